Background: an optimization exercise with open tools, aiming at small area, a short achievable clock period and few clock cycles. Do not read the settings as production practice.
Only simulation tests tie the RTL to the original design; equivalence was not proved.
The runs stand in the order in which they began. Some may have run side by side, so a run need not build on the results above it, and the first need not be the original design.
Not every run is shown, and edits may drop behaviour that the tests do not exercise.

==> flow/design.v <==
module izh_neuron_array #(
   parameter int N           = 16,
   parameter int V_WIDTH     = 20,
   parameter int FR_WIDTH    = 11,
   parameter int DT_SHIFT    = 2,
   parameter int COUNT_WIDTH = 8
) (
   input  logic                      clk,
   input  logic                      reset,
   input  logic                      start,
   input  logic [2*N-1:0]            mode,
   input  logic [N*V_WIDTH-1:0]      synin,
   input  logic [$clog2(N)-1:0]      probe_sel,
   output logic                      busy,
   output logic                      done,
   output logic [N-1:0]              spikes,
   output logic signed [V_WIDTH-1:0] vout,
   output logic signed [V_WIDTH-1:0] uout,
   output logic [COUNT_WIDTH-1:0]    spike_cnt
);
   localparam int H = N / 2;
   localparam logic [19:0] V_RST = 20'hDF800;    
   localparam logic [19:0] U_RST = 20'hF97E6;    
   localparam logic [24:0] Z_RST = 25'h1F7C96C;  
   localparam logic [20:0] W_RST = 21'h0;
   function automatic logic [19:0] fix_v(input logic [19:0] vr, input logic f, input logic [1:0] m);
      if (!f)          fix_v = vr;
      else if (m == 2'b01) fix_v = 20'hE4800;   
      else if (m == 2'b10) fix_v = 20'hE7000;   
      else             fix_v = 20'hDF800;       
   endfunction
   function automatic logic [7:0] fix_c(input logic [7:0] cr, input logic f);
      fix_c = (f && cr != 8'hFF) ? cr + 8'd1 : cr;
   endfunction
   function automatic logic [19:0] fix_u(input logic [19:0] ur, input logic f, input logic [1:0] m);
      logic [7:0] inc;
      case (m)
         2'b00:   inc = 8'd4;    
         2'b01:   inc = 8'd2;    
         default: inc = 8'd1;    
      endcase
      fix_u = f ? {ur[19:12] + inc, ur[11:0]} : ur;
   endfunction
   logic        par;
   logic        act;
   logic [19:0] v0 [H], u0 [H], v1 [H], u1 [H];
   logic [7:0]  c0 [H], c1 [H];
   logic [1:0]  m0 [H], m1 [H];
   logic [H-1:0] f0, f1;
   logic [24:0] za0 [H], zan [H], zb0 [H], zbn [H];
   logic [H-1:0] zc0, zcn;
   logic [20:0] w0 [H], wn [H];
   logic [19:0] vnx [H], unx [H];
   logic [7:0]  cnx [H];
   logic [1:0]  mnx [H];
   logic [H-1:0] sp;
   assign act = busy | start;
   for (genvar j = 0; j < H; j++) begin : g_dp
      logic [3:0] n;
      assign n = {par, 3'(j)};
      if (1) begin : s1
         logic [19:0] v;
         logic [19:0] u;
         logic [24:0] za;
         logic [24:0] zb;
         logic  zc;
         logic [20:0] w;
         wire ax_0 = v[0] ^ v[19];
         wire ax_1 = v[1] ^ v[19];
         wire ax_2 = v[2] ^ v[19];
         wire ax_3 = v[3] ^ v[19];
         wire ax_4 = v[4] ^ v[19];
         wire ax_5 = v[5] ^ v[19];
         wire ax_6 = v[6] ^ v[19];
         wire ax_7 = v[7] ^ v[19];
         wire ax_8 = v[8] ^ v[19];
         wire ax_9 = v[9] ^ v[19];
         wire ax_10 = v[10] ^ v[19];
         wire ax_11 = v[11] ^ v[19];
         wire ax_12 = v[12] ^ v[19];
         wire ax_13 = v[13] ^ v[19];
         wire ax_14 = v[14] ^ v[19];
         wire ax_15 = v[15] ^ v[19];
         wire ax_16 = v[16] ^ v[19];
         wire ax_17 = v[17] ^ v[19];
         wire ax_18 = v[18] ^ v[19];
         wire pp_0_1 = ax_0 & ax_1;
         wire pp_0_2 = ax_0 & ax_2;
         wire pp_0_3 = ax_0 & ax_3;
         wire pp_0_4 = ax_0 & ax_4;
         wire pp_0_5 = ax_0 & ax_5;
         wire pp_0_6 = ax_0 & ax_6;
         wire pp_0_7 = ax_0 & ax_7;
         wire pp_0_8 = ax_0 & ax_8;
         wire pp_0_9 = ax_0 & ax_9;
         wire pp_0_10 = ax_0 & ax_10;
         wire pp_0_11 = ax_0 & ax_11;
         wire pp_0_12 = ax_0 & ax_12;
         wire pp_0_13 = ax_0 & ax_13;
         wire pp_0_14 = ax_0 & ax_14;
         wire pp_0_15 = ax_0 & ax_15;
         wire pp_0_16 = ax_0 & ax_16;
         wire pp_0_17 = ax_0 & ax_17;
         wire pp_0_18 = ax_0 & ax_18;
         wire ps_0 = v[19] & ax_0;
         wire pp_1_2 = ax_1 & ax_2;
         wire pp_1_3 = ax_1 & ax_3;
         wire pp_1_4 = ax_1 & ax_4;
         wire pp_1_5 = ax_1 & ax_5;
         wire pp_1_6 = ax_1 & ax_6;
         wire pp_1_7 = ax_1 & ax_7;
         wire pp_1_8 = ax_1 & ax_8;
         wire pp_1_9 = ax_1 & ax_9;
         wire pp_1_10 = ax_1 & ax_10;
         wire pp_1_11 = ax_1 & ax_11;
         wire pp_1_12 = ax_1 & ax_12;
         wire pp_1_13 = ax_1 & ax_13;
         wire pp_1_14 = ax_1 & ax_14;
         wire pp_1_15 = ax_1 & ax_15;
         wire pp_1_16 = ax_1 & ax_16;
         wire pp_1_17 = ax_1 & ax_17;
         wire pp_1_18 = ax_1 & ax_18;
         wire ps_1 = v[19] & ax_1;
         wire pp_2_3 = ax_2 & ax_3;
         wire pp_2_4 = ax_2 & ax_4;
         wire pp_2_5 = ax_2 & ax_5;
         wire pp_2_6 = ax_2 & ax_6;
         wire pp_2_7 = ax_2 & ax_7;
         wire pp_2_8 = ax_2 & ax_8;
         wire pp_2_9 = ax_2 & ax_9;
         wire pp_2_10 = ax_2 & ax_10;
         wire pp_2_11 = ax_2 & ax_11;
         wire pp_2_12 = ax_2 & ax_12;
         wire pp_2_13 = ax_2 & ax_13;
         wire pp_2_14 = ax_2 & ax_14;
         wire pp_2_15 = ax_2 & ax_15;
         wire pp_2_16 = ax_2 & ax_16;
         wire pp_2_17 = ax_2 & ax_17;
         wire pp_2_18 = ax_2 & ax_18;
         wire ps_2 = v[19] & ax_2;
         wire pp_3_4 = ax_3 & ax_4;
         wire pp_3_5 = ax_3 & ax_5;
         wire pp_3_6 = ax_3 & ax_6;
         wire pp_3_7 = ax_3 & ax_7;
         wire pp_3_8 = ax_3 & ax_8;
         wire pp_3_9 = ax_3 & ax_9;
         wire pp_3_10 = ax_3 & ax_10;
         wire pp_3_11 = ax_3 & ax_11;
         wire pp_3_12 = ax_3 & ax_12;
         wire pp_3_13 = ax_3 & ax_13;
         wire pp_3_14 = ax_3 & ax_14;
         wire pp_3_15 = ax_3 & ax_15;
         wire pp_3_16 = ax_3 & ax_16;
         wire pp_3_17 = ax_3 & ax_17;
         wire pp_3_18 = ax_3 & ax_18;
         wire ps_3 = v[19] & ax_3;
         wire pp_4_5 = ax_4 & ax_5;
         wire pp_4_6 = ax_4 & ax_6;
         wire pp_4_7 = ax_4 & ax_7;
         wire pp_4_8 = ax_4 & ax_8;
         wire pp_4_9 = ax_4 & ax_9;
         wire pp_4_10 = ax_4 & ax_10;
         wire pp_4_11 = ax_4 & ax_11;
         wire pp_4_12 = ax_4 & ax_12;
         wire pp_4_13 = ax_4 & ax_13;
         wire pp_4_14 = ax_4 & ax_14;
         wire pp_4_15 = ax_4 & ax_15;
         wire pp_4_16 = ax_4 & ax_16;
         wire pp_4_17 = ax_4 & ax_17;
         wire pp_4_18 = ax_4 & ax_18;
         wire ps_4 = v[19] & ax_4;
         wire pp_5_6 = ax_5 & ax_6;
         wire pp_5_7 = ax_5 & ax_7;
         wire pp_5_8 = ax_5 & ax_8;
         wire pp_5_9 = ax_5 & ax_9;
         wire pp_5_10 = ax_5 & ax_10;
         wire pp_5_11 = ax_5 & ax_11;
         wire pp_5_12 = ax_5 & ax_12;
         wire pp_5_13 = ax_5 & ax_13;
         wire pp_5_14 = ax_5 & ax_14;
         wire pp_5_15 = ax_5 & ax_15;
         wire pp_5_16 = ax_5 & ax_16;
         wire pp_5_17 = ax_5 & ax_17;
         wire pp_5_18 = ax_5 & ax_18;
         wire ps_5 = v[19] & ax_5;
         wire pp_6_7 = ax_6 & ax_7;
         wire pp_6_8 = ax_6 & ax_8;
         wire pp_6_9 = ax_6 & ax_9;
         wire pp_6_10 = ax_6 & ax_10;
         wire pp_6_11 = ax_6 & ax_11;
         wire pp_6_12 = ax_6 & ax_12;
         wire pp_6_13 = ax_6 & ax_13;
         wire pp_6_14 = ax_6 & ax_14;
         wire pp_6_15 = ax_6 & ax_15;
         wire pp_6_16 = ax_6 & ax_16;
         wire pp_6_17 = ax_6 & ax_17;
         wire pp_6_18 = ax_6 & ax_18;
         wire ps_6 = v[19] & ax_6;
         wire pp_7_8 = ax_7 & ax_8;
         wire pp_7_9 = ax_7 & ax_9;
         wire pp_7_10 = ax_7 & ax_10;
         wire pp_7_11 = ax_7 & ax_11;
         wire pp_7_12 = ax_7 & ax_12;
         wire pp_7_13 = ax_7 & ax_13;
         wire pp_7_14 = ax_7 & ax_14;
         wire pp_7_15 = ax_7 & ax_15;
         wire pp_7_16 = ax_7 & ax_16;
         wire pp_7_17 = ax_7 & ax_17;
         wire pp_7_18 = ax_7 & ax_18;
         wire ps_7 = v[19] & ax_7;
         wire pp_8_9 = ax_8 & ax_9;
         wire pp_8_10 = ax_8 & ax_10;
         wire pp_8_11 = ax_8 & ax_11;
         wire pp_8_12 = ax_8 & ax_12;
         wire pp_8_13 = ax_8 & ax_13;
         wire pp_8_14 = ax_8 & ax_14;
         wire pp_8_15 = ax_8 & ax_15;
         wire pp_8_16 = ax_8 & ax_16;
         wire pp_8_17 = ax_8 & ax_17;
         wire pp_8_18 = ax_8 & ax_18;
         wire ps_8 = v[19] & ax_8;
         wire pp_9_10 = ax_9 & ax_10;
         wire pp_9_11 = ax_9 & ax_11;
         wire pp_9_12 = ax_9 & ax_12;
         wire pp_9_13 = ax_9 & ax_13;
         wire pp_9_14 = ax_9 & ax_14;
         wire pp_9_15 = ax_9 & ax_15;
         wire pp_9_16 = ax_9 & ax_16;
         wire pp_9_17 = ax_9 & ax_17;
         wire pp_9_18 = ax_9 & ax_18;
         wire ps_9 = v[19] & ax_9;
         wire pp_10_11 = ax_10 & ax_11;
         wire pp_10_12 = ax_10 & ax_12;
         wire pp_10_13 = ax_10 & ax_13;
         wire pp_10_14 = ax_10 & ax_14;
         wire pp_10_15 = ax_10 & ax_15;
         wire pp_10_16 = ax_10 & ax_16;
         wire pp_10_17 = ax_10 & ax_17;
         wire pp_10_18 = ax_10 & ax_18;
         wire ps_10 = v[19] & ax_10;
         wire pp_11_12 = ax_11 & ax_12;
         wire pp_11_13 = ax_11 & ax_13;
         wire pp_11_14 = ax_11 & ax_14;
         wire pp_11_15 = ax_11 & ax_15;
         wire pp_11_16 = ax_11 & ax_16;
         wire pp_11_17 = ax_11 & ax_17;
         wire pp_11_18 = ax_11 & ax_18;
         wire ps_11 = v[19] & ax_11;
         wire pp_12_13 = ax_12 & ax_13;
         wire pp_12_14 = ax_12 & ax_14;
         wire pp_12_15 = ax_12 & ax_15;
         wire pp_12_16 = ax_12 & ax_16;
         wire pp_12_17 = ax_12 & ax_17;
         wire pp_12_18 = ax_12 & ax_18;
         wire ps_12 = v[19] & ax_12;
         wire pp_13_14 = ax_13 & ax_14;
         wire pp_13_15 = ax_13 & ax_15;
         wire pp_13_16 = ax_13 & ax_16;
         wire pp_13_17 = ax_13 & ax_17;
         wire pp_13_18 = ax_13 & ax_18;
         wire ps_13 = v[19] & ax_13;
         wire pp_14_15 = ax_14 & ax_15;
         wire pp_14_16 = ax_14 & ax_16;
         wire pp_14_17 = ax_14 & ax_17;
         wire pp_14_18 = ax_14 & ax_18;
         wire ps_14 = v[19] & ax_14;
         wire pp_15_16 = ax_15 & ax_16;
         wire pp_15_17 = ax_15 & ax_17;
         wire pp_15_18 = ax_15 & ax_18;
         wire ps_15 = v[19] & ax_15;
         wire pp_16_17 = ax_16 & ax_17;
         wire pp_16_18 = ax_16 & ax_18;
         wire ps_16 = v[19] & ax_16;
         wire pp_17_18 = ax_17 & ax_18;
         wire ps_17 = v[19] & ax_17;
         wire ps_18 = v[19] & ax_18;
         wire sq_1, sq_2;
         izh_ha i_sq_1 (.a(pp_0_15), .b(pp_1_14), .s(sq_1), .co(sq_2));
         wire sq_3, sq_4;
         izh_ha i_sq_3 (.a(pp_0_16), .b(pp_1_15), .s(sq_3), .co(sq_4));
         wire sq_5, sq_6;
         izh_fa i_sq_5 (.a(pp_0_17), .b(pp_1_16), .c(pp_2_15), .s(sq_5), .co(sq_6));
         wire sq_7, sq_8;
         izh_ha i_sq_7 (.a(pp_3_14), .b(pp_4_13), .s(sq_7), .co(sq_8));
         wire sq_9, sq_10;
         izh_fa i_sq_9 (.a(pp_0_18), .b(pp_1_17), .c(pp_2_16), .s(sq_9), .co(sq_10));
         wire sq_11, sq_12;
         izh_ha i_sq_11 (.a(pp_3_15), .b(pp_4_14), .s(sq_11), .co(sq_12));
         wire sq_13, sq_14;
         izh_fa i_sq_13 (.a(pp_1_18), .b(pp_2_17), .c(pp_3_16), .s(sq_13), .co(sq_14));
         wire sq_15, sq_16;
         izh_ha i_sq_15 (.a(pp_4_15), .b(pp_5_14), .s(sq_15), .co(sq_16));
         wire sq_17, sq_18;
         izh_ha i_sq_17 (.a(pp_2_18), .b(pp_3_17), .s(sq_17), .co(sq_18));
         wire sq_19, sq_20;
         izh_ha i_sq_19 (.a(pp_3_18), .b(pp_4_17), .s(sq_19), .co(sq_20));
         wire sq_21, sq_22;
         izh_ha i_sq_21 (.a(pp_0_9), .b(pp_1_8), .s(sq_21), .co(sq_22));
         wire sq_23, sq_24;
         izh_ha i_sq_23 (.a(pp_0_10), .b(pp_1_9), .s(sq_23), .co(sq_24));
         wire sq_25, sq_26;
         izh_fa i_sq_25 (.a(pp_0_11), .b(pp_1_10), .c(pp_2_9), .s(sq_25), .co(sq_26));
         wire sq_27, sq_28;
         izh_ha i_sq_27 (.a(pp_3_8), .b(pp_4_7), .s(sq_27), .co(sq_28));
         wire sq_29, sq_30;
         izh_fa i_sq_29 (.a(pp_0_12), .b(pp_1_11), .c(pp_2_10), .s(sq_29), .co(sq_30));
         wire sq_31, sq_32;
         izh_ha i_sq_31 (.a(pp_3_9), .b(pp_4_8), .s(sq_31), .co(sq_32));
         wire sq_33, sq_34;
         izh_fa i_sq_33 (.a(pp_0_13), .b(pp_1_12), .c(pp_2_11), .s(sq_33), .co(sq_34));
         wire sq_35, sq_36;
         izh_fa i_sq_35 (.a(pp_3_10), .b(pp_4_9), .c(pp_5_8), .s(sq_35), .co(sq_36));
         wire sq_37, sq_38;
         izh_ha i_sq_37 (.a(pp_6_7), .b(ax_7), .s(sq_37), .co(sq_38));
         wire sq_39, sq_40;
         izh_fa i_sq_39 (.a(pp_0_14), .b(pp_1_13), .c(pp_2_12), .s(sq_39), .co(sq_40));
         wire sq_41, sq_42;
         izh_fa i_sq_41 (.a(pp_3_11), .b(pp_4_10), .c(pp_5_9), .s(sq_41), .co(sq_42));
         wire sq_43, sq_44;
         izh_ha i_sq_43 (.a(pp_6_8), .b(ps_14), .s(sq_43), .co(sq_44));
         wire sq_45, sq_46;
         izh_fa i_sq_45 (.a(pp_2_13), .b(pp_3_12), .c(pp_4_11), .s(sq_45), .co(sq_46));
         wire sq_47, sq_48;
         izh_fa i_sq_47 (.a(pp_5_10), .b(pp_6_9), .c(pp_7_8), .s(sq_47), .co(sq_48));
         wire sq_49, sq_50;
         izh_fa i_sq_49 (.a(ax_8), .b(ps_15), .c(sq_1), .s(sq_49), .co(sq_50));
         wire sq_51, sq_52;
         izh_fa i_sq_51 (.a(pp_2_14), .b(pp_3_13), .c(pp_4_12), .s(sq_51), .co(sq_52));
         wire sq_53, sq_54;
         izh_fa i_sq_53 (.a(pp_5_11), .b(pp_6_10), .c(pp_7_9), .s(sq_53), .co(sq_54));
         wire sq_55, sq_56;
         izh_fa i_sq_55 (.a(ps_16), .b(sq_2), .c(sq_3), .s(sq_55), .co(sq_56));
         wire sq_57, sq_58;
         izh_fa i_sq_57 (.a(pp_5_12), .b(pp_6_11), .c(pp_7_10), .s(sq_57), .co(sq_58));
         wire sq_59, sq_60;
         izh_fa i_sq_59 (.a(pp_8_9), .b(ax_9), .c(ps_17), .s(sq_59), .co(sq_60));
         wire sq_61, sq_62;
         izh_fa i_sq_61 (.a(sq_4), .b(sq_5), .c(sq_7), .s(sq_61), .co(sq_62));
         wire sq_63, sq_64;
         izh_fa i_sq_63 (.a(pp_5_13), .b(pp_6_12), .c(pp_7_11), .s(sq_63), .co(sq_64));
         wire sq_65, sq_66;
         izh_fa i_sq_65 (.a(pp_8_10), .b(ps_18), .c(sq_6), .s(sq_65), .co(sq_66));
         wire sq_67, sq_68;
         izh_fa i_sq_67 (.a(sq_8), .b(sq_9), .c(sq_11), .s(sq_67), .co(sq_68));
         wire sq_69, sq_70;
         izh_fa i_sq_69 (.a(pp_6_13), .b(pp_7_12), .c(pp_8_11), .s(sq_69), .co(sq_70));
         wire sq_71, sq_72;
         izh_fa i_sq_71 (.a(pp_9_10), .b(ax_10), .c(sq_10), .s(sq_71), .co(sq_72));
         wire sq_73, sq_74;
         izh_fa i_sq_73 (.a(sq_12), .b(sq_13), .c(sq_15), .s(sq_73), .co(sq_74));
         wire sq_75, sq_76;
         izh_fa i_sq_75 (.a(pp_4_16), .b(pp_5_15), .c(pp_6_14), .s(sq_75), .co(sq_76));
         wire sq_77, sq_78;
         izh_fa i_sq_77 (.a(pp_7_13), .b(pp_8_12), .c(pp_9_11), .s(sq_77), .co(sq_78));
         wire sq_79, sq_80;
         izh_fa i_sq_79 (.a(sq_14), .b(sq_16), .c(sq_17), .s(sq_79), .co(sq_80));
         wire sq_81, sq_82;
         izh_fa i_sq_81 (.a(pp_5_16), .b(pp_6_15), .c(pp_7_14), .s(sq_81), .co(sq_82));
         wire sq_83, sq_84;
         izh_fa i_sq_83 (.a(pp_8_13), .b(pp_9_12), .c(pp_10_11), .s(sq_83), .co(sq_84));
         wire sq_85, sq_86;
         izh_fa i_sq_85 (.a(ax_11), .b(sq_18), .c(sq_19), .s(sq_85), .co(sq_86));
         wire sq_87, sq_88;
         izh_fa i_sq_87 (.a(pp_4_18), .b(pp_5_17), .c(pp_6_16), .s(sq_87), .co(sq_88));
         wire sq_89, sq_90;
         izh_fa i_sq_89 (.a(pp_7_15), .b(pp_8_14), .c(pp_9_13), .s(sq_89), .co(sq_90));
         wire sq_91, sq_92;
         izh_ha i_sq_91 (.a(pp_10_12), .b(sq_20), .s(sq_91), .co(sq_92));
         wire sq_93, sq_94;
         izh_fa i_sq_93 (.a(pp_5_18), .b(pp_6_17), .c(pp_7_16), .s(sq_93), .co(sq_94));
         wire sq_95, sq_96;
         izh_fa i_sq_95 (.a(pp_8_15), .b(pp_9_14), .c(pp_10_13), .s(sq_95), .co(sq_96));
         wire sq_97, sq_98;
         izh_ha i_sq_97 (.a(pp_11_12), .b(ax_12), .s(sq_97), .co(sq_98));
         wire sq_99, sq_100;
         izh_fa i_sq_99 (.a(pp_6_18), .b(pp_7_17), .c(pp_8_16), .s(sq_99), .co(sq_100));
         wire sq_101, sq_102;
         izh_ha i_sq_101 (.a(pp_9_15), .b(pp_10_14), .s(sq_101), .co(sq_102));
         wire sq_103, sq_104;
         izh_fa i_sq_103 (.a(pp_7_18), .b(pp_8_17), .c(pp_9_16), .s(sq_103), .co(sq_104));
         wire sq_105, sq_106;
         izh_ha i_sq_105 (.a(pp_10_15), .b(pp_11_14), .s(sq_105), .co(sq_106));
         wire sq_107, sq_108;
         izh_ha i_sq_107 (.a(pp_8_18), .b(pp_9_17), .s(sq_107), .co(sq_108));
         wire sq_109, sq_110;
         izh_ha i_sq_109 (.a(pp_9_18), .b(pp_10_17), .s(sq_109), .co(sq_110));
         wire sq_111, sq_112;
         izh_ha i_sq_111 (.a(pp_0_5), .b(pp_1_4), .s(sq_111), .co(sq_112));
         wire sq_113, sq_114;
         izh_ha i_sq_113 (.a(pp_0_6), .b(pp_1_5), .s(sq_113), .co(sq_114));
         wire sq_115, sq_116;
         izh_fa i_sq_115 (.a(pp_0_7), .b(pp_1_6), .c(pp_2_5), .s(sq_115), .co(sq_116));
         wire sq_117, sq_118;
         izh_ha i_sq_117 (.a(pp_3_4), .b(ax_4), .s(sq_117), .co(sq_118));
         wire sq_119, sq_120;
         izh_fa i_sq_119 (.a(pp_0_8), .b(pp_1_7), .c(pp_2_6), .s(sq_119), .co(sq_120));
         wire sq_121, sq_122;
         izh_ha i_sq_121 (.a(pp_3_5), .b(ps_8), .s(sq_121), .co(sq_122));
         wire sq_123, sq_124;
         izh_fa i_sq_123 (.a(pp_2_7), .b(pp_3_6), .c(pp_4_5), .s(sq_123), .co(sq_124));
         wire sq_125, sq_126;
         izh_fa i_sq_125 (.a(ax_5), .b(ps_9), .c(sq_21), .s(sq_125), .co(sq_126));
         wire sq_127, sq_128;
         izh_fa i_sq_127 (.a(pp_2_8), .b(pp_3_7), .c(pp_4_6), .s(sq_127), .co(sq_128));
         wire sq_129, sq_130;
         izh_fa i_sq_129 (.a(ps_10), .b(sq_22), .c(sq_23), .s(sq_129), .co(sq_130));
         wire sq_131, sq_132;
         izh_fa i_sq_131 (.a(pp_5_6), .b(ax_6), .c(ps_11), .s(sq_131), .co(sq_132));
         wire sq_133, sq_134;
         izh_fa i_sq_133 (.a(sq_24), .b(sq_25), .c(sq_27), .s(sq_133), .co(sq_134));
         wire sq_135, sq_136;
         izh_fa i_sq_135 (.a(pp_5_7), .b(ps_12), .c(sq_26), .s(sq_135), .co(sq_136));
         wire sq_137, sq_138;
         izh_fa i_sq_137 (.a(sq_28), .b(sq_29), .c(sq_31), .s(sq_137), .co(sq_138));
         wire sq_139, sq_140;
         izh_fa i_sq_139 (.a(ps_13), .b(sq_30), .c(sq_32), .s(sq_139), .co(sq_140));
         wire sq_141, sq_142;
         izh_fa i_sq_141 (.a(sq_33), .b(sq_35), .c(sq_37), .s(sq_141), .co(sq_142));
         wire sq_143, sq_144;
         izh_fa i_sq_143 (.a(sq_34), .b(sq_36), .c(sq_38), .s(sq_143), .co(sq_144));
         wire sq_145, sq_146;
         izh_fa i_sq_145 (.a(sq_39), .b(sq_41), .c(sq_43), .s(sq_145), .co(sq_146));
         wire sq_147, sq_148;
         izh_fa i_sq_147 (.a(sq_40), .b(sq_42), .c(sq_44), .s(sq_147), .co(sq_148));
         wire sq_149, sq_150;
         izh_fa i_sq_149 (.a(sq_45), .b(sq_47), .c(sq_49), .s(sq_149), .co(sq_150));
         wire sq_151, sq_152;
         izh_fa i_sq_151 (.a(sq_46), .b(sq_48), .c(sq_50), .s(sq_151), .co(sq_152));
         wire sq_153, sq_154;
         izh_fa i_sq_153 (.a(sq_51), .b(sq_53), .c(sq_55), .s(sq_153), .co(sq_154));
         wire sq_155, sq_156;
         izh_fa i_sq_155 (.a(sq_52), .b(sq_54), .c(sq_56), .s(sq_155), .co(sq_156));
         wire sq_157, sq_158;
         izh_fa i_sq_157 (.a(sq_57), .b(sq_59), .c(sq_61), .s(sq_157), .co(sq_158));
         wire sq_159, sq_160;
         izh_fa i_sq_159 (.a(sq_58), .b(sq_60), .c(sq_62), .s(sq_159), .co(sq_160));
         wire sq_161, sq_162;
         izh_fa i_sq_161 (.a(sq_63), .b(sq_65), .c(sq_67), .s(sq_161), .co(sq_162));
         wire sq_163, sq_164;
         izh_fa i_sq_163 (.a(sq_64), .b(sq_66), .c(sq_68), .s(sq_163), .co(sq_164));
         wire sq_165, sq_166;
         izh_fa i_sq_165 (.a(sq_69), .b(sq_71), .c(sq_73), .s(sq_165), .co(sq_166));
         wire sq_167, sq_168;
         izh_fa i_sq_167 (.a(sq_70), .b(sq_72), .c(sq_74), .s(sq_167), .co(sq_168));
         wire sq_169, sq_170;
         izh_fa i_sq_169 (.a(sq_75), .b(sq_77), .c(sq_79), .s(sq_169), .co(sq_170));
         wire sq_171, sq_172;
         izh_fa i_sq_171 (.a(sq_76), .b(sq_78), .c(sq_80), .s(sq_171), .co(sq_172));
         wire sq_173, sq_174;
         izh_fa i_sq_173 (.a(sq_81), .b(sq_83), .c(sq_85), .s(sq_173), .co(sq_174));
         wire sq_175, sq_176;
         izh_fa i_sq_175 (.a(sq_82), .b(sq_84), .c(sq_86), .s(sq_175), .co(sq_176));
         wire sq_177, sq_178;
         izh_fa i_sq_177 (.a(sq_87), .b(sq_89), .c(sq_91), .s(sq_177), .co(sq_178));
         wire sq_179, sq_180;
         izh_fa i_sq_179 (.a(sq_88), .b(sq_90), .c(sq_92), .s(sq_179), .co(sq_180));
         wire sq_181, sq_182;
         izh_fa i_sq_181 (.a(sq_93), .b(sq_95), .c(sq_97), .s(sq_181), .co(sq_182));
         wire sq_183, sq_184;
         izh_fa i_sq_183 (.a(pp_11_13), .b(sq_94), .c(sq_96), .s(sq_183), .co(sq_184));
         wire sq_185, sq_186;
         izh_fa i_sq_185 (.a(sq_98), .b(sq_99), .c(sq_101), .s(sq_185), .co(sq_186));
         wire sq_187, sq_188;
         izh_fa i_sq_187 (.a(pp_12_13), .b(ax_13), .c(sq_100), .s(sq_187), .co(sq_188));
         wire sq_189, sq_190;
         izh_fa i_sq_189 (.a(sq_102), .b(sq_103), .c(sq_105), .s(sq_189), .co(sq_190));
         wire sq_191, sq_192;
         izh_fa i_sq_191 (.a(pp_10_16), .b(pp_11_15), .c(pp_12_14), .s(sq_191), .co(sq_192));
         wire sq_193, sq_194;
         izh_fa i_sq_193 (.a(sq_104), .b(sq_106), .c(sq_107), .s(sq_193), .co(sq_194));
         wire sq_195, sq_196;
         izh_fa i_sq_195 (.a(pp_11_16), .b(pp_12_15), .c(pp_13_14), .s(sq_195), .co(sq_196));
         wire sq_197, sq_198;
         izh_fa i_sq_197 (.a(ax_14), .b(sq_108), .c(sq_109), .s(sq_197), .co(sq_198));
         wire sq_199, sq_200;
         izh_fa i_sq_199 (.a(pp_10_18), .b(pp_11_17), .c(pp_12_16), .s(sq_199), .co(sq_200));
         wire sq_201, sq_202;
         izh_ha i_sq_201 (.a(pp_13_15), .b(sq_110), .s(sq_201), .co(sq_202));
         wire sq_203, sq_204;
         izh_fa i_sq_203 (.a(pp_11_18), .b(pp_12_17), .c(pp_13_16), .s(sq_203), .co(sq_204));
         wire sq_205, sq_206;
         izh_ha i_sq_205 (.a(pp_14_15), .b(ax_15), .s(sq_205), .co(sq_206));
         wire sq_207, sq_208;
         izh_ha i_sq_207 (.a(pp_12_18), .b(pp_13_17), .s(sq_207), .co(sq_208));
         wire sq_209, sq_210;
         izh_ha i_sq_209 (.a(pp_13_18), .b(pp_14_17), .s(sq_209), .co(sq_210));
         wire sq_211, sq_212;
         izh_ha i_sq_211 (.a(pp_0_3), .b(pp_1_2), .s(sq_211), .co(sq_212));
         wire sq_213, sq_214;
         izh_ha i_sq_213 (.a(pp_0_4), .b(pp_1_3), .s(sq_213), .co(sq_214));
         wire sq_215, sq_216;
         izh_fa i_sq_215 (.a(pp_2_3), .b(ax_3), .c(ps_5), .s(sq_215), .co(sq_216));
         wire sq_217, sq_218;
         izh_fa i_sq_217 (.a(pp_2_4), .b(ps_6), .c(sq_112), .s(sq_217), .co(sq_218));
         wire sq_219, sq_220;
         izh_fa i_sq_219 (.a(ps_7), .b(sq_114), .c(sq_115), .s(sq_219), .co(sq_220));
         wire sq_221, sq_222;
         izh_fa i_sq_221 (.a(sq_116), .b(sq_118), .c(sq_119), .s(sq_221), .co(sq_222));
         wire sq_223, sq_224;
         izh_fa i_sq_223 (.a(sq_120), .b(sq_122), .c(sq_123), .s(sq_223), .co(sq_224));
         wire sq_225, sq_226;
         izh_fa i_sq_225 (.a(sq_124), .b(sq_126), .c(sq_127), .s(sq_225), .co(sq_226));
         wire sq_227, sq_228;
         izh_fa i_sq_227 (.a(sq_128), .b(sq_130), .c(sq_131), .s(sq_227), .co(sq_228));
         wire sq_229, sq_230;
         izh_fa i_sq_229 (.a(sq_132), .b(sq_134), .c(sq_135), .s(sq_229), .co(sq_230));
         wire sq_231, sq_232;
         izh_fa i_sq_231 (.a(sq_136), .b(sq_138), .c(sq_139), .s(sq_231), .co(sq_232));
         wire sq_233, sq_234;
         izh_fa i_sq_233 (.a(sq_140), .b(sq_142), .c(sq_143), .s(sq_233), .co(sq_234));
         wire sq_235, sq_236;
         izh_fa i_sq_235 (.a(sq_144), .b(sq_146), .c(sq_147), .s(sq_235), .co(sq_236));
         wire sq_237, sq_238;
         izh_fa i_sq_237 (.a(sq_148), .b(sq_150), .c(sq_151), .s(sq_237), .co(sq_238));
         wire sq_239, sq_240;
         izh_fa i_sq_239 (.a(sq_152), .b(sq_154), .c(sq_155), .s(sq_239), .co(sq_240));
         wire sq_241, sq_242;
         izh_fa i_sq_241 (.a(sq_156), .b(sq_158), .c(sq_159), .s(sq_241), .co(sq_242));
         wire sq_243, sq_244;
         izh_fa i_sq_243 (.a(sq_160), .b(sq_162), .c(sq_163), .s(sq_243), .co(sq_244));
         wire sq_245, sq_246;
         izh_fa i_sq_245 (.a(sq_164), .b(sq_166), .c(sq_167), .s(sq_245), .co(sq_246));
         wire sq_247, sq_248;
         izh_fa i_sq_247 (.a(sq_168), .b(sq_170), .c(sq_171), .s(sq_247), .co(sq_248));
         wire sq_249, sq_250;
         izh_fa i_sq_249 (.a(sq_172), .b(sq_174), .c(sq_175), .s(sq_249), .co(sq_250));
         wire sq_251, sq_252;
         izh_fa i_sq_251 (.a(sq_176), .b(sq_178), .c(sq_179), .s(sq_251), .co(sq_252));
         wire sq_253, sq_254;
         izh_fa i_sq_253 (.a(sq_180), .b(sq_182), .c(sq_183), .s(sq_253), .co(sq_254));
         wire sq_255, sq_256;
         izh_fa i_sq_255 (.a(sq_184), .b(sq_186), .c(sq_187), .s(sq_255), .co(sq_256));
         wire sq_257, sq_258;
         izh_fa i_sq_257 (.a(sq_188), .b(sq_190), .c(sq_191), .s(sq_257), .co(sq_258));
         wire sq_259, sq_260;
         izh_fa i_sq_259 (.a(sq_192), .b(sq_194), .c(sq_195), .s(sq_259), .co(sq_260));
         wire sq_261, sq_262;
         izh_fa i_sq_261 (.a(sq_196), .b(sq_198), .c(sq_199), .s(sq_261), .co(sq_262));
         wire sq_263, sq_264;
         izh_fa i_sq_263 (.a(sq_200), .b(sq_202), .c(sq_203), .s(sq_263), .co(sq_264));
         wire sq_265, sq_266;
         izh_fa i_sq_265 (.a(pp_14_16), .b(sq_204), .c(sq_206), .s(sq_265), .co(sq_266));
         wire sq_267, sq_268;
         izh_fa i_sq_267 (.a(pp_15_16), .b(ax_16), .c(sq_208), .s(sq_267), .co(sq_268));
         wire sq_269, sq_270;
         izh_ha i_sq_269 (.a(pp_14_18), .b(pp_15_17), .s(sq_269), .co(sq_270));
         wire sq_271, sq_272;
         izh_ha i_sq_271 (.a(pp_15_18), .b(pp_16_17), .s(sq_271), .co(sq_272));
         wire sq_273, sq_274;
         izh_ha i_sq_273 (.a(pp_0_1), .b(ax_1), .s(sq_273), .co(sq_274));
         wire sq_275, sq_276;
         izh_ha i_sq_275 (.a(pp_0_2), .b(ps_2), .s(sq_275), .co(sq_276));
         wire sq_277, sq_278;
         izh_fa i_sq_277 (.a(ax_2), .b(ps_3), .c(sq_211), .s(sq_277), .co(sq_278));
         wire sq_279, sq_280;
         izh_fa i_sq_279 (.a(ps_4), .b(sq_212), .c(sq_213), .s(sq_279), .co(sq_280));
         wire sq_281, sq_282;
         izh_fa i_sq_281 (.a(sq_111), .b(sq_214), .c(sq_215), .s(sq_281), .co(sq_282));
         wire sq_283, sq_284;
         izh_fa i_sq_283 (.a(sq_113), .b(sq_216), .c(sq_217), .s(sq_283), .co(sq_284));
         wire sq_285, sq_286;
         izh_fa i_sq_285 (.a(sq_117), .b(sq_218), .c(sq_219), .s(sq_285), .co(sq_286));
         wire sq_287, sq_288;
         izh_fa i_sq_287 (.a(sq_121), .b(sq_220), .c(sq_221), .s(sq_287), .co(sq_288));
         wire sq_289, sq_290;
         izh_fa i_sq_289 (.a(sq_125), .b(sq_222), .c(sq_223), .s(sq_289), .co(sq_290));
         wire sq_291, sq_292;
         izh_fa i_sq_291 (.a(sq_129), .b(sq_224), .c(sq_225), .s(sq_291), .co(sq_292));
         wire sq_293, sq_294;
         izh_fa i_sq_293 (.a(sq_133), .b(sq_226), .c(sq_227), .s(sq_293), .co(sq_294));
         wire sq_295, sq_296;
         izh_fa i_sq_295 (.a(sq_137), .b(sq_228), .c(sq_229), .s(sq_295), .co(sq_296));
         wire sq_297, sq_298;
         izh_fa i_sq_297 (.a(sq_141), .b(sq_230), .c(sq_231), .s(sq_297), .co(sq_298));
         wire sq_299, sq_300;
         izh_fa i_sq_299 (.a(sq_145), .b(sq_232), .c(sq_233), .s(sq_299), .co(sq_300));
         wire sq_301, sq_302;
         izh_fa i_sq_301 (.a(sq_149), .b(sq_234), .c(sq_235), .s(sq_301), .co(sq_302));
         wire sq_303, sq_304;
         izh_fa i_sq_303 (.a(sq_153), .b(sq_236), .c(sq_237), .s(sq_303), .co(sq_304));
         wire sq_305, sq_306;
         izh_fa i_sq_305 (.a(sq_157), .b(sq_238), .c(sq_239), .s(sq_305), .co(sq_306));
         wire sq_307, sq_308;
         izh_fa i_sq_307 (.a(sq_161), .b(sq_240), .c(sq_241), .s(sq_307), .co(sq_308));
         wire sq_309, sq_310;
         izh_fa i_sq_309 (.a(sq_165), .b(sq_242), .c(sq_243), .s(sq_309), .co(sq_310));
         wire sq_311, sq_312;
         izh_fa i_sq_311 (.a(sq_169), .b(sq_244), .c(sq_245), .s(sq_311), .co(sq_312));
         wire sq_313, sq_314;
         izh_fa i_sq_313 (.a(sq_173), .b(sq_246), .c(sq_247), .s(sq_313), .co(sq_314));
         wire sq_315, sq_316;
         izh_fa i_sq_315 (.a(sq_177), .b(sq_248), .c(sq_249), .s(sq_315), .co(sq_316));
         wire sq_317, sq_318;
         izh_fa i_sq_317 (.a(sq_181), .b(sq_250), .c(sq_251), .s(sq_317), .co(sq_318));
         wire sq_319, sq_320;
         izh_fa i_sq_319 (.a(sq_185), .b(sq_252), .c(sq_253), .s(sq_319), .co(sq_320));
         wire sq_321, sq_322;
         izh_fa i_sq_321 (.a(sq_189), .b(sq_254), .c(sq_255), .s(sq_321), .co(sq_322));
         wire sq_323, sq_324;
         izh_fa i_sq_323 (.a(sq_193), .b(sq_256), .c(sq_257), .s(sq_323), .co(sq_324));
         wire sq_325, sq_326;
         izh_fa i_sq_325 (.a(sq_197), .b(sq_258), .c(sq_259), .s(sq_325), .co(sq_326));
         wire sq_327, sq_328;
         izh_fa i_sq_327 (.a(sq_201), .b(sq_260), .c(sq_261), .s(sq_327), .co(sq_328));
         wire sq_329, sq_330;
         izh_fa i_sq_329 (.a(sq_205), .b(sq_262), .c(sq_263), .s(sq_329), .co(sq_330));
         wire sq_331, sq_332;
         izh_fa i_sq_331 (.a(sq_207), .b(sq_264), .c(sq_265), .s(sq_331), .co(sq_332));
         wire sq_333, sq_334;
         izh_fa i_sq_333 (.a(sq_209), .b(sq_266), .c(sq_267), .s(sq_333), .co(sq_334));
         wire sq_335, sq_336;
         izh_fa i_sq_335 (.a(sq_210), .b(sq_268), .c(sq_269), .s(sq_335), .co(sq_336));
         wire sq_337, sq_338;
         izh_fa i_sq_337 (.a(ax_17), .b(sq_270), .c(sq_271), .s(sq_337), .co(sq_338));
         wire sq_339, sq_340;
         izh_ha i_sq_339 (.a(pp_16_18), .b(sq_272), .s(sq_339), .co(sq_340));
         wire sq_341, sq_342;
         izh_ha i_sq_341 (.a(pp_17_18), .b(ax_18), .s(sq_341), .co(sq_342));
         wire [38:0] sq_ra = {1'b0, sq_342, sq_340, sq_338, sq_336, sq_334, sq_332, sq_330, sq_328, sq_326, sq_324, sq_322, sq_320, sq_318, sq_316, sq_314, sq_312, sq_310, sq_308, sq_306, sq_304, sq_302, sq_300, sq_298, sq_296, sq_294, sq_292, sq_290, sq_288, sq_286, sq_284, sq_282, sq_280, sq_278, sq_276, sq_274, ps_1, ps_0, ax_0};
         wire [38:0] sq_rb = {1'b0, 1'b0, sq_341, sq_339, sq_337, sq_335, sq_333, sq_331, sq_329, sq_327, sq_325, sq_323, sq_321, sq_319, sq_317, sq_315, sq_313, sq_311, sq_309, sq_307, sq_305, sq_303, sq_301, sq_299, sq_297, sq_295, sq_293, sq_291, sq_289, sq_287, sq_285, sq_283, sq_281, sq_279, sq_277, sq_275, sq_273, 1'b0, v[19]};
         wire [11:0] sq_lo = {1'b0, sq_ra[10:0]} + {1'b0, sq_rb[10:0]};
         wire c11 = sq_lo[11];
         wire t2_1, t2_2;
         izh_ha i_t2_1 (.a(v[10]), .b(v[13]), .s(t2_1), .co(t2_2));
         wire t2_3, t2_4;
         izh_fa i_t2_3 (.a(v[11]), .b(v[14]), .c(~u[14]), .s(t2_3), .co(t2_4));
         wire t2_5, t2_6;
         izh_ha i_t2_5 (.a(v[12]), .b(v[15]), .s(t2_5), .co(t2_6));
         wire t2_7, t2_8;
         izh_ha i_t2_7 (.a(v[13]), .b(v[16]), .s(t2_7), .co(t2_8));
         wire t2_9, t2_10;
         izh_ha i_t2_9 (.a(v[14]), .b(v[17]), .s(t2_9), .co(t2_10));
         wire t2_11, t2_12;
         izh_fa i_t2_11 (.a(v[15]), .b(v[18]), .c(~u[18]), .s(t2_11), .co(t2_12));
         wire t2_13, t2_14;
         izh_ha i_t2_13 (.a(v[16]), .b(~v[19]), .s(t2_13), .co(t2_14));
         wire t2_15, t2_16;
         izh_ha i_t2_15 (.a(v[0]), .b(~u[0]), .s(t2_15), .co(t2_16));
         wire t2_17, t2_18;
         izh_ha i_t2_17 (.a(v[1]), .b(~u[1]), .s(t2_17), .co(t2_18));
         wire t2_19, t2_20;
         izh_ha i_t2_19 (.a(v[2]), .b(~u[2]), .s(t2_19), .co(t2_20));
         wire t2_21, t2_22;
         izh_fa i_t2_21 (.a(v[0]), .b(v[3]), .c(~u[3]), .s(t2_21), .co(t2_22));
         wire t2_23, t2_24;
         izh_fa i_t2_23 (.a(v[1]), .b(v[4]), .c(~u[4]), .s(t2_23), .co(t2_24));
         wire t2_25, t2_26;
         izh_fa i_t2_25 (.a(v[2]), .b(v[5]), .c(~u[5]), .s(t2_25), .co(t2_26));
         wire t2_27, t2_28;
         izh_fa i_t2_27 (.a(v[3]), .b(v[6]), .c(~u[6]), .s(t2_27), .co(t2_28));
         wire t2_29, t2_30;
         izh_fa i_t2_29 (.a(v[4]), .b(v[7]), .c(~u[7]), .s(t2_29), .co(t2_30));
         wire t2_31, t2_32;
         izh_fa i_t2_31 (.a(v[5]), .b(v[8]), .c(~u[8]), .s(t2_31), .co(t2_32));
         wire t2_33, t2_34;
         izh_fa i_t2_33 (.a(v[6]), .b(v[9]), .c(~u[9]), .s(t2_33), .co(t2_34));
         wire t2_35, t2_36;
         izh_fa i_t2_35 (.a(v[7]), .b(v[10]), .c(~u[10]), .s(t2_35), .co(t2_36));
         wire t2_37, t2_38;
         izh_fa i_t2_37 (.a(v[8]), .b(v[11]), .c(~u[11]), .s(t2_37), .co(t2_38));
         wire t2_39, t2_40;
         izh_fa i_t2_39 (.a(v[9]), .b(v[12]), .c(~u[12]), .s(t2_39), .co(t2_40));
         wire t2_41 = ~(~u[13] ^ t2_1);
         wire t2_42 = ~u[13] | t2_1;
         wire t2_43 = ~(t2_2 ^ t2_3);
         wire t2_44 = t2_2 | t2_3;
         wire t2_45, t2_46;
         izh_fa i_t2_45 (.a(~u[15]), .b(t2_4), .c(t2_5), .s(t2_45), .co(t2_46));
         wire t2_47, t2_48;
         izh_fa i_t2_47 (.a(~u[16]), .b(t2_6), .c(t2_7), .s(t2_47), .co(t2_48));
         wire t2_49, t2_50;
         izh_fa i_t2_49 (.a(~u[17]), .b(t2_8), .c(t2_9), .s(t2_49), .co(t2_50));
         wire t2_51 = ~(t2_10 ^ t2_11);
         wire t2_52 = t2_10 | t2_11;
         wire t2_53, t2_54;
         izh_fa i_t2_53 (.a(u[19]), .b(t2_12), .c(t2_13), .s(t2_53), .co(t2_54));
         wire t2_55 = ~(v[17] ^ t2_14);
         wire t2_56 = v[17] | t2_14;
         wire t2_57 = ~(v[18]);
         wire t2_58 = v[18];
         wire t2_59, t2_60;
         izh_ha i_t2_59 (.a(sq_ra[11]), .b(sq_ra[13]), .s(t2_59), .co(t2_60));
         wire t2_61, t2_62;
         izh_ha i_t2_61 (.a(sq_ra[12]), .b(sq_ra[14]), .s(t2_61), .co(t2_62));
         wire t2_63, t2_64;
         izh_ha i_t2_63 (.a(sq_ra[13]), .b(sq_ra[15]), .s(t2_63), .co(t2_64));
         wire t2_65, t2_66;
         izh_ha i_t2_65 (.a(sq_ra[14]), .b(sq_ra[16]), .s(t2_65), .co(t2_66));
         wire t2_67, t2_68;
         izh_ha i_t2_67 (.a(sq_ra[15]), .b(sq_ra[17]), .s(t2_67), .co(t2_68));
         wire t2_69 = ~(t2_15 ^ sq_ra[16]);
         wire t2_70 = t2_15 | sq_ra[16];
         wire t2_71, t2_72;
         izh_ha i_t2_71 (.a(sq_ra[18]), .b(sq_ra[21]), .s(t2_71), .co(t2_72));
         wire t2_73, t2_74;
         izh_fa i_t2_73 (.a(t2_16), .b(t2_17), .c(sq_ra[17]), .s(t2_73), .co(t2_74));
         wire t2_75, t2_76;
         izh_fa i_t2_75 (.a(sq_ra[19]), .b(sq_ra[22]), .c(sq_rb[17]), .s(t2_75), .co(t2_76));
         wire t2_77, t2_78;
         izh_fa i_t2_77 (.a(t2_18), .b(t2_19), .c(sq_ra[18]), .s(t2_77), .co(t2_78));
         wire t2_79, t2_80;
         izh_fa i_t2_79 (.a(sq_ra[20]), .b(sq_ra[23]), .c(sq_rb[18]), .s(t2_79), .co(t2_80));
         wire t2_81, t2_82;
         izh_fa i_t2_81 (.a(t2_20), .b(t2_21), .c(sq_ra[19]), .s(t2_81), .co(t2_82));
         wire t2_83, t2_84;
         izh_fa i_t2_83 (.a(sq_ra[21]), .b(sq_ra[24]), .c(sq_rb[19]), .s(t2_83), .co(t2_84));
         wire t2_85, t2_86;
         izh_fa i_t2_85 (.a(t2_22), .b(t2_23), .c(sq_ra[20]), .s(t2_85), .co(t2_86));
         wire t2_87, t2_88;
         izh_fa i_t2_87 (.a(sq_ra[22]), .b(sq_ra[25]), .c(sq_rb[20]), .s(t2_87), .co(t2_88));
         wire t2_89, t2_90;
         izh_fa i_t2_89 (.a(t2_24), .b(t2_25), .c(sq_ra[21]), .s(t2_89), .co(t2_90));
         wire t2_91, t2_92;
         izh_fa i_t2_91 (.a(sq_ra[23]), .b(sq_ra[26]), .c(sq_rb[21]), .s(t2_91), .co(t2_92));
         wire t2_93, t2_94;
         izh_fa i_t2_93 (.a(t2_26), .b(t2_27), .c(sq_ra[22]), .s(t2_93), .co(t2_94));
         wire t2_95, t2_96;
         izh_fa i_t2_95 (.a(sq_ra[24]), .b(sq_ra[27]), .c(sq_rb[22]), .s(t2_95), .co(t2_96));
         wire t2_97, t2_98;
         izh_fa i_t2_97 (.a(t2_28), .b(t2_29), .c(sq_ra[23]), .s(t2_97), .co(t2_98));
         wire t2_99, t2_100;
         izh_fa i_t2_99 (.a(sq_ra[25]), .b(sq_ra[28]), .c(sq_rb[23]), .s(t2_99), .co(t2_100));
         wire t2_101, t2_102;
         izh_fa i_t2_101 (.a(t2_30), .b(t2_31), .c(sq_ra[24]), .s(t2_101), .co(t2_102));
         wire t2_103, t2_104;
         izh_fa i_t2_103 (.a(sq_ra[26]), .b(sq_ra[29]), .c(sq_rb[24]), .s(t2_103), .co(t2_104));
         wire t2_105, t2_106;
         izh_fa i_t2_105 (.a(t2_32), .b(t2_33), .c(sq_ra[25]), .s(t2_105), .co(t2_106));
         wire t2_107, t2_108;
         izh_fa i_t2_107 (.a(sq_ra[27]), .b(sq_ra[30]), .c(sq_rb[25]), .s(t2_107), .co(t2_108));
         wire t2_109, t2_110;
         izh_fa i_t2_109 (.a(t2_34), .b(t2_35), .c(sq_ra[26]), .s(t2_109), .co(t2_110));
         wire t2_111, t2_112;
         izh_fa i_t2_111 (.a(sq_ra[28]), .b(sq_ra[31]), .c(sq_rb[26]), .s(t2_111), .co(t2_112));
         wire t2_113, t2_114;
         izh_fa i_t2_113 (.a(t2_36), .b(t2_37), .c(sq_ra[27]), .s(t2_113), .co(t2_114));
         wire t2_115, t2_116;
         izh_fa i_t2_115 (.a(sq_ra[29]), .b(sq_ra[32]), .c(sq_rb[27]), .s(t2_115), .co(t2_116));
         wire t2_117, t2_118;
         izh_fa i_t2_117 (.a(t2_38), .b(t2_39), .c(sq_ra[28]), .s(t2_117), .co(t2_118));
         wire t2_119, t2_120;
         izh_fa i_t2_119 (.a(sq_ra[30]), .b(sq_ra[33]), .c(sq_rb[28]), .s(t2_119), .co(t2_120));
         wire t2_121, t2_122;
         izh_fa i_t2_121 (.a(t2_40), .b(t2_41), .c(sq_ra[29]), .s(t2_121), .co(t2_122));
         wire t2_123, t2_124;
         izh_fa i_t2_123 (.a(sq_ra[31]), .b(sq_ra[34]), .c(sq_rb[29]), .s(t2_123), .co(t2_124));
         wire t2_125, t2_126;
         izh_fa i_t2_125 (.a(t2_42), .b(t2_43), .c(sq_ra[30]), .s(t2_125), .co(t2_126));
         wire t2_127, t2_128;
         izh_fa i_t2_127 (.a(sq_ra[32]), .b(sq_ra[35]), .c(sq_rb[30]), .s(t2_127), .co(t2_128));
         wire t2_129, t2_130;
         izh_fa i_t2_129 (.a(t2_44), .b(t2_45), .c(sq_ra[31]), .s(t2_129), .co(t2_130));
         wire t2_131, t2_132;
         izh_fa i_t2_131 (.a(sq_ra[33]), .b(sq_ra[36]), .c(sq_rb[31]), .s(t2_131), .co(t2_132));
         wire t2_133, t2_134;
         izh_fa i_t2_133 (.a(t2_46), .b(t2_47), .c(sq_ra[32]), .s(t2_133), .co(t2_134));
         wire t2_135, t2_136;
         izh_fa i_t2_135 (.a(sq_ra[34]), .b(sq_ra[37]), .c(sq_rb[32]), .s(t2_135), .co(t2_136));
         wire t2_137, t2_138;
         izh_fa i_t2_137 (.a(t2_48), .b(t2_49), .c(sq_ra[33]), .s(t2_137), .co(t2_138));
         wire t2_139, t2_140;
         izh_fa i_t2_139 (.a(sq_ra[35]), .b(sq_ra[38]), .c(sq_rb[33]), .s(t2_139), .co(t2_140));
         wire t2_141, t2_142;
         izh_fa i_t2_141 (.a(t2_50), .b(t2_51), .c(sq_ra[34]), .s(t2_141), .co(t2_142));
         wire t2_143, t2_144;
         izh_ha i_t2_143 (.a(t2_52), .b(t2_53), .s(t2_143), .co(t2_144));
         wire t2_145, t2_146;
         izh_ha i_t2_145 (.a(t2_54), .b(t2_55), .s(t2_145), .co(t2_146));
         wire t2_147, t2_148;
         izh_ha i_t2_147 (.a(sq_ra[11]), .b(sq_ra[14]), .s(t2_147), .co(t2_148));
         wire t2_149, t2_150;
         izh_ha i_t2_149 (.a(sq_ra[12]), .b(sq_ra[15]), .s(t2_149), .co(t2_150));
         wire t2_151, t2_152;
         izh_fa i_t2_151 (.a(sq_ra[16]), .b(sq_rb[11]), .c(sq_rb[13]), .s(t2_151), .co(t2_152));
         wire t2_153, t2_154;
         izh_ha i_t2_153 (.a(sq_rb[16]), .b(c11), .s(t2_153), .co(t2_154));
         wire t2_155, t2_156;
         izh_fa i_t2_155 (.a(sq_ra[17]), .b(sq_rb[12]), .c(sq_rb[14]), .s(t2_155), .co(t2_156));
         wire t2_157, t2_158;
         izh_fa i_t2_157 (.a(sq_rb[17]), .b(t2_60), .c(t2_61), .s(t2_157), .co(t2_158));
         wire t2_159, t2_160;
         izh_fa i_t2_159 (.a(sq_ra[18]), .b(sq_rb[13]), .c(sq_rb[15]), .s(t2_159), .co(t2_160));
         wire t2_161, t2_162;
         izh_fa i_t2_161 (.a(sq_rb[18]), .b(t2_62), .c(t2_63), .s(t2_161), .co(t2_162));
         wire t2_163, t2_164;
         izh_fa i_t2_163 (.a(sq_ra[19]), .b(sq_rb[14]), .c(sq_rb[16]), .s(t2_163), .co(t2_164));
         wire t2_165, t2_166;
         izh_fa i_t2_165 (.a(sq_rb[19]), .b(t2_64), .c(t2_65), .s(t2_165), .co(t2_166));
         wire t2_167, t2_168;
         izh_fa i_t2_167 (.a(sq_ra[20]), .b(sq_rb[15]), .c(sq_rb[17]), .s(t2_167), .co(t2_168));
         wire t2_169, t2_170;
         izh_fa i_t2_169 (.a(sq_rb[20]), .b(t2_66), .c(t2_67), .s(t2_169), .co(t2_170));
         wire t2_171, t2_172;
         izh_fa i_t2_171 (.a(sq_rb[16]), .b(sq_rb[18]), .c(sq_rb[21]), .s(t2_171), .co(t2_172));
         wire t2_173, t2_174;
         izh_fa i_t2_173 (.a(t2_68), .b(t2_69), .c(t2_71), .s(t2_173), .co(t2_174));
         wire t2_175, t2_176;
         izh_fa i_t2_175 (.a(sq_rb[19]), .b(sq_rb[22]), .c(t2_70), .s(t2_175), .co(t2_176));
         wire t2_177, t2_178;
         izh_fa i_t2_177 (.a(t2_72), .b(t2_73), .c(t2_75), .s(t2_177), .co(t2_178));
         wire t2_179, t2_180;
         izh_fa i_t2_179 (.a(sq_rb[20]), .b(sq_rb[23]), .c(t2_74), .s(t2_179), .co(t2_180));
         wire t2_181, t2_182;
         izh_fa i_t2_181 (.a(t2_76), .b(t2_77), .c(t2_79), .s(t2_181), .co(t2_182));
         wire t2_183, t2_184;
         izh_fa i_t2_183 (.a(sq_rb[21]), .b(sq_rb[24]), .c(t2_78), .s(t2_183), .co(t2_184));
         wire t2_185, t2_186;
         izh_fa i_t2_185 (.a(t2_80), .b(t2_81), .c(t2_83), .s(t2_185), .co(t2_186));
         wire t2_187, t2_188;
         izh_fa i_t2_187 (.a(sq_rb[22]), .b(sq_rb[25]), .c(t2_82), .s(t2_187), .co(t2_188));
         wire t2_189, t2_190;
         izh_fa i_t2_189 (.a(t2_84), .b(t2_85), .c(t2_87), .s(t2_189), .co(t2_190));
         wire t2_191, t2_192;
         izh_fa i_t2_191 (.a(sq_rb[23]), .b(sq_rb[26]), .c(t2_86), .s(t2_191), .co(t2_192));
         wire t2_193, t2_194;
         izh_fa i_t2_193 (.a(t2_88), .b(t2_89), .c(t2_91), .s(t2_193), .co(t2_194));
         wire t2_195, t2_196;
         izh_fa i_t2_195 (.a(sq_rb[24]), .b(sq_rb[27]), .c(t2_90), .s(t2_195), .co(t2_196));
         wire t2_197, t2_198;
         izh_fa i_t2_197 (.a(t2_92), .b(t2_93), .c(t2_95), .s(t2_197), .co(t2_198));
         wire t2_199, t2_200;
         izh_fa i_t2_199 (.a(sq_rb[25]), .b(sq_rb[28]), .c(t2_94), .s(t2_199), .co(t2_200));
         wire t2_201, t2_202;
         izh_fa i_t2_201 (.a(t2_96), .b(t2_97), .c(t2_99), .s(t2_201), .co(t2_202));
         wire t2_203, t2_204;
         izh_fa i_t2_203 (.a(sq_rb[26]), .b(sq_rb[29]), .c(t2_98), .s(t2_203), .co(t2_204));
         wire t2_205, t2_206;
         izh_fa i_t2_205 (.a(t2_100), .b(t2_101), .c(t2_103), .s(t2_205), .co(t2_206));
         wire t2_207, t2_208;
         izh_fa i_t2_207 (.a(sq_rb[27]), .b(sq_rb[30]), .c(t2_102), .s(t2_207), .co(t2_208));
         wire t2_209, t2_210;
         izh_fa i_t2_209 (.a(t2_104), .b(t2_105), .c(t2_107), .s(t2_209), .co(t2_210));
         wire t2_211, t2_212;
         izh_fa i_t2_211 (.a(sq_rb[28]), .b(sq_rb[31]), .c(t2_106), .s(t2_211), .co(t2_212));
         wire t2_213, t2_214;
         izh_fa i_t2_213 (.a(t2_108), .b(t2_109), .c(t2_111), .s(t2_213), .co(t2_214));
         wire t2_215, t2_216;
         izh_fa i_t2_215 (.a(sq_rb[29]), .b(sq_rb[32]), .c(t2_110), .s(t2_215), .co(t2_216));
         wire t2_217, t2_218;
         izh_fa i_t2_217 (.a(t2_112), .b(t2_113), .c(t2_115), .s(t2_217), .co(t2_218));
         wire t2_219, t2_220;
         izh_fa i_t2_219 (.a(sq_rb[30]), .b(sq_rb[33]), .c(t2_114), .s(t2_219), .co(t2_220));
         wire t2_221, t2_222;
         izh_fa i_t2_221 (.a(t2_116), .b(t2_117), .c(t2_119), .s(t2_221), .co(t2_222));
         wire t2_223, t2_224;
         izh_fa i_t2_223 (.a(sq_rb[31]), .b(sq_rb[34]), .c(t2_118), .s(t2_223), .co(t2_224));
         wire t2_225, t2_226;
         izh_fa i_t2_225 (.a(t2_120), .b(t2_121), .c(t2_123), .s(t2_225), .co(t2_226));
         wire t2_227, t2_228;
         izh_fa i_t2_227 (.a(sq_rb[32]), .b(sq_rb[35]), .c(t2_122), .s(t2_227), .co(t2_228));
         wire t2_229, t2_230;
         izh_fa i_t2_229 (.a(t2_124), .b(t2_125), .c(t2_127), .s(t2_229), .co(t2_230));
         wire t2_231, t2_232;
         izh_fa i_t2_231 (.a(sq_rb[33]), .b(sq_rb[36]), .c(t2_126), .s(t2_231), .co(t2_232));
         wire t2_233, t2_234;
         izh_fa i_t2_233 (.a(t2_128), .b(t2_129), .c(t2_131), .s(t2_233), .co(t2_234));
         wire t2_235, t2_236;
         izh_fa i_t2_235 (.a(sq_rb[34]), .b(sq_rb[37]), .c(t2_130), .s(t2_235), .co(t2_236));
         wire t2_237, t2_238;
         izh_fa i_t2_237 (.a(t2_132), .b(t2_133), .c(t2_135), .s(t2_237), .co(t2_238));
         wire t2_239, t2_240;
         izh_fa i_t2_239 (.a(sq_rb[35]), .b(sq_rb[38]), .c(t2_134), .s(t2_239), .co(t2_240));
         wire t2_241, t2_242;
         izh_fa i_t2_241 (.a(t2_136), .b(t2_137), .c(t2_139), .s(t2_241), .co(t2_242));
         wire t2_243, t2_244;
         izh_fa i_t2_243 (.a(sq_ra[36]), .b(sq_rb[34]), .c(sq_rb[36]), .s(t2_243), .co(t2_244));
         wire t2_245, t2_246;
         izh_fa i_t2_245 (.a(t2_138), .b(t2_140), .c(t2_141), .s(t2_245), .co(t2_246));
         wire t2_247, t2_248;
         izh_fa i_t2_247 (.a(sq_ra[35]), .b(sq_ra[37]), .c(sq_rb[35]), .s(t2_247), .co(t2_248));
         wire t2_249, t2_250;
         izh_fa i_t2_249 (.a(sq_rb[37]), .b(t2_142), .c(t2_143), .s(t2_249), .co(t2_250));
         wire t2_251, t2_252;
         izh_fa i_t2_251 (.a(sq_ra[36]), .b(sq_ra[38]), .c(sq_rb[36]), .s(t2_251), .co(t2_252));
         wire t2_253, t2_254;
         izh_fa i_t2_253 (.a(sq_rb[38]), .b(t2_144), .c(t2_145), .s(t2_253), .co(t2_254));
         wire t2_255, t2_256;
         izh_fa i_t2_255 (.a(t2_56), .b(t2_57), .c(sq_ra[37]), .s(t2_255), .co(t2_256));
         wire t2_257, t2_258;
         izh_ha i_t2_257 (.a(sq_rb[37]), .b(t2_146), .s(t2_257), .co(t2_258));
         wire t2_259, t2_260;
         izh_fa i_t2_259 (.a(~v[19]), .b(t2_58), .c(sq_ra[38]), .s(t2_259), .co(t2_260));
         wire t2_261, t2_262;
         izh_ha i_t2_261 (.a(sq_rb[11]), .b(sq_rb[14]), .s(t2_261), .co(t2_262));
         wire t2_263, t2_264;
         izh_fa i_t2_263 (.a(sq_rb[12]), .b(sq_rb[15]), .c(t2_148), .s(t2_263), .co(t2_264));
         wire t2_265, t2_266;
         izh_fa i_t2_265 (.a(t2_59), .b(t2_150), .c(t2_151), .s(t2_265), .co(t2_266));
         wire t2_267, t2_268;
         izh_fa i_t2_267 (.a(t2_152), .b(t2_154), .c(t2_155), .s(t2_267), .co(t2_268));
         wire t2_269, t2_270;
         izh_fa i_t2_269 (.a(t2_156), .b(t2_158), .c(t2_159), .s(t2_269), .co(t2_270));
         wire t2_271, t2_272;
         izh_fa i_t2_271 (.a(t2_160), .b(t2_162), .c(t2_163), .s(t2_271), .co(t2_272));
         wire t2_273, t2_274;
         izh_fa i_t2_273 (.a(t2_164), .b(t2_166), .c(t2_167), .s(t2_273), .co(t2_274));
         wire t2_275, t2_276;
         izh_fa i_t2_275 (.a(t2_168), .b(t2_170), .c(t2_171), .s(t2_275), .co(t2_276));
         wire t2_277, t2_278;
         izh_fa i_t2_277 (.a(t2_172), .b(t2_174), .c(t2_175), .s(t2_277), .co(t2_278));
         wire t2_279, t2_280;
         izh_fa i_t2_279 (.a(t2_176), .b(t2_178), .c(t2_179), .s(t2_279), .co(t2_280));
         wire t2_281, t2_282;
         izh_fa i_t2_281 (.a(t2_180), .b(t2_182), .c(t2_183), .s(t2_281), .co(t2_282));
         wire t2_283, t2_284;
         izh_fa i_t2_283 (.a(t2_184), .b(t2_186), .c(t2_187), .s(t2_283), .co(t2_284));
         wire t2_285, t2_286;
         izh_fa i_t2_285 (.a(t2_188), .b(t2_190), .c(t2_191), .s(t2_285), .co(t2_286));
         wire t2_287, t2_288;
         izh_fa i_t2_287 (.a(t2_192), .b(t2_194), .c(t2_195), .s(t2_287), .co(t2_288));
         wire t2_289, t2_290;
         izh_fa i_t2_289 (.a(t2_196), .b(t2_198), .c(t2_199), .s(t2_289), .co(t2_290));
         wire t2_291, t2_292;
         izh_fa i_t2_291 (.a(t2_200), .b(t2_202), .c(t2_203), .s(t2_291), .co(t2_292));
         wire t2_293, t2_294;
         izh_fa i_t2_293 (.a(t2_204), .b(t2_206), .c(t2_207), .s(t2_293), .co(t2_294));
         wire t2_295, t2_296;
         izh_fa i_t2_295 (.a(t2_208), .b(t2_210), .c(t2_211), .s(t2_295), .co(t2_296));
         wire t2_297, t2_298;
         izh_fa i_t2_297 (.a(t2_212), .b(t2_214), .c(t2_215), .s(t2_297), .co(t2_298));
         wire t2_299, t2_300;
         izh_fa i_t2_299 (.a(t2_216), .b(t2_218), .c(t2_219), .s(t2_299), .co(t2_300));
         wire t2_301, t2_302;
         izh_fa i_t2_301 (.a(t2_220), .b(t2_222), .c(t2_223), .s(t2_301), .co(t2_302));
         wire t2_303, t2_304;
         izh_fa i_t2_303 (.a(t2_224), .b(t2_226), .c(t2_227), .s(t2_303), .co(t2_304));
         wire t2_305, t2_306;
         izh_fa i_t2_305 (.a(t2_228), .b(t2_230), .c(t2_231), .s(t2_305), .co(t2_306));
         wire t2_307, t2_308;
         izh_fa i_t2_307 (.a(t2_232), .b(t2_234), .c(t2_235), .s(t2_307), .co(t2_308));
         wire t2_309, t2_310;
         izh_fa i_t2_309 (.a(t2_236), .b(t2_238), .c(t2_239), .s(t2_309), .co(t2_310));
         wire t2_311, t2_312;
         izh_fa i_t2_311 (.a(t2_240), .b(t2_242), .c(t2_243), .s(t2_311), .co(t2_312));
         wire t2_313, t2_314;
         izh_fa i_t2_313 (.a(t2_244), .b(t2_246), .c(t2_247), .s(t2_313), .co(t2_314));
         wire t2_315, t2_316;
         izh_fa i_t2_315 (.a(t2_248), .b(t2_250), .c(t2_251), .s(t2_315), .co(t2_316));
         wire t2_317, t2_318;
         izh_fa i_t2_317 (.a(t2_252), .b(t2_254), .c(t2_255), .s(t2_317), .co(t2_318));
         wire t2_319, t2_320;
         izh_fa i_t2_319 (.a(sq_rb[38]), .b(t2_256), .c(t2_258), .s(t2_319), .co(t2_320));
         wire t2_321, t2_322;
         izh_ha i_t2_321 (.a(sq_ra[11]), .b(sq_rb[11]), .s(t2_321), .co(t2_322));
         wire t2_323, t2_324;
         izh_ha i_t2_323 (.a(sq_ra[12]), .b(sq_rb[12]), .s(t2_323), .co(t2_324));
         wire t2_325, t2_326;
         izh_ha i_t2_325 (.a(sq_ra[13]), .b(sq_rb[13]), .s(t2_325), .co(t2_326));
         wire t2_327, t2_328;
         izh_fa i_t2_327 (.a(c11), .b(t2_147), .c(t2_261), .s(t2_327), .co(t2_328));
         wire t2_329, t2_330;
         izh_fa i_t2_329 (.a(t2_149), .b(t2_262), .c(t2_263), .s(t2_329), .co(t2_330));
         wire t2_331, t2_332;
         izh_fa i_t2_331 (.a(t2_153), .b(t2_264), .c(t2_265), .s(t2_331), .co(t2_332));
         wire t2_333, t2_334;
         izh_fa i_t2_333 (.a(t2_157), .b(t2_266), .c(t2_267), .s(t2_333), .co(t2_334));
         wire t2_335, t2_336;
         izh_fa i_t2_335 (.a(t2_161), .b(t2_268), .c(t2_269), .s(t2_335), .co(t2_336));
         wire t2_337, t2_338;
         izh_fa i_t2_337 (.a(t2_165), .b(t2_270), .c(t2_271), .s(t2_337), .co(t2_338));
         wire t2_339, t2_340;
         izh_fa i_t2_339 (.a(t2_169), .b(t2_272), .c(t2_273), .s(t2_339), .co(t2_340));
         wire t2_341, t2_342;
         izh_fa i_t2_341 (.a(t2_173), .b(t2_274), .c(t2_275), .s(t2_341), .co(t2_342));
         wire t2_343, t2_344;
         izh_fa i_t2_343 (.a(t2_177), .b(t2_276), .c(t2_277), .s(t2_343), .co(t2_344));
         wire t2_345, t2_346;
         izh_fa i_t2_345 (.a(t2_181), .b(t2_278), .c(t2_279), .s(t2_345), .co(t2_346));
         wire t2_347, t2_348;
         izh_fa i_t2_347 (.a(t2_185), .b(t2_280), .c(t2_281), .s(t2_347), .co(t2_348));
         wire t2_349, t2_350;
         izh_fa i_t2_349 (.a(t2_189), .b(t2_282), .c(t2_283), .s(t2_349), .co(t2_350));
         wire t2_351, t2_352;
         izh_fa i_t2_351 (.a(t2_193), .b(t2_284), .c(t2_285), .s(t2_351), .co(t2_352));
         wire t2_353, t2_354;
         izh_fa i_t2_353 (.a(t2_197), .b(t2_286), .c(t2_287), .s(t2_353), .co(t2_354));
         wire t2_355, t2_356;
         izh_fa i_t2_355 (.a(t2_201), .b(t2_288), .c(t2_289), .s(t2_355), .co(t2_356));
         wire t2_357, t2_358;
         izh_fa i_t2_357 (.a(t2_205), .b(t2_290), .c(t2_291), .s(t2_357), .co(t2_358));
         wire t2_359, t2_360;
         izh_fa i_t2_359 (.a(t2_209), .b(t2_292), .c(t2_293), .s(t2_359), .co(t2_360));
         wire t2_361, t2_362;
         izh_fa i_t2_361 (.a(t2_213), .b(t2_294), .c(t2_295), .s(t2_361), .co(t2_362));
         wire t2_363, t2_364;
         izh_fa i_t2_363 (.a(t2_217), .b(t2_296), .c(t2_297), .s(t2_363), .co(t2_364));
         wire t2_365, t2_366;
         izh_fa i_t2_365 (.a(t2_221), .b(t2_298), .c(t2_299), .s(t2_365), .co(t2_366));
         wire t2_367, t2_368;
         izh_fa i_t2_367 (.a(t2_225), .b(t2_300), .c(t2_301), .s(t2_367), .co(t2_368));
         wire t2_369, t2_370;
         izh_fa i_t2_369 (.a(t2_229), .b(t2_302), .c(t2_303), .s(t2_369), .co(t2_370));
         wire t2_371, t2_372;
         izh_fa i_t2_371 (.a(t2_233), .b(t2_304), .c(t2_305), .s(t2_371), .co(t2_372));
         wire t2_373, t2_374;
         izh_fa i_t2_373 (.a(t2_237), .b(t2_306), .c(t2_307), .s(t2_373), .co(t2_374));
         wire t2_375, t2_376;
         izh_fa i_t2_375 (.a(t2_241), .b(t2_308), .c(t2_309), .s(t2_375), .co(t2_376));
         wire t2_377, t2_378;
         izh_fa i_t2_377 (.a(t2_245), .b(t2_310), .c(t2_311), .s(t2_377), .co(t2_378));
         wire t2_379, t2_380;
         izh_fa i_t2_379 (.a(t2_249), .b(t2_312), .c(t2_313), .s(t2_379), .co(t2_380));
         wire t2_381, t2_382;
         izh_fa i_t2_381 (.a(t2_253), .b(t2_314), .c(t2_315), .s(t2_381), .co(t2_382));
         wire t2_383, t2_384;
         izh_fa i_t2_383 (.a(t2_257), .b(t2_316), .c(t2_317), .s(t2_383), .co(t2_384));
         wire t2_385, t2_386;
         izh_fa i_t2_385 (.a(t2_259), .b(t2_318), .c(t2_319), .s(t2_385), .co(t2_386));
         wire t2_387 = ~(t2_260 ^ t2_320);
         wire t2_388 = t2_260 | t2_320;
         wire [34:0] x_ra = {1'b1, t2_386, t2_384, t2_382, t2_380, t2_378, t2_376, t2_374, t2_372, t2_370, t2_368, t2_366, t2_364, t2_362, t2_360, t2_358, t2_356, t2_354, t2_352, t2_350, t2_348, t2_346, t2_344, t2_342, t2_340, t2_338, t2_336, t2_334, t2_332, t2_330, t2_328, t2_326, t2_324, t2_322, c11};
         wire [34:0] x_rb = {t2_388, t2_387, t2_385, t2_383, t2_381, t2_379, t2_377, t2_375, t2_373, t2_371, t2_369, t2_367, t2_365, t2_363, t2_361, t2_359, t2_357, t2_355, t2_353, t2_351, t2_349, t2_347, t2_345, t2_343, t2_341, t2_339, t2_337, t2_335, t2_333, t2_331, t2_329, t2_327, t2_325, t2_323, t2_321};
         wire [10:0] x_lo = {1'b0, x_ra[9:0]} + {1'b0, x_rb[9:0]};
         assign za = x_ra[34:10];
         assign zb = x_rb[34:10];
         assign zc = x_lo[10];
         wire wt_1, wt_2;
         izh_ha i_wt_1 (.a(v[3]), .b(v[4]), .s(wt_1), .co(wt_2));
         wire wt_3, wt_4;
         izh_ha i_wt_3 (.a(v[4]), .b(v[5]), .s(wt_3), .co(wt_4));
         wire wt_5, wt_6;
         izh_ha i_wt_5 (.a(v[5]), .b(v[6]), .s(wt_5), .co(wt_6));
         wire wt_7, wt_8;
         izh_ha i_wt_7 (.a(v[6]), .b(v[7]), .s(wt_7), .co(wt_8));
         wire wt_9, wt_10;
         izh_ha i_wt_9 (.a(v[7]), .b(v[8]), .s(wt_9), .co(wt_10));
         wire wt_11, wt_12;
         izh_ha i_wt_11 (.a(v[8]), .b(v[9]), .s(wt_11), .co(wt_12));
         wire wt_13, wt_14;
         izh_ha i_wt_13 (.a(v[9]), .b(v[10]), .s(wt_13), .co(wt_14));
         wire wt_15, wt_16;
         izh_ha i_wt_15 (.a(v[10]), .b(v[11]), .s(wt_15), .co(wt_16));
         wire wt_17, wt_18;
         izh_ha i_wt_17 (.a(v[11]), .b(v[12]), .s(wt_17), .co(wt_18));
         wire wt_19, wt_20;
         izh_fa i_wt_19 (.a(v[12]), .b(v[13]), .c(v[16]), .s(wt_19), .co(wt_20));
         wire wt_21, wt_22;
         izh_ha i_wt_21 (.a(v[13]), .b(v[14]), .s(wt_21), .co(wt_22));
         wire wt_23, wt_24;
         izh_ha i_wt_23 (.a(v[0]), .b(v[1]), .s(wt_23), .co(wt_24));
         wire wt_25, wt_26;
         izh_fa i_wt_25 (.a(v[1]), .b(v[2]), .c(v[5]), .s(wt_25), .co(wt_26));
         wire wt_27, wt_28;
         izh_fa i_wt_27 (.a(v[2]), .b(v[3]), .c(v[6]), .s(wt_27), .co(wt_28));
         wire wt_29, wt_30;
         izh_fa i_wt_29 (.a(v[7]), .b(v[8]), .c(v[10]), .s(wt_29), .co(wt_30));
         wire wt_31 = ~(~u[0]);
         wire wt_32 = ~u[0];
         wire wt_33, wt_34;
         izh_fa i_wt_33 (.a(v[8]), .b(v[9]), .c(v[11]), .s(wt_33), .co(wt_34));
         wire wt_35, wt_36;
         izh_fa i_wt_35 (.a(~u[1]), .b(wt_2), .c(wt_3), .s(wt_35), .co(wt_36));
         wire wt_37, wt_38;
         izh_fa i_wt_37 (.a(v[9]), .b(v[10]), .c(v[12]), .s(wt_37), .co(wt_38));
         wire wt_39, wt_40;
         izh_fa i_wt_39 (.a(~u[2]), .b(wt_4), .c(wt_5), .s(wt_39), .co(wt_40));
         wire wt_41, wt_42;
         izh_fa i_wt_41 (.a(v[10]), .b(v[11]), .c(v[13]), .s(wt_41), .co(wt_42));
         wire wt_43, wt_44;
         izh_fa i_wt_43 (.a(~u[3]), .b(wt_6), .c(wt_7), .s(wt_43), .co(wt_44));
         wire wt_45, wt_46;
         izh_fa i_wt_45 (.a(v[11]), .b(v[12]), .c(v[14]), .s(wt_45), .co(wt_46));
         wire wt_47, wt_48;
         izh_fa i_wt_47 (.a(~u[4]), .b(wt_8), .c(wt_9), .s(wt_47), .co(wt_48));
         wire wt_49, wt_50;
         izh_fa i_wt_49 (.a(v[12]), .b(v[13]), .c(v[15]), .s(wt_49), .co(wt_50));
         wire wt_51, wt_52;
         izh_fa i_wt_51 (.a(~u[5]), .b(wt_10), .c(wt_11), .s(wt_51), .co(wt_52));
         wire wt_53, wt_54;
         izh_fa i_wt_53 (.a(v[13]), .b(v[14]), .c(v[16]), .s(wt_53), .co(wt_54));
         wire wt_55, wt_56;
         izh_fa i_wt_55 (.a(~u[6]), .b(wt_12), .c(wt_13), .s(wt_55), .co(wt_56));
         wire wt_57, wt_58;
         izh_fa i_wt_57 (.a(v[14]), .b(v[15]), .c(v[17]), .s(wt_57), .co(wt_58));
         wire wt_59, wt_60;
         izh_fa i_wt_59 (.a(~u[7]), .b(wt_14), .c(wt_15), .s(wt_59), .co(wt_60));
         wire wt_61, wt_62;
         izh_fa i_wt_61 (.a(v[15]), .b(v[16]), .c(v[18]), .s(wt_61), .co(wt_62));
         wire wt_63, wt_64;
         izh_fa i_wt_63 (.a(~u[8]), .b(wt_16), .c(wt_17), .s(wt_63), .co(wt_64));
         wire wt_65, wt_66;
         izh_fa i_wt_65 (.a(v[17]), .b(~v[19]), .c(~u[9]), .s(wt_65), .co(wt_66));
         wire wt_67 = ~(wt_18 ^ wt_19);
         wire wt_68 = wt_18 | wt_19;
         wire wt_69, wt_70;
         izh_fa i_wt_69 (.a(v[17]), .b(v[18]), .c(~u[10]), .s(wt_69), .co(wt_70));
         wire wt_71 = ~(wt_20 ^ wt_21);
         wire wt_72 = wt_20 | wt_21;
         wire wt_73, wt_74;
         izh_fa i_wt_73 (.a(v[14]), .b(v[15]), .c(v[18]), .s(wt_73), .co(wt_74));
         wire wt_75, wt_76;
         izh_fa i_wt_75 (.a(~v[19]), .b(~u[11]), .c(wt_22), .s(wt_75), .co(wt_76));
         wire wt_77, wt_78;
         izh_fa i_wt_77 (.a(v[15]), .b(v[16]), .c(~v[19]), .s(wt_77), .co(wt_78));
         wire wt_79, wt_80;
         izh_ha i_wt_79 (.a(v[16]), .b(v[17]), .s(wt_79), .co(wt_80));
         wire wt_81, wt_82;
         izh_ha i_wt_81 (.a(v[17]), .b(v[18]), .s(wt_81), .co(wt_82));
         wire wt_83, wt_84;
         izh_ha i_wt_83 (.a(v[0]), .b(v[3]), .s(wt_83), .co(wt_84));
         wire wt_85, wt_86;
         izh_fa i_wt_85 (.a(v[4]), .b(v[5]), .c(v[7]), .s(wt_85), .co(wt_86));
         wire wt_87, wt_88;
         izh_fa i_wt_87 (.a(v[6]), .b(v[8]), .c(wt_24), .s(wt_87), .co(wt_88));
         wire wt_89, wt_90;
         izh_fa i_wt_89 (.a(v[7]), .b(v[9]), .c(wt_26), .s(wt_89), .co(wt_90));
         wire wt_91, wt_92;
         izh_fa i_wt_91 (.a(wt_1), .b(wt_28), .c(wt_29), .s(wt_91), .co(wt_92));
         wire wt_93, wt_94;
         izh_fa i_wt_93 (.a(wt_30), .b(wt_32), .c(wt_33), .s(wt_93), .co(wt_94));
         wire wt_95, wt_96;
         izh_fa i_wt_95 (.a(wt_34), .b(wt_36), .c(wt_37), .s(wt_95), .co(wt_96));
         wire wt_97, wt_98;
         izh_fa i_wt_97 (.a(wt_38), .b(wt_40), .c(wt_41), .s(wt_97), .co(wt_98));
         wire wt_99, wt_100;
         izh_fa i_wt_99 (.a(wt_42), .b(wt_44), .c(wt_45), .s(wt_99), .co(wt_100));
         wire wt_101, wt_102;
         izh_fa i_wt_101 (.a(wt_46), .b(wt_48), .c(wt_49), .s(wt_101), .co(wt_102));
         wire wt_103, wt_104;
         izh_fa i_wt_103 (.a(wt_50), .b(wt_52), .c(wt_53), .s(wt_103), .co(wt_104));
         wire wt_105, wt_106;
         izh_fa i_wt_105 (.a(wt_54), .b(wt_56), .c(wt_57), .s(wt_105), .co(wt_106));
         wire wt_107, wt_108;
         izh_fa i_wt_107 (.a(wt_58), .b(wt_60), .c(wt_61), .s(wt_107), .co(wt_108));
         wire wt_109, wt_110;
         izh_fa i_wt_109 (.a(wt_62), .b(wt_64), .c(wt_65), .s(wt_109), .co(wt_110));
         wire wt_111, wt_112;
         izh_fa i_wt_111 (.a(wt_66), .b(wt_68), .c(wt_69), .s(wt_111), .co(wt_112));
         wire wt_113, wt_114;
         izh_fa i_wt_113 (.a(wt_70), .b(wt_72), .c(wt_73), .s(wt_113), .co(wt_114));
         wire wt_115, wt_116;
         izh_fa i_wt_115 (.a(~u[12]), .b(wt_74), .c(wt_76), .s(wt_115), .co(wt_116));
         wire wt_117 = ~(~u[13] ^ wt_78);
         wire wt_118 = ~u[13] | wt_78;
         wire wt_119 = ~(~u[14] ^ wt_80);
         wire wt_120 = ~u[14] | wt_80;
         wire wt_121, wt_122;
         izh_fa i_wt_121 (.a(v[18]), .b(~v[19]), .c(~u[15]), .s(wt_121), .co(wt_122));
         wire wt_123, wt_124;
         izh_ha i_wt_123 (.a(v[0]), .b(v[1]), .s(wt_123), .co(wt_124));
         wire wt_125, wt_126;
         izh_fa i_wt_125 (.a(v[1]), .b(v[2]), .c(v[4]), .s(wt_125), .co(wt_126));
         wire wt_127, wt_128;
         izh_fa i_wt_127 (.a(v[2]), .b(v[3]), .c(v[5]), .s(wt_127), .co(wt_128));
         wire wt_129, wt_130;
         izh_fa i_wt_129 (.a(v[4]), .b(v[6]), .c(wt_83), .s(wt_129), .co(wt_130));
         wire wt_131, wt_132;
         izh_fa i_wt_131 (.a(wt_23), .b(wt_84), .c(wt_85), .s(wt_131), .co(wt_132));
         wire wt_133, wt_134;
         izh_fa i_wt_133 (.a(wt_25), .b(wt_86), .c(wt_87), .s(wt_133), .co(wt_134));
         wire wt_135, wt_136;
         izh_fa i_wt_135 (.a(wt_27), .b(wt_88), .c(wt_89), .s(wt_135), .co(wt_136));
         wire wt_137, wt_138;
         izh_fa i_wt_137 (.a(wt_31), .b(wt_90), .c(wt_91), .s(wt_137), .co(wt_138));
         wire wt_139, wt_140;
         izh_fa i_wt_139 (.a(wt_35), .b(wt_92), .c(wt_93), .s(wt_139), .co(wt_140));
         wire wt_141, wt_142;
         izh_fa i_wt_141 (.a(wt_39), .b(wt_94), .c(wt_95), .s(wt_141), .co(wt_142));
         wire wt_143, wt_144;
         izh_fa i_wt_143 (.a(wt_43), .b(wt_96), .c(wt_97), .s(wt_143), .co(wt_144));
         wire wt_145, wt_146;
         izh_fa i_wt_145 (.a(wt_47), .b(wt_98), .c(wt_99), .s(wt_145), .co(wt_146));
         wire wt_147, wt_148;
         izh_fa i_wt_147 (.a(wt_51), .b(wt_100), .c(wt_101), .s(wt_147), .co(wt_148));
         wire wt_149, wt_150;
         izh_fa i_wt_149 (.a(wt_55), .b(wt_102), .c(wt_103), .s(wt_149), .co(wt_150));
         wire wt_151, wt_152;
         izh_fa i_wt_151 (.a(wt_59), .b(wt_104), .c(wt_105), .s(wt_151), .co(wt_152));
         wire wt_153, wt_154;
         izh_fa i_wt_153 (.a(wt_63), .b(wt_106), .c(wt_107), .s(wt_153), .co(wt_154));
         wire wt_155, wt_156;
         izh_fa i_wt_155 (.a(wt_67), .b(wt_108), .c(wt_109), .s(wt_155), .co(wt_156));
         wire wt_157, wt_158;
         izh_fa i_wt_157 (.a(wt_71), .b(wt_110), .c(wt_111), .s(wt_157), .co(wt_158));
         wire wt_159, wt_160;
         izh_fa i_wt_159 (.a(wt_75), .b(wt_112), .c(wt_113), .s(wt_159), .co(wt_160));
         wire wt_161, wt_162;
         izh_fa i_wt_161 (.a(wt_77), .b(wt_114), .c(wt_115), .s(wt_161), .co(wt_162));
         wire wt_163, wt_164;
         izh_fa i_wt_163 (.a(wt_79), .b(wt_116), .c(wt_117), .s(wt_163), .co(wt_164));
         wire wt_165, wt_166;
         izh_fa i_wt_165 (.a(wt_81), .b(wt_118), .c(wt_119), .s(wt_165), .co(wt_166));
         wire wt_167, wt_168;
         izh_fa i_wt_167 (.a(wt_82), .b(wt_120), .c(wt_121), .s(wt_167), .co(wt_168));
         wire wt_169, wt_170;
         izh_fa i_wt_169 (.a(~v[19]), .b(~u[16]), .c(wt_122), .s(wt_169), .co(wt_170));
         wire wt_171 = ~(~u[17]);
         wire wt_172 = ~u[17];
         wire wt_173 = ~(~u[18]);
         wire wt_174 = ~u[18];
         wire [31:0] wt_ra = {1'b1, u[19], wt_172, wt_170, wt_168, wt_166, wt_164, wt_162, wt_160, wt_158, wt_156, wt_154, wt_152, wt_150, wt_148, wt_146, wt_144, wt_142, wt_140, wt_138, wt_136, wt_134, wt_132, wt_130, wt_128, wt_126, wt_124, v[3], v[0], v[1], v[0], 1'b0};
         wire [31:0] wt_rb = {1'b0, wt_174, wt_173, wt_171, wt_169, wt_167, wt_165, wt_163, wt_161, wt_159, wt_157, wt_155, wt_153, wt_151, wt_149, wt_147, wt_145, wt_143, wt_141, wt_139, wt_137, wt_135, wt_133, wt_131, wt_129, wt_127, wt_125, wt_123, v[2], 1'b0, 1'b0, 1'b0};
         wire [31:0] wsum = wt_ra + wt_rb;
         assign w = wsum[31:11];
         assign v = fix_v(v1[j], f1[j], m1[j]);
         assign u = fix_u(u1[j], f1[j], m1[j]);
         assign zan[j] = za;
         assign zbn[j] = zb;
         assign zcn[j] = zc;
         assign wn[j] = w;
      end
      if (1) begin : s2
         logic [24:0] za;
         logic [24:0] zb;
         logic  zc;
         logic [20:0] w;
         logic [19:0] u;
         logic [19:0] i;
         logic [1:0] m;
         logic  spk;
         logic [19:0] vnew;
         logic [19:0] unew;
         wire ts_1, ts_2;
         izh_ha i_ts_1 (.a(za[19]), .b(zb[19]), .s(ts_1), .co(ts_2));
         wire ts_3, ts_4;
         izh_ha i_ts_3 (.a(za[20]), .b(zb[20]), .s(ts_3), .co(ts_4));
         wire ts_5, ts_6;
         izh_ha i_ts_5 (.a(za[21]), .b(zb[21]), .s(ts_5), .co(ts_6));
         wire ts_7, ts_8;
         izh_ha i_ts_7 (.a(za[22]), .b(zb[22]), .s(ts_7), .co(ts_8));
         wire ts_9, ts_10;
         izh_ha i_ts_9 (.a(za[23]), .b(zb[23]), .s(ts_9), .co(ts_10));
         wire ts_11, ts_12;
         izh_ha i_ts_11 (.a(za[24]), .b(zb[24]), .s(ts_11), .co(ts_12));
         wire ts_13, ts_14;
         izh_ha i_ts_13 (.a(za[0]), .b(zb[0]), .s(ts_13), .co(ts_14));
         wire ts_15, ts_16;
         izh_fa i_ts_15 (.a(za[1]), .b(zb[1]), .c(i[1]), .s(ts_15), .co(ts_16));
         wire ts_17, ts_18;
         izh_fa i_ts_17 (.a(za[2]), .b(zb[2]), .c(i[2]), .s(ts_17), .co(ts_18));
         wire ts_19, ts_20;
         izh_fa i_ts_19 (.a(za[3]), .b(zb[3]), .c(i[3]), .s(ts_19), .co(ts_20));
         wire ts_21, ts_22;
         izh_fa i_ts_21 (.a(za[4]), .b(zb[4]), .c(i[4]), .s(ts_21), .co(ts_22));
         wire ts_23, ts_24;
         izh_fa i_ts_23 (.a(za[5]), .b(zb[5]), .c(i[5]), .s(ts_23), .co(ts_24));
         wire ts_25, ts_26;
         izh_fa i_ts_25 (.a(za[6]), .b(zb[6]), .c(i[6]), .s(ts_25), .co(ts_26));
         wire ts_27, ts_28;
         izh_fa i_ts_27 (.a(za[7]), .b(zb[7]), .c(i[7]), .s(ts_27), .co(ts_28));
         wire ts_29, ts_30;
         izh_fa i_ts_29 (.a(za[8]), .b(zb[8]), .c(i[8]), .s(ts_29), .co(ts_30));
         wire ts_31, ts_32;
         izh_fa i_ts_31 (.a(za[9]), .b(zb[9]), .c(i[9]), .s(ts_31), .co(ts_32));
         wire ts_33, ts_34;
         izh_fa i_ts_33 (.a(za[10]), .b(zb[10]), .c(i[10]), .s(ts_33), .co(ts_34));
         wire ts_35, ts_36;
         izh_fa i_ts_35 (.a(za[11]), .b(zb[11]), .c(i[11]), .s(ts_35), .co(ts_36));
         wire ts_37, ts_38;
         izh_fa i_ts_37 (.a(za[12]), .b(zb[12]), .c(i[12]), .s(ts_37), .co(ts_38));
         wire ts_39, ts_40;
         izh_fa i_ts_39 (.a(za[13]), .b(zb[13]), .c(i[13]), .s(ts_39), .co(ts_40));
         wire ts_41, ts_42;
         izh_fa i_ts_41 (.a(za[14]), .b(zb[14]), .c(i[14]), .s(ts_41), .co(ts_42));
         wire ts_43, ts_44;
         izh_fa i_ts_43 (.a(za[15]), .b(zb[15]), .c(i[15]), .s(ts_43), .co(ts_44));
         wire ts_45, ts_46;
         izh_fa i_ts_45 (.a(za[16]), .b(zb[16]), .c(i[16]), .s(ts_45), .co(ts_46));
         wire ts_47, ts_48;
         izh_fa i_ts_47 (.a(za[17]), .b(zb[17]), .c(i[17]), .s(ts_47), .co(ts_48));
         wire ts_49, ts_50;
         izh_fa i_ts_49 (.a(za[18]), .b(zb[18]), .c(i[18]), .s(ts_49), .co(ts_50));
         wire ts_51 = ~(~i[19] ^ ts_1);
         wire ts_52 = ~i[19] | ts_1;
         wire ts_53 = ~(ts_2 ^ ts_3);
         wire ts_54 = ts_2 | ts_3;
         wire ts_55 = ~(ts_4 ^ ts_5);
         wire ts_56 = ts_4 | ts_5;
         wire ts_57 = ~(ts_6 ^ ts_7);
         wire ts_58 = ts_6 | ts_7;
         wire ts_59 = ~(ts_8 ^ ts_9);
         wire ts_60 = ts_8 | ts_9;
         wire ts_61 = ~(ts_10 ^ ts_11);
         wire ts_62 = ts_10 | ts_11;
         wire [24:0] s_ra = {ts_60, ts_58, ts_56, ts_54, ts_52, ts_50, ts_48, ts_46, ts_44, ts_42, ts_40, ts_38, ts_36, ts_34, ts_32, ts_30, ts_28, ts_26, ts_24, ts_22, ts_20, ts_18, ts_16, ts_14, i[0]};
         wire [24:0] s_rb = {ts_61, ts_59, ts_57, ts_55, ts_53, ts_51, ts_49, ts_47, ts_45, ts_43, ts_41, ts_39, ts_37, ts_35, ts_33, ts_31, ts_29, ts_27, ts_25, ts_23, ts_21, ts_19, ts_17, ts_15, ts_13};
         wire [25:0] s_x = {s_ra, 1'b1} + {s_rb, zc};
         wire [24:0] s = s_x[25:1];    
         assign spk = ~s[24] & ((|s[23:18]) | (&s[17:14]));    
         wire [19:0] vn = s[21:2];
         wire ta_1, ta_2;
         izh_ha i_ta_1 (.a(w[15]), .b(w[17]), .s(ta_1), .co(ta_2));
         wire ta_3, ta_4;
         izh_ha i_ta_3 (.a(w[16]), .b(w[18]), .s(ta_3), .co(ta_4));
         wire ta_5, ta_6;
         izh_ha i_ta_5 (.a(w[17]), .b(w[19]), .s(ta_5), .co(ta_6));
         wire ta_7, ta_8;
         izh_ha i_ta_7 (.a(w[0]), .b(w[2]), .s(ta_7), .co(ta_8));
         wire ta_9, ta_10;
         izh_fa i_ta_9 (.a(w[1]), .b(w[3]), .c(w[6]), .s(ta_9), .co(ta_10));
         wire ta_11, ta_12;
         izh_fa i_ta_11 (.a(w[2]), .b(w[4]), .c(w[7]), .s(ta_11), .co(ta_12));
         wire ta_13, ta_14;
         izh_fa i_ta_13 (.a(w[3]), .b(w[5]), .c(w[8]), .s(ta_13), .co(ta_14));
         wire ta_15, ta_16;
         izh_fa i_ta_15 (.a(w[4]), .b(w[6]), .c(w[9]), .s(ta_15), .co(ta_16));
         wire ta_17, ta_18;
         izh_fa i_ta_17 (.a(w[5]), .b(w[7]), .c(w[10]), .s(ta_17), .co(ta_18));
         wire ta_19, ta_20;
         izh_fa i_ta_19 (.a(w[6]), .b(w[8]), .c(w[11]), .s(ta_19), .co(ta_20));
         wire ta_21, ta_22;
         izh_fa i_ta_21 (.a(w[7]), .b(w[9]), .c(w[12]), .s(ta_21), .co(ta_22));
         wire ta_23, ta_24;
         izh_fa i_ta_23 (.a(w[8]), .b(w[10]), .c(w[13]), .s(ta_23), .co(ta_24));
         wire ta_25, ta_26;
         izh_fa i_ta_25 (.a(w[9]), .b(w[11]), .c(w[14]), .s(ta_25), .co(ta_26));
         wire ta_27, ta_28;
         izh_fa i_ta_27 (.a(w[10]), .b(w[12]), .c(w[15]), .s(ta_27), .co(ta_28));
         wire ta_29, ta_30;
         izh_fa i_ta_29 (.a(w[11]), .b(w[13]), .c(w[16]), .s(ta_29), .co(ta_30));
         wire ta_31, ta_32;
         izh_fa i_ta_31 (.a(w[12]), .b(w[14]), .c(w[17]), .s(ta_31), .co(ta_32));
         wire ta_33, ta_34;
         izh_fa i_ta_33 (.a(w[13]), .b(w[15]), .c(w[18]), .s(ta_33), .co(ta_34));
         wire ta_35, ta_36;
         izh_fa i_ta_35 (.a(w[14]), .b(w[16]), .c(w[19]), .s(ta_35), .co(ta_36));
         wire ta_37 = ~(~w[20] ^ ta_1);
         wire ta_38 = ~w[20] | ta_1;
         wire ta_39 = ~(ta_2 ^ ta_3);
         wire ta_40 = ta_2 | ta_3;
         wire ta_41 = ~(ta_4 ^ ta_5);
         wire ta_42 = ta_4 | ta_5;
         wire ta_43, ta_44;
         izh_fa i_ta_43 (.a(w[18]), .b(~w[20]), .c(ta_6), .s(ta_43), .co(ta_44));
         wire ta_45 = ~(w[19]);
         wire ta_46 = w[19];
         wire [25:0] ta_ra = {~w[20], ta_44, ta_42, ta_40, ta_38, ta_36, ta_34, ta_32, ta_30, ta_28, ta_26, ta_24, ta_22, ta_20, ta_18, ta_16, ta_14, ta_12, ta_10, ta_8, w[5], w[1], w[0], w[2], w[1], w[0]};
         wire [25:0] ta_rb = {ta_46, ta_45, ta_43, ta_41, ta_39, ta_37, ta_35, ta_33, ta_31, ta_29, ta_27, ta_25, ta_23, ta_21, ta_19, ta_17, ta_15, ta_13, ta_11, ta_9, ta_7, w[4], w[3], 1'b0, 1'b0, 1'b0};
         wire [25:0] t41 = ta_ra + ta_rb;
         wire [19:0] un41 = u + {{7{t41[25]}}, t41[25:13]};
         wire tb_1, tb_2;
         izh_ha i_tb_1 (.a(u[12]), .b(~t41[25]), .s(tb_1), .co(tb_2));
         wire tb_3, tb_4;
         izh_ha i_tb_3 (.a(u[13]), .b(t41[24]), .s(tb_3), .co(tb_4));
         wire tb_5, tb_6;
         izh_ha i_tb_5 (.a(u[0]), .b(t41[13]), .s(tb_5), .co(tb_6));
         wire tb_7, tb_8;
         izh_fa i_tb_7 (.a(u[1]), .b(t41[14]), .c(t41[12]), .s(tb_7), .co(tb_8));
         wire tb_9, tb_10;
         izh_fa i_tb_9 (.a(u[2]), .b(t41[15]), .c(t41[13]), .s(tb_9), .co(tb_10));
         wire tb_11, tb_12;
         izh_fa i_tb_11 (.a(u[3]), .b(t41[16]), .c(t41[14]), .s(tb_11), .co(tb_12));
         wire tb_13, tb_14;
         izh_fa i_tb_13 (.a(u[4]), .b(t41[17]), .c(t41[15]), .s(tb_13), .co(tb_14));
         wire tb_15, tb_16;
         izh_fa i_tb_15 (.a(u[5]), .b(t41[18]), .c(t41[16]), .s(tb_15), .co(tb_16));
         wire tb_17, tb_18;
         izh_fa i_tb_17 (.a(u[6]), .b(t41[19]), .c(t41[17]), .s(tb_17), .co(tb_18));
         wire tb_19, tb_20;
         izh_fa i_tb_19 (.a(u[7]), .b(t41[20]), .c(t41[18]), .s(tb_19), .co(tb_20));
         wire tb_21, tb_22;
         izh_fa i_tb_21 (.a(u[8]), .b(t41[21]), .c(t41[19]), .s(tb_21), .co(tb_22));
         wire tb_23, tb_24;
         izh_fa i_tb_23 (.a(u[9]), .b(t41[22]), .c(t41[20]), .s(tb_23), .co(tb_24));
         wire tb_25, tb_26;
         izh_fa i_tb_25 (.a(u[10]), .b(t41[23]), .c(t41[21]), .s(tb_25), .co(tb_26));
         wire tb_27, tb_28;
         izh_fa i_tb_27 (.a(u[11]), .b(t41[24]), .c(t41[22]), .s(tb_27), .co(tb_28));
         wire tb_29 = ~(t41[23] ^ tb_1);
         wire tb_30 = t41[23] | tb_1;
         wire tb_31 = ~(tb_2 ^ tb_3);
         wire tb_32 = tb_2 | tb_3;
         wire tb_33, tb_34;
         izh_fa i_tb_33 (.a(u[14]), .b(~t41[25]), .c(tb_4), .s(tb_33), .co(tb_34));
         wire tb_35 = ~(u[15]);
         wire tb_36 = u[15];
         wire tb_37 = ~(u[16]);
         wire tb_38 = u[16];
         wire tb_39 = ~(u[17]);
         wire tb_40 = u[17];
         wire tb_41 = ~(u[18]);
         wire tb_42 = u[18];
         wire [32:0] tb_ra = {~u[19], tb_40, tb_38, tb_36, tb_34, tb_32, tb_30, tb_28, tb_26, tb_24, tb_22, tb_20, tb_18, tb_16, tb_14, tb_12, tb_10, tb_8, tb_6, t41[11], t41[12], t41[11], t41[10], t41[9], t41[8], t41[7], t41[6], t41[5], t41[4], t41[3], t41[2], t41[1], t41[0]};
         wire [32:0] tb_rb = {tb_42, tb_41, tb_39, tb_37, tb_35, tb_33, tb_31, tb_29, tb_27, tb_25, tb_23, tb_21, tb_19, tb_17, tb_15, tb_13, tb_11, tb_9, tb_7, tb_5, t41[10], t41[9], t41[8], t41[7], t41[6], t41[5], t41[4], t41[3], t41[2], t41[1], t41[0], 1'b0, 1'b0};
         wire [32:0] s205 = tb_ra + tb_rb;
         wire [19:0] un205 = s205[32:13];
         assign unew = (m == 2'b11) ? un205 : un41;
         assign vnew = vn;
         assign za = za0[j];
         assign zb = zb0[j];
         assign zc = zc0[j];
         assign w = w0[j];
         assign u = fix_u(u0[j], f0[j], m0[j]);
         assign i = synin[n*V_WIDTH +: V_WIDTH];
         assign m = mode[2*n +: 2];
         assign sp[j] = spk;
         assign vnx[j] = vnew;
         assign unx[j] = unew;
      end
      assign cnx[j] = fix_c(c0[j], f0[j]);
      assign mnx[j] = mode[2*n +: 2];
   end
   always_ff @(posedge clk) begin
      if (reset) begin
         par  <= 1'b0;
         busy <= 1'b0;
         done <= 1'b0;
         f0   <= '0;
         f1   <= '0;
         for (int j = 0; j < H; j++) begin
            v0[j] <= V_RST; u0[j] <= U_RST; c0[j] <= '0; m0[j] <= '0;
            v1[j] <= V_RST; u1[j] <= U_RST; c1[j] <= '0; m1[j] <= '0;
            za0[j] <= Z_RST; zb0[j] <= '0; zc0[j] <= 1'b0; w0[j] <= W_RST;
         end
      end else begin
         par  <= ~par;
         busy <= start & ~busy;
         done <= busy;
         f0   <= f1;
         f1   <= act ? sp : f0;
         for (int j = 0; j < H; j++) begin
            v0[j] <= v1[j]; u0[j] <= u1[j]; c0[j] <= c1[j]; m0[j] <= m1[j];
            za0[j] <= zan[j]; zb0[j] <= zbn[j]; zc0[j] <= zcn[j]; w0[j] <= wn[j];
            if (act) begin
               v1[j] <= vnx[j]; u1[j] <= unx[j]; c1[j] <= cnx[j]; m1[j] <= mnx[j];
            end else begin
               v1[j] <= v0[j]; u1[j] <= u0[j]; c1[j] <= c0[j]; m1[j] <= m0[j];
            end
         end
      end
   end
   always_ff @(posedge clk) begin
      if (act) begin
         if (par) spikes[N-1:H] <= sp;
         else     spikes[H-1:0] <= sp;
      end
   end
   logic [19:0] pv, pu;
   logic [7:0]  pc;
   logic        pf;
   logic [1:0]  pm;
   always_ff @(posedge clk) begin
      logic [2:0] k;
      k = probe_sel[2:0];
      if (reset) begin
         pv <= V_RST; pu <= U_RST; pc <= '0; pf <= 1'b0; pm <= '0;
      end else if (probe_sel[3] ^ par) begin
         pv <= v1[k]; pu <= u1[k]; pc <= c1[k]; pf <= f1[k]; pm <= m1[k];
      end else begin
         pv <= v0[k]; pu <= u0[k]; pc <= c0[k]; pf <= f0[k]; pm <= m0[k];
      end
   end
   assign vout      = fix_v(pv, pf, pm);
   assign uout      = fix_u(pu, pf, pm);
   assign spike_cnt = fix_c(pc, pf);
endmodule
module izh_fa (input logic a, b, c, output logic s, co);
   assign s  = a ^ b ^ c;
   assign co = (a & b) | (a & c) | (b & c);
endmodule
module izh_ha (input logic a, b, output logic s, co);
   assign s  = a ^ b;
   assign co = a & b;
endmodule
==> flow/run.sh <==
#!/bin/bash
# synth_recipe.tcl (not shown) runs the flow's synth.tcl, then flattens the netlist and writes it again
# the make line also repeats each setting of config.mk as NAME=value (left out here)
make -C /OpenROAD-flow-scripts/flow DESIGN_CONFIG=/design/flow/config.mk WORK_HOME=/design/flow/orfs CLKGATE_MAP_FILE= SYNTH_SCRIPT=/design/flow/synth_recipe.tcl finish
==> flow/config.mk <==
export PLATFORM = sky130hd
export DESIGN_NAME = izh_neuron_array
export DESIGN_NICKNAME = izh_neuron_array
export VERILOG_FILES = /design/flow/design.v
export SDC_FILE = /design/flow/constraint.sdc
export NUM_CORES = 4
export LEC_CHECK = 0
export CAP_MARGIN = 20
export CORE_MARGIN = 2
export CORE_UTILIZATION = 40
export SLEW_MARGIN = 20
export SYNTH_HIERARCHICAL = 1
export SYNTH_MINIMUM_KEEP_SIZE = 0
==> flow/constraint.sdc <==
create_clock -name core_clock -period 21.0 [get_ports {clk}]
set_input_delay 4.2000 -clock core_clock [delete_from_list [all_inputs] [get_ports {clk}]]
set_output_delay 4.2000 -clock core_clock [all_outputs]
set_load 0.01 [all_outputs]
==> impl_metrics.prom, run 1 <==
# TYPE chip_impl_metric gauge
chip_impl_metric{name="drt.antenna.violating_nets",unit=""} 0
chip_impl_info{name="tritoncts",value="built"} 1
chip_impl_metric{name="inserted_clock_buffers",unit=""} 186
chip_impl_metric{name="fp.coreArea",unit="um2"} 460000
chip_impl_metric{name="detailed_place.area",unit="um2"} 196000
chip_impl_metric{name="slew_headroom",unit="%"} 13.4
chip_impl_metric{name="num_io_pins",unit=""} 425
chip_impl_info{name="worst_path_max_delay_cell",value="dfxtp_2"} 1
chip_impl_metric{name="ff2ff_path_depth",unit=""} 21
chip_impl_metric{name="fin_crit_sh",unit="%"} 41.5
chip_impl_metric{name="critPathBufInv",unit=""} 2
chip_impl_info{name="setup.worst_path.class",value="flop to primary output"} 1
chip_impl_metric{name="timing.reg2reg.setup_slack",unit="ns"} 13.22
chip_impl_metric{name="yosys_warnings",unit=""} 25
chip_impl_info{name="worst_hold_path_type",value="flop to flop"} 1
chip_impl_metric{name="drtPass1Iterations",unit=""} 7
chip_impl_info{name="clock_tree.root_cell",value="clkbuf_16"} 1
chip_impl_metric{name="final_util",unit="%"} 43.9
chip_impl_metric{name="final-max-slew-violation-count",unit=""} 0
chip_impl_metric{name="synth_area_per_cell",unit="um2"} 10.2
chip_impl_metric{name="post-cts-setup-buffer-count",unit=""} 0
chip_impl_metric{name="die_area",unit="um2"} 468000
chip_impl_info{name="worst_setup_path_startpoint",value="pf"} 1
chip_impl_info{name="worstReg2RegEnd",value="zc0[1]"} 1
chip_impl_metric{name="cts.sink_count",unit=""} 1454
chip_impl_metric{name="synth_cell_type_count",unit=""} 106
chip_impl_metric{name="grt_start_max_net_pins",unit=""} 133
chip_impl_metric{name="worstSkewPairLatency",unit="ns"} 0.96
chip_impl_metric{name="cts-hold-fix-buffers",unit=""} 0
chip_impl_metric{name="grt_usage",unit="%"} 26.9
chip_impl_metric{name="cts-resized-gates",unit=""} 0
chip_impl_metric{name="area_growth_synth_to_finish",unit="%"} 9.18
chip_impl_info{name="most-common-layout-cells",value="fa_1 (3305), nor2_1 (2331), ha_1 (2223)"} 1
chip_impl_info{name="timing.critical_path.from_type",value="flop"} 1
chip_impl_metric{name="synth_edf_count",unit=""} 16
chip_impl_metric{name="synthArstFlopShare",unit="%"} 0
chip_impl_metric{name="gp_routability_congestion",unit=""} 1.03
chip_impl_metric{name="first_global_vias",unit=""} 141781
chip_impl_metric{name="clock_tree.htree_level_count",unit=""} 4
chip_impl_metric{name="synth_sequential_area_ratio",unit="%"} 15.8
chip_impl_metric{name="place_hpwl",unit="um"} 522000
chip_impl_metric{name="portBuffers",unit=""} 424
chip_impl_metric{name="finClkSkew",unit="ns"} 0.0774
chip_impl_info{name="worst_setup_path_end_kind",value="primary output"} 1
chip_impl_metric{name="design_area",unit="um2"} 202000
chip_impl_metric{name="min_period",unit="ns"} 8.70
chip_impl_metric{name="dr.first_iter.drc_count",unit=""} 10827
chip_impl_metric{name="synthesis.area",unit="um2"} 185000
chip_impl_info{name="critical-path-top-delay-family",value="buffers and inverters"} 1
chip_impl_metric{name="path_depth",unit=""} 6
chip_impl_metric{name="setup_viol",unit=""} 0
chip_impl_info{name="crit_path_end",value="spike_cnt[7]"} 1
chip_impl_metric{name="setup_tns",unit="ns"} 0
chip_impl_metric{name="timing.critical_path.arrival",unit="ns"} 4.50
chip_impl_metric{name="postSynthRegisterBits",unit=""} 1454
chip_impl_info{name="synthFlopType",value="dfxtp_1"} 1
chip_impl_metric{name="ctsLongestPathBuffers",unit=""} 4
chip_impl_metric{name="critical-path-max-stage-delay",unit="ns"} 1.02
chip_impl_metric{name="worst_ep_required_time",unit="ns"} 16.80
chip_impl_metric{name="vias_per_cell",unit=""} 5.53
chip_impl_metric{name="final_net_count",unit=""} 24079
chip_impl_metric{name="worst_slew_pin_slew",unit="ns"} 1.29
chip_impl_metric{name="grt_pass1_wl",unit="um"} 937000
chip_impl_metric{name="drc",unit=""} 0
chip_impl_metric{name="gr-total-overflow",unit=""} 0
chip_impl_metric{name="fmax",unit="MHz"} 115
chip_impl_metric{name="placement_rows",unit=""} 249
chip_impl_metric{name="synthCells",unit=""} 18145
chip_impl_metric{name="die-width",unit="um"} 684
chip_impl_metric{name="clk_transition_reported_paths",unit="ns"} 0.07
chip_impl_metric{name="number_of_antenna_violations_at_the_first_check_in_global_routing",unit=""} 58
chip_impl_metric{name="drive_above_1_share",unit="%"} 5.93
chip_impl_metric{name="timing.max_cap.violations",unit=""} 0
chip_impl_metric{name="num_vias",unit=""} 135716
chip_impl_info{name="outcome",value="complete, no violations"} 1
chip_impl_metric{name="start_util",unit="%"} 40.2
chip_impl_metric{name="drt-total-wl",unit="um"} 629000
chip_impl_metric{name="die_height",unit="um"} 684
chip_impl_info{name="path_cells",value="inv_1 > a31oi_1 > nand4_1 > nor3_1 > xor2_1 > clkdlybuf4s50_1"} 1
chip_impl_metric{name="critical_path_peak_fanout",unit=""} 29
chip_impl_info{name="commonest_non_fill_non_tap_cell_in_the_layout",value="fa_1"} 1
chip_impl_info{name="reg2reg_from",value="f1[1]"} 1
chip_impl_metric{name="report.final.hold_viol_count",unit=""} 0
chip_impl_metric{name="avgRoutedWirePerCell",unit="um"} 25.6
chip_impl_info{name="unrepaired_setup_endpoints_after_global_routing",value="no"} 1
-- kinds of logic (layout without fill, tap and decap cells) --
group                    after synthesis  in the layout  synth area share, %
flip-flops                          1454           1454                 15.8
AO/OA/AOI/OAI                       2799           2799                 9.89
other                                  2            127              0.00406
XOR/XNOR                             801            801                 3.80
buffers and inverters               2101           2216                 4.29
AND/OR/NAND/NOR                     5053           5053                 12.6
adder cells (fa/ha/maj)             5528           5528                 50.8
multiplexers                         407            407                 2.85
-- per-module statistics from Yosys (local to each module, per instance) --
module            cells  times used  area, um2
izh_neuron_array  14169           1     111000
izh_fa                1        3272       20.0
izh_ha                1         704       12.5
-- per-layer routing --
metal  share of wire (%)  vias to the layer above  wire, um  track usage, %
met1                  39                    68819    247000            33.4
met3                 7.8                     1316     49200            5.78
met5               0.046                        -       288           0.265
met4                 7.8                       20     49300            17.0
met2                  45                     4806    283000            42.5
li1                    -                    60755         -               -
-- sequential cells by signal, summed over array words and instances (netlist names) --
register    cells
u1            160
pm              2
v1            160
busy            1
pv             20
c0             64
zb0           200
spikes         16
pu             20
u0            160
f0              8
zc0             8
par             1
pc              8
m0             16
m1             16
f1              8
c1             64
g_dp.s2.za    192
v0            160
pf              1
done            1
w0            168
-- cell usage after synthesis, types with 210 or more instances --
cell,instances,area [um2]
fa_1,3305,66200
nor2_1,2338,8780
ha_1,2223,27800
dfxtp_1,1438,28800
inv_1,1335,5010
a21oi_1,829,4150
nand2_1,827,3100
nor2b_1,601,3760
clkbuf_1,584,2190
xnor2_1,517,4530
o21ai_0,490,2450
a21o_1,298,2240
xor2_1,282,2470
or2_2,278,1740
nor3_1,258,1290
mux2_2,210,2360
-- per-stage QoR --
stage	setup WS (ns)	std cells	hold slack, ns
floorplan	13.11	18223	0.411
global placement	11.94	24153	0.431
detailed placement	11.95	24153	0.433
CTS	12.31	24487	0.432
global route	12.25	24508	0.455
finish	12.30	24534	0.418
-- area by class of cell --
class / instances / area (um2)
Multi-Input combinational cell: 14668 / 148000
Fill cell: 44004 / 258000
Clock buffer: 242 / 5200
Timing Repair Buffer: 546 / 5260
Sequential cell: 1454 / 29300
Tap cell: 6149 / 7690
Inverter: 1336 / 5020
Clock inverter: 92 / 1230
Antenna cell: 47 / 118
-- worst min-delay path by stage --
| stage | startpoint | endpoint | slack, ns | depth (start not counted) |
|---|---|---|---|---|
| final | c1[1][0] | c0[1][0] | 0.42 | 1 |
| after global routing | c1[1][0] | c0[1][0] | 0.45 | 1 |
| after CTS | c1[1][0] | c0[1][0] | 0.43 | 1 |
| after detailed placement | c1[2][2] | c0[2][2] | 0.43 | 2 |
| after global placement | c1[1][3] | c0[1][3] | 0.43 | 2 |
| after floorplan | v1[2][16] | v0[2][16] | 0.41 | 2 |
Testbench counts, summed over its fixed seeds: cycles 32,000.
Power of run 1 is not shown: default switching activity piles up to over one toggle a cycle in this logic, so the estimate is an artifact.
==> inputs of run 2 (changes only) <==
--- a/flow/design.v
+++ b/flow/design.v
@@ -54,10 +54,18 @@
    logic [7:0]  cnx [H];
    logic [1:0]  mnx [H];
    logic [H-1:0] sp;
+   logic [19:0] vf0 [H], uf0 [H], vf1 [H], uf1 [H];    
+   logic [7:0]  cf0 [H], cf1 [H];
    assign act = busy | start;
    for (genvar j = 0; j < H; j++) begin : g_dp
       logic [3:0] n;
       assign n = {par, 3'(j)};
+      assign vf0[j] = fix_v(v0[j], f0[j], m0[j]);
+      assign uf0[j] = fix_u(u0[j], f0[j], m0[j]);
+      assign cf0[j] = fix_c(c0[j], f0[j]);
+      assign vf1[j] = fix_v(v1[j], f1[j], m1[j]);
+      assign uf1[j] = fix_u(u1[j], f1[j], m1[j]);
+      assign cf1[j] = fix_c(c1[j], f1[j]);
       if (1) begin : s1
          logic [19:0] v;
          logic [19:0] u;
@@ -1192,18 +1200,14 @@
          wire [31:0] wt_rb = {1'b0, wt_174, wt_173, wt_171, wt_169, wt_167, wt_165, wt_163, wt_161, wt_159, wt_157, wt_155, wt_153, wt_151, wt_149, wt_147, wt_145, wt_143, wt_141, wt_139, wt_137, wt_135, wt_133, wt_131, wt_129, wt_127, wt_125, wt_123, v[2], 1'b0, 1'b0, 1'b0};
          wire [31:0] wsum = wt_ra + wt_rb;
          assign w = wsum[31:11];
-         assign v = fix_v(v1[j], f1[j], m1[j]);
-         assign u = fix_u(u1[j], f1[j], m1[j]);
+         assign v = vf1[j];
+         assign u = uf1[j];
          assign zan[j] = za;
          assign zbn[j] = zb;
          assign zcn[j] = zc;
          assign wn[j] = w;
       end
       if (1) begin : s2
-         logic [24:0] za;
-         logic [24:0] zb;
-         logic  zc;
-         logic [20:0] w;
          logic [19:0] u;
          logic [19:0] i;
          logic [1:0] m;
@@ -1211,55 +1215,55 @@
          logic [19:0] vnew;
          logic [19:0] unew;
          wire ts_1, ts_2;
-         izh_ha i_ts_1 (.a(za[19]), .b(zb[19]), .s(ts_1), .co(ts_2));
+         izh_ha i_ts_1 (.a(za0[j][19]), .b(zb0[j][19]), .s(ts_1), .co(ts_2));
          wire ts_3, ts_4;
-         izh_ha i_ts_3 (.a(za[20]), .b(zb[20]), .s(ts_3), .co(ts_4));
+         izh_ha i_ts_3 (.a(za0[j][20]), .b(zb0[j][20]), .s(ts_3), .co(ts_4));
          wire ts_5, ts_6;
-         izh_ha i_ts_5 (.a(za[21]), .b(zb[21]), .s(ts_5), .co(ts_6));
+         izh_ha i_ts_5 (.a(za0[j][21]), .b(zb0[j][21]), .s(ts_5), .co(ts_6));
          wire ts_7, ts_8;
-         izh_ha i_ts_7 (.a(za[22]), .b(zb[22]), .s(ts_7), .co(ts_8));
+         izh_ha i_ts_7 (.a(za0[j][22]), .b(zb0[j][22]), .s(ts_7), .co(ts_8));
          wire ts_9, ts_10;
-         izh_ha i_ts_9 (.a(za[23]), .b(zb[23]), .s(ts_9), .co(ts_10));
+         izh_ha i_ts_9 (.a(za0[j][23]), .b(zb0[j][23]), .s(ts_9), .co(ts_10));
          wire ts_11, ts_12;
-         izh_ha i_ts_11 (.a(za[24]), .b(zb[24]), .s(ts_11), .co(ts_12));
+         izh_ha i_ts_11 (.a(za0[j][24]), .b(zb0[j][24]), .s(ts_11), .co(ts_12));
          wire ts_13, ts_14;
-         izh_ha i_ts_13 (.a(za[0]), .b(zb[0]), .s(ts_13), .co(ts_14));
+         izh_ha i_ts_13 (.a(za0[j][0]), .b(zb0[j][0]), .s(ts_13), .co(ts_14));
          wire ts_15, ts_16;
-         izh_fa i_ts_15 (.a(za[1]), .b(zb[1]), .c(i[1]), .s(ts_15), .co(ts_16));
+         izh_fa i_ts_15 (.a(za0[j][1]), .b(zb0[j][1]), .c(i[1]), .s(ts_15), .co(ts_16));
          wire ts_17, ts_18;
-         izh_fa i_ts_17 (.a(za[2]), .b(zb[2]), .c(i[2]), .s(ts_17), .co(ts_18));
+         izh_fa i_ts_17 (.a(za0[j][2]), .b(zb0[j][2]), .c(i[2]), .s(ts_17), .co(ts_18));
          wire ts_19, ts_20;
-         izh_fa i_ts_19 (.a(za[3]), .b(zb[3]), .c(i[3]), .s(ts_19), .co(ts_20));
+         izh_fa i_ts_19 (.a(za0[j][3]), .b(zb0[j][3]), .c(i[3]), .s(ts_19), .co(ts_20));
          wire ts_21, ts_22;
-         izh_fa i_ts_21 (.a(za[4]), .b(zb[4]), .c(i[4]), .s(ts_21), .co(ts_22));
+         izh_fa i_ts_21 (.a(za0[j][4]), .b(zb0[j][4]), .c(i[4]), .s(ts_21), .co(ts_22));
          wire ts_23, ts_24;
-         izh_fa i_ts_23 (.a(za[5]), .b(zb[5]), .c(i[5]), .s(ts_23), .co(ts_24));
+         izh_fa i_ts_23 (.a(za0[j][5]), .b(zb0[j][5]), .c(i[5]), .s(ts_23), .co(ts_24));
          wire ts_25, ts_26;
-         izh_fa i_ts_25 (.a(za[6]), .b(zb[6]), .c(i[6]), .s(ts_25), .co(ts_26));
+         izh_fa i_ts_25 (.a(za0[j][6]), .b(zb0[j][6]), .c(i[6]), .s(ts_25), .co(ts_26));
          wire ts_27, ts_28;
-         izh_fa i_ts_27 (.a(za[7]), .b(zb[7]), .c(i[7]), .s(ts_27), .co(ts_28));
+         izh_fa i_ts_27 (.a(za0[j][7]), .b(zb0[j][7]), .c(i[7]), .s(ts_27), .co(ts_28));
          wire ts_29, ts_30;
-         izh_fa i_ts_29 (.a(za[8]), .b(zb[8]), .c(i[8]), .s(ts_29), .co(ts_30));
+         izh_fa i_ts_29 (.a(za0[j][8]), .b(zb0[j][8]), .c(i[8]), .s(ts_29), .co(ts_30));
          wire ts_31, ts_32;
-         izh_fa i_ts_31 (.a(za[9]), .b(zb[9]), .c(i[9]), .s(ts_31), .co(ts_32));
+         izh_fa i_ts_31 (.a(za0[j][9]), .b(zb0[j][9]), .c(i[9]), .s(ts_31), .co(ts_32));
          wire ts_33, ts_34;
-         izh_fa i_ts_33 (.a(za[10]), .b(zb[10]), .c(i[10]), .s(ts_33), .co(ts_34));
+         izh_fa i_ts_33 (.a(za0[j][10]), .b(zb0[j][10]), .c(i[10]), .s(ts_33), .co(ts_34));
          wire ts_35, ts_36;
-         izh_fa i_ts_35 (.a(za[11]), .b(zb[11]), .c(i[11]), .s(ts_35), .co(ts_36));
+         izh_fa i_ts_35 (.a(za0[j][11]), .b(zb0[j][11]), .c(i[11]), .s(ts_35), .co(ts_36));
          wire ts_37, ts_38;
-         izh_fa i_ts_37 (.a(za[12]), .b(zb[12]), .c(i[12]), .s(ts_37), .co(ts_38));
+         izh_fa i_ts_37 (.a(za0[j][12]), .b(zb0[j][12]), .c(i[12]), .s(ts_37), .co(ts_38));
          wire ts_39, ts_40;
-         izh_fa i_ts_39 (.a(za[13]), .b(zb[13]), .c(i[13]), .s(ts_39), .co(ts_40));
+         izh_fa i_ts_39 (.a(za0[j][13]), .b(zb0[j][13]), .c(i[13]), .s(ts_39), .co(ts_40));
          wire ts_41, ts_42;
-         izh_fa i_ts_41 (.a(za[14]), .b(zb[14]), .c(i[14]), .s(ts_41), .co(ts_42));
+         izh_fa i_ts_41 (.a(za0[j][14]), .b(zb0[j][14]), .c(i[14]), .s(ts_41), .co(ts_42));
          wire ts_43, ts_44;
-         izh_fa i_ts_43 (.a(za[15]), .b(zb[15]), .c(i[15]), .s(ts_43), .co(ts_44));
+         izh_fa i_ts_43 (.a(za0[j][15]), .b(zb0[j][15]), .c(i[15]), .s(ts_43), .co(ts_44));
          wire ts_45, ts_46;
-         izh_fa i_ts_45 (.a(za[16]), .b(zb[16]), .c(i[16]), .s(ts_45), .co(ts_46));
+         izh_fa i_ts_45 (.a(za0[j][16]), .b(zb0[j][16]), .c(i[16]), .s(ts_45), .co(ts_46));
          wire ts_47, ts_48;
-         izh_fa i_ts_47 (.a(za[17]), .b(zb[17]), .c(i[17]), .s(ts_47), .co(ts_48));
+         izh_fa i_ts_47 (.a(za0[j][17]), .b(zb0[j][17]), .c(i[17]), .s(ts_47), .co(ts_48));
          wire ts_49, ts_50;
-         izh_fa i_ts_49 (.a(za[18]), .b(zb[18]), .c(i[18]), .s(ts_49), .co(ts_50));
+         izh_fa i_ts_49 (.a(za0[j][18]), .b(zb0[j][18]), .c(i[18]), .s(ts_49), .co(ts_50));
          wire ts_51 = ~(~i[19] ^ ts_1);
          wire ts_52 = ~i[19] | ts_1;
          wire ts_53 = ~(ts_2 ^ ts_3);
@@ -1274,58 +1278,83 @@
          wire ts_62 = ts_10 | ts_11;
          wire [24:0] s_ra = {ts_60, ts_58, ts_56, ts_54, ts_52, ts_50, ts_48, ts_46, ts_44, ts_42, ts_40, ts_38, ts_36, ts_34, ts_32, ts_30, ts_28, ts_26, ts_24, ts_22, ts_20, ts_18, ts_16, ts_14, i[0]};
          wire [24:0] s_rb = {ts_61, ts_59, ts_57, ts_55, ts_53, ts_51, ts_49, ts_47, ts_45, ts_43, ts_41, ts_39, ts_37, ts_35, ts_33, ts_31, ts_29, ts_27, ts_25, ts_23, ts_21, ts_19, ts_17, ts_15, ts_13};
-         wire [25:0] s_x = {s_ra, 1'b1} + {s_rb, zc};
+         wire [25:0] s_x = {s_ra, 1'b1} + {s_rb, zc0[j]};
          wire [24:0] s = s_x[25:1];    
-         assign spk = ~s[24] & ((|s[23:18]) | (&s[17:14]));    
+         wire tk_1, tk_2;
+         izh_ha i_tk_1 (.a(s_ra[14]), .b(s_rb[14]), .s(tk_1), .co(tk_2));
+         wire tk_3, tk_4;
+         izh_ha i_tk_3 (.a(s_ra[15]), .b(s_rb[15]), .s(tk_3), .co(tk_4));
+         wire tk_5, tk_6;
+         izh_ha i_tk_5 (.a(s_ra[16]), .b(s_rb[16]), .s(tk_5), .co(tk_6));
+         wire tk_7, tk_8;
+         izh_ha i_tk_7 (.a(s_ra[17]), .b(s_rb[17]), .s(tk_7), .co(tk_8));
+         wire tk_9 = ~(s_ra[18] ^ s_rb[18]);
+         wire tk_10 = s_ra[18] | s_rb[18];
+         wire tk_11 = ~(s_ra[19] ^ s_rb[19]);
+         wire tk_12 = s_ra[19] | s_rb[19];
+         wire tk_13 = ~(s_ra[20] ^ s_rb[20]);
+         wire tk_14 = s_ra[20] | s_rb[20];
+         wire tk_15 = ~(s_ra[21] ^ s_rb[21]);
+         wire tk_16 = s_ra[21] | s_rb[21];
+         wire tk_17 = ~(s_ra[22] ^ s_rb[22]);
+         wire tk_18 = s_ra[22] | s_rb[22];
+         wire tk_19 = ~(s_ra[23] ^ s_rb[23]);
+         wire tk_20 = s_ra[23] | s_rb[23];
+         wire tk_21 = ~(s_ra[24] ^ s_rb[24]);
+         wire tk_22 = s_ra[24] | s_rb[24];
+         wire [24:0] k_ra = {tk_20, tk_18, tk_16, tk_14, tk_12, tk_10, tk_8, tk_6, tk_4, tk_2, 1'b1, s_ra[13], s_ra[12], s_ra[11], s_ra[10], s_ra[9], s_ra[8], s_ra[7], s_ra[6], s_ra[5], s_ra[4], s_ra[3], s_ra[2], s_ra[1], s_ra[0]};
+         wire [24:0] k_rb = {tk_21, tk_19, tk_17, tk_15, tk_13, tk_11, tk_9, tk_7, tk_5, tk_3, tk_1, s_rb[13], s_rb[12], s_rb[11], s_rb[10], s_rb[9], s_rb[8], s_rb[7], s_rb[6], s_rb[5], s_rb[4], s_rb[3], s_rb[2], s_rb[1], s_rb[0]};
+         wire [25:0] k_x = {k_ra, 1'b1} + {k_rb, zc0[j]};
+         assign spk = ~k_x[25];    
          wire [19:0] vn = s[21:2];
          wire ta_1, ta_2;
-         izh_ha i_ta_1 (.a(w[15]), .b(w[17]), .s(ta_1), .co(ta_2));
+         izh_ha i_ta_1 (.a(w0[j][15]), .b(w0[j][17]), .s(ta_1), .co(ta_2));
          wire ta_3, ta_4;
-         izh_ha i_ta_3 (.a(w[16]), .b(w[18]), .s(ta_3), .co(ta_4));
+         izh_ha i_ta_3 (.a(w0[j][16]), .b(w0[j][18]), .s(ta_3), .co(ta_4));
          wire ta_5, ta_6;
-         izh_ha i_ta_5 (.a(w[17]), .b(w[19]), .s(ta_5), .co(ta_6));
+         izh_ha i_ta_5 (.a(w0[j][17]), .b(w0[j][19]), .s(ta_5), .co(ta_6));
          wire ta_7, ta_8;
-         izh_ha i_ta_7 (.a(w[0]), .b(w[2]), .s(ta_7), .co(ta_8));
+         izh_ha i_ta_7 (.a(w0[j][0]), .b(w0[j][2]), .s(ta_7), .co(ta_8));
          wire ta_9, ta_10;
-         izh_fa i_ta_9 (.a(w[1]), .b(w[3]), .c(w[6]), .s(ta_9), .co(ta_10));
+         izh_fa i_ta_9 (.a(w0[j][1]), .b(w0[j][3]), .c(w0[j][6]), .s(ta_9), .co(ta_10));
          wire ta_11, ta_12;
-         izh_fa i_ta_11 (.a(w[2]), .b(w[4]), .c(w[7]), .s(ta_11), .co(ta_12));
+         izh_fa i_ta_11 (.a(w0[j][2]), .b(w0[j][4]), .c(w0[j][7]), .s(ta_11), .co(ta_12));
          wire ta_13, ta_14;
-         izh_fa i_ta_13 (.a(w[3]), .b(w[5]), .c(w[8]), .s(ta_13), .co(ta_14));
+         izh_fa i_ta_13 (.a(w0[j][3]), .b(w0[j][5]), .c(w0[j][8]), .s(ta_13), .co(ta_14));
          wire ta_15, ta_16;
-         izh_fa i_ta_15 (.a(w[4]), .b(w[6]), .c(w[9]), .s(ta_15), .co(ta_16));
+         izh_fa i_ta_15 (.a(w0[j][4]), .b(w0[j][6]), .c(w0[j][9]), .s(ta_15), .co(ta_16));
          wire ta_17, ta_18;
-         izh_fa i_ta_17 (.a(w[5]), .b(w[7]), .c(w[10]), .s(ta_17), .co(ta_18));
+         izh_fa i_ta_17 (.a(w0[j][5]), .b(w0[j][7]), .c(w0[j][10]), .s(ta_17), .co(ta_18));
          wire ta_19, ta_20;
-         izh_fa i_ta_19 (.a(w[6]), .b(w[8]), .c(w[11]), .s(ta_19), .co(ta_20));
+         izh_fa i_ta_19 (.a(w0[j][6]), .b(w0[j][8]), .c(w0[j][11]), .s(ta_19), .co(ta_20));
          wire ta_21, ta_22;
-         izh_fa i_ta_21 (.a(w[7]), .b(w[9]), .c(w[12]), .s(ta_21), .co(ta_22));
+         izh_fa i_ta_21 (.a(w0[j][7]), .b(w0[j][9]), .c(w0[j][12]), .s(ta_21), .co(ta_22));
          wire ta_23, ta_24;
-         izh_fa i_ta_23 (.a(w[8]), .b(w[10]), .c(w[13]), .s(ta_23), .co(ta_24));
+         izh_fa i_ta_23 (.a(w0[j][8]), .b(w0[j][10]), .c(w0[j][13]), .s(ta_23), .co(ta_24));
          wire ta_25, ta_26;
-         izh_fa i_ta_25 (.a(w[9]), .b(w[11]), .c(w[14]), .s(ta_25), .co(ta_26));
+         izh_fa i_ta_25 (.a(w0[j][9]), .b(w0[j][11]), .c(w0[j][14]), .s(ta_25), .co(ta_26));
          wire ta_27, ta_28;
-         izh_fa i_ta_27 (.a(w[10]), .b(w[12]), .c(w[15]), .s(ta_27), .co(ta_28));
+         izh_fa i_ta_27 (.a(w0[j][10]), .b(w0[j][12]), .c(w0[j][15]), .s(ta_27), .co(ta_28));
          wire ta_29, ta_30;
-         izh_fa i_ta_29 (.a(w[11]), .b(w[13]), .c(w[16]), .s(ta_29), .co(ta_30));
+         izh_fa i_ta_29 (.a(w0[j][11]), .b(w0[j][13]), .c(w0[j][16]), .s(ta_29), .co(ta_30));
          wire ta_31, ta_32;
-         izh_fa i_ta_31 (.a(w[12]), .b(w[14]), .c(w[17]), .s(ta_31), .co(ta_32));
+         izh_fa i_ta_31 (.a(w0[j][12]), .b(w0[j][14]), .c(w0[j][17]), .s(ta_31), .co(ta_32));
          wire ta_33, ta_34;
-         izh_fa i_ta_33 (.a(w[13]), .b(w[15]), .c(w[18]), .s(ta_33), .co(ta_34));
+         izh_fa i_ta_33 (.a(w0[j][13]), .b(w0[j][15]), .c(w0[j][18]), .s(ta_33), .co(ta_34));
          wire ta_35, ta_36;
-         izh_fa i_ta_35 (.a(w[14]), .b(w[16]), .c(w[19]), .s(ta_35), .co(ta_36));
-         wire ta_37 = ~(~w[20] ^ ta_1);
-         wire ta_38 = ~w[20] | ta_1;
+         izh_fa i_ta_35 (.a(w0[j][14]), .b(w0[j][16]), .c(w0[j][19]), .s(ta_35), .co(ta_36));
+         wire ta_37 = ~(~w0[j][20] ^ ta_1);
+         wire ta_38 = ~w0[j][20] | ta_1;
          wire ta_39 = ~(ta_2 ^ ta_3);
          wire ta_40 = ta_2 | ta_3;
          wire ta_41 = ~(ta_4 ^ ta_5);
          wire ta_42 = ta_4 | ta_5;
          wire ta_43, ta_44;
-         izh_fa i_ta_43 (.a(w[18]), .b(~w[20]), .c(ta_6), .s(ta_43), .co(ta_44));
-         wire ta_45 = ~(w[19]);
-         wire ta_46 = w[19];
-         wire [25:0] ta_ra = {~w[20], ta_44, ta_42, ta_40, ta_38, ta_36, ta_34, ta_32, ta_30, ta_28, ta_26, ta_24, ta_22, ta_20, ta_18, ta_16, ta_14, ta_12, ta_10, ta_8, w[5], w[1], w[0], w[2], w[1], w[0]};
-         wire [25:0] ta_rb = {ta_46, ta_45, ta_43, ta_41, ta_39, ta_37, ta_35, ta_33, ta_31, ta_29, ta_27, ta_25, ta_23, ta_21, ta_19, ta_17, ta_15, ta_13, ta_11, ta_9, ta_7, w[4], w[3], 1'b0, 1'b0, 1'b0};
+         izh_fa i_ta_43 (.a(w0[j][18]), .b(~w0[j][20]), .c(ta_6), .s(ta_43), .co(ta_44));
+         wire ta_45 = ~(w0[j][19]);
+         wire ta_46 = w0[j][19];
+         wire [25:0] ta_ra = {~w0[j][20], ta_44, ta_42, ta_40, ta_38, ta_36, ta_34, ta_32, ta_30, ta_28, ta_26, ta_24, ta_22, ta_20, ta_18, ta_16, ta_14, ta_12, ta_10, ta_8, w0[j][5], w0[j][1], w0[j][0], w0[j][2], w0[j][1], w0[j][0]};
+         wire [25:0] ta_rb = {ta_46, ta_45, ta_43, ta_41, ta_39, ta_37, ta_35, ta_33, ta_31, ta_29, ta_27, ta_25, ta_23, ta_21, ta_19, ta_17, ta_15, ta_13, ta_11, ta_9, ta_7, w0[j][4], w0[j][3], 1'b0, 1'b0, 1'b0};
          wire [25:0] t41 = ta_ra + ta_rb;
          wire [19:0] un41 = u + {{7{t41[25]}}, t41[25:13]};
          wire tb_1, tb_2;
@@ -1376,18 +1405,14 @@
          wire [19:0] un205 = s205[32:13];
          assign unew = (m == 2'b11) ? un205 : un41;
          assign vnew = vn;
-         assign za = za0[j];
-         assign zb = zb0[j];
-         assign zc = zc0[j];
-         assign w = w0[j];
-         assign u = fix_u(u0[j], f0[j], m0[j]);
+         assign u = uf0[j];
          assign i = synin[n*V_WIDTH +: V_WIDTH];
          assign m = mode[2*n +: 2];
          assign sp[j] = spk;
          assign vnx[j] = vnew;
          assign unx[j] = unew;
       end
-      assign cnx[j] = fix_c(c0[j], f0[j]);
+      assign cnx[j] = cf0[j];
       assign mnx[j] = mode[2*n +: 2];
    end
    always_ff @(posedge clk) begin
@@ -1425,24 +1450,17 @@
          else     spikes[H-1:0] <= sp;
       end
    end
-   logic [19:0] pv, pu;
-   logic [7:0]  pc;
-   logic        pf;
-   logic [1:0]  pm;
    always_ff @(posedge clk) begin
       logic [2:0] k;
       k = probe_sel[2:0];
       if (reset) begin
-         pv <= V_RST; pu <= U_RST; pc <= '0; pf <= 1'b0; pm <= '0;
+         vout <= V_RST; uout <= U_RST; spike_cnt <= '0;
       end else if (probe_sel[3] ^ par) begin
-         pv <= v1[k]; pu <= u1[k]; pc <= c1[k]; pf <= f1[k]; pm <= m1[k];
+         vout <= vf1[k]; uout <= uf1[k]; spike_cnt <= cf1[k];
       end else begin
-         pv <= v0[k]; pu <= u0[k]; pc <= c0[k]; pf <= f0[k]; pm <= m0[k];
+         vout <= vf0[k]; uout <= uf0[k]; spike_cnt <= cf0[k];
       end
    end
-   assign vout      = fix_v(pv, pf, pm);
-   assign uout      = fix_u(pu, pf, pm);
-   assign spike_cnt = fix_c(pc, pf);
 endmodule
 module izh_fa (input logic a, b, c, output logic s, co);
    assign s  = a ^ b ^ c;
--- a/flow/config.mk
+++ b/flow/config.mk
@@ -7,7 +7,7 @@
 export LEC_CHECK = 0
 export CAP_MARGIN = 20
 export CORE_MARGIN = 2
-export CORE_UTILIZATION = 40
+export CORE_UTILIZATION = 50
 export SLEW_MARGIN = 20
 export SYNTH_HIERARCHICAL = 1
 export SYNTH_MINIMUM_KEEP_SIZE = 0
==> run 2 against run 1 <==
Still clean; cell area is 0.62% higher; register-to-register slack worse by 0.37 ns; via count is 2.6% higher; count of clock-buffer cells in the layout increased by 10; critical path depth up 15; wire length grew 6.9%; sequential cell count down 3; maximum frequency up 6.8%; global-route usage increased by 8.9 points; final cell count fell by 2.7%; critical endpoint is now zc0[7]; highest routed layer unchanged.
==> impl_metrics.prom, run 2 <==
# TYPE chip_impl_metric gauge
chip_impl_info{name="top_register",value="zb0"} 1
chip_impl_metric{name="final_net_count",unit=""} 24738
chip_impl_metric{name="drt.antenna.violating_nets",unit=""} 0
chip_impl_metric{name="synth_edf_count",unit=""} 16
chip_impl_metric{name="critical_path_peak_fanout",unit=""} 20
chip_impl_metric{name="synth_area_per_cell",unit="um2"} 10.1
chip_impl_metric{name="grt_start_max_net_pins",unit=""} 96
chip_impl_info{name="netlist_top_cells_area",value="fa_1 (35%), ha_1 (16%), dfxtp_1 (15%)"} 1
chip_impl_metric{name="gp_routability_congestion",unit=""} 1.05
chip_impl_metric{name="grt_usage",unit="%"} 35.8
chip_impl_metric{name="dr.first_iter.drc_count",unit=""} 11807
chip_impl_info{name="timing.critical_path.from_type",value="flop"} 1
chip_impl_metric{name="portBuffers",unit=""} 424
chip_impl_info{name="commonest_non_fill_non_tap_cell_in_the_layout",value="fa_1"} 1
chip_impl_info{name="synth.top_cells.by_count",value="fa_1 (3304), nor2_1 (2442), ha_1 (2376)"} 1
chip_impl_metric{name="placement_rows",unit=""} 224
chip_impl_metric{name="vias_per_cell",unit=""} 5.84
chip_impl_metric{name="ctsLongestPathBuffers",unit=""} 4
chip_impl_metric{name="report.final.hold_viol_count",unit=""} 0
chip_impl_metric{name="timing.critical_path.arrival",unit="ns"} 8.97
chip_impl_metric{name="groute.layer.met2.usage",unit="%"} 54.7
chip_impl_metric{name="use_met3",unit="%"} 6.60
chip_impl_metric{name="clk_transition_reported_paths",unit="ns"} 0.06
chip_impl_info{name="worst_setup_path_end_kind",value="flop"} 1
chip_impl_info{name="path_cells",value="buf_4 > nor2_1 > inv_1 > ha_1 > nor2_1 > fa_1 > fa_1 > fa_1 > fa_1 > fa_1 > fa_1 > fa_1 > ha_1 > o21ai_0 > nand2b_1 > a21oi_1 > nor2b_1 > o21ai_0 > nand2b_1 > a21oi_1 > o22ai_1"} 1
chip_impl_info{name="clock_tree.root_cell",value="clkbuf_16"} 1
chip_impl_metric{name="critPathBufInv",unit=""} 2
chip_impl_info{name="tritoncts",value="built"} 1
chip_impl_metric{name="cts-resized-gates",unit=""} 0
chip_impl_metric{name="worstSkewPairLatency",unit="ns"} 0.96
chip_impl_metric{name="inserted_clock_buffers",unit=""} 190
chip_impl_metric{name="worst_slew_pin_slew",unit="ns"} 1.30
chip_impl_metric{name="first_global_vias",unit=""} 142717
chip_impl_info{name="worst_path_max_delay_cell",value="ha_1"} 1
chip_impl_metric{name="timing.max_cap.violations",unit=""} 0
chip_impl_metric{name="number_of_antenna_violations_at_the_first_check_in_global_routing",unit=""} 57
chip_impl_metric{name="fmax",unit="MHz"} 123
chip_impl_metric{name="setup_tns",unit="ns"} 0
chip_impl_metric{name="finClkSkew",unit="ns"} 0.0758
chip_impl_metric{name="die_area",unit="um2"} 378000
chip_impl_metric{name="fp.coreArea",unit="um2"} 372000
chip_impl_metric{name="synth_sequential_area_ratio",unit="%"} 15.6
chip_impl_metric{name="final_util",unit="%"} 54.6
chip_impl_metric{name="critical-path-max-stage-delay",unit="ns"} 1.13
chip_impl_metric{name="avgRoutedWirePerCell",unit="um"} 28.2
chip_impl_metric{name="area_growth_synth_to_finish",unit="%"} 8.90
chip_impl_metric{name="setup_viol",unit=""} 0
chip_impl_metric{name="clock_tree.htree_level_count",unit=""} 4
chip_impl_info{name="worst_hold_path_type",value="flop to flop"} 1
chip_impl_metric{name="synthArstFlopShare",unit="%"} 0
chip_impl_info{name="yosys.cell_count.top_type",value="fa_1"} 1
chip_impl_metric{name="fin_crit_sh",unit="%"} 38.8
chip_impl_metric{name="drc",unit=""} 0
chip_impl_metric{name="synthCells",unit=""} 18530
chip_impl_metric{name="gr-total-overflow",unit=""} 0
chip_impl_info{name="globalRoute.busiestLayer",value="met2"} 1
chip_impl_metric{name="ff2ff_path_depth",unit=""} 21
chip_impl_metric{name="synthesis.area",unit="um2"} 187000
chip_impl_info{name="cpMostUsedCell",value="fa_1"} 1
chip_impl_metric{name="fillCellCount",unit=""} 33496
chip_impl_metric{name="cts-hold-fix-buffers",unit=""} 0
chip_impl_metric{name="die-width",unit="um"} 615
chip_impl_metric{name="synth_cell_type_count",unit=""} 93
chip_impl_info{name="unrepaired_setup_endpoints_after_global_routing",value="no"} 1
chip_impl_metric{name="path_depth",unit=""} 21
chip_impl_metric{name="die_height",unit="um"} 615
chip_impl_metric{name="start_util",unit="%"} 50.2
chip_impl_metric{name="post-cts-setup-buffer-count",unit=""} 0
chip_impl_metric{name="slew_headroom",unit="%"} 13.2
chip_impl_metric{name="global_route.usage.met1",unit="%"} 48.6
chip_impl_metric{name="num_io_pins",unit=""} 425
chip_impl_info{name="synth.largest_area_cell",value="fa_1"} 1
chip_impl_metric{name="yosys_warnings",unit=""} 55
chip_impl_metric{name="min_period",unit="ns"} 8.15
chip_impl_info{name="outcome",value="complete, no violations"} 1
chip_impl_info{name="synthFlopType",value="dfxtp_1"} 1
chip_impl_info{name="setup.worst_path.class",value="flop to flop"} 1
chip_impl_metric{name="place_hpwl",unit="um"} 561000
chip_impl_metric{name="final-max-slew-violation-count",unit=""} 0
chip_impl_metric{name="postSynthRegisterBits",unit=""} 1451
chip_impl_metric{name="drtPass1Iterations",unit=""} 7
chip_impl_metric{name="drt-total-wl",unit="um"} 672000
chip_impl_metric{name="drive_above_1_share",unit="%"} 5.82
chip_impl_metric{name="cts.sink_count",unit=""} 1451
chip_impl_metric{name="worst_ep_required_time",unit="ns"} 21.82
chip_impl_metric{name="largest_register_ffs",unit=""} 200
chip_impl_metric{name="hold_depth",unit=""} 2
chip_impl_metric{name="grt_pass1_wl",unit="um"} 988000
chip_impl_metric{name="synth_top_area_share",unit="%"} 35.4
chip_impl_info{name="most-common-layout-cells",value="fa_1 (3304), nor2_1 (2432), ha_1 (2376)"} 1
chip_impl_metric{name="num_vias",unit=""} 139286
chip_impl_info{name="critical-path-top-delay-family",value="adder cells"} 1
[run 2: cell types whose count changed after synthesis, moves of 56 or more]
cell,previous run,this run
ha_1,2223,2376
nor2_1,2338,2442
a21oi_1,829,918
xnor2_1,517,591
a21o_1,298,370
mux4_2,75,13
inv_1,1335,1391
[run 2: layout make-up]
type / instances / area [um2] / area share [%]
clock inverters: 96 / 1170 / 0.577
well taps: 4972 / 6220 / 3.06
diodes: 42 / 105 / 0.0517
inverters: 1396 / 5250 / 2.58
multi-input cells: 15011 / 150000 / 73.8
clock buffers: 252 / 5460 / 2.69
flip-flops and latches: 1451 / 29200 / 14.4
repair buffers: 649 / 5960 / 2.93
[run 2: layer usage]
layer / vias to the layer above / share of wire (%) / routed length [um]
li1: 62254 / - / -
met1: 70935 / 42 / 283000
met2: 4923 / 44 / 297000
met3: 1146 / 7.6 / 51100
met4: 28 / 6.2 / 42000
met5: - / 0.024 / 160
[run 2: modules after synthesis, one instance, submodules excluded]
module            cells inside  copies in the design  area, um2  flip-flops and latches
izh_fa                       1                  3272       20.0                       0
izh_ha                       1                   736       12.5                       0
izh_neuron_array         14522                     1     112000                    1451
[run 2: worst reg2reg max path: stages, from the launching register on]
cell and delay [ns]:
dfxtp_1 0.29, buf_4 0.21, nor2_1 0.80, inv_1 0.76, ha_1 1.15, nor2_1 0.15
fa_1 0.54, fa_1 0.45, fa_1 0.48, fa_1 0.63, fa_1 0.47, fa_1 0.51
fa_1 0.42, ha_1 0.30, o21ai_0 0.08, nand2b_1 0.08, a21oi_1 0.15, nor2b_1 0.06
o21ai_0 0.16, nand2b_1 0.07, a21oi_1 0.15, o22ai_1 0.10
[run 2: cells by family (layout without fill, tap and decap cells)]
| group | count (synthesis) | in the layout | synth area share, % |
|---|---|---|---|
| AND/OR/NAND/NOR | 5037 | 5037 | 12.3 |
| other | 2 | 122 | 0.00402 |
| XOR/XNOR | 926 | 926 | 4.36 |
| AO/OA/AOI/OAI | 2998 | 2998 | 10.3 |
| multiplexers | 290 | 290 | 1.78 |
| buffers and inverters | 2146 | 2393 | 4.31 |
| adder cells (fa/ha/maj) | 5680 | 5680 | 51.3 |
| flip-flops | 1451 | 1451 | 15.6 |
[run 2: metrics by stage]
step	hold WS (ns)	instances	area (um2)	setup slack, ns
floorplan	0.388	18608	187000	13.38
global placement	0.407	23479	197000	11.93
detailed placement	0.407	23479	197000	11.92
CTS	0.427	23827	203000	12.89
global route	0.453	23849	203000	12.39
finish	0.425	23869	203000	12.85
[run 2: path summary, 6_finish.rpt]
path             start        end  slack [ns]
max              f1[7]     zc0[7]       12.85
min          v1[0][12]  v0[0][12]        0.42
max reg2reg      f1[7]     zc0[7]       12.85
min reg2reg  v1[0][12]  v0[0][12]        0.42
Testbench counts for the RTL of run 2, summed over its fixed seeds: cycles 32,000.
Power of run 2 is left out for the same reason.
==> inputs of run 3 (changes only) <==
--- a/flow/design.v
+++ b/flow/design.v
@@ -1444,12 +1444,12 @@
          end
       end
    end
+   logic [H-1:0] sq0, sq1;
    always_ff @(posedge clk) begin
-      if (act) begin
-         if (par) spikes[N-1:H] <= sp;
-         else     spikes[H-1:0] <= sp;
-      end
+      sq1 <= sp;
+      sq0 <= sq1;
    end
+   assign spikes = par ? {sq0, sq1} : {sq1, sq0};
    always_ff @(posedge clk) begin
       logic [2:0] k;
       k = probe_sel[2:0];
--- a/flow/config.mk
+++ b/flow/config.mk
@@ -7,7 +7,8 @@
 export LEC_CHECK = 0
 export CAP_MARGIN = 20
 export CORE_MARGIN = 2
-export CORE_UTILIZATION = 50
+export CORE_UTILIZATION = 60
+export PLACE_DENSITY = 0.7
 export SLEW_MARGIN = 20
 export SYNTH_HIERARCHICAL = 1
 export SYNTH_MINIMUM_KEEP_SIZE = 0
==> run 3 against run 2 <==
Register-to-register slack is essentially flat; first-iteration DRC count up 9.7%; die area decreased by 17%; clock skew is 0.015 ns lower; critical path type unchanged; largest cell class unchanged.
==> impl_metrics.prom, run 3 <==
# TYPE chip_impl_metric gauge
chip_impl_info{name="synth.largest_area_cell",value="fa_1"} 1
chip_impl_metric{name="gr-total-overflow",unit=""} 0
chip_impl_metric{name="setup_viol",unit=""} 0
chip_impl_info{name="top_register",value="zb0"} 1
chip_impl_metric{name="largest_register_ffs",unit=""} 200
chip_impl_metric{name="worst_ep_required_time",unit="ns"} 21.83
chip_impl_metric{name="grt_usage",unit="%"} 41.1
chip_impl_metric{name="slew_headroom",unit="%"} 11.2
chip_impl_metric{name="final-max-slew-violation-count",unit=""} 0
chip_impl_metric{name="cts-resized-gates",unit=""} 0
chip_impl_info{name="yosys.cell_count.top_type",value="fa_1"} 1
chip_impl_metric{name="synthArstFlopShare",unit="%"} 0
chip_impl_info{name="outcome",value="complete, no violations"} 1
chip_impl_info{name="synth.top_cells.by_count",value="fa_1 (3304), nor2_1 (2423), ha_1 (2376)"} 1
chip_impl_metric{name="final_util",unit="%"} 65.3
chip_impl_metric{name="first_global_vias",unit=""} 144463
chip_impl_metric{name="die_height",unit="um"} 562
chip_impl_metric{name="portBuffers",unit=""} 424
chip_impl_info{name="unrepaired_setup_endpoints_after_global_routing",value="no"} 1
chip_impl_metric{name="die_area",unit="um2"} 315000
chip_impl_info{name="synthFlopType",value="dfxtp_1"} 1
chip_impl_metric{name="area_growth_synth_to_finish",unit="%"} 8.14
chip_impl_metric{name="fillCellCount",unit=""} 25057
chip_impl_metric{name="synthCells",unit=""} 18500
chip_impl_metric{name="post-cts-setup-buffer-count",unit=""} 0
chip_impl_metric{name="min_period",unit="ns"} 8.15
chip_impl_info{name="timing.critical_path.from_type",value="flop"} 1
chip_impl_metric{name="timing.reg2reg.setup_slack",unit="ns"} 12.85
chip_impl_metric{name="drt-total-wl",unit="um"} 641000
chip_impl_metric{name="synth_top_area_share",unit="%"} 35.4
chip_impl_metric{name="placement_rows",unit=""} 204
chip_impl_metric{name="number_of_antenna_violations_at_the_first_check_in_global_routing",unit=""} 80
chip_impl_metric{name="timing.critical_path.arrival",unit="ns"} 8.98
chip_impl_metric{name="synth_sequential_area_ratio",unit="%"} 15.6
chip_impl_metric{name="ff2ff_path_depth",unit=""} 18
chip_impl_info{name="netlist_top_cells_area",value="fa_1 (35%), ha_1 (16%), dfxtp_1 (16%)"} 1
chip_impl_metric{name="yosys_warnings",unit=""} 55
chip_impl_metric{name="avgRoutedWirePerCell",unit="um"} 27.9
chip_impl_info{name="commonest_non_fill_non_tap_cell_in_the_layout",value="fa_1"} 1
chip_impl_metric{name="gp_routability_congestion",unit=""} 1.11
chip_impl_info{name="holdPathEnd",value="sq0[7]"} 1
chip_impl_metric{name="drt.antenna.violating_nets",unit=""} 0
chip_impl_info{name="clock_tree.root_cell",value="clkbuf_16"} 1
chip_impl_metric{name="hold_depth",unit=""} 0
chip_impl_info{name="worst_hold_path_type",value="flop to flop"} 1
chip_impl_metric{name="drc",unit=""} 0
chip_impl_metric{name="report.final.hold_viol_count",unit=""} 0
chip_impl_info{name="worst_setup_path_end_kind",value="flop"} 1
chip_impl_metric{name="vias_per_cell",unit=""} 6.17
chip_impl_metric{name="cts-hold-fix-buffers",unit=""} 0
chip_impl_metric{name="ctsLongestPathBuffers",unit=""} 4
chip_impl_metric{name="worst_slew_pin_slew",unit="ns"} 1.33
chip_impl_metric{name="start_util",unit="%"} 60.4
chip_impl_metric{name="num_vias",unit=""} 141581
chip_impl_metric{name="clk_transition_reported_paths",unit="ns"} 0.07
chip_impl_metric{name="synth_edf_count",unit=""} 0
chip_impl_metric{name="final_net_count",unit=""} 24670
chip_impl_info{name="tritoncts",value="built"} 1
chip_impl_metric{name="place_hpwl",unit="um"} 533000
chip_impl_metric{name="timing.max_cap.violations",unit=""} 0
chip_impl_metric{name="cts.sink_count",unit=""} 1451
chip_impl_info{name="most-common-layout-cells",value="fa_1 (3304), nor2_1 (2413), ha_1 (2376)"} 1
chip_impl_metric{name="inserted_clock_buffers",unit=""} 182
chip_impl_metric{name="synth_area_per_cell",unit="um2"} 10.1
chip_impl_metric{name="detailed_place.area",unit="um2"} 195000
chip_impl_metric{name="num_io_pins",unit=""} 425
chip_impl_metric{name="critical_path_peak_fanout",unit=""} 19
chip_impl_metric{name="fmax",unit="MHz"} 123
chip_impl_info{name="setup.worst_path.class",value="flop to flop"} 1
chip_impl_metric{name="drtPass1Iterations",unit=""} 8
chip_impl_metric{name="grt_start_max_net_pins",unit=""} 140
chip_impl_metric{name="clock_tree.htree_level_count",unit=""} 4
chip_impl_metric{name="setup_tns",unit="ns"} 0
chip_impl_metric{name="drive_above_1_share",unit="%"} 5.46
chip_impl_metric{name="grt_pass1_wl",unit="um"} 951000
chip_impl_metric{name="synth_cell_type_count",unit=""} 84
chip_impl_metric{name="die-width",unit="um"} 562
chip_impl_metric{name="finClkSkew",unit="ns"} 0.0610
chip_impl_metric{name="postSynthRegisterBits",unit=""} 1451
chip_impl_info{name="hp-start",value="sq1[7]"} 1
chip_impl_metric{name="dr.first_iter.drc_count",unit=""} 12958
chip_impl_info{name="worstReg2RegEnd",value="zc0[3]"} 1
chip_impl_metric{name="worstSkewPairLatency",unit="ns"} 0.94
chip_impl_metric{name="synthesis.area",unit="um2"} 187000
chip_impl_metric{name="fp.coreArea",unit="um2"} 309000
chip_impl_metric{name="design_area",unit="um2"} 202000
chip_impl_info{name="reg2reg_from",value="f1[3]"} 1
chip_impl_metric{name="fin_crit_sh",unit="%"} 38.8
## run 3: cell types whose count changed in the layout (fill, tap and decap cells not counted), sizes merged, moves of 21 or more
cell,before,now
nand2b,111,155
inv,1410,1374
o21ai,570,606
buf,228,195
a21oi,919,888
a31oi,106,81
nand3,227,252
a21o,370,349
## run 3: kinds of logic after synthesis
logic type	after synthesis	synth area share, %
AOI/OAI and AO/OA	3003	10.4
xor gates and xnor gates	917	4.31
adders and majority gates	5680	51.4
buffers and inverters	2111	4.25
DFF	1451	15.6
muxes	305	1.83
other	2	0.00402
and+or+nand+nor	5031	12.3
## run 3: worst max path at each step
stage	cells past startpoint	from	end	slack, ns
2_1_floorplan	14	synin[241]	v1[4][17]	13.24
3_3_place_gp	15	synin[122]	v1[6][19]	12.31
3_5_place_dp	15	synin[121]	v1[6][19]	12.29
4_1_cts	18	f1[3]	zc0[3]	12.98
5_1_grt	20	f1[3]	zc0[3]	12.46
6_report	18	f1[3]	zc0[3]	12.85
## run 3: layout make-up
cell class	instances	area, um2	area share (%)
clock inverter	94	1350	0.669
tap	4120	5150	2.55
clock buffer	238	5150	2.55
antenna	52	130	0.0645
multi-input combinational	15016	150000	74.4
timing repair buffer	615	5750	2.85
sequential	1451	29100	14.4
inverter	1365	5130	2.54
## run 3: worst max-delay path, stage by stage, from the launching register on
cell and delay (ns):
dfxtp_1 0.31, buf_4 0.28, clkinv_1 0.71, nor2_1 0.38, a21o_1 0.60, inv_1 0.11, ha_1 0.79, nor2_1 0.13
fa_1 0.58, fa_1 0.45, fa_1 0.40, fa_1 0.53, fa_1 0.53, fa_1 0.49, fa_1 0.53, fa_1 0.42
ha_1 0.31, nand4_1 0.13, o41ai_1 0.34
## run 3: routing by layer
metal | GRT usage [%] | vias up | wire [um]
met4 | 25.8 | 30 | 48800
met5 | 0 | - | 227
li1 | - | 62205 | -
met1 | 54.3 | 71568 | 254000
met2 | 61.0 | 6334 | 276000
met3 | 9.94 | 1444 | 62000
## run 3: Yosys stat by module, one instance, submodules excluded
module	flip-flops and latches	cells inside
izh_fa	0	1
izh_neuron_array	1451	14492
izh_ha	0	1
## run 3: through the flow
stage | worst slack [ns] | instances | hold WS (ns)
5_1_grt | 12.46 | 22908 | 0.381
2_1_floorplan | 13.24 | 18578 | 0.342
3_5_place_dp | 12.29 | 22567 | 0.356
6_report | 12.85 | 22951 | 0.363
4_1_cts | 12.98 | 22899 | 0.364
3_3_place_gp | 12.31 | 22567 | 0.352
Testbench counts for the RTL of run 3, summed over its fixed seeds: cycles 32,000.
Power of run 3 is left out for the same reason.
==> run 4: too many edits to list; what changed since run 3 <==
flow/design.v: 1472 -> 2117 lines; modules unchanged: 2
  izh_neuron_array: edited, 1464 -> 2102 lines, shown in part
  izh_gp: new, 4 lines
  izh_g: new, 3 lines
==> module izh_neuron_array, changes in run 4, first 52 of 2442 lines <==
@@ -67,1051 +67,1186 @@
       assign uf1[j] = fix_u(u1[j], f1[j], m1[j]);
       assign cf1[j] = fix_c(c1[j], f1[j]);
       if (1) begin : s1
-         logic [19:0] v;
-         logic [19:0] u;
+         logic [19:0] vr;
+         logic [19:0] ur;
+         logic [19:0] vf;
+         logic [19:0] uf;
+         logic  f;
+         logic [1:0] m;
          logic [24:0] za;
          logic [24:0] zb;
          logic  zc;
          logic [20:0] w;
-         wire ax_0 = v[0] ^ v[19];
-         wire ax_1 = v[1] ^ v[19];
-         wire ax_2 = v[2] ^ v[19];
-         wire ax_3 = v[3] ^ v[19];
-         wire ax_4 = v[4] ^ v[19];
-         wire ax_5 = v[5] ^ v[19];
-         wire ax_6 = v[6] ^ v[19];
-         wire ax_7 = v[7] ^ v[19];
-         wire ax_8 = v[8] ^ v[19];
-         wire ax_9 = v[9] ^ v[19];
-         wire ax_10 = v[10] ^ v[19];
-         wire ax_11 = v[11] ^ v[19];
-         wire ax_12 = v[12] ^ v[19];
-         wire ax_13 = v[13] ^ v[19];
-         wire ax_14 = v[14] ^ v[19];
-         wire ax_15 = v[15] ^ v[19];
-         wire ax_16 = v[16] ^ v[19];
-         wire ax_17 = v[17] ^ v[19];
-         wire ax_18 = v[18] ^ v[19];
-         wire pp_0_1 = ax_0 & ax_1;
-         wire pp_0_2 = ax_0 & ax_2;
-         wire pp_0_3 = ax_0 & ax_3;
-         wire pp_0_4 = ax_0 & ax_4;
-         wire pp_0_5 = ax_0 & ax_5;
-         wire pp_0_6 = ax_0 & ax_6;
-         wire pp_0_7 = ax_0 & ax_7;
-         wire pp_0_8 = ax_0 & ax_8;
-         wire pp_0_9 = ax_0 & ax_9;
-         wire pp_0_10 = ax_0 & ax_10;
-         wire pp_0_11 = ax_0 & ax_11;
-         wire pp_0_12 = ax_0 & ax_12;
-         wire pp_0_13 = ax_0 & ax_13;
-         wire pp_0_14 = ax_0 & ax_14;
-         wire pp_0_15 = ax_0 & ax_15;
-         wire pp_0_16 = ax_0 & ax_16;
-         wire pp_0_17 = ax_0 & ax_17;
==> module izh_gp as of run 4 <==
module izh_gp (input logic gh, ph, gl, pl, output logic g, p);
   assign g = gh | (ph & gl);
   assign p = ph & pl;
endmodule
==> module izh_g as of run 4 <==
module izh_g (input logic gh, ph, gl, output logic g);
   assign g = gh | (ph & gl);
endmodule
--- a/flow/config.mk
+++ b/flow/config.mk
@@ -7,8 +7,7 @@
 export LEC_CHECK = 0
 export CAP_MARGIN = 20
 export CORE_MARGIN = 2
-export CORE_UTILIZATION = 60
-export PLACE_DENSITY = 0.7
+export CORE_UTILIZATION = 50
 export SLEW_MARGIN = 20
 export SYNTH_HIERARCHICAL = 1
 export SYNTH_MINIMUM_KEEP_SIZE = 0
==> run 4 against run 3 <==
Still clean; wire length rose by 13%; first-iteration DRC count decreased by 1.3%; synthesized cell count grew 7.9%; core utilization shrank 10 points; sequential cell count increased by 9; maximum frequency grew 9.2%; non-clock buffer count rose by 157; critical path type is now flop to primary output; critical endpoint is now spikes[14]; highest routed layer unchanged.
==> impl_metrics.prom, run 4 <==
# TYPE chip_impl_metric gauge
chip_impl_metric{name="timing.max_cap.violations",unit=""} 0
chip_impl_metric{name="synthCells",unit=""} 19962
chip_impl_metric{name="first_global_vias",unit=""} 157413
chip_impl_metric{name="cts-hold-fix-buffers",unit=""} 0
chip_impl_metric{name="num_vias",unit=""} 152061
chip_impl_info{name="hp-start",value="sq1[4]"} 1
chip_impl_info{name="reg2reg_from",value="w0[1][6]"} 1
chip_impl_info{name="netlist_top_cells_area",value="fa_1 (34%), dfxtp_1 (15%), ha_1 (14%)"} 1
chip_impl_metric{name="final-max-slew-violation-count",unit=""} 0
chip_impl_metric{name="dr.first_iter.drc_count",unit=""} 12786
chip_impl_metric{name="slew_headroom",unit="%"} 6.62
chip_impl_metric{name="synth_cell_type_count",unit=""} 99
chip_impl_metric{name="die_height",unit="um"} 637
chip_impl_metric{name="gp_routability_congestion",unit=""} 1.06
chip_impl_info{name="critical-path-top-delay-family",value="buffers and inverters"} 1
chip_impl_metric{name="die-width",unit="um"} 637
chip_impl_metric{name="grt_usage",unit="%"} 36.1
chip_impl_info{name="commonest_non_fill_non_tap_cell_in_the_layout",value="fa_1"} 1
chip_impl_metric{name="drt.antenna.violating_nets",unit=""} 0
chip_impl_info{name="synth.top_cells.by_count",value="fa_1 (3384), ha_1 (2264), and2_1 (1987)"} 1
chip_impl_metric{name="setup_tns",unit="ns"} 0
chip_impl_metric{name="worst_ep_required_time",unit="ns"} 16.80
chip_impl_metric{name="cts.sink_count",unit=""} 1460
chip_impl_info{name="path_cells",value="buf_4 > mux2_2 > clkdlybuf4s50_1"} 1
chip_impl_metric{name="yosys_warnings",unit=""} 55
chip_impl_info{name="worst_path_max_delay_cell",value="edfxtp_1"} 1
chip_impl_metric{name="inserted_clock_buffers",unit=""} 195
chip_impl_metric{name="synth_top_area_share",unit="%"} 33.8
chip_impl_metric{name="cts-resized-gates",unit=""} 0
chip_impl_info{name="synthFlopType",value="dfxtp_1"} 1
chip_impl_metric{name="final_net_count",unit=""} 26303
chip_impl_metric{name="dp.cells",unit=""} 25363
chip_impl_metric{name="fp.coreArea",unit="um2"} 399000
chip_impl_info{name="worst_setup_path_end_kind",value="primary output"} 1
chip_impl_metric{name="critical-path-max-stage-delay",unit="ns"} 0.73
chip_impl_metric{name="die_area",unit="um2"} 406000
chip_impl_metric{name="fillCellCount",unit=""} 36153
chip_impl_metric{name="grt_pass1_wl",unit="um"} 1080000
chip_impl_metric{name="clock_tree.htree_level_count",unit=""} 4
chip_impl_metric{name="vias_per_cell",unit=""} 5.91
chip_impl_metric{name="avgRoutedWirePerCell",unit="um"} 28.3
chip_impl_metric{name="timing.critical_path.arrival",unit="ns"} 3.26
chip_impl_metric{name="drt-total-wl",unit="um"} 727000
chip_impl_metric{name="place_hpwl",unit="um"} 608000
chip_impl_metric{name="detailed_place.area",unit="um2"} 212000
chip_impl_metric{name="setup_viol",unit=""} 0
chip_impl_metric{name="synthesis.area",unit="um2"} 201000
chip_impl_info{name="unrepaired_setup_endpoints_after_global_routing",value="no"} 1
chip_impl_metric{name="synthArstFlopShare",unit="%"} 0
chip_impl_metric{name="critical_path_peak_fanout",unit=""} 9
chip_impl_metric{name="ctsLongestPathBuffers",unit=""} 4
chip_impl_info{name="worst_hold_path_type",value="flop to flop"} 1
chip_impl_info{name="clock_tree.root_cell",value="clkbuf_16"} 1
chip_impl_metric{name="synth_sequential_area_ratio",unit="%"} 14.6
chip_impl_metric{name="fin_crit_sh",unit="%"} 35.5
chip_impl_metric{name="final_cell_count_no_fill",unit=""} 25741
chip_impl_info{name="setup.worst_path.class",value="flop to primary output"} 1
chip_impl_info{name="most-common-layout-cells",value="fa_1 (3384), ha_1 (2264), and2_1 (1987)"} 1
chip_impl_metric{name="placement_rows",unit=""} 232
chip_impl_info{name="worst_setup_path_startpoint",value="g0"} 1
chip_impl_info{name="tritoncts",value="built"} 1
chip_impl_metric{name="synth_edf_count",unit=""} 1
chip_impl_metric{name="worst_slew_pin_slew",unit="ns"} 1.39
chip_impl_metric{name="drc",unit=""} 0
chip_impl_metric{name="drtPass1Iterations",unit=""} 8
chip_impl_metric{name="fmax",unit="MHz"} 134
chip_impl_metric{name="area_growth_synth_to_finish",unit="%"} 9.17
chip_impl_info{name="synth.largest_area_cell",value="fa_1"} 1
chip_impl_info{name="yosys.cell_count.top_type",value="fa_1"} 1
chip_impl_metric{name="clk_transition_reported_paths",unit="ns"} 0.06
chip_impl_metric{name="final.hold.worst_slack",unit="ns"} 0.366
chip_impl_metric{name="portBuffers",unit=""} 424
chip_impl_metric{name="worstSkewPairLatency",unit="ns"} 0.99
chip_impl_info{name="timing.critical_path.from_type",value="flop"} 1
chip_impl_metric{name="grt_start_max_net_pins",unit=""} 152
chip_impl_metric{name="post-cts-setup-buffer-count",unit=""} 0
chip_impl_metric{name="number_of_antenna_violations_at_the_first_check_in_global_routing",unit=""} 73
chip_impl_metric{name="critPathBufInv",unit=""} 2
chip_impl_metric{name="design_area",unit="um2"} 219000
chip_impl_metric{name="finClkSkew",unit="ns"} 0.0826
chip_impl_metric{name="report.final.hold_viol_count",unit=""} 0
chip_impl_metric{name="drive_above_1_share",unit="%"} 5.28
chip_impl_metric{name="min_period",unit="ns"} 7.46
chip_impl_metric{name="num_io_pins",unit=""} 425
chip_impl_metric{name="synth_area_per_cell",unit="um2"} 10.0
chip_impl_info{name="outcome",value="complete, no violations"} 1
chip_impl_metric{name="gr-total-overflow",unit=""} 0
chip_impl_metric{name="postSynthRegisterBits",unit=""} 1460
chip_impl_metric{name="start_util",unit="%"} 50.2
==> run 4: changes by cell type after synthesis, sizes merged, moves of 107 or more <==
cell | previous run | this run
ha | 2376 | 2264
mux2i | 90 | 210
buf | 166 | 58
inv | 1358 | 1250
or2 | 245 | 53
nor2 | 2423 | 1544
nor2b | 564 | 329
a211oi | 158 | 265
a21oi | 888 | 704
a21o | 349 | 1276
and2 | 31 | 1988
==> run 4: per-layer routing <==
layer	part of all wire [%]	track usage, %
met4	6.2	18.1
met1	43	49.0
met2	44	55.7
met3	7.2	6.19
met5	0.025	0
==> run 4: worst paths after layout <==
check / endpoint / slack (ns) / depth (start not counted)
max: spikes[14] / 13.54 / 3
min: sq0[4] / 0.37 / 0
max reg2reg: u1[1][17] / 14.12 / 19
min reg2reg: sq0[4] / 0.37 / 0
==> run 4: through the flow <==
stage | util, % | setup WS, ns
6_report | 54.8 | 13.54
3_5_place_dp | 53.1 | 12.68
4_1_cts | 54.8 | 13.39
5_1_grt | 54.8 | 13.38
3_3_place_gp | 53.1 | 12.68
2_1_floorplan | - | 14.32
==> run 4: layout make-up <==
cell class,instances,area (um2),area share [%]
Multi-Input combinational cell,16597,164000,75.1
Sequential cell,1460,29300,13.4
Timing Repair Buffer,772,6940,3.17
Tap cell,5265,6590,3.01
Clock buffer,250,5460,2.49
Inverter,1270,4780,2.18
Clock inverter,98,1420,0.650
Antenna cell,29,72.6,0.0331
==> run 4: logic make-up after synthesis <==
| group | synth area share [%] |
|---|---|
| other | 0.00374 |
| and+or+nand+nor | 14.7 |
| muxes | 2.36 |
| buffers and inverters | 3.76 |
| xor gates and xnor gates | 3.84 |
| DFF | 14.6 |
| adders and majority gates | 47.9 |
| AOI/OAI and AO/OA | 12.9 |
==> run 4: per-module statistics from Yosys (local to each module, per instance) <==
module	flops+latches	area [um2]	cells inside	times used
izh_neuron_array	1460	108000	13818	1
izh_gp	0	13.8	2	704
izh_ha	0	12.5	1	1144
izh_fa	0	20.0	1	3352
izh_g	0	7.51	1	240
==> run 4: worst register-to-register path, cell delays in order, from the launching register on <==
cell and delay [ns]:
dfxtp_1 0.47, fa_1 0.47, ha_1 0.33, o21ai_1 0.13, a21boi_1 0.17, o41ai_2 0.37
a31oi_1 0.25, a41oi_1 0.55, a21oi_1 0.21, nor2_1 0.38, fa_1 0.49, ha_1 0.34
and3_1 0.20, a22o_1 0.23, a211oi_1 0.71, o21ai_0 0.40, a21oi_1 0.31, o211ai_1 0.13
a311oi_1 0.45, o21ai_0 0.14
Testbench counts for the RTL of run 4, summed over its fixed seeds: cycles 32,000.
Power of run 4 is left out for the same reason.
==> inputs of run 5 (changes only) <==
--- a/flow/config.mk
+++ b/flow/config.mk
@@ -8,6 +8,8 @@
 export CAP_MARGIN = 20
 export CORE_MARGIN = 2
 export CORE_UTILIZATION = 50
+export CTS_CLUSTER_DIAMETER = 100
+export CTS_CLUSTER_SIZE = 30
 export SLEW_MARGIN = 20
 export SYNTH_HIERARCHICAL = 1
 export SYNTH_MINIMUM_KEEP_SIZE = 0
==> run 5 against run 4 <==
Hold slack is essentially flat; final cell count shrank 0.53%; synthesized cell count is the same; sequential share of layout area grew 0.13 points; still clean on timing, DRC and antenna; non-clock buffer count is the same; core utilization shrank 0.53 points; critical endpoint is now spikes[6].
==> impl_metrics.prom, run 5 <==
# TYPE chip_impl_metric gauge
chip_impl_info{name="outcome",value="complete, no violations"} 1
chip_impl_metric{name="die_height",unit="um"} 637
chip_impl_metric{name="start_util",unit="%"} 50.2
chip_impl_info{name="worst_hold_path_type",value="flop to flop"} 1
chip_impl_metric{name="portBuffers",unit=""} 424
chip_impl_metric{name="worst_ep_required_time",unit="ns"} 16.80
chip_impl_metric{name="slew_headroom",unit="%"} 11.7
chip_impl_metric{name="setup_tns",unit="ns"} 0
chip_impl_info{name="commonest_non_fill_non_tap_cell_in_the_layout",value="fa_1"} 1
chip_impl_metric{name="number_of_antenna_violations_at_the_first_check_in_global_routing",unit=""} 72
chip_impl_metric{name="worstSkewPairLatency",unit="ns"} 1.00
chip_impl_info{name="tritoncts",value="built"} 1
chip_impl_metric{name="gp_routability_congestion",unit=""} 1.06
chip_impl_metric{name="cts-hold-fix-buffers",unit=""} 0
chip_impl_metric{name="num_io_pins",unit=""} 425
chip_impl_metric{name="first_global_vias",unit=""} 156467
chip_impl_metric{name="timing.max_cap.violations",unit=""} 0
chip_impl_metric{name="synthArstFlopShare",unit="%"} 0
chip_impl_metric{name="postSynthRegisterBits",unit=""} 1460
chip_impl_metric{name="synthCells",unit=""} 19962
chip_impl_metric{name="drive_above_1_share",unit="%"} 4.74
chip_impl_metric{name="vias_per_cell",unit=""} 5.90
chip_impl_metric{name="critical_path_peak_fanout",unit=""} 9
chip_impl_metric{name="area_growth_synth_to_finish",unit="%"} 8.13
chip_impl_metric{name="drc",unit=""} 0
chip_impl_metric{name="synth_sequential_area_ratio",unit="%"} 14.6
chip_impl_metric{name="synth_cell_type_count",unit=""} 99
chip_impl_info{name="most-common-layout-cells",value="fa_1 (3384), ha_1 (2264), and2_1 (1987)"} 1
chip_impl_info{name="synth.top_cells.by_count",value="fa_1 (3384), ha_1 (2264), and2_1 (1987)"} 1
chip_impl_metric{name="avgRoutedWirePerCell",unit="um"} 28.3
chip_impl_info{name="worst_setup_path_end_kind",value="primary output"} 1
chip_impl_metric{name="synthesis.area",unit="um2"} 201000
chip_impl_metric{name="grt_usage",unit="%"} 36.0
chip_impl_info{name="yosys.cell_count.top_type",value="fa_1"} 1
chip_impl_metric{name="final-max-slew-violation-count",unit=""} 0
chip_impl_metric{name="drt.antenna.violating_nets",unit=""} 0
chip_impl_metric{name="setup_viol",unit=""} 0
chip_impl_metric{name="finClkSkew",unit="ns"} 0.0938
chip_impl_metric{name="final_net_count",unit=""} 26223
chip_impl_metric{name="num_vias",unit=""} 151126
chip_impl_metric{name="ctsLongestPathBuffers",unit=""} 4
chip_impl_metric{name="fmax",unit="MHz"} 132
chip_impl_metric{name="gr-total-overflow",unit=""} 0
chip_impl_metric{name="place_hpwl",unit="um"} 608000
chip_impl_metric{name="cts-resized-gates",unit=""} 0
chip_impl_metric{name="fin_crit_sh",unit="%"} 36.0
chip_impl_info{name="unrepaired_setup_endpoints_after_global_routing",value="no"} 1
chip_impl_metric{name="placement_rows",unit=""} 232
chip_impl_metric{name="post-cts-setup-buffer-count",unit=""} 0
chip_impl_metric{name="min_period",unit="ns"} 7.55
chip_impl_metric{name="inserted_clock_buffers",unit=""} 115
chip_impl_metric{name="drtPass1Iterations",unit=""} 6
chip_impl_metric{name="cts.sink_count",unit=""} 1460
chip_impl_metric{name="grt_pass1_wl",unit="um"} 1070000
chip_impl_metric{name="yosys_warnings",unit=""} 55
chip_impl_metric{name="die_area",unit="um2"} 406000
chip_impl_metric{name="clk_transition_reported_paths",unit="ns"} 0.11
chip_impl_metric{name="clock_tree.htree_level_count",unit=""} 3
chip_impl_metric{name="timing.critical_path.arrival",unit="ns"} 3.35
chip_impl_metric{name="synth_top_area_share",unit="%"} 33.8
chip_impl_info{name="setup.worst_path.class",value="flop to primary output"} 1
chip_impl_metric{name="dr.first_iter.drc_count",unit=""} 12561
chip_impl_info{name="netlist_top_cells_area",value="fa_1 (34%), dfxtp_1 (15%), ha_1 (14%)"} 1
chip_impl_info{name="timing.critical_path.from_type",value="flop"} 1
chip_impl_metric{name="synth_area_per_cell",unit="um2"} 10.0
chip_impl_metric{name="drt-total-wl",unit="um"} 724000
chip_impl_metric{name="die-width",unit="um"} 637
chip_impl_metric{name="timing.reg2reg.setup_slack",unit="ns"} 14.10
chip_impl_info{name="clock_tree.root_cell",value="clkbuf_16"} 1
chip_impl_info{name="synthFlopType",value="dfxtp_1"} 1
chip_impl_metric{name="grt_start_max_net_pins",unit=""} 152
chip_impl_metric{name="synth_edf_count",unit=""} 1
chip_impl_metric{name="fp.coreArea",unit="um2"} 399000
chip_impl_metric{name="worst_slew_pin_slew",unit="ns"} 1.29
chip_impl_metric{name="report.final.hold_viol_count",unit=""} 0
chip_impl_info{name="synth.largest_area_cell",value="fa_1"} 1
run 5: cell count changes in the layout (fill, tap and decap cells not counted), sizes merged:
cell / previous run / this run
clkbuf: 250 / 121
bufinv: 27 / 3
clkinv: 60 / 62
inv: 1265 / 1294
clkinvlp: 16 / 1
run 5: routing by layer:
layer | vias up | routed length (um) | GRT usage (%) | share of wire, %
met3 | 1131 | 52200 | 6.17 | 7.2
met4 | 36 | 44700 | 17.9 | 6.2
met1 | 77265 | 308000 | 48.8 | 42
met2 | 4880 | 319000 | 55.6 | 44
li1 | 67814 | - | - | -
met5 | - | 247 | 0 | 0.034
run 5: cells by family after synthesis:
group           synth area share (%)
xor+xnor                        3.84
mux                             2.36
compound gates                  12.9
other cells                  0.00374
flops                           14.6
simple gates                    14.7
buf+inv                         3.76
fa+ha+maj                       47.9
run 5: metrics by stage:
| stage | setup slack [ns] | hold WS [ns] | area (um2) | util (%) | cells |
|---|---|---|---|---|---|
| floorplan | 14.32 | 0.342 | 201000 | - | 20064 |
| global placement | 12.68 | 0.353 | 212000 | 53.1 | 25362 |
| finish | 13.45 | 0.366 | 217000 | 54.3 | 25604 |
| detailed placement | 12.68 | 0.359 | 212000 | 53.1 | 25363 |
| CTS | 13.34 | 0.365 | 217000 | 54.3 | 25574 |
| global route | 13.40 | 0.380 | 217000 | 54.3 | 25582 |
run 5: worst paths after layout:
check	cells after the start	endpoint	from
max	3	spikes[6]	g0
min	0	sq0[4]	sq1[4]
max reg2reg	23	u1[4][18]	w0[4][2]
min reg2reg	0	sq0[4]	sq1[4]
run 5: area by class of cell:
type,count,area [um2]
Inverter,1270,4780
Clock buffer,121,2930
Timing Repair Buffer,772,6940
Multi-Input combinational cell,16597,164000
Clock inverter,90,1850
Antenna cell,29,72.6
Fill cell,36335,183000
Tap cell,5265,6590
Sequential cell,1460,29300
run 5: worst max-delay path: stages, from the launching register on:
cell and delay (ns):
edfxtp_1 0.79, buf_4 0.61, mux2_2 0.40, clkdlybuf4s50_1 0.53
run 5: modules after synthesis, one instance, submodules excluded:
module | cell area (um2) | flops+latches | cells inside
izh_fa | 20.0 | 0 | 1
izh_g | 7.51 | 0 | 1
izh_gp | 13.8 | 0 | 2
izh_ha | 12.5 | 0 | 1
izh_neuron_array | 108000 | 1460 | 13818
Power of run 5 is left out for the same reason.
==> inputs of run 6 (changes only) <==
--- a/flow/design.v
+++ b/flow/design.v
@@ -1469,215 +1469,117 @@
          izh_ha i_sx_h24 (.a(s_ra[24]), .b(s_rb[24]), .s(sx_p0_24), .co(sx_g0_24));
          wire sx_gc;
          izh_g i_sx_gc (.gh(sx_g0_0), .ph(sx_p0_0), .gl(zc0[j]), .g(sx_gc));
-         wire sx_g1_1;
-         izh_g i_sx_g1_1 (.gh(sx_g0_1), .ph(sx_p0_1), .gl(sx_gc), .g(sx_g1_1));
-         wire sx_g1_2, sx_p1_2;
-         izh_gp i_sx_g1_2 (.gh(sx_g0_2), .ph(sx_p0_2), .gl(sx_g0_1), .pl(sx_p0_1), .g(sx_g1_2), .p(sx_p1_2));
-         wire sx_g1_3, sx_p1_3;
-         izh_gp i_sx_g1_3 (.gh(sx_g0_3), .ph(sx_p0_3), .gl(sx_g0_2), .pl(sx_p0_2), .g(sx_g1_3), .p(sx_p1_3));
-         wire sx_g1_4, sx_p1_4;
-         izh_gp i_sx_g1_4 (.gh(sx_g0_4), .ph(sx_p0_4), .gl(sx_g0_3), .pl(sx_p0_3), .g(sx_g1_4), .p(sx_p1_4));
-         wire sx_g1_5, sx_p1_5;
-         izh_gp i_sx_g1_5 (.gh(sx_g0_5), .ph(sx_p0_5), .gl(sx_g0_4), .pl(sx_p0_4), .g(sx_g1_5), .p(sx_p1_5));
-         wire sx_g1_6, sx_p1_6;
-         izh_gp i_sx_g1_6 (.gh(sx_g0_6), .ph(sx_p0_6), .gl(sx_g0_5), .pl(sx_p0_5), .g(sx_g1_6), .p(sx_p1_6));
-         wire sx_g1_7, sx_p1_7;
-         izh_gp i_sx_g1_7 (.gh(sx_g0_7), .ph(sx_p0_7), .gl(sx_g0_6), .pl(sx_p0_6), .g(sx_g1_7), .p(sx_p1_7));
-         wire sx_g1_8, sx_p1_8;
-         izh_gp i_sx_g1_8 (.gh(sx_g0_8), .ph(sx_p0_8), .gl(sx_g0_7), .pl(sx_p0_7), .g(sx_g1_8), .p(sx_p1_8));
-         wire sx_g1_9, sx_p1_9;
-         izh_gp i_sx_g1_9 (.gh(sx_g0_9), .ph(sx_p0_9), .gl(sx_g0_8), .pl(sx_p0_8), .g(sx_g1_9), .p(sx_p1_9));
-         wire sx_g1_10, sx_p1_10;
-         izh_gp i_sx_g1_10 (.gh(sx_g0_10), .ph(sx_p0_10), .gl(sx_g0_9), .pl(sx_p0_9), .g(sx_g1_10), .p(sx_p1_10));
-         wire sx_g1_11, sx_p1_11;
-         izh_gp i_sx_g1_11 (.gh(sx_g0_11), .ph(sx_p0_11), .gl(sx_g0_10), .pl(sx_p0_10), .g(sx_g1_11), .p(sx_p1_11));
-         wire sx_g1_12, sx_p1_12;
-         izh_gp i_sx_g1_12 (.gh(sx_g0_12), .ph(sx_p0_12), .gl(sx_g0_11), .pl(sx_p0_11), .g(sx_g1_12), .p(sx_p1_12));
-         wire sx_g1_13, sx_p1_13;
-         izh_gp i_sx_g1_13 (.gh(sx_g0_13), .ph(sx_p0_13), .gl(sx_g0_12), .pl(sx_p0_12), .g(sx_g1_13), .p(sx_p1_13));
-         wire sx_g1_14, sx_p1_14;
-         izh_gp i_sx_g1_14 (.gh(sx_g0_14), .ph(sx_p0_14), .gl(sx_g0_13), .pl(sx_p0_13), .g(sx_g1_14), .p(sx_p1_14));
-         wire sx_g1_15, sx_p1_15;
-         izh_gp i_sx_g1_15 (.gh(sx_g0_15), .ph(sx_p0_15), .gl(sx_g0_14), .pl(sx_p0_14), .g(sx_g1_15), .p(sx_p1_15));
-         wire sx_g1_16, sx_p1_16;
-         izh_gp i_sx_g1_16 (.gh(sx_g0_16), .ph(sx_p0_16), .gl(sx_g0_15), .pl(sx_p0_15), .g(sx_g1_16), .p(sx_p1_16));
-         wire sx_g1_17, sx_p1_17;
-         izh_gp i_sx_g1_17 (.gh(sx_g0_17), .ph(sx_p0_17), .gl(sx_g0_16), .pl(sx_p0_16), .g(sx_g1_17), .p(sx_p1_17));
-         wire sx_g1_18, sx_p1_18;
-         izh_gp i_sx_g1_18 (.gh(sx_g0_18), .ph(sx_p0_18), .gl(sx_g0_17), .pl(sx_p0_17), .g(sx_g1_18), .p(sx_p1_18));
-         wire sx_g1_19, sx_p1_19;
-         izh_gp i_sx_g1_19 (.gh(sx_g0_19), .ph(sx_p0_19), .gl(sx_g0_18), .pl(sx_p0_18), .g(sx_g1_19), .p(sx_p1_19));
-         wire sx_g1_20, sx_p1_20;
-         izh_gp i_sx_g1_20 (.gh(sx_g0_20), .ph(sx_p0_20), .gl(sx_g0_19), .pl(sx_p0_19), .g(sx_g1_20), .p(sx_p1_20));
-         wire sx_g1_21, sx_p1_21;
-         izh_gp i_sx_g1_21 (.gh(sx_g0_21), .ph(sx_p0_21), .gl(sx_g0_20), .pl(sx_p0_20), .g(sx_g1_21), .p(sx_p1_21));
-         wire sx_g1_22, sx_p1_22;
-         izh_gp i_sx_g1_22 (.gh(sx_g0_22), .ph(sx_p0_22), .gl(sx_g0_21), .pl(sx_p0_21), .g(sx_g1_22), .p(sx_p1_22));
-         wire sx_g1_23, sx_p1_23;
-         izh_gp i_sx_g1_23 (.gh(sx_g0_23), .ph(sx_p0_23), .gl(sx_g0_22), .pl(sx_p0_22), .g(sx_g1_23), .p(sx_p1_23));
-         wire sx_g1_24, sx_p1_24;
-         izh_gp i_sx_g1_24 (.gh(sx_g0_24), .ph(sx_p0_24), .gl(sx_g0_23), .pl(sx_p0_23), .g(sx_g1_24), .p(sx_p1_24));
-         wire sx_g2_2;
-         izh_g i_sx_g2_2 (.gh(sx_g1_2), .ph(sx_p1_2), .gl(sx_gc), .g(sx_g2_2));
-         wire sx_g2_3;
-         izh_g i_sx_g2_3 (.gh(sx_g1_3), .ph(sx_p1_3), .gl(sx_g1_1), .g(sx_g2_3));
-         wire sx_g2_4, sx_p2_4;
-         izh_gp i_sx_g2_4 (.gh(sx_g1_4), .ph(sx_p1_4), .gl(sx_g1_2), .pl(sx_p1_2), .g(sx_g2_4), .p(sx_p2_4));
-         wire sx_g2_5, sx_p2_5;
-         izh_gp i_sx_g2_5 (.gh(sx_g1_5), .ph(sx_p1_5), .gl(sx_g1_3), .pl(sx_p1_3), .g(sx_g2_5), .p(sx_p2_5));
-         wire sx_g2_6, sx_p2_6;
-         izh_gp i_sx_g2_6 (.gh(sx_g1_6), .ph(sx_p1_6), .gl(sx_g1_4), .pl(sx_p1_4), .g(sx_g2_6), .p(sx_p2_6));
-         wire sx_g2_7, sx_p2_7;
-         izh_gp i_sx_g2_7 (.gh(sx_g1_7), .ph(sx_p1_7), .gl(sx_g1_5), .pl(sx_p1_5), .g(sx_g2_7), .p(sx_p2_7));
-         wire sx_g2_8, sx_p2_8;
-         izh_gp i_sx_g2_8 (.gh(sx_g1_8), .ph(sx_p1_8), .gl(sx_g1_6), .pl(sx_p1_6), .g(sx_g2_8), .p(sx_p2_8));
-         wire sx_g2_9, sx_p2_9;
-         izh_gp i_sx_g2_9 (.gh(sx_g1_9), .ph(sx_p1_9), .gl(sx_g1_7), .pl(sx_p1_7), .g(sx_g2_9), .p(sx_p2_9));
-         wire sx_g2_10, sx_p2_10;
-         izh_gp i_sx_g2_10 (.gh(sx_g1_10), .ph(sx_p1_10), .gl(sx_g1_8), .pl(sx_p1_8), .g(sx_g2_10), .p(sx_p2_10));
-         wire sx_g2_11, sx_p2_11;
-         izh_gp i_sx_g2_11 (.gh(sx_g1_11), .ph(sx_p1_11), .gl(sx_g1_9), .pl(sx_p1_9), .g(sx_g2_11), .p(sx_p2_11));
-         wire sx_g2_12, sx_p2_12;
-         izh_gp i_sx_g2_12 (.gh(sx_g1_12), .ph(sx_p1_12), .gl(sx_g1_10), .pl(sx_p1_10), .g(sx_g2_12), .p(sx_p2_12));
-         wire sx_g2_13, sx_p2_13;
-         izh_gp i_sx_g2_13 (.gh(sx_g1_13), .ph(sx_p1_13), .gl(sx_g1_11), .pl(sx_p1_11), .g(sx_g2_13), .p(sx_p2_13));
-         wire sx_g2_14, sx_p2_14;
-         izh_gp i_sx_g2_14 (.gh(sx_g1_14), .ph(sx_p1_14), .gl(sx_g1_12), .pl(sx_p1_12), .g(sx_g2_14), .p(sx_p2_14));
-         wire sx_g2_15, sx_p2_15;
-         izh_gp i_sx_g2_15 (.gh(sx_g1_15), .ph(sx_p1_15), .gl(sx_g1_13), .pl(sx_p1_13), .g(sx_g2_15), .p(sx_p2_15));
-         wire sx_g2_16, sx_p2_16;
-         izh_gp i_sx_g2_16 (.gh(sx_g1_16), .ph(sx_p1_16), .gl(sx_g1_14), .pl(sx_p1_14), .g(sx_g2_16), .p(sx_p2_16));
-         wire sx_g2_17, sx_p2_17;
-         izh_gp i_sx_g2_17 (.gh(sx_g1_17), .ph(sx_p1_17), .gl(sx_g1_15), .pl(sx_p1_15), .g(sx_g2_17), .p(sx_p2_17));
-         wire sx_g2_18, sx_p2_18;
-         izh_gp i_sx_g2_18 (.gh(sx_g1_18), .ph(sx_p1_18), .gl(sx_g1_16), .pl(sx_p1_16), .g(sx_g2_18), .p(sx_p2_18));
-         wire sx_g2_19, sx_p2_19;
-         izh_gp i_sx_g2_19 (.gh(sx_g1_19), .ph(sx_p1_19), .gl(sx_g1_17), .pl(sx_p1_17), .g(sx_g2_19), .p(sx_p2_19));
-         wire sx_g2_20, sx_p2_20;
-         izh_gp i_sx_g2_20 (.gh(sx_g1_20), .ph(sx_p1_20), .gl(sx_g1_18), .pl(sx_p1_18), .g(sx_g2_20), .p(sx_p2_20));
-         wire sx_g2_21, sx_p2_21;
-         izh_gp i_sx_g2_21 (.gh(sx_g1_21), .ph(sx_p1_21), .gl(sx_g1_19), .pl(sx_p1_19), .g(sx_g2_21), .p(sx_p2_21));
-         wire sx_g2_22, sx_p2_22;
-         izh_gp i_sx_g2_22 (.gh(sx_g1_22), .ph(sx_p1_22), .gl(sx_g1_20), .pl(sx_p1_20), .g(sx_g2_22), .p(sx_p2_22));
-         wire sx_g2_23, sx_p2_23;
-         izh_gp i_sx_g2_23 (.gh(sx_g1_23), .ph(sx_p1_23), .gl(sx_g1_21), .pl(sx_p1_21), .g(sx_g2_23), .p(sx_p2_23));
-         wire sx_g2_24, sx_p2_24;
-         izh_gp i_sx_g2_24 (.gh(sx_g1_24), .ph(sx_p1_24), .gl(sx_g1_22), .pl(sx_p1_22), .g(sx_g2_24), .p(sx_p2_24));
-         wire sx_g3_4;
-         izh_g i_sx_g3_4 (.gh(sx_g2_4), .ph(sx_p2_4), .gl(sx_gc), .g(sx_g3_4));
-         wire sx_g3_5;
-         izh_g i_sx_g3_5 (.gh(sx_g2_5), .ph(sx_p2_5), .gl(sx_g1_1), .g(sx_g3_5));
-         wire sx_g3_6;
-         izh_g i_sx_g3_6 (.gh(sx_g2_6), .ph(sx_p2_6), .gl(sx_g2_2), .g(sx_g3_6));
-         wire sx_g3_7;
-         izh_g i_sx_g3_7 (.gh(sx_g2_7), .ph(sx_p2_7), .gl(sx_g2_3), .g(sx_g3_7));
-         wire sx_g3_8, sx_p3_8;
-         izh_gp i_sx_g3_8 (.gh(sx_g2_8), .ph(sx_p2_8), .gl(sx_g2_4), .pl(sx_p2_4), .g(sx_g3_8), .p(sx_p3_8));
-         wire sx_g3_9, sx_p3_9;
-         izh_gp i_sx_g3_9 (.gh(sx_g2_9), .ph(sx_p2_9), .gl(sx_g2_5), .pl(sx_p2_5), .g(sx_g3_9), .p(sx_p3_9));
-         wire sx_g3_10, sx_p3_10;
-         izh_gp i_sx_g3_10 (.gh(sx_g2_10), .ph(sx_p2_10), .gl(sx_g2_6), .pl(sx_p2_6), .g(sx_g3_10), .p(sx_p3_10));
-         wire sx_g3_11, sx_p3_11;
-         izh_gp i_sx_g3_11 (.gh(sx_g2_11), .ph(sx_p2_11), .gl(sx_g2_7), .pl(sx_p2_7), .g(sx_g3_11), .p(sx_p3_11));
-         wire sx_g3_12, sx_p3_12;
-         izh_gp i_sx_g3_12 (.gh(sx_g2_12), .ph(sx_p2_12), .gl(sx_g2_8), .pl(sx_p2_8), .g(sx_g3_12), .p(sx_p3_12));
-         wire sx_g3_13, sx_p3_13;
-         izh_gp i_sx_g3_13 (.gh(sx_g2_13), .ph(sx_p2_13), .gl(sx_g2_9), .pl(sx_p2_9), .g(sx_g3_13), .p(sx_p3_13));
-         wire sx_g3_14, sx_p3_14;
-         izh_gp i_sx_g3_14 (.gh(sx_g2_14), .ph(sx_p2_14), .gl(sx_g2_10), .pl(sx_p2_10), .g(sx_g3_14), .p(sx_p3_14));
-         wire sx_g3_15, sx_p3_15;
-         izh_gp i_sx_g3_15 (.gh(sx_g2_15), .ph(sx_p2_15), .gl(sx_g2_11), .pl(sx_p2_11), .g(sx_g3_15), .p(sx_p3_15));
-         wire sx_g3_16, sx_p3_16;
-         izh_gp i_sx_g3_16 (.gh(sx_g2_16), .ph(sx_p2_16), .gl(sx_g2_12), .pl(sx_p2_12), .g(sx_g3_16), .p(sx_p3_16));
-         wire sx_g3_17, sx_p3_17;
-         izh_gp i_sx_g3_17 (.gh(sx_g2_17), .ph(sx_p2_17), .gl(sx_g2_13), .pl(sx_p2_13), .g(sx_g3_17), .p(sx_p3_17));
-         wire sx_g3_18, sx_p3_18;
-         izh_gp i_sx_g3_18 (.gh(sx_g2_18), .ph(sx_p2_18), .gl(sx_g2_14), .pl(sx_p2_14), .g(sx_g3_18), .p(sx_p3_18));
-         wire sx_g3_19, sx_p3_19;
-         izh_gp i_sx_g3_19 (.gh(sx_g2_19), .ph(sx_p2_19), .gl(sx_g2_15), .pl(sx_p2_15), .g(sx_g3_19), .p(sx_p3_19));
-         wire sx_g3_20, sx_p3_20;
-         izh_gp i_sx_g3_20 (.gh(sx_g2_20), .ph(sx_p2_20), .gl(sx_g2_16), .pl(sx_p2_16), .g(sx_g3_20), .p(sx_p3_20));
-         wire sx_g3_21, sx_p3_21;
-         izh_gp i_sx_g3_21 (.gh(sx_g2_21), .ph(sx_p2_21), .gl(sx_g2_17), .pl(sx_p2_17), .g(sx_g3_21), .p(sx_p3_21));
-         wire sx_g3_22, sx_p3_22;
-         izh_gp i_sx_g3_22 (.gh(sx_g2_22), .ph(sx_p2_22), .gl(sx_g2_18), .pl(sx_p2_18), .g(sx_g3_22), .p(sx_p3_22));
-         wire sx_g3_23, sx_p3_23;
-         izh_gp i_sx_g3_23 (.gh(sx_g2_23), .ph(sx_p2_23), .gl(sx_g2_19), .pl(sx_p2_19), .g(sx_g3_23), .p(sx_p3_23));
-         wire sx_g3_24, sx_p3_24;
-         izh_gp i_sx_g3_24 (.gh(sx_g2_24), .ph(sx_p2_24), .gl(sx_g2_20), .pl(sx_p2_20), .g(sx_g3_24), .p(sx_p3_24));
-         wire sx_g4_8;
-         izh_g i_sx_g4_8 (.gh(sx_g3_8), .ph(sx_p3_8), .gl(sx_gc), .g(sx_g4_8));
-         wire sx_g4_9;
-         izh_g i_sx_g4_9 (.gh(sx_g3_9), .ph(sx_p3_9), .gl(sx_g1_1), .g(sx_g4_9));
-         wire sx_g4_10;
-         izh_g i_sx_g4_10 (.gh(sx_g3_10), .ph(sx_p3_10), .gl(sx_g2_2), .g(sx_g4_10));
-         wire sx_g4_11;
-         izh_g i_sx_g4_11 (.gh(sx_g3_11), .ph(sx_p3_11), .gl(sx_g2_3), .g(sx_g4_11));
-         wire sx_g4_12;
-         izh_g i_sx_g4_12 (.gh(sx_g3_12), .ph(sx_p3_12), .gl(sx_g3_4), .g(sx_g4_12));
-         wire sx_g4_13;
-         izh_g i_sx_g4_13 (.gh(sx_g3_13), .ph(sx_p3_13), .gl(sx_g3_5), .g(sx_g4_13));
-         wire sx_g4_14;
-         izh_g i_sx_g4_14 (.gh(sx_g3_14), .ph(sx_p3_14), .gl(sx_g3_6), .g(sx_g4_14));
-         wire sx_g4_15;
-         izh_g i_sx_g4_15 (.gh(sx_g3_15), .ph(sx_p3_15), .gl(sx_g3_7), .g(sx_g4_15));
-         wire sx_g4_16, sx_p4_16;
-         izh_gp i_sx_g4_16 (.gh(sx_g3_16), .ph(sx_p3_16), .gl(sx_g3_8), .pl(sx_p3_8), .g(sx_g4_16), .p(sx_p4_16));
-         wire sx_g4_17, sx_p4_17;
-         izh_gp i_sx_g4_17 (.gh(sx_g3_17), .ph(sx_p3_17), .gl(sx_g3_9), .pl(sx_p3_9), .g(sx_g4_17), .p(sx_p4_17));
-         wire sx_g4_18, sx_p4_18;
-         izh_gp i_sx_g4_18 (.gh(sx_g3_18), .ph(sx_p3_18), .gl(sx_g3_10), .pl(sx_p3_10), .g(sx_g4_18), .p(sx_p4_18));
-         wire sx_g4_19, sx_p4_19;
-         izh_gp i_sx_g4_19 (.gh(sx_g3_19), .ph(sx_p3_19), .gl(sx_g3_11), .pl(sx_p3_11), .g(sx_g4_19), .p(sx_p4_19));
-         wire sx_g4_20, sx_p4_20;
-         izh_gp i_sx_g4_20 (.gh(sx_g3_20), .ph(sx_p3_20), .gl(sx_g3_12), .pl(sx_p3_12), .g(sx_g4_20), .p(sx_p4_20));
-         wire sx_g4_21, sx_p4_21;
-         izh_gp i_sx_g4_21 (.gh(sx_g3_21), .ph(sx_p3_21), .gl(sx_g3_13), .pl(sx_p3_13), .g(sx_g4_21), .p(sx_p4_21));
-         wire sx_g4_22, sx_p4_22;
-         izh_gp i_sx_g4_22 (.gh(sx_g3_22), .ph(sx_p3_22), .gl(sx_g3_14), .pl(sx_p3_14), .g(sx_g4_22), .p(sx_p4_22));
-         wire sx_g4_23, sx_p4_23;
-         izh_gp i_sx_g4_23 (.gh(sx_g3_23), .ph(sx_p3_23), .gl(sx_g3_15), .pl(sx_p3_15), .g(sx_g4_23), .p(sx_p4_23));
-         wire sx_g4_24, sx_p4_24;
-         izh_gp i_sx_g4_24 (.gh(sx_g3_24), .ph(sx_p3_24), .gl(sx_g3_16), .pl(sx_p3_16), .g(sx_g4_24), .p(sx_p4_24));
-         wire sx_g5_16;
-         izh_g i_sx_g5_16 (.gh(sx_g4_16), .ph(sx_p4_16), .gl(sx_gc), .g(sx_g5_16));
-         wire sx_g5_17;
-         izh_g i_sx_g5_17 (.gh(sx_g4_17), .ph(sx_p4_17), .gl(sx_g1_1), .g(sx_g5_17));
-         wire sx_g5_18;
-         izh_g i_sx_g5_18 (.gh(sx_g4_18), .ph(sx_p4_18), .gl(sx_g2_2), .g(sx_g5_18));
-         wire sx_g5_19;
-         izh_g i_sx_g5_19 (.gh(sx_g4_19), .ph(sx_p4_19), .gl(sx_g2_3), .g(sx_g5_19));
-         wire sx_g5_20;
-         izh_g i_sx_g5_20 (.gh(sx_g4_20), .ph(sx_p4_20), .gl(sx_g3_4), .g(sx_g5_20));
-         wire sx_g5_21;
-         izh_g i_sx_g5_21 (.gh(sx_g4_21), .ph(sx_p4_21), .gl(sx_g3_5), .g(sx_g5_21));
-         wire sx_g5_22;
-         izh_g i_sx_g5_22 (.gh(sx_g4_22), .ph(sx_p4_22), .gl(sx_g3_6), .g(sx_g5_22));
-         wire sx_g5_23;
-         izh_g i_sx_g5_23 (.gh(sx_g4_23), .ph(sx_p4_23), .gl(sx_g3_7), .g(sx_g5_23));
-         wire sx_g5_24;
-         izh_g i_sx_g5_24 (.gh(sx_g4_24), .ph(sx_p4_24), .gl(sx_g4_8), .g(sx_g5_24));
+         wire sx_l1_19, sx_l1p_19;
+         izh_gp i_sx_l1_19 (.gh(sx_g0_19), .ph(sx_p0_19), .gl(sx_g0_18), .pl(sx_p0_18), .g(sx_l1_19), .p(sx_l1p_19));
+         wire sx_l1_17, sx_l1p_17;
+         izh_gp i_sx_l1_17 (.gh(sx_g0_17), .ph(sx_p0_17), .gl(sx_g0_16), .pl(sx_p0_16), .g(sx_l1_17), .p(sx_l1p_17));
+         wire sx_l1_15, sx_l1p_15;
+         izh_gp i_sx_l1_15 (.gh(sx_g0_15), .ph(sx_p0_15), .gl(sx_g0_14), .pl(sx_p0_14), .g(sx_l1_15), .p(sx_l1p_15));
+         wire sx_l1_13, sx_l1p_13;
+         izh_gp i_sx_l1_13 (.gh(sx_g0_13), .ph(sx_p0_13), .gl(sx_g0_12), .pl(sx_p0_12), .g(sx_l1_13), .p(sx_l1p_13));
+         wire sx_l1_11, sx_l1p_11;
+         izh_gp i_sx_l1_11 (.gh(sx_g0_11), .ph(sx_p0_11), .gl(sx_g0_10), .pl(sx_p0_10), .g(sx_l1_11), .p(sx_l1p_11));
+         wire sx_l1_9, sx_l1p_9;
+         izh_gp i_sx_l1_9 (.gh(sx_g0_9), .ph(sx_p0_9), .gl(sx_g0_8), .pl(sx_p0_8), .g(sx_l1_9), .p(sx_l1p_9));
+         wire sx_l1_7, sx_l1p_7;
+         izh_gp i_sx_l1_7 (.gh(sx_g0_7), .ph(sx_p0_7), .gl(sx_g0_6), .pl(sx_p0_6), .g(sx_l1_7), .p(sx_l1p_7));
+         wire sx_l1_5, sx_l1p_5;
+         izh_gp i_sx_l1_5 (.gh(sx_g0_5), .ph(sx_p0_5), .gl(sx_g0_4), .pl(sx_p0_4), .g(sx_l1_5), .p(sx_l1p_5));
+         wire sx_l1_3, sx_l1p_3;
+         izh_gp i_sx_l1_3 (.gh(sx_g0_3), .ph(sx_p0_3), .gl(sx_g0_2), .pl(sx_p0_2), .g(sx_l1_3), .p(sx_l1p_3));
+         wire sx_l1_1;
+         izh_g i_sx_l1_1 (.gh(sx_g0_1), .ph(sx_p0_1), .gl(sx_gc), .g(sx_l1_1));
+         wire sx_l2_19, sx_l2p_19;
+         izh_gp i_sx_l2_19 (.gh(sx_l1_19), .ph(sx_l1p_19), .gl(sx_l1_17), .pl(sx_l1p_17), .g(sx_l2_19), .p(sx_l2p_19));
+         wire sx_l2_17, sx_l2p_17;
+         izh_gp i_sx_l2_17 (.gh(sx_l1_17), .ph(sx_l1p_17), .gl(sx_l1_15), .pl(sx_l1p_15), .g(sx_l2_17), .p(sx_l2p_17));
+         wire sx_l2_15, sx_l2p_15;
+         izh_gp i_sx_l2_15 (.gh(sx_l1_15), .ph(sx_l1p_15), .gl(sx_l1_13), .pl(sx_l1p_13), .g(sx_l2_15), .p(sx_l2p_15));
+         wire sx_l2_13, sx_l2p_13;
+         izh_gp i_sx_l2_13 (.gh(sx_l1_13), .ph(sx_l1p_13), .gl(sx_l1_11), .pl(sx_l1p_11), .g(sx_l2_13), .p(sx_l2p_13));
+         wire sx_l2_11, sx_l2p_11;
+         izh_gp i_sx_l2_11 (.gh(sx_l1_11), .ph(sx_l1p_11), .gl(sx_l1_9), .pl(sx_l1p_9), .g(sx_l2_11), .p(sx_l2p_11));
+         wire sx_l2_9, sx_l2p_9;
+         izh_gp i_sx_l2_9 (.gh(sx_l1_9), .ph(sx_l1p_9), .gl(sx_l1_7), .pl(sx_l1p_7), .g(sx_l2_9), .p(sx_l2p_9));
+         wire sx_l2_7, sx_l2p_7;
+         izh_gp i_sx_l2_7 (.gh(sx_l1_7), .ph(sx_l1p_7), .gl(sx_l1_5), .pl(sx_l1p_5), .g(sx_l2_7), .p(sx_l2p_7));
+         wire sx_l2_5, sx_l2p_5;
+         izh_gp i_sx_l2_5 (.gh(sx_l1_5), .ph(sx_l1p_5), .gl(sx_l1_3), .pl(sx_l1p_3), .g(sx_l2_5), .p(sx_l2p_5));
+         wire sx_l2_3;
+         izh_g i_sx_l2_3 (.gh(sx_l1_3), .ph(sx_l1p_3), .gl(sx_l1_1), .g(sx_l2_3));
+         wire sx_l3_19, sx_l3p_19;
+         izh_gp i_sx_l3_19 (.gh(sx_l2_19), .ph(sx_l2p_19), .gl(sx_l2_15), .pl(sx_l2p_15), .g(sx_l3_19), .p(sx_l3p_19));
+         wire sx_l3_17, sx_l3p_17;
+         izh_gp i_sx_l3_17 (.gh(sx_l2_17), .ph(sx_l2p_17), .gl(sx_l2_13), .pl(sx_l2p_13), .g(sx_l3_17), .p(sx_l3p_17));
+         wire sx_l3_15, sx_l3p_15;
+         izh_gp i_sx_l3_15 (.gh(sx_l2_15), .ph(sx_l2p_15), .gl(sx_l2_11), .pl(sx_l2p_11), .g(sx_l3_15), .p(sx_l3p_15));
+         wire sx_l3_13, sx_l3p_13;
+         izh_gp i_sx_l3_13 (.gh(sx_l2_13), .ph(sx_l2p_13), .gl(sx_l2_9), .pl(sx_l2p_9), .g(sx_l3_13), .p(sx_l3p_13));
+         wire sx_l3_11, sx_l3p_11;
+         izh_gp i_sx_l3_11 (.gh(sx_l2_11), .ph(sx_l2p_11), .gl(sx_l2_7), .pl(sx_l2p_7), .g(sx_l3_11), .p(sx_l3p_11));
+         wire sx_l3_9, sx_l3p_9;
+         izh_gp i_sx_l3_9 (.gh(sx_l2_9), .ph(sx_l2p_9), .gl(sx_l2_5), .pl(sx_l2p_5), .g(sx_l3_9), .p(sx_l3p_9));
+         wire sx_l3_7;
+         izh_g i_sx_l3_7 (.gh(sx_l2_7), .ph(sx_l2p_7), .gl(sx_l2_3), .g(sx_l3_7));
+         wire sx_l3_5;
+         izh_g i_sx_l3_5 (.gh(sx_l2_5), .ph(sx_l2p_5), .gl(sx_l1_1), .g(sx_l3_5));
+         wire sx_l4_19, sx_l4p_19;
+         izh_gp i_sx_l4_19 (.gh(sx_l3_19), .ph(sx_l3p_19), .gl(sx_l3_11), .pl(sx_l3p_11), .g(sx_l4_19), .p(sx_l4p_19));
+         wire sx_l4_17, sx_l4p_17;
+         izh_gp i_sx_l4_17 (.gh(sx_l3_17), .ph(sx_l3p_17), .gl(sx_l3_9), .pl(sx_l3p_9), .g(sx_l4_17), .p(sx_l4p_17));
+         wire sx_l4_15;
+         izh_g i_sx_l4_15 (.gh(sx_l3_15), .ph(sx_l3p_15), .gl(sx_l3_7), .g(sx_l4_15));
+         wire sx_l4_13;
+         izh_g i_sx_l4_13 (.gh(sx_l3_13), .ph(sx_l3p_13), .gl(sx_l3_5), .g(sx_l4_13));
+         wire sx_l4_11;
+         izh_g i_sx_l4_11 (.gh(sx_l3_11), .ph(sx_l3p_11), .gl(sx_l2_3), .g(sx_l4_11));
+         wire sx_l4_9;
+         izh_g i_sx_l4_9 (.gh(sx_l3_9), .ph(sx_l3p_9), .gl(sx_l1_1), .g(sx_l4_9));
+         wire sx_l5_19;
+         izh_g i_sx_l5_19 (.gh(sx_l4_19), .ph(sx_l4p_19), .gl(sx_l2_3), .g(sx_l5_19));
+         wire sx_l5_17;
+         izh_g i_sx_l5_17 (.gh(sx_l4_17), .ph(sx_l4p_17), .gl(sx_l1_1), .g(sx_l5_17));
+         wire sx_le_2;
+         izh_g i_sx_le_2 (.gh(sx_g0_2), .ph(sx_p0_2), .gl(sx_l1_1), .g(sx_le_2));
+         wire sx_le_4;
+         izh_g i_sx_le_4 (.gh(sx_g0_4), .ph(sx_p0_4), .gl(sx_l2_3), .g(sx_le_4));
+         wire sx_le_6;
+         izh_g i_sx_le_6 (.gh(sx_g0_6), .ph(sx_p0_6), .gl(sx_l3_5), .g(sx_le_6));
+         wire sx_le_8;
+         izh_g i_sx_le_8 (.gh(sx_g0_8), .ph(sx_p0_8), .gl(sx_l3_7), .g(sx_le_8));
+         wire sx_le_10;
+         izh_g i_sx_le_10 (.gh(sx_g0_10), .ph(sx_p0_10), .gl(sx_l4_9), .g(sx_le_10));
+         wire sx_le_12;
+         izh_g i_sx_le_12 (.gh(sx_g0_12), .ph(sx_p0_12), .gl(sx_l4_11), .g(sx_le_12));
+         wire sx_le_14;
+         izh_g i_sx_le_14 (.gh(sx_g0_14), .ph(sx_p0_14), .gl(sx_l4_13), .g(sx_le_14));
+         wire sx_le_16;
+         izh_g i_sx_le_16 (.gh(sx_g0_16), .ph(sx_p0_16), .gl(sx_l4_15), .g(sx_le_16));
+         wire sx_le_18;
+         izh_g i_sx_le_18 (.gh(sx_g0_18), .ph(sx_p0_18), .gl(sx_l5_17), .g(sx_le_18));
+         wire sx_le_20;
+         izh_g i_sx_le_20 (.gh(sx_g0_20), .ph(sx_p0_20), .gl(sx_l5_19), .g(sx_le_20));
          wire [19:0] vn;
-         assign vn[0] = (sx_p0_2 ^ sx_g1_1);
-         assign vn[1] = (sx_p0_3 ^ sx_g2_2);
-         assign vn[2] = (sx_p0_4 ^ sx_g2_3);
-         assign vn[3] = (sx_p0_5 ^ sx_g3_4);
-         assign vn[4] = (sx_p0_6 ^ sx_g3_5);
-         assign vn[5] = (sx_p0_7 ^ sx_g3_6);
-         assign vn[6] = (sx_p0_8 ^ sx_g3_7);
-         assign vn[7] = (sx_p0_9 ^ sx_g4_8);
-         assign vn[8] = (sx_p0_10 ^ sx_g4_9);
-         assign vn[9] = (sx_p0_11 ^ sx_g4_10);
-         assign vn[10] = (sx_p0_12 ^ sx_g4_11);
-         assign vn[11] = (sx_p0_13 ^ sx_g4_12);
-         assign vn[12] = (sx_p0_14 ^ sx_g4_13);
-         assign vn[13] = (sx_p0_15 ^ sx_g4_14);
-         assign vn[14] = (sx_p0_16 ^ sx_g4_15);
-         assign vn[15] = (sx_p0_17 ^ sx_g5_16);
-         assign vn[16] = (sx_p0_18 ^ sx_g5_17);
-         assign vn[17] = (sx_p0_19 ^ sx_g5_18);
-         assign vn[18] = (sx_p0_20 ^ sx_g5_19);
-         assign vn[19] = (sx_p0_21 ^ sx_g5_20);
+         assign vn[0] = (sx_p0_2 ^ sx_l1_1);
+         assign vn[1] = (sx_p0_3 ^ sx_le_2);
+         assign vn[2] = (sx_p0_4 ^ sx_l2_3);
+         assign vn[3] = (sx_p0_5 ^ sx_le_4);
+         assign vn[4] = (sx_p0_6 ^ sx_l3_5);
+         assign vn[5] = (sx_p0_7 ^ sx_le_6);
+         assign vn[6] = (sx_p0_8 ^ sx_l3_7);
+         assign vn[7] = (sx_p0_9 ^ sx_le_8);
+         assign vn[8] = (sx_p0_10 ^ sx_l4_9);
+         assign vn[9] = (sx_p0_11 ^ sx_le_10);
+         assign vn[10] = (sx_p0_12 ^ sx_l4_11);
+         assign vn[11] = (sx_p0_13 ^ sx_le_12);
+         assign vn[12] = (sx_p0_14 ^ sx_l4_13);
+         assign vn[13] = (sx_p0_15 ^ sx_le_14);
+         assign vn[14] = (sx_p0_16 ^ sx_l4_15);
+         assign vn[15] = (sx_p0_17 ^ sx_le_16);
+         assign vn[16] = (sx_p0_18 ^ sx_l5_17);
+         assign vn[17] = (sx_p0_19 ^ sx_le_18);
+         assign vn[18] = (sx_p0_20 ^ sx_l5_19);
+         assign vn[19] = (sx_p0_21 ^ sx_le_20);
          wire tk_1, tk_2;
          izh_ha i_tk_1 (.a(s_ra[14]), .b(s_rb[14]), .s(tk_1), .co(tk_2));
          wire tk_3, tk_4;
@@ -1754,195 +1656,119 @@
          izh_ha i_kx_h24 (.a(k_ra[24]), .b(k_rb[24]), .s(kx_p0_24), .co(kx_g0_24));
          wire kx_gc;
          izh_g i_kx_gc (.gh(kx_g0_0), .ph(kx_p0_0), .gl(zc0[j]), .g(kx_gc));
-         wire kx_g1_1;
-         izh_g i_kx_g1_1 (.gh(kx_g0_1), .ph(kx_p0_1), .gl(kx_gc), .g(kx_g1_1));
-         wire kx_g1_2, kx_p1_2;
-         izh_gp i_kx_g1_2 (.gh(kx_g0_2), .ph(kx_p0_2), .gl(kx_g0_1), .pl(kx_p0_1), .g(kx_g1_2), .p(kx_p1_2));
-         wire kx_g1_3, kx_p1_3;
-         izh_gp i_kx_g1_3 (.gh(kx_g0_3), .ph(kx_p0_3), .gl(kx_g0_2), .pl(kx_p0_2), .g(kx_g1_3), .p(kx_p1_3));
-         wire kx_g1_4, kx_p1_4;
-         izh_gp i_kx_g1_4 (.gh(kx_g0_4), .ph(kx_p0_4), .gl(kx_g0_3), .pl(kx_p0_3), .g(kx_g1_4), .p(kx_p1_4));
-         wire kx_g1_5, kx_p1_5;
-         izh_gp i_kx_g1_5 (.gh(kx_g0_5), .ph(kx_p0_5), .gl(kx_g0_4), .pl(kx_p0_4), .g(kx_g1_5), .p(kx_p1_5));
-         wire kx_g1_6, kx_p1_6;
-         izh_gp i_kx_g1_6 (.gh(kx_g0_6), .ph(kx_p0_6), .gl(kx_g0_5), .pl(kx_p0_5), .g(kx_g1_6), .p(kx_p1_6));
-         wire kx_g1_7, kx_p1_7;
-         izh_gp i_kx_g1_7 (.gh(kx_g0_7), .ph(kx_p0_7), .gl(kx_g0_6), .pl(kx_p0_6), .g(kx_g1_7), .p(kx_p1_7));
-         wire kx_g1_8, kx_p1_8;
-         izh_gp i_kx_g1_8 (.gh(kx_g0_8), .ph(kx_p0_8), .gl(kx_g0_7), .pl(kx_p0_7), .g(kx_g1_8), .p(kx_p1_8));
-         wire kx_g1_9, kx_p1_9;
-         izh_gp i_kx_g1_9 (.gh(kx_g0_9), .ph(kx_p0_9), .gl(kx_g0_8), .pl(kx_p0_8), .g(kx_g1_9), .p(kx_p1_9));
-         wire kx_g1_10, kx_p1_10;
-         izh_gp i_kx_g1_10 (.gh(kx_g0_10), .ph(kx_p0_10), .gl(kx_g0_9), .pl(kx_p0_9), .g(kx_g1_10), .p(kx_p1_10));
-         wire kx_g1_11, kx_p1_11;
-         izh_gp i_kx_g1_11 (.gh(kx_g0_11), .ph(kx_p0_11), .gl(kx_g0_10), .pl(kx_p0_10), .g(kx_g1_11), .p(kx_p1_11));
-         wire kx_g1_12, kx_p1_12;
-         izh_gp i_kx_g1_12 (.gh(kx_g0_12), .ph(kx_p0_12), .gl(kx_g0_11), .pl(kx_p0_11), .g(kx_g1_12), .p(kx_p1_12));
-         wire kx_g1_13, kx_p1_13;
-         izh_gp i_kx_g1_13 (.gh(kx_g0_13), .ph(kx_p0_13), .gl(kx_g0_12), .pl(kx_p0_12), .g(kx_g1_13), .p(kx_p1_13));
-         wire kx_g1_14, kx_p1_14;
-         izh_gp i_kx_g1_14 (.gh(kx_g0_14), .ph(kx_p0_14), .gl(kx_g0_13), .pl(kx_p0_13), .g(kx_g1_14), .p(kx_p1_14));
-         wire kx_g1_15, kx_p1_15;
-         izh_gp i_kx_g1_15 (.gh(kx_g0_15), .ph(kx_p0_15), .gl(kx_g0_14), .pl(kx_p0_14), .g(kx_g1_15), .p(kx_p1_15));
-         wire kx_g1_16, kx_p1_16;
-         izh_gp i_kx_g1_16 (.gh(kx_g0_16), .ph(kx_p0_16), .gl(kx_g0_15), .pl(kx_p0_15), .g(kx_g1_16), .p(kx_p1_16));
-         wire kx_g1_17, kx_p1_17;
-         izh_gp i_kx_g1_17 (.gh(kx_g0_17), .ph(kx_p0_17), .gl(kx_g0_16), .pl(kx_p0_16), .g(kx_g1_17), .p(kx_p1_17));
-         wire kx_g1_18, kx_p1_18;
-         izh_gp i_kx_g1_18 (.gh(kx_g0_18), .ph(kx_p0_18), .gl(kx_g0_17), .pl(kx_p0_17), .g(kx_g1_18), .p(kx_p1_18));
-         wire kx_g1_19, kx_p1_19;
-         izh_gp i_kx_g1_19 (.gh(kx_g0_19), .ph(kx_p0_19), .gl(kx_g0_18), .pl(kx_p0_18), .g(kx_g1_19), .p(kx_p1_19));
-         wire kx_g1_20, kx_p1_20;
-         izh_gp i_kx_g1_20 (.gh(kx_g0_20), .ph(kx_p0_20), .gl(kx_g0_19), .pl(kx_p0_19), .g(kx_g1_20), .p(kx_p1_20));
-         wire kx_g1_21, kx_p1_21;
-         izh_gp i_kx_g1_21 (.gh(kx_g0_21), .ph(kx_p0_21), .gl(kx_g0_20), .pl(kx_p0_20), .g(kx_g1_21), .p(kx_p1_21));
-         wire kx_g1_22, kx_p1_22;
-         izh_gp i_kx_g1_22 (.gh(kx_g0_22), .ph(kx_p0_22), .gl(kx_g0_21), .pl(kx_p0_21), .g(kx_g1_22), .p(kx_p1_22));
-         wire kx_g1_23, kx_p1_23;
-         izh_gp i_kx_g1_23 (.gh(kx_g0_23), .ph(kx_p0_23), .gl(kx_g0_22), .pl(kx_p0_22), .g(kx_g1_23), .p(kx_p1_23));
-         wire kx_g1_24, kx_p1_24;
-         izh_gp i_kx_g1_24 (.gh(kx_g0_24), .ph(kx_p0_24), .gl(kx_g0_23), .pl(kx_p0_23), .g(kx_g1_24), .p(kx_p1_24));
-         wire kx_g2_2;
-         izh_g i_kx_g2_2 (.gh(kx_g1_2), .ph(kx_p1_2), .gl(kx_gc), .g(kx_g2_2));
-         wire kx_g2_3;
-         izh_g i_kx_g2_3 (.gh(kx_g1_3), .ph(kx_p1_3), .gl(kx_g1_1), .g(kx_g2_3));
-         wire kx_g2_4, kx_p2_4;
-         izh_gp i_kx_g2_4 (.gh(kx_g1_4), .ph(kx_p1_4), .gl(kx_g1_2), .pl(kx_p1_2), .g(kx_g2_4), .p(kx_p2_4));
-         wire kx_g2_5, kx_p2_5;
-         izh_gp i_kx_g2_5 (.gh(kx_g1_5), .ph(kx_p1_5), .gl(kx_g1_3), .pl(kx_p1_3), .g(kx_g2_5), .p(kx_p2_5));
-         wire kx_g2_6, kx_p2_6;
-         izh_gp i_kx_g2_6 (.gh(kx_g1_6), .ph(kx_p1_6), .gl(kx_g1_4), .pl(kx_p1_4), .g(kx_g2_6), .p(kx_p2_6));
-         wire kx_g2_7, kx_p2_7;
-         izh_gp i_kx_g2_7 (.gh(kx_g1_7), .ph(kx_p1_7), .gl(kx_g1_5), .pl(kx_p1_5), .g(kx_g2_7), .p(kx_p2_7));
-         wire kx_g2_8, kx_p2_8;
-         izh_gp i_kx_g2_8 (.gh(kx_g1_8), .ph(kx_p1_8), .gl(kx_g1_6), .pl(kx_p1_6), .g(kx_g2_8), .p(kx_p2_8));
-         wire kx_g2_9, kx_p2_9;
-         izh_gp i_kx_g2_9 (.gh(kx_g1_9), .ph(kx_p1_9), .gl(kx_g1_7), .pl(kx_p1_7), .g(kx_g2_9), .p(kx_p2_9));
-         wire kx_g2_10, kx_p2_10;
-         izh_gp i_kx_g2_10 (.gh(kx_g1_10), .ph(kx_p1_10), .gl(kx_g1_8), .pl(kx_p1_8), .g(kx_g2_10), .p(kx_p2_10));
-         wire kx_g2_11, kx_p2_11;
-         izh_gp i_kx_g2_11 (.gh(kx_g1_11), .ph(kx_p1_11), .gl(kx_g1_9), .pl(kx_p1_9), .g(kx_g2_11), .p(kx_p2_11));
-         wire kx_g2_12, kx_p2_12;
-         izh_gp i_kx_g2_12 (.gh(kx_g1_12), .ph(kx_p1_12), .gl(kx_g1_10), .pl(kx_p1_10), .g(kx_g2_12), .p(kx_p2_12));
-         wire kx_g2_13, kx_p2_13;
-         izh_gp i_kx_g2_13 (.gh(kx_g1_13), .ph(kx_p1_13), .gl(kx_g1_11), .pl(kx_p1_11), .g(kx_g2_13), .p(kx_p2_13));
-         wire kx_g2_14, kx_p2_14;
-         izh_gp i_kx_g2_14 (.gh(kx_g1_14), .ph(kx_p1_14), .gl(kx_g1_12), .pl(kx_p1_12), .g(kx_g2_14), .p(kx_p2_14));
-         wire kx_g2_15, kx_p2_15;
-         izh_gp i_kx_g2_15 (.gh(kx_g1_15), .ph(kx_p1_15), .gl(kx_g1_13), .pl(kx_p1_13), .g(kx_g2_15), .p(kx_p2_15));
-         wire kx_g2_16, kx_p2_16;
-         izh_gp i_kx_g2_16 (.gh(kx_g1_16), .ph(kx_p1_16), .gl(kx_g1_14), .pl(kx_p1_14), .g(kx_g2_16), .p(kx_p2_16));
-         wire kx_g2_17, kx_p2_17;
-         izh_gp i_kx_g2_17 (.gh(kx_g1_17), .ph(kx_p1_17), .gl(kx_g1_15), .pl(kx_p1_15), .g(kx_g2_17), .p(kx_p2_17));
-         wire kx_g2_18, kx_p2_18;
-         izh_gp i_kx_g2_18 (.gh(kx_g1_18), .ph(kx_p1_18), .gl(kx_g1_16), .pl(kx_p1_16), .g(kx_g2_18), .p(kx_p2_18));
-         wire kx_g2_19, kx_p2_19;
-         izh_gp i_kx_g2_19 (.gh(kx_g1_19), .ph(kx_p1_19), .gl(kx_g1_17), .pl(kx_p1_17), .g(kx_g2_19), .p(kx_p2_19));
-         wire kx_g2_20, kx_p2_20;
-         izh_gp i_kx_g2_20 (.gh(kx_g1_20), .ph(kx_p1_20), .gl(kx_g1_18), .pl(kx_p1_18), .g(kx_g2_20), .p(kx_p2_20));
-         wire kx_g2_21, kx_p2_21;
-         izh_gp i_kx_g2_21 (.gh(kx_g1_21), .ph(kx_p1_21), .gl(kx_g1_19), .pl(kx_p1_19), .g(kx_g2_21), .p(kx_p2_21));
-         wire kx_g2_22, kx_p2_22;
-         izh_gp i_kx_g2_22 (.gh(kx_g1_22), .ph(kx_p1_22), .gl(kx_g1_20), .pl(kx_p1_20), .g(kx_g2_22), .p(kx_p2_22));
-         wire kx_g2_23, kx_p2_23;
-         izh_gp i_kx_g2_23 (.gh(kx_g1_23), .ph(kx_p1_23), .gl(kx_g1_21), .pl(kx_p1_21), .g(kx_g2_23), .p(kx_p2_23));
-         wire kx_g2_24, kx_p2_24;
-         izh_gp i_kx_g2_24 (.gh(kx_g1_24), .ph(kx_p1_24), .gl(kx_g1_22), .pl(kx_p1_22), .g(kx_g2_24), .p(kx_p2_24));
-         wire kx_g3_4;
-         izh_g i_kx_g3_4 (.gh(kx_g2_4), .ph(kx_p2_4), .gl(kx_gc), .g(kx_g3_4));
-         wire kx_g3_5;
-         izh_g i_kx_g3_5 (.gh(kx_g2_5), .ph(kx_p2_5), .gl(kx_g1_1), .g(kx_g3_5));
-         wire kx_g3_6;
-         izh_g i_kx_g3_6 (.gh(kx_g2_6), .ph(kx_p2_6), .gl(kx_g2_2), .g(kx_g3_6));
-         wire kx_g3_7;
-         izh_g i_kx_g3_7 (.gh(kx_g2_7), .ph(kx_p2_7), .gl(kx_g2_3), .g(kx_g3_7));
-         wire kx_g3_8, kx_p3_8;
-         izh_gp i_kx_g3_8 (.gh(kx_g2_8), .ph(kx_p2_8), .gl(kx_g2_4), .pl(kx_p2_4), .g(kx_g3_8), .p(kx_p3_8));
-         wire kx_g3_9, kx_p3_9;
-         izh_gp i_kx_g3_9 (.gh(kx_g2_9), .ph(kx_p2_9), .gl(kx_g2_5), .pl(kx_p2_5), .g(kx_g3_9), .p(kx_p3_9));
-         wire kx_g3_10, kx_p3_10;
-         izh_gp i_kx_g3_10 (.gh(kx_g2_10), .ph(kx_p2_10), .gl(kx_g2_6), .pl(kx_p2_6), .g(kx_g3_10), .p(kx_p3_10));
-         wire kx_g3_11, kx_p3_11;
-         izh_gp i_kx_g3_11 (.gh(kx_g2_11), .ph(kx_p2_11), .gl(kx_g2_7), .pl(kx_p2_7), .g(kx_g3_11), .p(kx_p3_11));
-         wire kx_g3_12, kx_p3_12;
-         izh_gp i_kx_g3_12 (.gh(kx_g2_12), .ph(kx_p2_12), .gl(kx_g2_8), .pl(kx_p2_8), .g(kx_g3_12), .p(kx_p3_12));
-         wire kx_g3_13, kx_p3_13;
-         izh_gp i_kx_g3_13 (.gh(kx_g2_13), .ph(kx_p2_13), .gl(kx_g2_9), .pl(kx_p2_9), .g(kx_g3_13), .p(kx_p3_13));
-         wire kx_g3_14, kx_p3_14;
-         izh_gp i_kx_g3_14 (.gh(kx_g2_14), .ph(kx_p2_14), .gl(kx_g2_10), .pl(kx_p2_10), .g(kx_g3_14), .p(kx_p3_14));
-         wire kx_g3_15, kx_p3_15;
-         izh_gp i_kx_g3_15 (.gh(kx_g2_15), .ph(kx_p2_15), .gl(kx_g2_11), .pl(kx_p2_11), .g(kx_g3_15), .p(kx_p3_15));
-         wire kx_g3_16, kx_p3_16;
-         izh_gp i_kx_g3_16 (.gh(kx_g2_16), .ph(kx_p2_16), .gl(kx_g2_12), .pl(kx_p2_12), .g(kx_g3_16), .p(kx_p3_16));
-         wire kx_g3_17, kx_p3_17;
-         izh_gp i_kx_g3_17 (.gh(kx_g2_17), .ph(kx_p2_17), .gl(kx_g2_13), .pl(kx_p2_13), .g(kx_g3_17), .p(kx_p3_17));
-         wire kx_g3_18, kx_p3_18;
-         izh_gp i_kx_g3_18 (.gh(kx_g2_18), .ph(kx_p2_18), .gl(kx_g2_14), .pl(kx_p2_14), .g(kx_g3_18), .p(kx_p3_18));
-         wire kx_g3_19, kx_p3_19;
-         izh_gp i_kx_g3_19 (.gh(kx_g2_19), .ph(kx_p2_19), .gl(kx_g2_15), .pl(kx_p2_15), .g(kx_g3_19), .p(kx_p3_19));
-         wire kx_g3_20, kx_p3_20;
-         izh_gp i_kx_g3_20 (.gh(kx_g2_20), .ph(kx_p2_20), .gl(kx_g2_16), .pl(kx_p2_16), .g(kx_g3_20), .p(kx_p3_20));
-         wire kx_g3_21, kx_p3_21;
-         izh_gp i_kx_g3_21 (.gh(kx_g2_21), .ph(kx_p2_21), .gl(kx_g2_17), .pl(kx_p2_17), .g(kx_g3_21), .p(kx_p3_21));
-         wire kx_g3_22, kx_p3_22;
-         izh_gp i_kx_g3_22 (.gh(kx_g2_22), .ph(kx_p2_22), .gl(kx_g2_18), .pl(kx_p2_18), .g(kx_g3_22), .p(kx_p3_22));
-         wire kx_g3_23, kx_p3_23;
-         izh_gp i_kx_g3_23 (.gh(kx_g2_23), .ph(kx_p2_23), .gl(kx_g2_19), .pl(kx_p2_19), .g(kx_g3_23), .p(kx_p3_23));
-         wire kx_g3_24, kx_p3_24;
-         izh_gp i_kx_g3_24 (.gh(kx_g2_24), .ph(kx_p2_24), .gl(kx_g2_20), .pl(kx_p2_20), .g(kx_g3_24), .p(kx_p3_24));
-         wire kx_g4_8;
-         izh_g i_kx_g4_8 (.gh(kx_g3_8), .ph(kx_p3_8), .gl(kx_gc), .g(kx_g4_8));
-         wire kx_g4_9;
-         izh_g i_kx_g4_9 (.gh(kx_g3_9), .ph(kx_p3_9), .gl(kx_g1_1), .g(kx_g4_9));
-         wire kx_g4_10;
-         izh_g i_kx_g4_10 (.gh(kx_g3_10), .ph(kx_p3_10), .gl(kx_g2_2), .g(kx_g4_10));
-         wire kx_g4_11;
-         izh_g i_kx_g4_11 (.gh(kx_g3_11), .ph(kx_p3_11), .gl(kx_g2_3), .g(kx_g4_11));
-         wire kx_g4_12;
-         izh_g i_kx_g4_12 (.gh(kx_g3_12), .ph(kx_p3_12), .gl(kx_g3_4), .g(kx_g4_12));
-         wire kx_g4_13;
-         izh_g i_kx_g4_13 (.gh(kx_g3_13), .ph(kx_p3_13), .gl(kx_g3_5), .g(kx_g4_13));
-         wire kx_g4_14;
-         izh_g i_kx_g4_14 (.gh(kx_g3_14), .ph(kx_p3_14), .gl(kx_g3_6), .g(kx_g4_14));
-         wire kx_g4_15;
-         izh_g i_kx_g4_15 (.gh(kx_g3_15), .ph(kx_p3_15), .gl(kx_g3_7), .g(kx_g4_15));
-         wire kx_g4_16, kx_p4_16;
-         izh_gp i_kx_g4_16 (.gh(kx_g3_16), .ph(kx_p3_16), .gl(kx_g3_8), .pl(kx_p3_8), .g(kx_g4_16), .p(kx_p4_16));
-         wire kx_g4_17, kx_p4_17;
-         izh_gp i_kx_g4_17 (.gh(kx_g3_17), .ph(kx_p3_17), .gl(kx_g3_9), .pl(kx_p3_9), .g(kx_g4_17), .p(kx_p4_17));
-         wire kx_g4_18, kx_p4_18;
-         izh_gp i_kx_g4_18 (.gh(kx_g3_18), .ph(kx_p3_18), .gl(kx_g3_10), .pl(kx_p3_10), .g(kx_g4_18), .p(kx_p4_18));
-         wire kx_g4_19, kx_p4_19;
-         izh_gp i_kx_g4_19 (.gh(kx_g3_19), .ph(kx_p3_19), .gl(kx_g3_11), .pl(kx_p3_11), .g(kx_g4_19), .p(kx_p4_19));
-         wire kx_g4_20, kx_p4_20;
-         izh_gp i_kx_g4_20 (.gh(kx_g3_20), .ph(kx_p3_20), .gl(kx_g3_12), .pl(kx_p3_12), .g(kx_g4_20), .p(kx_p4_20));
-         wire kx_g4_21, kx_p4_21;
-         izh_gp i_kx_g4_21 (.gh(kx_g3_21), .ph(kx_p3_21), .gl(kx_g3_13), .pl(kx_p3_13), .g(kx_g4_21), .p(kx_p4_21));
-         wire kx_g4_22, kx_p4_22;
-         izh_gp i_kx_g4_22 (.gh(kx_g3_22), .ph(kx_p3_22), .gl(kx_g3_14), .pl(kx_p3_14), .g(kx_g4_22), .p(kx_p4_22));
-         wire kx_g4_23, kx_p4_23;
-         izh_gp i_kx_g4_23 (.gh(kx_g3_23), .ph(kx_p3_23), .gl(kx_g3_15), .pl(kx_p3_15), .g(kx_g4_23), .p(kx_p4_23));
-         wire kx_g4_24, kx_p4_24;
-         izh_gp i_kx_g4_24 (.gh(kx_g3_24), .ph(kx_p3_24), .gl(kx_g3_16), .pl(kx_p3_16), .g(kx_g4_24), .p(kx_p4_24));
-         wire kx_g5_16;
-         izh_g i_kx_g5_16 (.gh(kx_g4_16), .ph(kx_p4_16), .gl(kx_gc), .g(kx_g5_16));
-         wire kx_g5_17;
-         izh_g i_kx_g5_17 (.gh(kx_g4_17), .ph(kx_p4_17), .gl(kx_g1_1), .g(kx_g5_17));
-         wire kx_g5_18;
-         izh_g i_kx_g5_18 (.gh(kx_g4_18), .ph(kx_p4_18), .gl(kx_g2_2), .g(kx_g5_18));
-         wire kx_g5_19;
-         izh_g i_kx_g5_19 (.gh(kx_g4_19), .ph(kx_p4_19), .gl(kx_g2_3), .g(kx_g5_19));
-         wire kx_g5_20;
-         izh_g i_kx_g5_20 (.gh(kx_g4_20), .ph(kx_p4_20), .gl(kx_g3_4), .g(kx_g5_20));
-         wire kx_g5_21;
-         izh_g i_kx_g5_21 (.gh(kx_g4_21), .ph(kx_p4_21), .gl(kx_g3_5), .g(kx_g5_21));
-         wire kx_g5_22;
-         izh_g i_kx_g5_22 (.gh(kx_g4_22), .ph(kx_p4_22), .gl(kx_g3_6), .g(kx_g5_22));
-         wire kx_g5_23;
-         izh_g i_kx_g5_23 (.gh(kx_g4_23), .ph(kx_p4_23), .gl(kx_g3_7), .g(kx_g5_23));
-         wire kx_g5_24;
-         izh_g i_kx_g5_24 (.gh(kx_g4_24), .ph(kx_p4_24), .gl(kx_g4_8), .g(kx_g5_24));
-         assign spk = ~(kx_p0_24 ^ kx_g5_23);    
+         wire kx_l1_23, kx_l1p_23;
+         izh_gp i_kx_l1_23 (.gh(kx_g0_23), .ph(kx_p0_23), .gl(kx_g0_22), .pl(kx_p0_22), .g(kx_l1_23), .p(kx_l1p_23));
+         wire kx_l1_21, kx_l1p_21;
+         izh_gp i_kx_l1_21 (.gh(kx_g0_21), .ph(kx_p0_21), .gl(kx_g0_20), .pl(kx_p0_20), .g(kx_l1_21), .p(kx_l1p_21));
+         wire kx_l1_19, kx_l1p_19;
+         izh_gp i_kx_l1_19 (.gh(kx_g0_19), .ph(kx_p0_19), .gl(kx_g0_18), .pl(kx_p0_18), .g(kx_l1_19), .p(kx_l1p_19));
+         wire kx_l1_17, kx_l1p_17;
+         izh_gp i_kx_l1_17 (.gh(kx_g0_17), .ph(kx_p0_17), .gl(kx_g0_16), .pl(kx_p0_16), .g(kx_l1_17), .p(kx_l1p_17));
+         wire kx_l1_15, kx_l1p_15;
+         izh_gp i_kx_l1_15 (.gh(kx_g0_15), .ph(kx_p0_15), .gl(kx_g0_14), .pl(kx_p0_14), .g(kx_l1_15), .p(kx_l1p_15));
+         wire kx_l1_13, kx_l1p_13;
+         izh_gp i_kx_l1_13 (.gh(kx_g0_13), .ph(kx_p0_13), .gl(kx_g0_12), .pl(kx_p0_12), .g(kx_l1_13), .p(kx_l1p_13));
+         wire kx_l1_11, kx_l1p_11;
+         izh_gp i_kx_l1_11 (.gh(kx_g0_11), .ph(kx_p0_11), .gl(kx_g0_10), .pl(kx_p0_10), .g(kx_l1_11), .p(kx_l1p_11));
+         wire kx_l1_9, kx_l1p_9;
+         izh_gp i_kx_l1_9 (.gh(kx_g0_9), .ph(kx_p0_9), .gl(kx_g0_8), .pl(kx_p0_8), .g(kx_l1_9), .p(kx_l1p_9));
+         wire kx_l1_7, kx_l1p_7;
+         izh_gp i_kx_l1_7 (.gh(kx_g0_7), .ph(kx_p0_7), .gl(kx_g0_6), .pl(kx_p0_6), .g(kx_l1_7), .p(kx_l1p_7));
+         wire kx_l1_5, kx_l1p_5;
+         izh_gp i_kx_l1_5 (.gh(kx_g0_5), .ph(kx_p0_5), .gl(kx_g0_4), .pl(kx_p0_4), .g(kx_l1_5), .p(kx_l1p_5));
+         wire kx_l1_3, kx_l1p_3;
+         izh_gp i_kx_l1_3 (.gh(kx_g0_3), .ph(kx_p0_3), .gl(kx_g0_2), .pl(kx_p0_2), .g(kx_l1_3), .p(kx_l1p_3));
+         wire kx_l1_1;
+         izh_g i_kx_l1_1 (.gh(kx_g0_1), .ph(kx_p0_1), .gl(kx_gc), .g(kx_l1_1));
+         wire kx_l2_23, kx_l2p_23;
+         izh_gp i_kx_l2_23 (.gh(kx_l1_23), .ph(kx_l1p_23), .gl(kx_l1_21), .pl(kx_l1p_21), .g(kx_l2_23), .p(kx_l2p_23));
+         wire kx_l2_21, kx_l2p_21;
+         izh_gp i_kx_l2_21 (.gh(kx_l1_21), .ph(kx_l1p_21), .gl(kx_l1_19), .pl(kx_l1p_19), .g(kx_l2_21), .p(kx_l2p_21));
+         wire kx_l2_19, kx_l2p_19;
+         izh_gp i_kx_l2_19 (.gh(kx_l1_19), .ph(kx_l1p_19), .gl(kx_l1_17), .pl(kx_l1p_17), .g(kx_l2_19), .p(kx_l2p_19));
+         wire kx_l2_17, kx_l2p_17;
+         izh_gp i_kx_l2_17 (.gh(kx_l1_17), .ph(kx_l1p_17), .gl(kx_l1_15), .pl(kx_l1p_15), .g(kx_l2_17), .p(kx_l2p_17));
+         wire kx_l2_15, kx_l2p_15;
+         izh_gp i_kx_l2_15 (.gh(kx_l1_15), .ph(kx_l1p_15), .gl(kx_l1_13), .pl(kx_l1p_13), .g(kx_l2_15), .p(kx_l2p_15));
+         wire kx_l2_13, kx_l2p_13;
+         izh_gp i_kx_l2_13 (.gh(kx_l1_13), .ph(kx_l1p_13), .gl(kx_l1_11), .pl(kx_l1p_11), .g(kx_l2_13), .p(kx_l2p_13));
+         wire kx_l2_11, kx_l2p_11;
+         izh_gp i_kx_l2_11 (.gh(kx_l1_11), .ph(kx_l1p_11), .gl(kx_l1_9), .pl(kx_l1p_9), .g(kx_l2_11), .p(kx_l2p_11));
+         wire kx_l2_9, kx_l2p_9;
+         izh_gp i_kx_l2_9 (.gh(kx_l1_9), .ph(kx_l1p_9), .gl(kx_l1_7), .pl(kx_l1p_7), .g(kx_l2_9), .p(kx_l2p_9));
+         wire kx_l2_7, kx_l2p_7;
+         izh_gp i_kx_l2_7 (.gh(kx_l1_7), .ph(kx_l1p_7), .gl(kx_l1_5), .pl(kx_l1p_5), .g(kx_l2_7), .p(kx_l2p_7));
+         wire kx_l2_5, kx_l2p_5;
+         izh_gp i_kx_l2_5 (.gh(kx_l1_5), .ph(kx_l1p_5), .gl(kx_l1_3), .pl(kx_l1p_3), .g(kx_l2_5), .p(kx_l2p_5));
+         wire kx_l2_3;
+         izh_g i_kx_l2_3 (.gh(kx_l1_3), .ph(kx_l1p_3), .gl(kx_l1_1), .g(kx_l2_3));
+         wire kx_l3_23, kx_l3p_23;
+         izh_gp i_kx_l3_23 (.gh(kx_l2_23), .ph(kx_l2p_23), .gl(kx_l2_19), .pl(kx_l2p_19), .g(kx_l3_23), .p(kx_l3p_23));
+         wire kx_l3_21, kx_l3p_21;
+         izh_gp i_kx_l3_21 (.gh(kx_l2_21), .ph(kx_l2p_21), .gl(kx_l2_17), .pl(kx_l2p_17), .g(kx_l3_21), .p(kx_l3p_21));
+         wire kx_l3_19, kx_l3p_19;
+         izh_gp i_kx_l3_19 (.gh(kx_l2_19), .ph(kx_l2p_19), .gl(kx_l2_15), .pl(kx_l2p_15), .g(kx_l3_19), .p(kx_l3p_19));
+         wire kx_l3_17, kx_l3p_17;
+         izh_gp i_kx_l3_17 (.gh(kx_l2_17), .ph(kx_l2p_17), .gl(kx_l2_13), .pl(kx_l2p_13), .g(kx_l3_17), .p(kx_l3p_17));
+         wire kx_l3_15, kx_l3p_15;
+         izh_gp i_kx_l3_15 (.gh(kx_l2_15), .ph(kx_l2p_15), .gl(kx_l2_11), .pl(kx_l2p_11), .g(kx_l3_15), .p(kx_l3p_15));
+         wire kx_l3_13, kx_l3p_13;
+         izh_gp i_kx_l3_13 (.gh(kx_l2_13), .ph(kx_l2p_13), .gl(kx_l2_9), .pl(kx_l2p_9), .g(kx_l3_13), .p(kx_l3p_13));
+         wire kx_l3_11, kx_l3p_11;
+         izh_gp i_kx_l3_11 (.gh(kx_l2_11), .ph(kx_l2p_11), .gl(kx_l2_7), .pl(kx_l2p_7), .g(kx_l3_11), .p(kx_l3p_11));
+         wire kx_l3_9, kx_l3p_9;
+         izh_gp i_kx_l3_9 (.gh(kx_l2_9), .ph(kx_l2p_9), .gl(kx_l2_5), .pl(kx_l2p_5), .g(kx_l3_9), .p(kx_l3p_9));
+         wire kx_l3_7;
+         izh_g i_kx_l3_7 (.gh(kx_l2_7), .ph(kx_l2p_7), .gl(kx_l2_3), .g(kx_l3_7));
+         wire kx_l3_5;
+         izh_g i_kx_l3_5 (.gh(kx_l2_5), .ph(kx_l2p_5), .gl(kx_l1_1), .g(kx_l3_5));
+         wire kx_l4_23, kx_l4p_23;
+         izh_gp i_kx_l4_23 (.gh(kx_l3_23), .ph(kx_l3p_23), .gl(kx_l3_15), .pl(kx_l3p_15), .g(kx_l4_23), .p(kx_l4p_23));
+         wire kx_l4_21, kx_l4p_21;
+         izh_gp i_kx_l4_21 (.gh(kx_l3_21), .ph(kx_l3p_21), .gl(kx_l3_13), .pl(kx_l3p_13), .g(kx_l4_21), .p(kx_l4p_21));
+         wire kx_l4_19, kx_l4p_19;
+         izh_gp i_kx_l4_19 (.gh(kx_l3_19), .ph(kx_l3p_19), .gl(kx_l3_11), .pl(kx_l3p_11), .g(kx_l4_19), .p(kx_l4p_19));
+         wire kx_l4_17, kx_l4p_17;
+         izh_gp i_kx_l4_17 (.gh(kx_l3_17), .ph(kx_l3p_17), .gl(kx_l3_9), .pl(kx_l3p_9), .g(kx_l4_17), .p(kx_l4p_17));
+         wire kx_l4_15;
+         izh_g i_kx_l4_15 (.gh(kx_l3_15), .ph(kx_l3p_15), .gl(kx_l3_7), .g(kx_l4_15));
+         wire kx_l4_13;
+         izh_g i_kx_l4_13 (.gh(kx_l3_13), .ph(kx_l3p_13), .gl(kx_l3_5), .g(kx_l4_13));
+         wire kx_l4_11;
+         izh_g i_kx_l4_11 (.gh(kx_l3_11), .ph(kx_l3p_11), .gl(kx_l2_3), .g(kx_l4_11));
+         wire kx_l4_9;
+         izh_g i_kx_l4_9 (.gh(kx_l3_9), .ph(kx_l3p_9), .gl(kx_l1_1), .g(kx_l4_9));
+         wire kx_l5_23;
+         izh_g i_kx_l5_23 (.gh(kx_l4_23), .ph(kx_l4p_23), .gl(kx_l3_7), .g(kx_l5_23));
+         wire kx_l5_21;
+         izh_g i_kx_l5_21 (.gh(kx_l4_21), .ph(kx_l4p_21), .gl(kx_l3_5), .g(kx_l5_21));
+         wire kx_l5_19;
+         izh_g i_kx_l5_19 (.gh(kx_l4_19), .ph(kx_l4p_19), .gl(kx_l2_3), .g(kx_l5_19));
+         wire kx_l5_17;
+         izh_g i_kx_l5_17 (.gh(kx_l4_17), .ph(kx_l4p_17), .gl(kx_l1_1), .g(kx_l5_17));
+         wire kx_le_2;
+         izh_g i_kx_le_2 (.gh(kx_g0_2), .ph(kx_p0_2), .gl(kx_l1_1), .g(kx_le_2));
+         wire kx_le_4;
+         izh_g i_kx_le_4 (.gh(kx_g0_4), .ph(kx_p0_4), .gl(kx_l2_3), .g(kx_le_4));
+         wire kx_le_6;
+         izh_g i_kx_le_6 (.gh(kx_g0_6), .ph(kx_p0_6), .gl(kx_l3_5), .g(kx_le_6));
+         wire kx_le_8;
+         izh_g i_kx_le_8 (.gh(kx_g0_8), .ph(kx_p0_8), .gl(kx_l3_7), .g(kx_le_8));
+         wire kx_le_10;
+         izh_g i_kx_le_10 (.gh(kx_g0_10), .ph(kx_p0_10), .gl(kx_l4_9), .g(kx_le_10));
+         wire kx_le_12;
+         izh_g i_kx_le_12 (.gh(kx_g0_12), .ph(kx_p0_12), .gl(kx_l4_11), .g(kx_le_12));
+         wire kx_le_14;
+         izh_g i_kx_le_14 (.gh(kx_g0_14), .ph(kx_p0_14), .gl(kx_l4_13), .g(kx_le_14));
+         wire kx_le_16;
+         izh_g i_kx_le_16 (.gh(kx_g0_16), .ph(kx_p0_16), .gl(kx_l4_15), .g(kx_le_16));
+         wire kx_le_18;
+         izh_g i_kx_le_18 (.gh(kx_g0_18), .ph(kx_p0_18), .gl(kx_l5_17), .g(kx_le_18));
+         wire kx_le_20;
+         izh_g i_kx_le_20 (.gh(kx_g0_20), .ph(kx_p0_20), .gl(kx_l5_19), .g(kx_le_20));
+         wire kx_le_22;
+         izh_g i_kx_le_22 (.gh(kx_g0_22), .ph(kx_p0_22), .gl(kx_l5_21), .g(kx_le_22));
+         assign spk = ~(kx_p0_24 ^ kx_l5_23);    
          wire ta_1, ta_2;
          izh_ha i_ta_1 (.a(w0[j][15]), .b(w0[j][17]), .s(ta_1), .co(ta_2));
          wire ta_3, ta_4;
--- a/flow/config.mk
+++ b/flow/config.mk
@@ -8,8 +8,6 @@
 export CAP_MARGIN = 20
 export CORE_MARGIN = 2
 export CORE_UTILIZATION = 50
-export CTS_CLUSTER_DIAMETER = 100
-export CTS_CLUSTER_SIZE = 30
 export SLEW_MARGIN = 20
 export SYNTH_HIERARCHICAL = 1
 export SYNTH_MINIMUM_KEEP_SIZE = 0
==> run 6 against run 5 <==
Worst setup slack worse by 0.23 ns; cell area decreased by 1.1%; hold slack improved by 0.0020 ns; critical path depth up 8; synthesized area is 2.1% lower; critical endpoint is now vout[4].
==> impl_metrics.prom, run 6 <==
# TYPE chip_impl_metric gauge
chip_impl_metric{name="final_net_count",unit=""} 25675
chip_impl_metric{name="num_vias",unit=""} 147142
chip_impl_info{name="most-common-layout-cells",value="fa_1 (3384), ha_1 (2264), and2_1 (1717)"} 1
chip_impl_metric{name="grt_usage",unit="%"} 35.8
chip_impl_metric{name="synth_area_per_cell",unit="um2"} 10.2
chip_impl_metric{name="drtPass1Iterations",unit=""} 10
chip_impl_metric{name="die_height",unit="um"} 631
chip_impl_info{name="holdPathEnd",value="sq0[5]"} 1
chip_impl_info{name="synth.top_cells.by_count",value="fa_1 (3384), ha_1 (2264), and2_1 (1717)"} 1
chip_impl_metric{name="final.hold.worst_slack",unit="ns"} 0.368
chip_impl_info{name="timing.critical_path.from_type",value="primary input"} 1
chip_impl_metric{name="fp.coreArea",unit="um2"} 392000
chip_impl_metric{name="synthesis.area",unit="um2"} 196000
chip_impl_metric{name="synthCells",unit=""} 19323
chip_impl_metric{name="post-cts-setup-buffer-count",unit=""} 0
chip_impl_metric{name="synthArstFlopShare",unit="%"} 0
chip_impl_metric{name="portBuffers",unit=""} 424
chip_impl_metric{name="timing.critical_path.arrival",unit="ns"} 8.61
chip_impl_info{name="worstReg2RegEnd",value="u1[3][17]"} 1
chip_impl_metric{name="slew_headroom",unit="%"} 12.5
chip_impl_metric{name="grt_start_max_net_pins",unit=""} 131
chip_impl_info{name="outcome",value="complete, no violations"} 1
chip_impl_info{name="reg2reg_from",value="w0[3][4]"} 1
chip_impl_info{name="setup.worst_path.class",value="primary input to flop"} 1
chip_impl_metric{name="setup_viol",unit=""} 0
chip_impl_metric{name="die_area",unit="um2"} 398000
chip_impl_info{name="synth.largest_area_cell",value="fa_1"} 1
chip_impl_metric{name="fin_crit_sh",unit="%"} 37.0
chip_impl_metric{name="start_util",unit="%"} 50.1
chip_impl_metric{name="inserted_clock_buffers",unit=""} 193
chip_impl_info{name="yosys.cell_count.top_type",value="fa_1"} 1
chip_impl_metric{name="synth_sequential_area_ratio",unit="%"} 14.9
chip_impl_metric{name="final_util",unit="%"} 54.8
chip_impl_metric{name="drive_above_1_share",unit="%"} 5.49
chip_impl_metric{name="ctsLongestPathBuffers",unit=""} 4
chip_impl_metric{name="worst_slew_pin_slew",unit="ns"} 1.31
chip_impl_metric{name="drt.antenna.violating_nets",unit=""} 0
chip_impl_metric{name="min_period",unit="ns"} 7.78
chip_impl_metric{name="cts-hold-fix-buffers",unit=""} 0
chip_impl_info{name="commonest_non_fill_non_tap_cell_in_the_layout",value="fa_1"} 1
chip_impl_metric{name="setup_tns",unit="ns"} 0
chip_impl_metric{name="vias_per_cell",unit=""} 5.87
chip_impl_metric{name="grt_pass1_wl",unit="um"} 1040000
chip_impl_metric{name="number_of_antenna_violations_at_the_first_check_in_global_routing",unit=""} 79
chip_impl_metric{name="area_growth_synth_to_finish",unit="%"} 9.32
chip_impl_info{name="worst_setup_path_end_kind",value="flop"} 1
chip_impl_info{name="hp-start",value="sq1[5]"} 1
chip_impl_metric{name="finClkSkew",unit="ns"} 0.0825
chip_impl_metric{name="gr-total-overflow",unit=""} 0
chip_impl_metric{name="report.final.hold_viol_count",unit=""} 0
chip_impl_metric{name="first_global_vias",unit=""} 152003
chip_impl_metric{name="clk_transition_reported_paths",unit="ns"} 0.06
chip_impl_metric{name="critical_path_peak_fanout",unit=""} 46
chip_impl_info{name="unrepaired_setup_endpoints_after_global_routing",value="no"} 1
chip_impl_metric{name="avgRoutedWirePerCell",unit="um"} 28.2
chip_impl_metric{name="ff2ff_path_depth",unit=""} 22
chip_impl_info{name="clock_tree.root_cell",value="clkbuf_16"} 1
chip_impl_metric{name="synth_top_area_share",unit="%"} 34.5
chip_impl_metric{name="timing.max_cap.violations",unit=""} 0
chip_impl_metric{name="final_cell_count_no_fill",unit=""} 25086
chip_impl_metric{name="gp_routability_congestion",unit=""} 1.05
chip_impl_metric{name="drc",unit=""} 0
chip_impl_info{name="synthFlopType",value="dfxtp_1"} 1
chip_impl_metric{name="cts-resized-gates",unit=""} 0
chip_impl_metric{name="clock_tree.htree_level_count",unit=""} 4
chip_impl_metric{name="fmax",unit="MHz"} 129
chip_impl_metric{name="worstSkewPairLatency",unit="ns"} 0.99
chip_impl_metric{name="dp.cells",unit=""} 24691
chip_impl_metric{name="postSynthRegisterBits",unit=""} 1460
chip_impl_metric{name="drt-total-wl",unit="um"} 707000
chip_impl_info{name="worst_hold_path_type",value="flop to flop"} 1
chip_impl_metric{name="worst_ep_required_time",unit="ns"} 21.84
chip_impl_metric{name="timing.reg2reg.setup_slack",unit="ns"} 14.11
chip_impl_metric{name="place_hpwl",unit="um"} 593000
chip_impl_info{name="netlist_top_cells_area",value="fa_1 (35%), dfxtp_1 (15%), ha_1 (14%)"} 1
chip_impl_metric{name="cts.sink_count",unit=""} 1460
chip_impl_metric{name="placement_rows",unit=""} 230
chip_impl_metric{name="synth_cell_type_count",unit=""} 99
chip_impl_info{name="tritoncts",value="built"} 1
chip_impl_metric{name="dr.first_iter.drc_count",unit=""} 11953
chip_impl_metric{name="die-width",unit="um"} 631
chip_impl_metric{name="num_io_pins",unit=""} 425
chip_impl_metric{name="final-max-slew-violation-count",unit=""} 0
chip_impl_metric{name="yosys_warnings",unit=""} 55
chip_impl_metric{name="hold_depth",unit=""} 0
chip_impl_metric{name="synth_edf_count",unit=""} 1
## run 6: cell count changes in the layout (fill, tap and decap cells not counted), moves of 59 or more
cell / change
clkbuf_16: +81
and2_1: -270
nand2_1: -88
xor2_1: +59
a21o_1: -273
nor3_1: -114
nor2_1: +136
## run 6: cell type report
cell class	count	area [um2]
clock buffer	253	5470
tap	5220	6530
clock inverter	100	1270
timing repair buffer	786	7020
inverter	1238	4650
sequential	1460	29300
fill	35152	177000
multi-input combinational	15989	160000
antenna	40	100
## run 6: per-module statistics from Yosys, one instance, submodules excluded
| module | cells inside | flops+latches | times used |
|---|---|---|---|
| izh_g | 1 | 0 | 240 |
| izh_fa | 1 | 0 | 3352 |
| izh_ha | 1 | 0 | 1144 |
| izh_gp | 2 | 0 | 472 |
| izh_neuron_array | 13643 | 1460 | 1 |
## run 6: layer usage
layer / global-route usage (%) / up-vias / part of all wire (%)
met2: 55.2 / 5053 / 44
met3: 6.77 / 1217 / 7.6
li1: - / 65637 / -
met4: 19.0 / 22 / 6.5
met1: 48.0 / 75213 / 42
met5: 0 / - / 0.024
## run 6: worst max-delay path, stage by stage
cell and delay, ns:
buf_4 0.43, buf_4 0.68, inv_2 0.58, nor2_1 0.66
nand2_1 0.12, buf_4 0.28, nor2_1 0.79, a222oi_1 0.31
nand3_1 0.16, a211oi_1 0.07, a211oi_1 0.25
## run 6: per-stage QoR
| stage | setup WS, ns | cell area, um2 |
|---|---|---|
| final | 13.22 | 215000 |
| after detailed placement | 12.44 | 208000 |
| after floorplan | 14.32 | 197000 |
| after global placement | 12.51 | 208000 |
| after CTS | 13.23 | 214000 |
| after global routing | 13.13 | 215000 |
## run 6: worst max path at each step
stage,from,end,slack [ns],depth (start not counted)
floorplan,synin[258],f1[4],14.32,14
global placement,probe_sel[0],vout[4],12.51,11
detailed placement,probe_sel[0],vout[4],12.44,11
CTS,g0,spikes[5],13.23,3
global route,probe_sel[0],vout[4],13.13,11
finish,probe_sel[0],vout[4],13.22,11
## run 6: logic make-up (layout without fill, tap and decap cells)
family / after synthesis / count (layout) / synth area share [%]
DFF: 1460 / 1460 / 14.9
AOI/OAI and AO/OA: 3527 / 3527 / 12.0
and+or+nand+nor: 5350 / 5350 / 13.8
other: 2 / 144 / 0.00383
adders and majority gates: 5648 / 5648 / 48.9
buffers and inverters: 1976 / 2377 / 3.78
muxes: 403 / 403 / 2.24
xor gates and xnor gates: 957 / 957 / 4.29
Testbench counts for the RTL of run 6, summed over its fixed seeds: cycles 32,000.
Power of run 6 is left out for the same reason.
==> inputs of run 7 (changes only) <==
--- a/flow/config.mk
+++ b/flow/config.mk
@@ -5,9 +5,11 @@
 export SDC_FILE = /design/flow/constraint.sdc
 export NUM_CORES = 4
 export LEC_CHECK = 0
-export CAP_MARGIN = 20
+export CAP_MARGIN = 40
 export CORE_MARGIN = 2
 export CORE_UTILIZATION = 50
-export SLEW_MARGIN = 20
+export CTS_CLUSTER_DIAMETER = 100
+export CTS_CLUSTER_SIZE = 30
+export SLEW_MARGIN = 50
 export SYNTH_HIERARCHICAL = 1
 export SYNTH_MINIMUM_KEEP_SIZE = 0
==> run 7 against run 6 <==
Synthesized cell count unchanged; first-iteration DRC count fell by 2.2%; die area stayed put; via count fell by 0.61%; critical endpoint is now spikes[5]; highest routed layer unchanged.
==> impl_metrics.prom, run 7 <==
# TYPE chip_impl_metric gauge
chip_impl_metric{name="num_vias",unit=""} 146245
chip_impl_metric{name="synth_sequential_area_ratio",unit="%"} 14.9
chip_impl_metric{name="timing.reg2reg.setup_slack",unit="ns"} 14.26
chip_impl_metric{name="first_global_vias",unit=""} 150940
chip_impl_metric{name="area_growth_synth_to_finish",unit="%"} 8.68
chip_impl_metric{name="fin_crit_sh",unit="%"} 34.5
chip_impl_metric{name="timing.critical_path.arrival",unit="ns"} 3.04
chip_impl_metric{name="synth_top_area_share",unit="%"} 34.5
chip_impl_metric{name="drive_above_1_share",unit="%"} 5.81
chip_impl_metric{name="worstSkewPairLatency",unit="ns"} 1.03
chip_impl_metric{name="drc",unit=""} 0
chip_impl_info{name="commonest_non_fill_non_tap_cell_in_the_layout",value="fa_1"} 1
chip_impl_metric{name="drtPass1Iterations",unit=""} 8
chip_impl_info{name="yosys.cell_count.top_type",value="fa_1"} 1
chip_impl_metric{name="groute.layer.met2.usage",unit="%"} 54.9
chip_impl_info{name="setup.worst_path.class",value="flop to primary output"} 1
chip_impl_metric{name="global_route.usage.met1",unit="%"} 48.2
chip_impl_metric{name="postSynthRegisterBits",unit=""} 1460
chip_impl_info{name="tritoncts",value="built"} 1
chip_impl_metric{name="number_of_antenna_violations_at_the_first_check_in_global_routing",unit=""} 67
chip_impl_info{name="globalRoute.busiestLayer",value="met2"} 1
chip_impl_metric{name="grt_start_max_net_pins",unit=""} 131
chip_impl_metric{name="worst_slew_pin_slew",unit="ns"} 0.880
chip_impl_metric{name="report.final.hold_viol_count",unit=""} 0
chip_impl_metric{name="min_period",unit="ns"} 7.24
chip_impl_metric{name="setup_viol",unit=""} 0
chip_impl_metric{name="synthesis.area",unit="um2"} 196000
chip_impl_metric{name="synthArstFlopShare",unit="%"} 0
chip_impl_metric{name="vias_per_cell",unit=""} 5.86
chip_impl_metric{name="use_met3",unit="%"} 6.13
chip_impl_metric{name="placement_rows",unit=""} 230
chip_impl_metric{name="num_io_pins",unit=""} 425
chip_impl_metric{name="clk_transition_reported_paths",unit="ns"} 0.10
chip_impl_metric{name="final-max-slew-violation-count",unit=""} 0
chip_impl_info{name="worst_hold_path_type",value="flop to flop"} 1
chip_impl_metric{name="inserted_clock_buffers",unit=""} 112
chip_impl_metric{name="grt_usage",unit="%"} 35.7
chip_impl_metric{name="cts-hold-fix-buffers",unit=""} 0
chip_impl_metric{name="avgRoutedWirePerCell",unit="um"} 28.3
chip_impl_metric{name="place_hpwl",unit="um"} 594000
chip_impl_metric{name="fmax",unit="MHz"} 138
chip_impl_info{name="most-common-layout-cells",value="fa_1 (3384), ha_1 (2264), and2_1 (1717)"} 1
chip_impl_metric{name="synth_cell_type_count",unit=""} 99
chip_impl_metric{name="portBuffers",unit=""} 424
chip_impl_metric{name="fillCellCount",unit=""} 35409
chip_impl_info{name="outcome",value="complete, no violations"} 1
chip_impl_metric{name="synth_edf_count",unit=""} 1
chip_impl_metric{name="ctsLongestPathBuffers",unit=""} 4
chip_impl_metric{name="die_area",unit="um2"} 398000
chip_impl_metric{name="worst_ep_required_time",unit="ns"} 16.80
chip_impl_metric{name="drt-total-wl",unit="um"} 706000
chip_impl_metric{name="grt_pass1_wl",unit="um"} 1040000
chip_impl_metric{name="cts-resized-gates",unit=""} 0
chip_impl_metric{name="gp_routability_congestion",unit=""} 1.05
chip_impl_info{name="timing.critical_path.from_type",value="flop"} 1
chip_impl_metric{name="finClkSkew",unit="ns"} 0.0835
chip_impl_metric{name="critical_path_peak_fanout",unit=""} 10
chip_impl_metric{name="final_net_count",unit=""} 25600
chip_impl_metric{name="die_height",unit="um"} 631
chip_impl_metric{name="slew_headroom",unit="%"} 41.4
chip_impl_metric{name="setup_tns",unit="ns"} 0
chip_impl_info{name="unrepaired_setup_endpoints_after_global_routing",value="no"} 1
chip_impl_metric{name="start_util",unit="%"} 50.1
chip_impl_metric{name="gr-total-overflow",unit=""} 0
chip_impl_info{name="clock_tree.root_cell",value="clkbuf_16"} 1
chip_impl_metric{name="post-cts-setup-buffer-count",unit=""} 0
chip_impl_info{name="synthFlopType",value="dfxtp_1"} 1
chip_impl_info{name="netlist_top_cells_area",value="fa_1 (35%), dfxtp_1 (15%), ha_1 (14%)"} 1
chip_impl_metric{name="timing.max_cap.violations",unit=""} 0
chip_impl_info{name="synth.top_cells.by_count",value="fa_1 (3384), ha_1 (2264), and2_1 (1717)"} 1
chip_impl_metric{name="die-width",unit="um"} 631
chip_impl_metric{name="clock_tree.htree_level_count",unit=""} 3
chip_impl_info{name="synth.largest_area_cell",value="fa_1"} 1
chip_impl_metric{name="dr.first_iter.drc_count",unit=""} 11686
chip_impl_metric{name="yosys_warnings",unit=""} 55
chip_impl_metric{name="synth_area_per_cell",unit="um2"} 10.2
chip_impl_metric{name="fp.coreArea",unit="um2"} 392000
chip_impl_info{name="worst_setup_path_end_kind",value="primary output"} 1
chip_impl_metric{name="drt.antenna.violating_nets",unit=""} 0
chip_impl_metric{name="cts.sink_count",unit=""} 1460
chip_impl_metric{name="synthCells",unit=""} 19323
[run 7: routing by layer]
layer / up-vias / share of wire [%]
met1: 74812 / 42
met2: 4896 / 44
met3: 1132 / 7.3
met5: - / 0.017
met4: 18 / 6.5
li1: 65387 / -
[run 7: worst max-delay path, cell delays in order, from the launching register on]
cell             delay [ns]
edfxtp_1               0.57
buf_4                  0.56
mux2_2                 0.41
clkdlybuf4s50_1        0.50
[run 7: cells by family after synthesis]
family | after synthesis | share of synthesized area, %
adder cells (fa/ha/maj) | 5648 | 48.9
AND/OR/NAND/NOR | 5350 | 13.8
AO/OA/AOI/OAI | 3527 | 12.0
buffers and inverters | 1976 | 3.78
flip-flops | 1460 | 14.9
XOR/XNOR | 957 | 4.29
multiplexers | 403 | 2.24
other | 2 | 0.00383
[run 7: per-module statistics from Yosys (local to each module, per instance)]
module	cells inside	times used	flip-flops and latches
izh_neuron_array	13643	1	1460
izh_fa	1	3352	0
izh_gp	2	472	0
izh_ha	1	1144	0
izh_g	1	240	0
[run 7: final timing paths]
path | cells past startpoint | startpoint | endpoint
max | 3 | g0 | spikes[5]
min | 0 | sq1[5] | sq0[5]
max reg2reg | 18 | w0[0][5] | u1[0][18]
min reg2reg | 0 | sq1[5] | sq0[5]
[run 7: final cells by class]
class	instances	area (um2)	share of cell area [%]
Inverter	1238	4660	2.18
Clock inverter	91	1530	0.718
Multi-Input combinational cell	15989	161000	75.5
Antenna cell	42	105	0.0493
Clock buffer	116	2850	1.34
Sequential cell	1460	29300	13.7
Timing Repair Buffer	792	7210	3.38
Tap cell	5220	6530	3.06
[run 7: through the flow]
stage	hold WS [ns]	util, %	area, um2	setup WS, ns	cells
floorplan	0.342	-	197000	14.32	19425
global placement	0.356	53.0	208000	12.51	24689
detailed placement	0.363	53.3	209000	12.99	24695
CTS	0.378	54.4	213000	13.69	24902
global route	0.389	54.5	213000	13.69	24912
finish	0.375	54.5	213000	13.76	24948
Power of run 7 is left out for the same reason.
==> inputs of run 8 (changes only) <==
==> flow/design.v: back to that of run 4 <==
--- a/flow/config.mk
+++ b/flow/config.mk
@@ -8,8 +8,6 @@
 export CAP_MARGIN = 40
 export CORE_MARGIN = 2
 export CORE_UTILIZATION = 50
-export CTS_CLUSTER_DIAMETER = 100
-export CTS_CLUSTER_SIZE = 30
 export SLEW_MARGIN = 50
 export SYNTH_HIERARCHICAL = 1
 export SYNTH_MINIMUM_KEEP_SIZE = 0
==> run 8 against run 7 <==
Cell area up 3.2%; clock skew up 0.0023 ns; final cell count up 3.3%; hold slack worse by 0.0070 ns; largest cell class unchanged.
==> impl_metrics.prom, run 8 <==
# TYPE chip_impl_metric gauge
chip_impl_info{name="synthFlopType",value="dfxtp_1"} 1
chip_impl_metric{name="num_io_pins",unit=""} 425
chip_impl_metric{name="synth_edf_count",unit=""} 1
chip_impl_metric{name="final-max-slew-violation-count",unit=""} 0
chip_impl_metric{name="avgRoutedWirePerCell",unit="um"} 28.2
chip_impl_metric{name="setup_tns",unit="ns"} 0
chip_impl_metric{name="global_route.usage.met1",unit="%"} 49.0
chip_impl_info{name="outcome",value="complete, no violations"} 1
chip_impl_info{name="globalRoute.busiestLayer",value="met2"} 1
chip_impl_metric{name="place_hpwl",unit="um"} 609000
chip_impl_metric{name="synth_area_per_cell",unit="um2"} 10.0
chip_impl_metric{name="drt.antenna.violating_nets",unit=""} 0
chip_impl_metric{name="worst_ep_required_time",unit="ns"} 16.80
chip_impl_metric{name="drtPass1Iterations",unit=""} 6
chip_impl_metric{name="gr-total-overflow",unit=""} 0
chip_impl_metric{name="synthesis.area",unit="um2"} 201000
chip_impl_metric{name="die_height",unit="um"} 637
chip_impl_metric{name="synth_simple_gate_area_share",unit="%"} 14.7
chip_impl_metric{name="die_area",unit="um2"} 406000
chip_impl_metric{name="cts-resized-gates",unit=""} 0
chip_impl_info{name="worst_path_max_delay_cell",value="edfxtp_1"} 1
chip_impl_metric{name="fmax",unit="MHz"} 134
chip_impl_info{name="timing.critical_path.from_type",value="flop"} 1
chip_impl_metric{name="start_util",unit="%"} 50.2
chip_impl_metric{name="inserted_clock_buffers",unit=""} 195
chip_impl_metric{name="report.final.hold_viol_count",unit=""} 0
chip_impl_info{name="synth.top_cells.by_count",value="fa_1 (3384), ha_1 (2264), and2_1 (1987)"} 1
chip_impl_info{name="tritoncts",value="built"} 1
chip_impl_metric{name="min_period",unit="ns"} 7.46
chip_impl_metric{name="grt_start_max_net_pins",unit=""} 132
chip_impl_metric{name="critical-path-max-stage-delay",unit="ns"} 0.74
chip_impl_metric{name="num_vias",unit=""} 152341
chip_impl_metric{name="post_synth_xor_area_fraction",unit="%"} 3.84
chip_impl_metric{name="dr.first_iter.drc_count",unit=""} 12362
chip_impl_metric{name="drt-total-wl",unit="um"} 727000
chip_impl_metric{name="timing.critical_path.arrival",unit="ns"} 3.26
chip_impl_info{name="synth_comb_area_leader",value="adder cells"} 1
chip_impl_metric{name="post_synth_fa_ha_maj_area_fraction",unit="%"} 47.9
chip_impl_metric{name="grt_usage",unit="%"} 36.1
chip_impl_metric{name="first_global_vias",unit=""} 157539
chip_impl_metric{name="fillCellCount",unit=""} 36028
chip_impl_metric{name="worstSkewPairLatency",unit="ns"} 0.98
chip_impl_metric{name="drc",unit=""} 0
chip_impl_info{name="unrepaired_setup_endpoints_after_global_routing",value="no"} 1
chip_impl_info{name="commonest_non_fill_non_tap_cell_in_the_layout",value="fa_1"} 1
chip_impl_metric{name="slew_headroom",unit="%"} 44.2
chip_impl_info{name="clock_tree.root_cell",value="clkbuf_16"} 1
chip_impl_metric{name="synthesized_area_fraction_occupied_by_ao_oa_aoi_and_oai_cells",unit="%"} 12.9
chip_impl_metric{name="number_of_antenna_violations_at_the_first_check_in_global_routing",unit=""} 66
chip_impl_metric{name="use_met3",unit="%"} 6.27
chip_impl_metric{name="die-width",unit="um"} 637
chip_impl_metric{name="vias_per_cell",unit=""} 5.91
chip_impl_info{name="most-common-layout-cells",value="fa_1 (3384), ha_1 (2264), and2_1 (1987)"} 1
chip_impl_metric{name="grt_pass1_wl",unit="um"} 1080000
chip_impl_metric{name="post-cts-setup-buffer-count",unit=""} 0
chip_impl_metric{name="postSynthRegisterBits",unit=""} 1460
chip_impl_metric{name="timing.max_cap.violations",unit=""} 0
chip_impl_info{name="path_cells",value="buf_4 > mux2_2 > clkdlybuf4s50_1"} 1
chip_impl_metric{name="portBuffers",unit=""} 424
chip_impl_metric{name="synthCells",unit=""} 19962
chip_impl_info{name="worst_hold_path_type",value="flop to flop"} 1
chip_impl_info{name="netlist_top_cells_area",value="fa_1 (34%), dfxtp_1 (15%), ha_1 (14%)"} 1
chip_impl_metric{name="gp_routability_congestion",unit=""} 1.06
chip_impl_metric{name="fin_crit_sh",unit="%"} 35.5
chip_impl_metric{name="groute.layer.met2.usage",unit="%"} 55.6
chip_impl_info{name="yosys.cell_count.top_type",value="fa_1"} 1
chip_impl_metric{name="area_growth_synth_to_finish",unit="%"} 9.75
chip_impl_metric{name="placement_rows",unit=""} 232
chip_impl_metric{name="critical_path_peak_fanout",unit=""} 9
chip_impl_metric{name="synth_top_area_share",unit="%"} 33.8
chip_impl_metric{name="cts.sink_count",unit=""} 1460
chip_impl_metric{name="clock_tree.htree_level_count",unit=""} 4
chip_impl_metric{name="synth_cell_type_count",unit=""} 99
chip_impl_metric{name="ctsLongestPathBuffers",unit=""} 4
chip_impl_metric{name="synth_sequential_area_ratio",unit="%"} 14.6
chip_impl_metric{name="cts-hold-fix-buffers",unit=""} 0
chip_impl_metric{name="worst_slew_pin_slew",unit="ns"} 0.828
chip_impl_info{name="worst_setup_path_end_kind",value="primary output"} 1
chip_impl_info{name="synth.largest_area_cell",value="fa_1"} 1
chip_impl_metric{name="yosys_warnings",unit=""} 55
chip_impl_metric{name="mux_cell_area_share_after_synthesis",unit="%"} 2.36
chip_impl_metric{name="drive_above_1_share",unit="%"} 6.25
chip_impl_metric{name="finClkSkew",unit="ns"} 0.0859
chip_impl_metric{name="setup_viol",unit=""} 0
chip_impl_info{name="setup.worst_path.class",value="flop to primary output"} 1
chip_impl_metric{name="clk_transition_reported_paths",unit="ns"} 0.06
chip_impl_metric{name="timing.reg2reg.setup_slack",unit="ns"} 14.17
chip_impl_metric{name="final_net_count",unit=""} 26316
chip_impl_metric{name="fp.coreArea",unit="um2"} 399000
chip_impl_metric{name="synthArstFlopShare",unit="%"} 0
==> run 8: changes by cell type after synthesis, moves of 20 or more <==
cell,before,now
a21o_1,1003,1276
xor2_1,366,309
nor3_1,179,292
nor2_1,1678,1544
and2_1,1717,1987
nand2_1,700,787
or3_1,104,127
inv_1,1218,1248
o21a_1,109,139
nand2b_1,126,89
xnor2_1,588,560
a211oi_1,242,262
==> run 8: routing by layer <==
| layer | part of all wire, % | wire length (um) |
|---|---|---|
| met2 | 44 | 318000 |
| met5 | 0.021 | 152 |
| met1 | 42 | 308000 |
| met3 | 7.5 | 54300 |
| met4 | 6.3 | 46000 |
==> run 8: cells by family (layout without fill, tap and decap cells) <==
logic type / after synthesis / count (layout)
simple gates: 5707 / 5707
fa+ha+maj: 5648 / 5648
compound gates: 3833 / 3833
buf+inv: 2007 / 2410
flops: 1460 / 1460
xor+xnor: 873 / 873
mux: 432 / 432
other cells: 2 / 144
==> run 8: layout make-up <==
cell class	count	area [um2]	area share (%)
diodes	40	100	0.0455
clock buffers	255	5450	2.47
clock inverters	100	1260	0.571
inverters	1270	4780	2.17
multi-input cells	16597	165000	75.1
flip-flops and latches	1460	29300	13.3
well taps	5265	6590	2.99
repair buffers	785	7220	3.28
==> run 8: Yosys stat by module (local to each module, per instance) <==
module            cell area (um2)  copies in the design  flip-flops and latches  cells inside
izh_ha                       12.5                  1144                       0             1
izh_gp                       13.8                   704                       0             2
izh_neuron_array           108000                     1                    1460         13818
izh_fa                       20.0                  3352                       0             1
izh_g                        7.51                   240                       0             1
==> run 8: path summary, 6_finish.rpt <==
check | from | to | depth (start not counted)
worst max-delay path | g0 | spikes[6] | 3
worst max register to register | w0[2][4] | u1[2][19] | 24
worst min register to register | sq1[4] | sq0[4] | 0
worst min-delay path | sq1[4] | sq0[4] | 0
==> run 8: worst max-delay path: cells and delay by family, from the launching register on <==
kind     cells  cell delay (ns)
mux          1             0.40
flops        1             0.74
buf+inv      2             1.12
==> run 8: through the flow <==
stage          cell area [um2]  utilization [%]  hold slack, ns  setup WS [ns]  std cells
2_1_floorplan           201000                -           0.342          14.32      20064
3_3_place_gp            212000             53.1           0.353          12.68      25362
3_5_place_dp            213000             53.4           0.358          13.19      25371
4_1_cts                 220000             55.0           0.368          13.38      25726
5_1_grt                 220000             55.1           0.382          13.48      25738
6_report                220000             55.1           0.368          13.54      25772
Testbench counts for the RTL of run 8, summed over its fixed seeds: cycles 32,000.
Power of run 8 is left out for the same reason.

static timing again, ports no longer ideal:
The flow's constraints put no driver on any port. The routed layouts listed below were extracted and timed again, unchanged, in two steps.
Step 1 (the two cells are an assumption about what drives the block):
set clk [get_ports {clk}]
set_driving_cell -lib_cell sky130_fd_sc_hd__clkbuf_16 $clk
set_driving_cell -lib_cell sky130_fd_sc_hd__buf_2 [delete_from_list [all_inputs] $clk]
Step 2 moves the port delays by t, midway between the first and last clock arrival at a register: inputs arrive t later, outputs are due t later. That takes back most of the time a late clock gives input paths.
Slacks: ideal ports / drivers / drivers and shift; pairs: ideal ports / drivers.
run	shift t [ns]	slack for setup (ns)	latest minus earliest clock arrival (ns)	worst data-port slew with drivers (ns)	cell pins on the clock port's net
run 1	1.030	12.295 / 12.185 / 11.934	0.077 / 0.078	0.31	1
run 2	1.045	12.851 / 12.851 / 11.928	0.076 / 0.076	0.24	1
run 3	1.030	12.847 / 12.847 / 12.253	0.065 / 0.065	0.19	1
run 4	1.058	13.535 / 13.426 / 12.618	0.083 / 0.083	0.16	1
run 5	1.070	13.450 / 13.331 / 12.581	0.105 / 0.106	0.16	1
run 6	1.075	13.223 / 13.123 / 12.048	0.101 / 0.101	0.24	1
run 7	1.088	13.761 / 13.661 / 12.586	0.092 / 0.092	0.23	1
run 8	1.065	13.539 / 13.418 / 13.188	0.091 / 0.090	0.17	1
After both steps setup and hold are still met in every run listed.
